From an optimization exercise on the open Yosys and OpenROAD flow, aimed at small area and a short achievable clock period; shortcuts taken in it are not production practice. In this exercise RTL edits were held to simulation tests only and were not proved equivalent to the original. The runs stand in the order in which they began. Some may have run side by side, so a run need not build on the results above it, and the first need not be the original design. Not every run is shown, and edits may drop behaviour that the tests do not exercise.

--- flow/run.sh ---
#!/bin/bash
# synth_recipe.tcl (not shown) runs the flow's synth.tcl, then flattens the netlist and writes it again
# the make line also repeats each setting of config.mk as NAME=value (left out here)
make -C /OpenROAD-flow-scripts/flow DESIGN_CONFIG=/design/flow/config.mk WORK_HOME=/design/flow/orfs CLKGATE_MAP_FILE= SYNTH_SCRIPT=/design/flow/synth_recipe.tcl finish
--- flow/design.v ---
package tcp_frame_pkg;
	localparam int WORD_W     = 32;
	localparam int HALF_W     = 16;
	localparam int MAC_ADDR_W = 48;
	localparam int IP_ADDR_W  = 32;
	localparam int IP_VERSION      = 4;
	localparam int IP_HEAD_WORDS   = 5;
	localparam int TCP_BASE_WORDS  = 5;
	localparam int BASE_HEAD_WORDS = 13;
	localparam int ETH_HEAD_BYTES  = 14;
	localparam int IP_HEAD_BYTES   = 20;
	typedef enum logic [1:0] {
		ST_IDLE,
		ST_HEADER,
		ST_PAYLOAD
	} frame_state_t;
	typedef logic [15:0] word_idx_t;
endpackage
`timescale 1ns/1ps
module header_fields #(
	parameter int TCP_OPT_WORDS = 3
) (
	input  logic                        clk,
	input  logic                        rst_n,
	input  logic                        capture,
	input  logic [47:0]                 mac_dst,
	input  logic [47:0]                 mac_src,
	input  logic [15:0]                 mac_type,
	input  logic [7:0]                  ip_dsf,
	input  logic [15:0]                 ip_id,
	input  logic [2:0]                  ip_flag,
	input  logic [12:0]                 ip_frag_offset,
	input  logic [7:0]                  ip_ttl,
	input  logic [7:0]                  ip_prot,
	input  logic [31:0]                 ip_src,
	input  logic [31:0]                 ip_dst,
	input  logic [15:0]                 tcp_src_port,
	input  logic [15:0]                 tcp_dst_port,
	input  logic [31:0]                 tcp_seq_num,
	input  logic [31:0]                 tcp_ack_num,
	input  logic [3:0]                  tcp_head_len,
	input  logic [5:0]                  tcp_flags,
	input  logic [15:0]                 tcp_window,
	input  logic [15:0]                 tcp_urgent_ptr,
	input  logic [TCP_OPT_WORDS*32-1:0] tcp_options,
	input  logic [15:0]                 payload_len,
	input  logic [15:0]                 payload_sum,
	input  tcp_frame_pkg::word_idx_t    word_idx,
	input  logic [15:0]                 ip_chksum,
	input  logic [15:0]                 tcp_chksum,
	output logic [7:0]                  ip_dsf_q,
	output logic [15:0]                 ip_id_q,
	output logic [2:0]                  ip_flag_q,
	output logic [12:0]                 ip_frag_offset_q,
	output logic [7:0]                  ip_ttl_q,
	output logic [7:0]                  ip_prot_q,
	output logic [31:0]                 ip_src_q,
	output logic [31:0]                 ip_dst_q,
	output logic [15:0]                 ip_total_len,
	output logic [15:0]                 tcp_src_port_q,
	output logic [15:0]                 tcp_dst_port_q,
	output logic [31:0]                 tcp_seq_num_q,
	output logic [31:0]                 tcp_ack_num_q,
	output logic [3:0]                  tcp_head_len_q,
	output logic [5:0]                  tcp_flags_q,
	output logic [15:0]                 tcp_window_q,
	output logic [15:0]                 tcp_urgent_ptr_q,
	output logic [TCP_OPT_WORDS*32-1:0] tcp_options_q,
	output logic [15:0]                 payload_len_q,
	output logic [15:0]                 payload_sum_q,
	output logic [31:0]                 head_word
);
	logic [tcp_frame_pkg::MAC_ADDR_W-1:0] mac_dst_q;
	logic [tcp_frame_pkg::MAC_ADDR_W-1:0] mac_src_q;
	logic [15:0] mac_type_q;
	logic [TCP_OPT_WORDS*32-1:0] opt_masked;
	logic [(TCP_OPT_WORDS+1)*32-1:0] tail_bits;
	tcp_frame_pkg::word_idx_t tail_idx;
	always_comb begin
		opt_masked = tcp_options;
		for (int j = 0; j < TCP_OPT_WORDS; j++) begin
			if (tcp_head_len <= 4'(tcp_frame_pkg::TCP_BASE_WORDS + j))
				opt_masked[(TCP_OPT_WORDS-1-j)*32 +: 32] = '0;
		end
	end
	always_ff @(posedge clk or negedge rst_n) begin
		if (!rst_n) begin
			tcp_head_len_q <= '0;
			payload_len_q  <= '0;
		end else if (capture) begin
			tcp_head_len_q <= tcp_head_len;
			payload_len_q  <= payload_len;
		end
	end
	always_ff @(posedge clk) begin
		if (capture) begin
			mac_dst_q        <= mac_dst;
			mac_src_q        <= mac_src;
			mac_type_q       <= mac_type;
			ip_dsf_q         <= ip_dsf;
			ip_id_q          <= ip_id;
			ip_flag_q        <= ip_flag;
			ip_frag_offset_q <= ip_frag_offset;
			ip_ttl_q         <= ip_ttl;
			ip_prot_q        <= ip_prot;
			ip_src_q         <= ip_src;
			ip_dst_q         <= ip_dst;
			tcp_src_port_q   <= tcp_src_port;
			tcp_dst_port_q   <= tcp_dst_port;
			tcp_seq_num_q    <= tcp_seq_num;
			tcp_ack_num_q    <= tcp_ack_num;
			tcp_flags_q      <= tcp_flags;
			tcp_window_q     <= tcp_window;
			tcp_urgent_ptr_q <= tcp_urgent_ptr;
			tcp_options_q    <= opt_masked;
			payload_sum_q    <= payload_sum;
		end
	end
	assign ip_total_len = 16'(tcp_frame_pkg::IP_HEAD_BYTES) + {10'b0, tcp_head_len_q, 2'b00}
		+ payload_len_q;
	assign tail_bits = {tcp_urgent_ptr_q, tcp_options_q, 16'h0};
	assign tail_idx  = word_idx - tcp_frame_pkg::word_idx_t'(tcp_frame_pkg::BASE_HEAD_WORDS);
	always_comb begin
		case (word_idx)
			16'd0:   head_word = mac_dst_q[47:16];
			16'd1:   head_word = {mac_dst_q[15:0], mac_src_q[47:32]};
			16'd2:   head_word = mac_src_q[31:0];
			16'd3:   head_word = {mac_type_q, 4'(tcp_frame_pkg::IP_VERSION),
				4'(tcp_frame_pkg::IP_HEAD_WORDS), ip_dsf_q};
			16'd4:   head_word = {ip_total_len, ip_id_q};
			16'd5:   head_word = {ip_flag_q, ip_frag_offset_q, ip_ttl_q, ip_prot_q};
			16'd6:   head_word = {ip_chksum, ip_src_q[31:16]};
			16'd7:   head_word = {ip_src_q[15:0], ip_dst_q[31:16]};
			16'd8:   head_word = {ip_dst_q[15:0], tcp_src_port_q};
			16'd9:   head_word = {tcp_dst_port_q, tcp_seq_num_q[31:16]};
			16'd10:  head_word = {tcp_seq_num_q[15:0], tcp_ack_num_q[31:16]};
			16'd11:  head_word = {tcp_ack_num_q[15:0], tcp_head_len_q, 6'b0, tcp_flags_q};
			16'd12:  head_word = {tcp_window_q, tcp_chksum};
			default: begin
				head_word = '0;
				for (int i = 0; i <= TCP_OPT_WORDS; i++) begin
					if (tail_idx == tcp_frame_pkg::word_idx_t'(i))
						head_word = tail_bits[(TCP_OPT_WORDS-i)*32 +: 32];
				end
			end
		endcase
	end
endmodule
`timescale 1ns/1ps
module header_checksum #(
	parameter int TCP_OPT_WORDS = 3
) (
	input  logic                        clk,
	input  logic                        rst_n,
	input  logic [7:0]                  ip_dsf_q,
	input  logic [15:0]                 ip_id_q,
	input  logic [2:0]                  ip_flag_q,
	input  logic [12:0]                 ip_frag_offset_q,
	input  logic [7:0]                  ip_ttl_q,
	input  logic [7:0]                  ip_prot_q,
	input  logic [31:0]                 ip_src_q,
	input  logic [31:0]                 ip_dst_q,
	input  logic [15:0]                 ip_total_len,
	input  logic [15:0]                 tcp_src_port_q,
	input  logic [15:0]                 tcp_dst_port_q,
	input  logic [31:0]                 tcp_seq_num_q,
	input  logic [31:0]                 tcp_ack_num_q,
	input  logic [3:0]                  tcp_head_len_q,
	input  logic [5:0]                  tcp_flags_q,
	input  logic [15:0]                 tcp_window_q,
	input  logic [15:0]                 tcp_urgent_ptr_q,
	input  logic [TCP_OPT_WORDS*32-1:0] tcp_options_q,
	input  logic [15:0]                 payload_len_q,
	input  logic [15:0]                 payload_sum,
	output logic [15:0]                 ip_chksum,
	output logic [15:0]                 tcp_chksum
);
	logic [31:0] ip_sum;
	logic [31:0] ip_fold1;
	logic [31:0] ip_fold2;
	logic [31:0] tcp_sum;
	logic [31:0] tcp_fold1;
	logic [31:0] tcp_fold2;
	logic [15:0] tcp_len;
	assign tcp_len = {10'b0, tcp_head_len_q, 2'b00} + payload_len_q;
	always_comb begin
		ip_sum = {4'(tcp_frame_pkg::IP_VERSION), 4'(tcp_frame_pkg::IP_HEAD_WORDS), ip_dsf_q}
			+ ip_total_len + ip_id_q + {ip_flag_q, ip_frag_offset_q} + {ip_ttl_q, ip_prot_q}
			+ ip_src_q[31:16] + ip_src_q[15:0] + ip_dst_q[31:16] + ip_dst_q[15:0];
		tcp_sum = ip_src_q[31:16] + ip_src_q[15:0] + ip_dst_q[31:16] + ip_dst_q[15:0]
			+ {8'h0, ip_prot_q} + tcp_len;
		tcp_sum = tcp_sum + tcp_src_port_q + tcp_dst_port_q
			+ tcp_seq_num_q[31:16] + tcp_seq_num_q[15:0]
			+ tcp_ack_num_q[31:16] + tcp_ack_num_q[15:0]
			+ {tcp_head_len_q, 6'b0, tcp_flags_q} + tcp_window_q + tcp_urgent_ptr_q
			+ payload_sum;
		for (int i = 0; i < 2 * TCP_OPT_WORDS; i++)
			tcp_sum = tcp_sum + tcp_options_q[i*16 +: 16];
		ip_fold1  = ip_sum[31:16] + ip_sum[15:0];
		ip_fold2  = ip_fold1[31:16] + ip_fold1[15:0];
		tcp_fold1 = tcp_sum[31:16] + tcp_sum[15:0];
		tcp_fold2 = tcp_fold1[31:16] + tcp_fold1[15:0];
	end
	always_ff @(posedge clk or negedge rst_n) begin
		if (!rst_n) begin
			ip_chksum  <= '0;
			tcp_chksum <= '0;
		end else begin
			ip_chksum  <= ~ip_fold2[15:0];
			tcp_chksum <= ~tcp_fold2[15:0];
		end
	end
endmodule
`timescale 1ns/1ps
module frame_sequencer #(
	parameter int TCP_OPT_WORDS = 3
) (
	input  logic                     clk,
	input  logic                     rst_n,
	input  logic                     start,
	input  logic                     data_out_rd,
	input  logic [3:0]               tcp_head_len_q,
	input  logic [15:0]              payload_len_q,
	input  logic [31:0]              head_word,
	input  logic [31:0]              payload_word,
	output logic                     capture,
	output tcp_frame_pkg::word_idx_t word_idx,
	output logic                     accept,
	output logic                     in_payload,
	output logic [31:0]              data_out,
	output logic [1:0]               be_out,
	output logic                     data_out_rdy,
	output logic                     sop,
	output logic                     eop,
	output logic                     busy
);
	tcp_frame_pkg::frame_state_t state;
	logic [3:0] opt_words;
	logic [16:0] total_bytes;
	tcp_frame_pkg::word_idx_t last_idx;
	tcp_frame_pkg::word_idx_t boundary_idx;
	logic at_boundary;
	always_comb begin
		if (tcp_head_len_q <= 4'(tcp_frame_pkg::TCP_BASE_WORDS))
			opt_words = '0;
		else if (tcp_head_len_q >= 4'(tcp_frame_pkg::TCP_BASE_WORDS + TCP_OPT_WORDS))
			opt_words = 4'(TCP_OPT_WORDS);
		else
			opt_words = tcp_head_len_q - 4'(tcp_frame_pkg::TCP_BASE_WORDS);
	end
	assign total_bytes = 17'(tcp_frame_pkg::ETH_HEAD_BYTES + tcp_frame_pkg::IP_HEAD_BYTES
		+ 4 * tcp_frame_pkg::TCP_BASE_WORDS) + {11'b0, opt_words, 2'b00} + {1'b0, payload_len_q};
	assign last_idx     = tcp_frame_pkg::word_idx_t'((total_bytes - 17'd1) >> 2);
	assign boundary_idx = tcp_frame_pkg::word_idx_t'(tcp_frame_pkg::BASE_HEAD_WORDS)
		+ {12'b0, opt_words};
	assign capture      = start & (state == tcp_frame_pkg::ST_IDLE);
	assign data_out_rdy = (state != tcp_frame_pkg::ST_IDLE);
	assign busy         = data_out_rdy;
	assign accept       = data_out_rdy & data_out_rd;
	assign at_boundary  = (state == tcp_frame_pkg::ST_HEADER) & (word_idx == boundary_idx);
	assign in_payload   = at_boundary | (state == tcp_frame_pkg::ST_PAYLOAD);
	assign sop    = data_out_rdy & (word_idx == '0);
	assign eop    = data_out_rdy & (word_idx == last_idx);
	assign be_out = eop ? total_bytes[1:0] : 2'b00;
	always_comb begin
		if (state == tcp_frame_pkg::ST_PAYLOAD)
			data_out = payload_word;
		else if (at_boundary)
			data_out = {head_word[31:16], payload_word[15:0]};
		else
			data_out = head_word;
	end
	always_ff @(posedge clk or negedge rst_n) begin
		if (!rst_n) begin
			state    <= tcp_frame_pkg::ST_IDLE;
			word_idx <= '0;
		end else if (capture) begin
			state    <= tcp_frame_pkg::ST_HEADER;
			word_idx <= '0;
		end else if (accept) begin
			if (eop) begin
				state    <= tcp_frame_pkg::ST_IDLE;
				word_idx <= '0;
			end else begin
				word_idx <= word_idx + 16'd1;
				if (at_boundary)
					state <= tcp_frame_pkg::ST_PAYLOAD;
			end
		end
	end
endmodule
`timescale 1ns/1ps
module payload_aligner (
	input  logic                              clk,
	input  logic                              rst_n,
	input  logic                              capture,
	input  logic                              accept,
	input  logic                              in_payload,
	input  logic [15:0]                       payload_len_q,
	input  logic [tcp_frame_pkg::WORD_W-1:0]  data_in,
	output logic [tcp_frame_pkg::WORD_W-1:0]  payload_word,
	output logic                              data_in_rd
);
	logic [tcp_frame_pkg::HALF_W-1:0] carry;
	logic [15:0] rd_count;
	logic [15:0] words_needed;
	logic more;
	assign words_needed = 16'(({1'b0, payload_len_q} + 17'd3) >> 2);
	assign more         = rd_count < words_needed;
	assign data_in_rd   = accept & in_payload & more;
	assign payload_word = {carry, more ? data_in[31:16] : 16'h0};
	always_ff @(posedge clk or negedge rst_n) begin
		if (!rst_n)
			rd_count <= '0;
		else if (capture)
			rd_count <= '0;
		else if (data_in_rd)
			rd_count <= rd_count + 16'd1;
	end
	always_ff @(posedge clk) begin
		if (data_in_rd)
			carry <= data_in[15:0];
	end
endmodule
`timescale 1ns/1ps
module tcp_frame_top #(
	parameter int TCP_OPT_WORDS = 3
) (
	input  logic                          clk,
	input  logic                          rst_n,
	input  logic                          start,
	input  logic [47:0]                   mac_dst,
	input  logic [47:0]                   mac_src,
	input  logic [15:0]                   mac_type,
	input  logic [7:0]                    ip_dsf,
	input  logic [15:0]                   ip_id,
	input  logic [2:0]                    ip_flag,
	input  logic [12:0]                   ip_frag_offset,
	input  logic [7:0]                    ip_ttl,
	input  logic [7:0]                    ip_prot,
	input  logic [31:0]                   ip_src,
	input  logic [31:0]                   ip_dst,
	input  logic [15:0]                   tcp_src_port,
	input  logic [15:0]                   tcp_dst_port,
	input  logic [31:0]                   tcp_seq_num,
	input  logic [31:0]                   tcp_ack_num,
	input  logic [3:0]                    tcp_head_len,
	input  logic [5:0]                    tcp_flags,
	input  logic [15:0]                   tcp_window,
	input  logic [15:0]                   tcp_urgent_ptr,
	input  logic [TCP_OPT_WORDS*32-1:0]   tcp_options,
	input  logic [15:0]                   payload_len,
	input  logic [15:0]                   payload_sum,
	input  logic                          data_out_rd,
	input  logic [31:0]                   data_in,
	output logic [31:0]                   data_out,
	output logic [1:0]                    be_out,
	output logic                          data_out_rdy,
	output logic                          sop,
	output logic                          eop,
	output logic                          data_in_rd,
	output logic                          busy
);
	logic capture;
	logic accept;
	logic in_payload;
	tcp_frame_pkg::word_idx_t word_idx;
	logic [31:0] head_word;
	logic [31:0] payload_word;
	logic [15:0] ip_chksum;
	logic [15:0] tcp_chksum;
	logic [7:0]  ip_dsf_q;
	logic [15:0] ip_id_q;
	logic [2:0]  ip_flag_q;
	logic [12:0] ip_frag_offset_q;
	logic [7:0]  ip_ttl_q;
	logic [7:0]  ip_prot_q;
	logic [31:0] ip_src_q;
	logic [31:0] ip_dst_q;
	logic [15:0] ip_total_len;
	logic [15:0] tcp_src_port_q;
	logic [15:0] tcp_dst_port_q;
	logic [31:0] tcp_seq_num_q;
	logic [31:0] tcp_ack_num_q;
	logic [3:0]  tcp_head_len_q;
	logic [5:0]  tcp_flags_q;
	logic [15:0] tcp_window_q;
	logic [15:0] tcp_urgent_ptr_q;
	logic [TCP_OPT_WORDS*32-1:0] tcp_options_q;
	logic [15:0] payload_len_q;
	logic [15:0] payload_sum_q;
	header_fields #(.TCP_OPT_WORDS(TCP_OPT_WORDS)) u_fields (
		.clk(clk),
		.rst_n(rst_n),
		.capture(capture),
		.mac_dst(mac_dst),
		.mac_src(mac_src),
		.mac_type(mac_type),
		.ip_dsf(ip_dsf),
		.ip_id(ip_id),
		.ip_flag(ip_flag),
		.ip_frag_offset(ip_frag_offset),
		.ip_ttl(ip_ttl),
		.ip_prot(ip_prot),
		.ip_src(ip_src),
		.ip_dst(ip_dst),
		.tcp_src_port(tcp_src_port),
		.tcp_dst_port(tcp_dst_port),
		.tcp_seq_num(tcp_seq_num),
		.tcp_ack_num(tcp_ack_num),
		.tcp_head_len(tcp_head_len),
		.tcp_flags(tcp_flags),
		.tcp_window(tcp_window),
		.tcp_urgent_ptr(tcp_urgent_ptr),
		.tcp_options(tcp_options),
		.payload_len(payload_len),
		.payload_sum(payload_sum),
		.word_idx(word_idx),
		.ip_chksum(ip_chksum),
		.tcp_chksum(tcp_chksum),
		.ip_dsf_q(ip_dsf_q),
		.ip_id_q(ip_id_q),
		.ip_flag_q(ip_flag_q),
		.ip_frag_offset_q(ip_frag_offset_q),
		.ip_ttl_q(ip_ttl_q),
		.ip_prot_q(ip_prot_q),
		.ip_src_q(ip_src_q),
		.ip_dst_q(ip_dst_q),
		.ip_total_len(ip_total_len),
		.tcp_src_port_q(tcp_src_port_q),
		.tcp_dst_port_q(tcp_dst_port_q),
		.tcp_seq_num_q(tcp_seq_num_q),
		.tcp_ack_num_q(tcp_ack_num_q),
		.tcp_head_len_q(tcp_head_len_q),
		.tcp_flags_q(tcp_flags_q),
		.tcp_window_q(tcp_window_q),
		.tcp_urgent_ptr_q(tcp_urgent_ptr_q),
		.tcp_options_q(tcp_options_q),
		.payload_len_q(payload_len_q),
		.payload_sum_q(payload_sum_q),
		.head_word(head_word)
	);
	header_checksum #(.TCP_OPT_WORDS(TCP_OPT_WORDS)) u_checksum (
		.clk(clk),
		.rst_n(rst_n),
		.ip_dsf_q(ip_dsf_q),
		.ip_id_q(ip_id_q),
		.ip_flag_q(ip_flag_q),
		.ip_frag_offset_q(ip_frag_offset_q),
		.ip_ttl_q(ip_ttl_q),
		.ip_prot_q(ip_prot_q),
		.ip_src_q(ip_src_q),
		.ip_dst_q(ip_dst_q),
		.ip_total_len(ip_total_len),
		.tcp_src_port_q(tcp_src_port_q),
		.tcp_dst_port_q(tcp_dst_port_q),
		.tcp_seq_num_q(tcp_seq_num_q),
		.tcp_ack_num_q(tcp_ack_num_q),
		.tcp_head_len_q(tcp_head_len_q),
		.tcp_flags_q(tcp_flags_q),
		.tcp_window_q(tcp_window_q),
		.tcp_urgent_ptr_q(tcp_urgent_ptr_q),
		.tcp_options_q(tcp_options_q),
		.payload_len_q(payload_len_q),
		.payload_sum(payload_sum_q),
		.ip_chksum(ip_chksum),
		.tcp_chksum(tcp_chksum)
	);
	frame_sequencer #(.TCP_OPT_WORDS(TCP_OPT_WORDS)) u_sequencer (
		.clk(clk),
		.rst_n(rst_n),
		.start(start),
		.data_out_rd(data_out_rd),
		.tcp_head_len_q(tcp_head_len_q),
		.payload_len_q(payload_len_q),
		.head_word(head_word),
		.payload_word(payload_word),
		.capture(capture),
		.word_idx(word_idx),
		.accept(accept),
		.in_payload(in_payload),
		.data_out(data_out),
		.be_out(be_out),
		.data_out_rdy(data_out_rdy),
		.sop(sop),
		.eop(eop),
		.busy(busy)
	);
	payload_aligner u_aligner (
		.clk(clk),
		.rst_n(rst_n),
		.capture(capture),
		.accept(accept),
		.in_payload(in_payload),
		.payload_len_q(payload_len_q),
		.data_in(data_in),
		.payload_word(payload_word),
		.data_in_rd(data_in_rd)
	);
endmodule
--- flow/config.mk ---
export PLATFORM = sky130hd
export DESIGN_NAME = tcp_frame_top
export DESIGN_NICKNAME = tcp_frame_top
export VERILOG_FILES = /design/flow/design.v
export SDC_FILE = /design/flow/constraint.sdc
export NUM_CORES = 4
export LEC_CHECK = 0
export CAP_MARGIN = 20
export CORE_MARGIN = 2
export CORE_UTILIZATION = 40
export SLEW_MARGIN = 20
--- flow/constraint.sdc ---
create_clock -name core_clock -period 14.0 [get_ports {clk}]
set_input_delay 2.8000 -clock core_clock [delete_from_list [all_inputs] [get_ports {clk}]]
set_output_delay 2.8000 -clock core_clock [all_outputs]
set_load 0.01 [all_outputs]
==> results of run 1 <==
[worst max-delay path by stage]
| stage | from | slack, ps | to | depth (start not counted) |
|---|---|---|---|---|
| 6_report | u_fields.ip_src_q[0]$_DFFE_PP_ | 1910 | u_checksum.tcp_chksum[15]$_DFF_PN0_ | 46 |
| 5_1_grt | u_fields.ip_src_q[0]$_DFFE_PP_ | 1110 | u_checksum.tcp_chksum[15]$_DFF_PN0_ | 46 |
| 4_1_cts | u_fields.ip_src_q[0]$_DFFE_PP_ | 2070 | u_checksum.tcp_chksum[15]$_DFF_PN0_ | 46 |
| 3_5_place_dp | u_fields.ip_src_q[0]$_DFFE_PP_ | 2090 | u_checksum.tcp_chksum[15]$_DFF_PN0_ | 46 |
| 3_3_place_gp | u_fields.ip_src_q[0]$_DFFE_PP_ | 2270 | u_checksum.tcp_chksum[15]$_DFF_PN0_ | 46 |
| 2_1_floorplan | u_fields.ip_src_q[0]$_DFFE_PP_ | 3410 | u_checksum.tcp_chksum[15]$_DFF_PN0_ | 46 |
[per-layer routing]
metal	global-route usage, %	vias up	routed length (um)
li1	-	12400	-
met1	43.3	14500	62800
met2	44.8	1678	65900
met3	8.09	205	17000
met4	9.25	0	4380
met5	0	-	0
[sequential cells by signal, indices dropped and copies added, names as in the netlist, 32 cells and up]
register / cells
u_fields.ip_dst_q: 32
u_fields.ip_src_q: 32
u_fields.mac_dst_q: 48
u_fields.mac_src_q: 48
u_fields.tcp_ack_num_q: 32
u_fields.tcp_options_q: 96
u_fields.tcp_seq_num_q: 32
[cells in the mapped netlist (5+ instances only)]
library cell and number:
or3_1 12, nor2_2 12, nor2_1 150, and3_1 27, a22oi_1 128, a31oi_1 8, a221oi_1 37, nor2b_1 50
o21bai_1 6, ha_1 144, a222oi_1 17, nand2b_1 18, nor3_1 43, a2111oi_0 10, xnor2_1 107, dfrtp_1 86
o21ai_1 12, o211ai_1 15, clkbuf_1 57, a211oi_1 21, buf_2 31, nand2_1 164, buf_4 9, a211o_1 11
fa_1 388, o21a_1 19, nand3b_1 7, buf_1 8, and2_1 79, o31ai_1 6, nand4_1 35, a22o_1 26
edfxtp_1 494, a21o_1 22, xor2_1 85, and4_1 5, inv_1 509, nand3_1 63, o21ai_0 88, a21oi_1 106
nor4_1 9
[worst max-delay path: cells and delay by family (launching register included)]
family          cells  cell delay, ps
compound gates     14            2670
xor+xnor            3             720
fa+ha+maj          12            4970
buf+inv             4             350
flops               1             410
simple gates       13            2820
[kinds of logic (layout without fill, tap and decap cells)]
family,after synthesis,in the layout
other,0,13
multiplexers,5,5
flip-flops,580,580
adder cells (fa/ha/maj),533,533
buffers and inverters,621,1249
AND/OR/NAND/NOR,725,725
AO/OA/AOI/OAI,588,588
XOR/XNOR,195,195
[layout make-up]
type | count | area (um2)
inverter | 513 | 1930
clock inverter | 46 | 576
sequential | 580 | 17000
timing repair buffer | 609 | 6010
antenna | 13 | 32.5
fill | 8616 | 48000
tap | 1276 | 1600
clock buffer | 81 | 1840
multi-input combinational | 2046 | 19500
[stage by stage]
step,std cells,util [%]
floorplan,3247,-
global placement,5024,47.7
detailed placement,5024,47.7
CTS,5151,50.2
global route,5162,50.2
finish,5164,50.2
==> run notes, run 1 <==
- The flow ran to the end and the layout has no timing, DRC or antenna violations.
- Synthesis produced a netlist whose cell count is 3,247.
- The top cell types in the final layout, fill and taps aside, are clkdlybuf4s50_1 (571), inv_1 (509), edfxtp_1 (494).
- The worst-skew pair later-pin latency is 670 ps.
- The die covers 99,500 um2.
- The clock tree from TritonCTS is built.
- The leading cell type in the layout, fill and taps excluded is clkdlybuf4s50_1.
- The synthesized area per cell is 12.0 um2.
- Yosys attributes the largest share of cell area to edfxtp_1 (38%), fa_1 (20%), dfrtp_1 (5.5%), inv_1 (4.9%), ha_1 (4.6%).
- At the end of routability-driven placement, the weighted congestion stood at 0.984.
- The required time at the endpoint of the critical path is 14,540 ps.
- The number of top-level pins is 573.
- In the routed layout, each cell is associated on average with a via count of 5.57.
- The distinct cell type count of the synthesized netlist is 109.
- CTS built an H-tree with a depth of 3.
- After clock tree synthesis, the flow added hold-fix buffers numbering 0.
- The post-route netlist has 5.78% of its cells at a drive strength greater than 1.
- The total nets after synthesis is 4,313.
- Setup repair after global routing left no endpoint under its margin.
- The overall routed net length is 150,000 um.
- During placement, the flow inserted port buffers numbering 572.
- For the pin with the worst max-slew slack, the measured transition is 1070 ps.
- Summed over all failing endpoints, the final setup total negative slack is 0 ps.
- Of the total synthesized cell area, the portion taken by full adders, half adders and majority gates is 24.7%.
- From synthesis to final layout, the design area changed by 24.9%.
- The number of antenna violations at the first check in global routing was 18.
- The number of hold violations in the final report is 0.
- The total overflow left after global routing is 0.
- The class of the most critical setup path is flop to flop.
- Synthesis inferred 580 register bits.
- The xor and xnor fraction of the mapped netlist area is 4.50%.
- The Yosys warning count is 4.
- The final-report max-slew violation count is 0.
- Yosys mapped a number of flops with a built-in enable equal to 494.
- The sequential element share of the synthesized area is 43.8%.
- The endpoint identified for the worst register-to-register timing path is u_checksum.tcp_chksum[15]$_DFF_PN0_.
- The number of cells on the worst reg-to-reg path is 46.
- The die span in x is 315 um.
- For hold timing, the worst endpoint is u_aligner.rd_count[15]$_DFFE_PN0P_.
- The proportion of synthesized area in mux cells is 0.135%.
- For the worst setup path, the data arrival time is 12,630 ps.
- The count of nets left with antenna violations once routing finished came out at 0.
- The reg2reg setup slack is 1910 ps.
- Setup violations remaining at the end of the flow were counted as 0.
- Along the worst hold path, the cell count comes to 1.
- The final critical path takes up 86.3% of the cycle.
- The number of placement rows is 114.
- The min-delay analysis places its worst path in the category flop to flop.
- The kind of end point of the critical path is a flop.
- Hold timing on the final database bottoms out at a slack of 514 ps.
- Timing would allow up to 0.0827 GHz.
- The cell that appears most often on the critical path is fa_1.
- The number of cells upsized or downsized after cts is 0.
- After clock tree synthesis, the clock-pin slew on the worst setup and hold paths is 70 ps.
- The peak per-stage delay on the critical path is 610 ps.
- After layout, the worst setup slack is 1910 ps.
- The simple logic cell fraction of the synthesized area is 9.82%.
- The pre-CTS setup slack is 2090 ps.
- The DRC violations left is 0.
- The tool flagged a number of max-cap violations equal to 0.
- The routed design could run at a clock period as short as 12,090 ps.
- The number of DRC violations after detailed-routing iteration 0 is 3,568.
- The number of nets at the end of the flow is 4,887.
- The maximum fanout along the worst path is 4.
- The die is 315 um tall.
- The master of the slowest instance on the critical path is or4b_1.
- The headroom to the max-slew limit is 27.1%.
- The overall routing resource usage is 30.2%.
- CTS saw 580 sinks.
- Detailed routing inserted a total of 28,800 vias.
- The synthesized netlist devotes 10.8% of its cell area to compound gates.
- The share of synthesized registers carrying an async set or reset is 14.8%.
- After floorplanning, the core was sized to cover 96,400 um2.
- No sink is reached through more buffers than the 3 on the longest clock path.
- The via count of the first global-routing pass was 28,800.
- Clock tree synthesis selected as its root buffer the cell clkbuf_16.
- On the final layout, the worst clock skew is 44.6 ps.
- By area, the combinational part of the netlist is dominated by adder cells.
- The mapped cell area is 38,800 um2.
- The average wire per standard cell is 29.1 um.
- Once the clock tree was built, the setup fixing pass inserted 0 buffers.
- The HPWL after detailed placement is 121,000 um.
- The first global-routing pass estimated 210,000 um of wire.
- The maximum number of pins on one net before global-route repair is 157.
- Clock tree synthesis inserted a total of 71 buffers.
- The placed instances occupy a cell area of 46,000 um2.
- The top cell type's share of synthesized area is 38.2%.
- The synthesized design spends more area on one cell type than any other, namely edfxtp_1.
- With fillers left out, the area of the finished cells amounts to 48,500 um2.
- STA classifies the critical path startpoint as a flop.
- The worst register-to-register path begins at u_fields.ip_src_q[0]$_DFFE_PP_.
- The most used flip-flop cell after synthesis is edfxtp_1.
- The number of iterations in the first detailed-routing pass is 8.
- The starting density of the core is 40.2%.
- The critical hold path startpoint is u_aligner.rd_count[15]$_DFFE_PN0P_.
Power of run 1 is left out: the tool's default activity adds up to more than one toggle a clock period on the data nets, which glitch-free logic cannot reach.
==> run 2, diff against run 1 <==
==> flow/design.v (replaced) <==
`timescale 1ns/1ps
module tcp_frame_top #(
	parameter int TCP_OPT_WORDS = 3
) (
	input  logic                          clk,
	input  logic                          rst_n,
	input  logic                          start,
	input  logic [47:0]                   mac_dst,
	input  logic [47:0]                   mac_src,
	input  logic [15:0]                   mac_type,
	input  logic [7:0]                    ip_dsf,
	input  logic [15:0]                   ip_id,
	input  logic [2:0]                    ip_flag,
	input  logic [12:0]                   ip_frag_offset,
	input  logic [7:0]                    ip_ttl,
	input  logic [7:0]                    ip_prot,
	input  logic [31:0]                   ip_src,
	input  logic [31:0]                   ip_dst,
	input  logic [15:0]                   tcp_src_port,
	input  logic [15:0]                   tcp_dst_port,
	input  logic [31:0]                   tcp_seq_num,
	input  logic [31:0]                   tcp_ack_num,
	input  logic [3:0]                    tcp_head_len,
	input  logic [5:0]                    tcp_flags,
	input  logic [15:0]                   tcp_window,
	input  logic [15:0]                   tcp_urgent_ptr,
	input  logic [TCP_OPT_WORDS*32-1:0]   tcp_options,
	input  logic [15:0]                   payload_len,
	input  logic [15:0]                   payload_sum,
	input  logic                          data_out_rd,
	input  logic [31:0]                   data_in,
	output logic [31:0]                   data_out,
	output logic [1:0]                    be_out,
	output logic                          data_out_rdy,
	output logic                          sop,
	output logic                          eop,
	output logic                          data_in_rd,
	output logic                          busy
);
	logic        busy_q;     
	logic [4:0]  widx;       
	logic        pay_q;      
	logic        lo_pay_q;   
	logic [14:0] prem;       
	logic [3:0]  st;         
	logic capture;
	logic accept;
	logic last;
	logic [1:0] opt_words;
	logic at_bnd_next;
	logic [47:0] mac_dst_q;
	logic [47:0] mac_src_q;
	logic [15:0] mac_type_q;
	logic [7:0]  ip_dsf_q;
	logic [15:0] ip_total_len_q;
	logic [15:0] ip_id_q;
	logic [2:0]  ip_flag_q;
	logic [12:0] ip_frag_offset_q;
	logic [7:0]  ip_ttl_q;
	logic [7:0]  ip_prot_q;
	logic [31:0] ip_src_q;
	logic [31:0] ip_dst_q;
	logic [15:0] tcp_src_port_q;
	logic [15:0] tcp_dst_port_q;
	logic [31:0] tcp_seq_num_q;
	logic [31:0] tcp_ack_num_q;
	logic [3:0]  tcp_head_len_q;
	logic [5:0]  tcp_flags_q;
	logic [15:0] tcp_window_q;
	logic [15:0] tcp_urgent_ptr_q;
	logic [95:0] tcp_options_q;
	logic [15:0] carry;
	logic [15:0] ip_total_len_in;
	logic [15:0] tcp_len_in;
	logic [14:0] prem_in;
	assign capture      = start & ~busy_q;
	assign accept       = busy_q & data_out_rd;
	assign last         = lo_pay_q & (prem == 15'd0);
	assign busy         = busy_q;
	assign data_out_rdy = busy_q;
	assign sop          = busy_q & (widx == 5'd0);
	assign eop          = last;
	assign be_out       = last ? {~ip_total_len_q[1], ip_total_len_q[0]} : 2'b00;
	assign data_in_rd   = data_out_rd & lo_pay_q
		& ~(last & ~(ip_total_len_q[1] ^ ip_total_len_q[0]));
	always_comb begin
		if (tcp_head_len_q <= 4'd5)
			opt_words = 2'd0;
		else if (tcp_head_len_q >= 4'd8)
			opt_words = 2'd3;
		else
			opt_words = 2'(tcp_head_len_q - 4'd5);
	end
	assign at_bnd_next = (widx == 5'd12 + {3'b0, opt_words});
	assign ip_total_len_in = payload_len + {9'b0, tcp_head_len + 5'd5, 2'b00};
	assign tcp_len_in      = payload_len + {10'b0, tcp_head_len, 2'b00};
	assign prem_in         = {1'b0, payload_len[15:2]} + {14'b0, &payload_len[1:0]};
	always_ff @(posedge clk or negedge rst_n) begin
		if (!rst_n) begin
			busy_q   <= 1'b0;
			pay_q    <= 1'b0;
			lo_pay_q <= 1'b0;
		end else if (capture) begin
			busy_q   <= 1'b1;
			pay_q    <= 1'b0;
			lo_pay_q <= 1'b0;
		end else if (accept) begin
			if (last) begin
				busy_q   <= 1'b0;
				pay_q    <= 1'b0;
				lo_pay_q <= 1'b0;
			end else if (lo_pay_q) begin
				pay_q    <= 1'b1;
			end else if (at_bnd_next) begin
				lo_pay_q <= 1'b1;
			end
		end
	end
	always_ff @(posedge clk) begin
		if (capture) begin
			widx <= '0;
			prem <= prem_in;
		end else if (accept) begin
			if (lo_pay_q)
				prem <= prem - 15'd1;
			else
				widx <= widx + 5'd1;
		end
	end
	always_ff @(posedge clk) begin
		if (capture)
			st <= 4'd1;
		else if (st != 4'd11)
			st <= st + 4'd1;
	end
	always_ff @(posedge clk) begin
		if (capture) begin
			mac_dst_q        <= mac_dst;
			mac_src_q        <= mac_src;
			mac_type_q       <= mac_type;
			ip_dsf_q         <= ip_dsf;
			ip_total_len_q   <= ip_total_len_in;
			ip_id_q          <= ip_id;
			ip_flag_q        <= ip_flag;
			ip_frag_offset_q <= ip_frag_offset;
			ip_ttl_q         <= ip_ttl;
			ip_prot_q        <= ip_prot;
			ip_src_q         <= ip_src;
			ip_dst_q         <= ip_dst;
			tcp_src_port_q   <= tcp_src_port;
			tcp_dst_port_q   <= tcp_dst_port;
			tcp_seq_num_q    <= tcp_seq_num;
			tcp_ack_num_q    <= tcp_ack_num;
			tcp_head_len_q   <= tcp_head_len;
			tcp_flags_q      <= tcp_flags;
			tcp_window_q     <= tcp_window;
			tcp_urgent_ptr_q <= tcp_urgent_ptr;
			tcp_options_q    <= tcp_options;
		end
	end
	always_ff @(posedge clk) begin
		if (data_out_rd)
			carry <= data_in[15:0];
	end
	logic [31:0] ip_acc;
	logic        ip_c;
	logic [31:0] ip_term;
	logic [16:0] ip_lo;
	logic [16:0] ip_hi;
	logic        ip_fold;
	logic [31:0] tc_acc;
	logic        tc_c;
	logic [31:0] tc_term;
	logic [16:0] tc_lo;
	logic [16:0] tc_hi;
	logic        tc_fold;
	logic [15:0] ip_chksum;
	logic [15:0] tcp_chksum;
	assign ip_fold = (st >= 4'd5);
	assign tc_fold = (st >= 4'd11);
	always_comb begin
		case (st)
			4'd1:    ip_term = ip_src_q;
			4'd2:    ip_term = ip_dst_q;
			4'd3:    ip_term = {ip_id_q, ip_flag_q, ip_frag_offset_q};
			4'd4:    ip_term = {16'h0, ip_ttl_q, ip_prot_q};
			default: ip_term = {16'h0, ip_acc[31:16]};
		endcase
	end
	always_comb begin
		case (st)
			4'd1:    tc_term = ip_src_q;
			4'd2:    tc_term = ip_dst_q;
			4'd3:    tc_term = {tcp_src_port_q, tcp_dst_port_q};
			4'd4:    tc_term = tcp_seq_num_q;
			4'd5:    tc_term = tcp_ack_num_q;
			4'd6:    tc_term = {tcp_head_len_q, 6'b0, tcp_flags_q, tcp_window_q};
			4'd7:    tc_term = {tcp_urgent_ptr_q, 8'h0, ip_prot_q};
			4'd8:    tc_term = (opt_words >= 2'd1) ? tcp_options_q[95:64] : 32'h0;
			4'd9:    tc_term = (opt_words >= 2'd2) ? tcp_options_q[63:32] : 32'h0;
			4'd10:   tc_term = (opt_words >= 2'd3) ? tcp_options_q[31:0] : 32'h0;
			default: tc_term = {16'h0, tc_acc[31:16]};
		endcase
	end
	assign ip_lo = {1'b0, ip_acc[15:0]} + {1'b0, ip_term[15:0]} + {16'b0, ip_c};
	assign ip_hi = {1'b0, ip_acc[31:16]} + {1'b0, ip_term[31:16]} + {16'b0, ip_lo[16]};
	assign tc_lo = {1'b0, tc_acc[15:0]} + {1'b0, tc_term[15:0]} + {16'b0, tc_c};
	assign tc_hi = {1'b0, tc_acc[31:16]} + {1'b0, tc_term[31:16]} + {16'b0, tc_lo[16]};
	always_ff @(posedge clk) begin
		if (capture) begin
			ip_acc <= {8'h45, ip_dsf, ip_total_len_in};
			ip_c   <= 1'b0;
			tc_acc <= {payload_sum, tcp_len_in};
			tc_c   <= 1'b0;
		end else begin
			ip_acc <= {ip_fold ? 16'h0 : ip_hi[15:0], ip_lo[15:0]};
			ip_c   <= ip_fold ? ip_lo[16] : ip_hi[16];
			tc_acc <= {tc_fold ? 16'h0 : tc_hi[15:0], tc_lo[15:0]};
			tc_c   <= tc_fold ? tc_lo[16] : tc_hi[16];
		end
	end
	assign ip_chksum  = ~(ip_acc[15:0] | {15'h0, ip_c});
	assign tcp_chksum = ~(tc_acc[15:0] | {15'h0, tc_c});
	logic [31:0] head_word;
	always_comb begin
		case (widx)
			5'd0:    head_word = mac_dst_q[47:16];
			5'd1:    head_word = {mac_dst_q[15:0], mac_src_q[47:32]};
			5'd2:    head_word = mac_src_q[31:0];
			5'd3:    head_word = {mac_type_q, 8'h45, ip_dsf_q};
			5'd4:    head_word = {ip_total_len_q, ip_id_q};
			5'd5:    head_word = {ip_flag_q, ip_frag_offset_q, ip_ttl_q, ip_prot_q};
			5'd6:    head_word = {ip_chksum, ip_src_q[31:16]};
			5'd7:    head_word = {ip_src_q[15:0], ip_dst_q[31:16]};
			5'd8:    head_word = {ip_dst_q[15:0], tcp_src_port_q};
			5'd9:    head_word = {tcp_dst_port_q, tcp_seq_num_q[31:16]};
			5'd10:   head_word = {tcp_seq_num_q[15:0], tcp_ack_num_q[31:16]};
			5'd11:   head_word = {tcp_ack_num_q[15:0], tcp_head_len_q, 6'b0, tcp_flags_q};
			5'd12:   head_word = {tcp_window_q, tcp_chksum};
			5'd13:   head_word = {tcp_urgent_ptr_q, tcp_options_q[95:80]};
			5'd14:   head_word = tcp_options_q[79:48];
			5'd15:   head_word = tcp_options_q[47:16];
			default: head_word = {tcp_options_q[15:0], 16'h0};
		endcase
	end
	assign data_out[31:16] = pay_q ? carry : head_word[31:16];
	assign data_out[15:0]  = lo_pay_q ? data_in[31:16] : head_word[15:0];
endmodule
==> run 2 against run 1 <==
Compared with the run above:
- die area shrank 27%
- global-route usage up 5.0 points
- wire length decreased by 12%
- register-to-register slack improved by 4200 ps
- cell area down 24%
- critical path depth decreased by 38
- worst hold slack improved by 20 ps
- utilization rose by 2.6 points
- setup slack improved by 4000 ps
==> run notes, run 2 <==
- The global placer's final weighted congestion is 0.965 (-1.9%).
- The overall routing resource usage is 35.2% (+5.0 points).
- The min-delay analysis places its worst path in the category flop to flop.
- The flip-flop and latch count after synthesis came to 591 (+1.9%).
- The class of the most critical setup path is flop to output port.
- The run finished with no timing, DRC or antenna violations.
- The average wire per standard cell was 34.3 um (+18%).
- The number of nets at the end of the flow came to 3,482 (-29%).
- In the final layout, the registers with the most flip-flops are tcp_options_q x96, mac_dst_q x48, mac_src_q x48.
- Counting flops per register, the top entry is tcp_options_q.
- STA classifies the critical path endpoint as an output port.
- The number of hold violations in the final report came to 0 (unchanged).
- The total via count in the routed design was 24,100 (-16%).
- The post-synthesis compound-gate area fraction was 18.5% (+7.7 points).
- The largest family of logic cells by synthesized area is compound AO/OA/AOI/OAI gates.
- Setup repair after global routing left no endpoint under its margin.
- Among all cell types in the netlist, the one instantiated most often is edfxtp_1.
- The worst setup path is launched from a flop.
- The number of iterations in the first detailed-routing pass is 9 (+1).
- The headroom to the max-slew limit is 23.7% (-3.4 points).
- The number of max-cap violations came to 0 (unchanged).
- The proportion of synthesized area in mux cells was 1.62% (+1.5 points).
- The xor and xnor fraction of the mapped netlist area is 2.89% (-1.6 points).
- The adder and majority gate portion of the synthesized area was 4.49% (-20 points).
- The arrival time of data at the critical path endpoint is 5280 ps (-7350 ps).
- The total nets after synthesis was 2,939 (-32%).
- The area inside the core boundary is 69,900 um2 (-27%).
- The number of antenna violations at the first check in global routing came to 7 (-11).
- The count of flip-flops with a built-in enable after synthesis is 513 (+3.8%).
- The required time at the endpoint of the critical path is 11,200 ps (-3340 ps).
- Leaving out fill and tap cells, the most frequent cell in the layout is clkdlybuf4s50_1.
- The number of top-level pins is 573 (unchanged).
- After synthesis, the most frequently instantiated cells are edfxtp_1 (513), nand2_1 (192), a21oi_1 (139), nor2_1 (139), a22oi_1 (135).
- The count of antenna-violating nets left after detailed routing is 0 (unchanged).
- The post-CTS setup-driven buffer insertion count is 0 (unchanged).
- The via count of the first global-routing pass came to 24,000 (-17%).
- The starting density of the core is 40.3% (about the same).
- Among all flip-flop cells after synthesis, the most frequent one is edfxtp_1.
- The number of clock sinks is 591 (+1.9%).
- The count of hold buffers inserted by post-cts repair was 0 (unchanged).
- The deepest clock path buffer count is 3 (unchanged).
- The maximum fanout along the worst path is 19 (+15).
- The clock-pin slew on the worst setup and hold paths was 60 ps (about the same).
- The top cell type's share of synthesized area is 54.7% (+16 points).
- The number of setup violations in the final report is 0 (unchanged).
- The largest clock skew in the final design was 41.1 ps (-3.52 ps).
- The share of the clock period used by the worst path is 57.7% (-29 points).
- The global-route wire length before repair is 180,000 um (-14%).
- The flip-flop count of the largest register after layout is 96 (unchanged).
- The cell at the root of the clock tree is clkbuf_16.
- The synthesized area per cell is 12.2 um2 (+2.0%).
- The die span in x is 269 um (-15%).
- The setup TNS after final layout was 0 ps (unchanged).
- The area growth from synthesis to layout is 31.3%.
- The DRC violations left is 0 (unchanged).
- The distinct cell type count of the synthesized netlist is 78 (-28%).
- The core occupancy in the finished layout is 52.9% (+2.6 points).
- The overall routed net length is 132,000 um (-12%).
- The number of DRC violations after detailed-routing iteration 0 came to 3,804 (+6.6%).
- The number of fillers in the final layout is 6,111 (-29%).
- The share of synthesized registers carrying an async set or reset is 0.508% (-14 points).
- The count of mapped cells out of synthesis is 2,310 (-29%).
- The die footprint is 72,500 um2 (-27%).
- The fraction of layout instances using a drive strength above 1 is 5.68% (-0.097 points).
- The vias per cell is 6.27 (+13%).
- The final-report max-slew violation count came to 0 (unchanged).
- The measured slew at the worst slew-check pin is 1150 ps (+78.6 ps).
- The clock tree from TritonCTS is built.
- The CTS buffer count came to 66 (-7.0%).
- edfxtp_1 takes more of the synthesized area than any other cell.
- The HPWL after detailed placement came to 99,700 um (-18%).
- The maximum number of pins on one net before global-route repair is 208 (+32%).
- The sequential element share of the synthesized area is 60.3% (+17 points).
- The simple logic cell fraction of the synthesized area came to 9.35% (-0.47 points).
- The worst-skew pair later-pin latency is 640 ps (-30 ps).
- The total congestion overflow after global routing is 0 (unchanged).
- The number of port buffers is 572 (unchanged).
- The number of placement rows is 97 (-15%).
- The library cells used most frequently in the layout, excluding fill and tap cells, are clkdlybuf4s50_1 (572), edfxtp_1 (513), nand2_1 (192).
- The vertical extent of the die is 269 um (-15%).
- The clock period minus final worst setup slack is 8080 ps (-4010 ps).
- The number of cells upsized or downsized after cts is 0 (unchanged).
- The Yosys warning count came to 1 (-3).
- The post-place instance area is 34,900 um2 (-24%).
- The total non-filler cell area in the finished layout is 37,000 um2 (-24%).
- By area the synthesized netlist is led by edfxtp_1 (55%), dfxtp_1 (5.3%), ha_1 (3.8%), a22oi_1 (3.6%), nand2_1 (2.6%).
- The mapped cell area is 28,100 um2 (-27%).
- The number of H-tree levels is 3 (unchanged).
- The maximum clock frequency came to 0.124 GHz (+50%).
run 2: changes by cell type after synthesis, sizes merged, moves of 29 or more:
cell and delta:
a21oi +31, and2 -69, clkbuf +40, dfrtp -83, dfxtp +75, fa -378, ha -59, inv -446
mux2i +37, nor2b -29, xnor2 -60, xor2 -40
run 2: critical path, stage by stage, from the launching register on:
cell and delay, ps:
dfxtp_1 410, nor2b_1 900, nand2_1 890, nor2_4 1070
a221oi_1 370, nand4_1 180, a211oi_1 80, a21oi_1 180
clkdlybuf4s50_1 570
run 2: kinds of logic after synthesis:
family / count (synthesis)
AND/OR/NAND/NOR: 558
flip-flops: 591
AO/OA/AOI/OAI: 727
buffers and inverters: 201
adder cells (fa/ha/maj): 95
XOR/XNOR: 93
multiplexers: 45
run 2: metal layers:
metal / GRT usage (%) / vias to the layer above / share of wire [%]
li1: - / 10200 / -
met1: 47.0 / 11900 / 39
met2: 55.7 / 1708 / 46
met3: 8.94 / 331 / 11
met4: 12.5 / 4 / 4.1
met5: 0 / - / 0.020
run 2: metrics by stage:
step | setup slack [ps] | hold slack, ps | instances
2_1_floorplan | 3480 | 489 | 2310
3_3_place_gp | 6060 | 507 | 3724
3_5_place_dp | 5960 | 523 | 3724
4_1_cts | 5920 | 530 | 3842
5_1_grt | 5780 | 570 | 3843
6_report | 5920 | 534 | 3844
run 2: area by class of cell:
type	count	area, um2	share of cell area (%)
clock inverter	43	347	0.938
sequential	591	17000	45.9
antenna	1	2.50	0.00677
timing repair buffer	610	6050	16.4
multi-input combinational	1518	10400	28.2
clock buffer	75	1720	4.64
tap	940	1180	3.18
inverter	66	255	0.690
run 2: path summary, 6_finish.rpt:
kind	cells after the start	from	end	slack, ps
setup / recovery	8	widx[4]$_SDFFE_PP0P_	data_out[25]	5920
hold / removal	2	st[1]$_SDFFE_PP0N_	st[1]$_SDFFE_PP0N_	530
setup reg to reg	24	st[0]$_SDFFE_PP1N_	ip_acc[31]$_SDFF_PP0_	6150
hold reg to reg	2	st[1]$_SDFFE_PP0N_	st[1]$_SDFFE_PP0N_	530
max in group asynchronous	1	rst_n	pay_q$_DFFE_PN0P_	11440
min in group asynchronous	1	rst_n	busy_q$_DFFE_PN0P_	2380
Power of run 2 is not shown: the default activity estimate is doubtful for this run.
==> run 3, diff against run 2 <==
--- a/flow/design.v
+++ b/flow/design.v
@@ -42,7 +42,9 @@
 	logic        pay_q;      
 	logic        lo_pay_q;   
 	logic [14:0] prem;       
-	logic [3:0]  st;         
+	logic [10:1] stp;        
+	logic        ip_fold;    
+	logic        tc_fold;    
 	logic capture;
 	logic accept;
 	logic last;
@@ -128,10 +130,9 @@
 		end
 	end
 	always_ff @(posedge clk) begin
-		if (capture)
-			st <= 4'd1;
-		else if (st != 4'd11)
-			st <= st + 4'd1;
+		stp     <= {stp[9:1] & {9{~capture}}, capture};
+		ip_fold <= ~capture & (ip_fold | stp[4]);
+		tc_fold <= ~capture & (tc_fold | stp[10]);
 	end
 	always_ff @(posedge clk) begin
 		if (capture) begin
@@ -162,65 +163,58 @@
 		if (data_out_rd)
 			carry <= data_in[15:0];
 	end
-	logic [31:0] ip_acc;
-	logic        ip_c;
-	logic [31:0] ip_term;
-	logic [16:0] ip_lo;
-	logic [16:0] ip_hi;
-	logic        ip_fold;
-	logic [31:0] tc_acc;
-	logic        tc_c;
-	logic [31:0] tc_term;
-	logic [16:0] tc_lo;
-	logic [16:0] tc_hi;
-	logic        tc_fold;
+	logic [15:0] ip_al, ip_ah, tc_al, tc_ah;
+	logic        ip_cl, ip_ch, tc_cl, tc_ch;
+	logic [31:0] ip_term, tc_term;
+	logic [16:0] ip_lo, ip_hi, tc_lo, tc_hi;
+	logic [15:0] ip_sum, tc_sum;
 	logic [15:0] ip_chksum;
 	logic [15:0] tcp_chksum;
-	assign ip_fold = (st >= 4'd5);
-	assign tc_fold = (st >= 4'd11);
-	always_comb begin
-		case (st)
-			4'd1:    ip_term = ip_src_q;
-			4'd2:    ip_term = ip_dst_q;
-			4'd3:    ip_term = {ip_id_q, ip_flag_q, ip_frag_offset_q};
-			4'd4:    ip_term = {16'h0, ip_ttl_q, ip_prot_q};
-			default: ip_term = {16'h0, ip_acc[31:16]};
-		endcase
-	end
-	always_comb begin
-		case (st)
-			4'd1:    tc_term = ip_src_q;
-			4'd2:    tc_term = ip_dst_q;
-			4'd3:    tc_term = {tcp_src_port_q, tcp_dst_port_q};
-			4'd4:    tc_term = tcp_seq_num_q;
-			4'd5:    tc_term = tcp_ack_num_q;
-			4'd6:    tc_term = {tcp_head_len_q, 6'b0, tcp_flags_q, tcp_window_q};
-			4'd7:    tc_term = {tcp_urgent_ptr_q, 8'h0, ip_prot_q};
-			4'd8:    tc_term = (opt_words >= 2'd1) ? tcp_options_q[95:64] : 32'h0;
-			4'd9:    tc_term = (opt_words >= 2'd2) ? tcp_options_q[63:32] : 32'h0;
-			4'd10:   tc_term = (opt_words >= 2'd3) ? tcp_options_q[31:0] : 32'h0;
-			default: tc_term = {16'h0, tc_acc[31:16]};
-		endcase
-	end
-	assign ip_lo = {1'b0, ip_acc[15:0]} + {1'b0, ip_term[15:0]} + {16'b0, ip_c};
-	assign ip_hi = {1'b0, ip_acc[31:16]} + {1'b0, ip_term[31:16]} + {16'b0, ip_lo[16]};
-	assign tc_lo = {1'b0, tc_acc[15:0]} + {1'b0, tc_term[15:0]} + {16'b0, tc_c};
-	assign tc_hi = {1'b0, tc_acc[31:16]} + {1'b0, tc_term[31:16]} + {16'b0, tc_lo[16]};
+	assign ip_term = ({32{stp[1]}} & ip_src_q)
+		| ({32{stp[2]}} & ip_dst_q)
+		| ({32{stp[3]}} & {ip_id_q, ip_flag_q, ip_frag_offset_q})
+		| ({32{stp[4]}} & {16'h0, ip_ttl_q, ip_prot_q})
+		| ({32{ip_fold}} & {16'h0, ip_ah});
+	assign tc_term = ({32{stp[1]}} & ip_src_q)
+		| ({32{stp[2]}} & ip_dst_q)
+		| ({32{stp[3]}} & {tcp_src_port_q, tcp_dst_port_q})
+		| ({32{stp[4]}} & tcp_seq_num_q)
+		| ({32{stp[5]}} & tcp_ack_num_q)
+		| ({32{stp[6]}} & {tcp_head_len_q, 6'b0, tcp_flags_q, tcp_window_q})
+		| ({32{stp[7]}} & {tcp_urgent_ptr_q, 8'h0, ip_prot_q})
+		| ({32{stp[8] & (opt_words != 2'd0)}} & tcp_options_q[95:64])
+		| ({32{stp[9] & opt_words[1]}} & tcp_options_q[63:32])
+		| ({32{stp[10] & (opt_words == 2'd3)}} & tcp_options_q[31:0])
+		| ({32{tc_fold}} & {16'h0, tc_ah});
+	assign ip_lo = {1'b0, ip_al} + {1'b0, ip_term[15:0]} + {16'b0, ip_cl};
+	assign ip_hi = {1'b0, ip_ah} + {1'b0, ip_term[31:16]} + {16'b0, ip_ch};
+	assign tc_lo = {1'b0, tc_al} + {1'b0, tc_term[15:0]} + {16'b0, tc_cl};
+	assign tc_hi = {1'b0, tc_ah} + {1'b0, tc_term[31:16]} + {16'b0, tc_ch};
 	always_ff @(posedge clk) begin
 		if (capture) begin
-			ip_acc <= {8'h45, ip_dsf, ip_total_len_in};
-			ip_c   <= 1'b0;
-			tc_acc <= {payload_sum, tcp_len_in};
-			tc_c   <= 1'b0;
+			ip_al <= ip_total_len_in;
+			ip_ah <= {8'h45, ip_dsf};
+			ip_cl <= 1'b0;
+			ip_ch <= 1'b0;
+			tc_al <= tcp_len_in;
+			tc_ah <= payload_sum;
+			tc_cl <= 1'b0;
+			tc_ch <= 1'b0;
 		end else begin
-			ip_acc <= {ip_fold ? 16'h0 : ip_hi[15:0], ip_lo[15:0]};
-			ip_c   <= ip_fold ? ip_lo[16] : ip_hi[16];
-			tc_acc <= {tc_fold ? 16'h0 : tc_hi[15:0], tc_lo[15:0]};
-			tc_c   <= tc_fold ? tc_lo[16] : tc_hi[16];
-		end
-	end
-	assign ip_chksum  = ~(ip_acc[15:0] | {15'h0, ip_c});
-	assign tcp_chksum = ~(tc_acc[15:0] | {15'h0, tc_c});
+			ip_al <= ip_lo[15:0];
+			ip_cl <= ip_lo[16];
+			ip_ah <= ip_fold ? {15'h0, ip_ch} : ip_hi[15:0];
+			ip_ch <= ~ip_fold & ip_hi[16];
+			tc_al <= tc_lo[15:0];
+			tc_cl <= tc_lo[16];
+			tc_ah <= tc_fold ? {15'h0, tc_ch} : tc_hi[15:0];
+			tc_ch <= ~tc_fold & tc_hi[16];
+		end
+	end
+	assign ip_sum = {ip_al[15:2], ip_al[1] | (ip_al[0] & ip_cl), ip_al[0] ^ ip_cl};
+	assign tc_sum = {tc_al[15:2], tc_al[1] | (tc_al[0] & tc_cl), tc_al[0] ^ tc_cl};
+	assign ip_chksum  = ~ip_sum;
+	assign tcp_chksum = ~tc_sum;
 	logic [31:0] head_word;
 	always_comb begin
 		case (widx)
==> run 3 against run 2 <==
Compared with the run above:
- critical path type unchanged
- flip-flop and latch count grew 10
- critical path depth shrank 1
- non-clock buffer count grew 6
- worst hold slack lost 72 ps
- synthesized cell count shrank 5.1%
- wire length shrank 6.5%
- die area shrank 1.4%
==> run notes, run 3 <==
- The register ranked first by flip-flop count is tcp_options_q.
- The synthesized area per cell is 12.7 um2 (+3.9%).
- In the post-synthesis netlist, the biggest area contributors are edfxtp_1 (56%), dfxtp_1 (6.1%), a22oi_1 (4.2%), ha_1 (3.7%), nand2_1 (2.7%).
- Setup repair after global routing left no endpoint under its margin.
- The global placer's final weighted congestion came to 0.931 (-3.5%).
- The clock period minus final worst setup slack was 7690 ps (-386 ps).
- The clock-pin slew on the worst setup and hold paths is 60 ps (about the same).
- STA classifies the critical path endpoint as an output port.
- The startpoint type of the worst setup path is a flop.
- The deepest clock path buffer count came to 3 (unchanged).
- The class of the most critical hold timing path is flop to flop.
- The synthesis-to-finish area growth is 33.1%.
- The fraction of layout instances using a drive strength above 1 is 6.54% (+0.85 points).
- The final-report max-slew violation count is 0 (unchanged).
- The total via count in the routed design is 23,800 (-1.3%).
- Among all cell types in the netlist, the one instantiated most often is edfxtp_1.
- The worst-skew pair later-pin latency is 640 ps (about the same).
- Sorting the synthesized cells by how often they occur yields edfxtp_1 (513), nand2_1 (198), a22oi_1 (157).
- The via count of the first global-routing pass is 23,300 (-2.8%).
- The overall routed net length is 123,000 um (-6.5%).
- The arrival time of data at the critical path endpoint is 4890 ps (-390 ps).
- The area taken by flip-flops and latches is 17,200 um2 (+1.2%).
- The number of H-tree levels is 3 (unchanged).
- The area inside the core boundary is 68,600 um2 (-1.9%).
- The number of fillers in the final layout is 5,699 (-6.7%).
- The maximum clock frequency is 0.130 GHz (+5.0%).
- The top cell type's share of synthesized area is 55.5% (+0.78 points).
- The count of mapped cells out of synthesis was 2,193 (-5.1%).
- The die span in x is 267 um (-0.70%).
- The top cell types in the final layout, fill and taps aside, are clkdlybuf4s50_1 (572), edfxtp_1 (513), nand2_1 (198).
- The met1 usage in global routing came to 43.9% (-3.1 points).
- The number of nets at the end of the flow is 3,368 (-3.3%).
- The share of synthesized registers carrying an async set or reset is 0.499% (-0.0084 points).
- The number of cells upsized or downsized after cts is 0 (unchanged).
- The adder and majority gate portion of the synthesized area is 4.42% (-0.071 points).
- The flip-flop count of the largest register after layout is 96 (unchanged).
- The global-route wire length before repair is 168,000 um (-6.7%).
- The setup TNS after final layout is 0 ps (unchanged).
- The required time at the endpoint of the critical path was 11,200 ps (about the same).
- The vias per cell is 6.37 (+1.6%).
- The number of hold violations in the final report is 0 (unchanged).
- The cell sitting at the root of the clock tree is a clkbuf_16.
- The met3 track demand over resource in global routing is 9.08% (+0.14 points).
- The met2 capacity usage during global routing was 52.5% (-3.2 points).
- The clock tree from TritonCTS is built.
- The largest clock skew in the final design is 34.4 ps (-6.67 ps).
- The number of placement rows is 96 (-1.0%).
- The distinct cell type count of the synthesized netlist came to 71 (-9.0%).
- The headroom to the max-slew limit is 15.8% (-7.8 points).
- The sequential element share of the synthesized area is 61.9% (+1.6 points).
- The CTS buffer count is 69 (+4.5%).
- The overall routing resource usage was 33.6% (-1.6 points).
- The core occupancy in the finished layout was 53.9% (+0.99 points).
- The maximum number of pins on one net before global-route repair is 126 (-39%).
- The proportion of synthesized area in mux cells is 1.19% (-0.43 points).
- The worst-case setup margin in the final layout is 6310 ps (+386 ps).
- The count of antenna-violating nets left after detailed routing was 0 (unchanged).
- The number of max-cap violations is 0 (unchanged).
- The maximum fanout along the worst path came to 18 (-1).
- The post-CTS setup-driven buffer insertion count is 0 (unchanged).
- The number of clock sinks is 601 (+1.7%).
- The count of hold buffers inserted by post-cts repair is 0 (unchanged).
- The number of antenna violations at the first check in global routing is 8 (+1).
- The flip-flop and latch count after synthesis came to 601 (+1.7%).
- The die footprint was 71,500 um2 (-1.4%).
- The post-synthesis compound-gate area fraction is 17.8% (-0.68 points).
- The critical path is of the flop to output port type.
- The total non-filler cell area in the finished layout is 36,900 um2 (about the same).
- The Yosys warning count is 1 (unchanged).
- The share of the clock period used by the worst path came to 55.0% (-2.8 points).
- The mapped cell area was 27,800 um2 (-1.4%).
- The post-place instance area is 34,500 um2 (-1.1%).
- The number of top-level pins was 573 (unchanged).
- The measured slew at the worst slew-check pin came to 1260 ps (+118 ps).
- The pre-CTS setup slack is 6760 ps (+795 ps).
- The simple logic cell fraction of the synthesized area is 8.93% (-0.42 points).
- The vertical extent of the die came to 267 um (-0.70%).
- The average wire per standard cell is 33.0 um (-3.7%).
- The HPWL after detailed placement is 90,100 um (-9.7%).
- The number of port buffers is 572 (unchanged).
- The total nets after synthesis is 2,819 (-4.1%).
- The area of combinational cells with multiple inputs came to 9840 um2 (-5.8%).
- The leading cell type in the layout, fill and taps excluded is clkdlybuf4s50_1.
- The most used flip-flop cell after synthesis is edfxtp_1.
- The DRC violations left is 0 (unchanged).
- The largest family of logic cells by synthesized area is compound AO/OA/AOI/OAI gates.
- The number of setup violations in the final report is 0 (unchanged).
- The synthesized design spends more area on one cell type than any other, namely edfxtp_1.
- The number of iterations in the first detailed-routing pass is 14 (+5).
- The count of flip-flops with a built-in enable after synthesis is 513 (unchanged).
- The layer carrying the most global-route usage is met2.
- The xor and xnor fraction of the mapped netlist area is 2.97% (+0.073 points).
- The starting density of the core was 40.5% (+0.20 points).
- The number of DRC violations after detailed-routing iteration 0 is 4,555 (+20%).
- The total congestion overflow after global routing is 0 (unchanged).
- The run finished with no timing, DRC or antenna violations.
- The largest registers in the layout are tcp_options_q x96, mac_dst_q x48, mac_src_q x48.
run 3: path summary, 6_finish.rpt:
kind                                        startpoint              endpoint  slack [ps]  cells after the start
max in group asynchronous                        rst_n  lo_pay_q$_DFFE_PN0P_       11480                      1
min in group asynchronous                        rst_n    busy_q$_DFFE_PN0P_        2360                      1
max reg2reg                tcp_head_len_q[0]$_DFFE_PP_      tc_cl$_SDFF_PP0_        8680                     17
min reg2reg                             stp[8]$_DFF_P_        stp[9]$_DFF_P_         460                      1
max                               widx[2]$_SDFFE_PP0P_          data_out[25]        6310                      7
min                                     stp[8]$_DFF_P_        stp[9]$_DFF_P_         460                      1
run 3: cells by family after synthesis:
| kind of cell | after synthesis |
|---|---|
| compound gates | 662 |
| flops | 601 |
| simple gates | 514 |
| buf+inv | 198 |
| xor+xnor | 94 |
| fa+ha+maj | 92 |
| mux | 32 |
run 3: layer usage:
layer | part of all wire [%] | vias to the layer above
met5 | 0.10 | -
met4 | 5.1 | 8
met3 | 13 | 412
met2 | 45 | 2034
met1 | 37 | 11500
li1 | - | 9829
run 3: layout make-up:
cell class,count,share of cell area [%]
flip-flops and latches,601,46.5
multi-input cells,1394,26.6
repair buffers,616,16.4
clock buffers,81,4.88
well taps,931,3.15
clock inverters,47,1.78
inverters,60,0.630
diodes,3,0.0203
run 3: critical path, cell delays in order, from the launching register on:
cell	delay, ps
dfxtp_1	820
nor3b_1	440
nand2_1	710
and4_1	740
buf_4	320
a2111oi_0	620
a21oi_1	80
clkdlybuf4s50_1	520
run 3: per-stage QoR:
stage,std cells,hold WS [ps]
6_report,3733,462
5_1_grt,3733,493
4_1_cts,3730,463
3_5_place_dp,3602,449
3_3_place_gp,3602,427
2_1_floorplan,2193,421
Power of run 3 is not shown: the default activity estimate is doubtful for this run.
==> run 4, diff against run 3 <==
--- a/flow/design.v
+++ b/flow/design.v
@@ -163,18 +163,17 @@
 		if (data_out_rd)
 			carry <= data_in[15:0];
 	end
-	logic [15:0] ip_al, ip_ah, tc_al, tc_ah;
-	logic        ip_cl, ip_ch, tc_cl, tc_ch;
+	logic [15:0] ip_s, ip_c, tc_s, tc_c;
 	logic [31:0] ip_term, tc_term;
-	logic [16:0] ip_lo, ip_hi, tc_lo, tc_hi;
-	logic [15:0] ip_sum, tc_sum;
+	logic [15:0] ip_s1, ip_c1, ip_s2, ip_c2;
+	logic [15:0] tc_s1, tc_c1, tc_s2, tc_c2;
+	logic [16:0] ip_cpa, tc_cpa;
 	logic [15:0] ip_chksum;
 	logic [15:0] tcp_chksum;
 	assign ip_term = ({32{stp[1]}} & ip_src_q)
 		| ({32{stp[2]}} & ip_dst_q)
 		| ({32{stp[3]}} & {ip_id_q, ip_flag_q, ip_frag_offset_q})
-		| ({32{stp[4]}} & {16'h0, ip_ttl_q, ip_prot_q})
-		| ({32{ip_fold}} & {16'h0, ip_ah});
+		| ({32{stp[4]}} & {16'h0, ip_ttl_q, ip_prot_q});
 	assign tc_term = ({32{stp[1]}} & ip_src_q)
 		| ({32{stp[2]}} & ip_dst_q)
 		| ({32{stp[3]}} & {tcp_src_port_q, tcp_dst_port_q})
@@ -184,37 +183,37 @@
 		| ({32{stp[7]}} & {tcp_urgent_ptr_q, 8'h0, ip_prot_q})
 		| ({32{stp[8] & (opt_words != 2'd0)}} & tcp_options_q[95:64])
 		| ({32{stp[9] & opt_words[1]}} & tcp_options_q[63:32])
-		| ({32{stp[10] & (opt_words == 2'd3)}} & tcp_options_q[31:0])
-		| ({32{tc_fold}} & {16'h0, tc_ah});
-	assign ip_lo = {1'b0, ip_al} + {1'b0, ip_term[15:0]} + {16'b0, ip_cl};
-	assign ip_hi = {1'b0, ip_ah} + {1'b0, ip_term[31:16]} + {16'b0, ip_ch};
-	assign tc_lo = {1'b0, tc_al} + {1'b0, tc_term[15:0]} + {16'b0, tc_cl};
-	assign tc_hi = {1'b0, tc_ah} + {1'b0, tc_term[31:16]} + {16'b0, tc_ch};
+		| ({32{stp[10] & (opt_words == 2'd3)}} & tcp_options_q[31:0]);
+	logic [15:0] ip_m1, ip_m2, tc_m1, tc_m2;
+	assign ip_s1 = ip_s ^ ip_c ^ ip_term[15:0];
+	assign ip_m1 = (ip_s & ip_c) | (ip_s & ip_term[15:0]) | (ip_c & ip_term[15:0]);
+	assign ip_c1 = {ip_m1[14:0], ip_m1[15]};
+	assign ip_s2 = ip_s1 ^ ip_c1 ^ ip_term[31:16];
+	assign ip_m2 = (ip_s1 & ip_c1) | (ip_s1 & ip_term[31:16]) | (ip_c1 & ip_term[31:16]);
+	assign ip_c2 = {ip_m2[14:0], ip_m2[15]};
+	assign tc_s1 = tc_s ^ tc_c ^ tc_term[15:0];
+	assign tc_m1 = (tc_s & tc_c) | (tc_s & tc_term[15:0]) | (tc_c & tc_term[15:0]);
+	assign tc_c1 = {tc_m1[14:0], tc_m1[15]};
+	assign tc_s2 = tc_s1 ^ tc_c1 ^ tc_term[31:16];
+	assign tc_m2 = (tc_s1 & tc_c1) | (tc_s1 & tc_term[31:16]) | (tc_c1 & tc_term[31:16]);
+	assign tc_c2 = {tc_m2[14:0], tc_m2[15]};
+	assign ip_cpa = {1'b0, ip_s} + {1'b0, ip_c};
+	assign tc_cpa = {1'b0, tc_s} + {1'b0, tc_c};
 	always_ff @(posedge clk) begin
 		if (capture) begin
-			ip_al <= ip_total_len_in;
-			ip_ah <= {8'h45, ip_dsf};
-			ip_cl <= 1'b0;
-			ip_ch <= 1'b0;
-			tc_al <= tcp_len_in;
-			tc_ah <= payload_sum;
-			tc_cl <= 1'b0;
-			tc_ch <= 1'b0;
+			ip_s <= ip_total_len_in;
+			ip_c <= {8'h45, ip_dsf};
+			tc_s <= tcp_len_in;
+			tc_c <= payload_sum;
 		end else begin
-			ip_al <= ip_lo[15:0];
-			ip_cl <= ip_lo[16];
-			ip_ah <= ip_fold ? {15'h0, ip_ch} : ip_hi[15:0];
-			ip_ch <= ~ip_fold & ip_hi[16];
-			tc_al <= tc_lo[15:0];
-			tc_cl <= tc_lo[16];
-			tc_ah <= tc_fold ? {15'h0, tc_ch} : tc_hi[15:0];
-			tc_ch <= ~tc_fold & tc_hi[16];
-		end
-	end
-	assign ip_sum = {ip_al[15:2], ip_al[1] | (ip_al[0] & ip_cl), ip_al[0] ^ ip_cl};
-	assign tc_sum = {tc_al[15:2], tc_al[1] | (tc_al[0] & tc_cl), tc_al[0] ^ tc_cl};
-	assign ip_chksum  = ~ip_sum;
-	assign tcp_chksum = ~tc_sum;
+			ip_s <= ip_fold ? ip_cpa[15:0] : ip_s2;
+			ip_c <= ip_fold ? {15'h0, ip_cpa[16]} : ip_c2;
+			tc_s <= tc_fold ? tc_cpa[15:0] : tc_s2;
+			tc_c <= tc_fold ? {15'h0, tc_cpa[16]} : tc_c2;
+		end
+	end
+	assign ip_chksum  = ~ip_s;
+	assign tcp_chksum = ~tc_s;
 	logic [31:0] head_word;
 	always_comb begin
 		case (widx)
==> run 4 against run 3 <==
Compared with the run above:
- still clean on timing, DRC and antenna
- die area is 2.2% higher
- synthesized cell count is 1.3% higher
- flip-flop and latch count is 4 lower
- via count is 0.97% lower
- count of clock-buffer cells in the layout is 4 higher
- wire length is 3.2% higher
- critical path type unchanged
==> run notes, run 4 <==
- The deepest clock path buffer count is 3 (unchanged).
- The final-report max-slew violation count was 0 (unchanged).
- The maximum fanout along the worst path is 24 (+6).
- The sequential element share of the synthesized area came to 60.3% (-1.6 points).
- The worst setup path is captured at an output port.
- The number of DRC violations after detailed-routing iteration 0 is 4,208 (-7.6%).
- The class of the most critical hold timing path is flop to flop.
- The largest registers in the layout are tcp_options_q x96, mac_dst_q x48, mac_src_q x48.
- The mapped cell area came to 28,400 um2 (+2.3%).
- The biggest area contributor in the post-synthesis netlist is edfxtp_1.
- The global-route wire length before repair is 175,000 um (+4.3%).
- The number of nets at the end of the flow was 3,429 (+1.8%).
- The largest clock skew in the final design is 27.5 ps (-6.92 ps).
- The class of the most critical setup path is flop to output port.
- The clock tree from TritonCTS is built.
- The flip-flop and latch count after synthesis is 597 (-0.67%).
- The leading cell type in the layout, fill and taps excluded is clkdlybuf4s50_1.
- The register ranked first by flip-flop count is tcp_options_q.
- The endpoint of the most critical setup path is data_out[28].
- The via count of the first global-routing pass is 23,500 (+0.82%).
- The post-CTS setup-driven buffer insertion count is 0 (unchanged).
- The number of max-cap violations is 0 (unchanged).
- The number of port buffers is 572 (unchanged).
- The path depth of the worst reg2reg path is 12 (-5).
- The arrival time of data at the critical path endpoint came to 5090 ps (+200 ps).
- The setup TNS after final layout came to 0 ps (unchanged).
- The total nets after synthesis is 2,875 (+2.0%).
- The count of mapped cells out of synthesis came to 2,221 (+1.3%).
- In the layout the commonest cells are clkdlybuf4s50_1 (572), edfxtp_1 (513), nand2_1 (202).
- For this run, the leading register cell type out of synthesis is edfxtp_1.
- After synthesis, the most frequently instantiated cells are edfxtp_1 (513), nand2_1 (202), inv_1 (142).
- By instance count, the cell type seen most on the critical path is buf_4.
- The number of top-level pins was 573 (unchanged).
- The number of logic stages on the critical path including buffering is 8 (+1).
- The number of clock sinks is 597 (-0.67%).
- The starting density of the core is 40.5% (about the same).
- The reg2reg setup slack came to 9430 ps (+750 ps).
- The clock period minus final worst setup slack was 7890 ps (+198 ps).
- The worst-skew pair later-pin latency was 630 ps (about the same).
- The worst hold slack came to 457 ps (-5.20 ps).
- The global placer's final weighted congestion came to 0.914 (-1.9%).
- The dominant cell by count in the synthesized netlist is edfxtp_1.
- The overall routing resource usage is 34.0% (+0.44 points).
- In this run the critical register-to-register path is launched from tcp_head_len_q[0]$_DFFE_PP_.
- The total via count in the routed design is 23,500 (-0.97%).
- The number of buffer and inverter instances along the worst setup path is 4 (+2).
- The average wire per standard cell is 33.6 um (+1.9%).
- The Yosys warning count is 1 (unchanged).
- The overall routed net length is 127,000 um (+3.2%).
- The vertical extent of the die came to 270 um (+1.1%).
- The number of setup violations in the final report is 0 (unchanged).
- The total congestion overflow after global routing is 0 (unchanged).
- The count of hold buffers inserted by post-cts repair is 0 (unchanged).
- The share of synthesized registers carrying an async set or reset was 0.503% (+0.0033 points).
- The CTS buffer count is 68 (-1.4%).
- The core occupancy in the finished layout came to 53.4% (-0.48 points).
- The fraction of layout instances using a drive strength above 1 is 6.61% (+0.070 points).
- In this run the worst setup path begins at widx[4]$_SDFFE_PP0P_.
- The post-place instance area came to 35,200 um2 (+2.0%).
- The headroom to the max-slew limit came to 17.9% (+2.1 points).
- The peak per-stage delay on the critical path is 1020 ps (+200 ps).
- The die footprint came to 73,100 um2 (+2.2%).
- The measured slew at the worst slew-check pin is 1230 ps (-31.3 ps).
- Setup repair after global routing left no endpoint under its margin.
- The distinct cell type count of the synthesized netlist is 77 (+8.5%).
- The top cell type's share of synthesized area is 54.3% (-1.2 points).
- The count of flip-flops with a built-in enable after synthesis was 513 (unchanged).
- The flow ran to the end and the layout has no timing, DRC or antenna violations.
- The cell at the root of the clock tree is clkbuf_16.
- The share of the clock period used by the worst path is 56.4% (+1.4 points).
- The flip-flop count of the largest register after layout is 96 (unchanged).
- The end of the worst register-to-register path is tc_s[10]$_DFF_P_.
- The number of H-tree levels is 3 (unchanged).
- The number of placement rows was 97 (+1.0%).
- The number of hold violations in the final report is 0 (unchanged).
- The dominant delay contributor by cell family on the critical path is buffers and inverters.
- The master of the slowest instance on the critical path is dfxtp_1.
- In the post-synthesis netlist, the biggest area contributors are edfxtp_1 (54%), dfxtp_1 (5.7%), fa_1 (4.8%), a22oi_1 (3.3%), nand2_1 (2.7%).
- The clock-pin slew on the worst setup and hold paths is 60 ps (about the same).
- The DRC violations left came to 0 (unchanged).
- The synthesized area per cell was 12.8 um2 (+0.97%).
- The number of antenna violations at the first check in global routing is 11 (+3).
- The vias per cell is 6.23 (-2.2%).
- The required time at the endpoint of the critical path is 11,200 ps (about the same).
- The total non-filler cell area in the finished layout came to 37,400 um2 (+1.4%).
- The number of iterations in the first detailed-routing pass is 7 (-7).
- The die span in x is 270 um (+1.1%).
- The number of cells upsized or downsized after cts is 0 (unchanged).
- From synthesis to final layout, the design area changed by 32.0%.
- The HPWL after detailed placement is 94,200 um (+4.6%).
- The count of antenna-violating nets left after detailed routing is 0 (unchanged).
- The area inside the core boundary was 70,100 um2 (+2.3%).
- The startpoint type of the worst setup path is a flop.
- The maximum clock frequency is 0.127 GHz (-2.5%).
- Traced cell by cell, the critical path runs through inv_1 > ha_1 > buf_4 > nor4_4 > buf_4 > a221oi_1 > a32oi_1 > clkdlybuf4s50_1.
- The maximum number of pins on one net before global-route repair came to 185 (+47%).
-- run 4: how the worst min path moves through the flow --
stage | end | cells after the start | start | slack (ps)
final | stp[10]$_DFF_P_ | 1 | stp[9]$_DFF_P_ | 460
after global routing | stp[10]$_DFF_P_ | 1 | stp[9]$_DFF_P_ | 490
after detailed placement | stp[10]$_DFF_P_ | 1 | stp[9]$_DFF_P_ | 440
after CTS | stp[10]$_DFF_P_ | 1 | stp[9]$_DFF_P_ | 460
after floorplan | stp[10]$_DFF_P_ | 1 | stp[9]$_DFF_P_ | 420
after global placement | stp[10]$_DFF_P_ | 1 | stp[9]$_DFF_P_ | 440
-- run 4: cell type report --
type	instances	area, um2
Antenna cell	10	25.0
Clock buffer	85	1800
Clock inverter	40	415
Fill cell	5986	32700
Inverter	144	553
Multi-Input combinational cell	1343	10300
Sequential cell	597	17100
Tap cell	940	1180
Timing Repair Buffer	621	6120
-- run 4: metal layers --
metal	global-route usage, %	routed length, um
met5	0	0
met4	13.4	5830
met3	8.51	15100
met2	53.7	59000
met1	45.1	47100
-- run 4: logic make-up (layout without fill, tap and decap cells) --
family / after synthesis / after routing / synth area share (%)
multiplexers: 38 / 38 / 1.39
AND/OR/NAND/NOR: 498 / 498 / 8.70
other: 0 / 10 / 0
XOR/XNOR: 66 / 66 / 2.04
AO/OA/AOI/OAI: 621 / 621 / 16.6
adder cells (fa/ha/maj): 120 / 120 / 7.09
flip-flops: 597 / 597 / 60.3
buffers and inverters: 281 / 890 / 3.92
-- run 4: metrics by stage --
stage | cells | worst slack, ps
after floorplan | 2221 | 3850
after global placement | 3640 | 6760
after detailed placement | 3642 | 6760
after CTS | 3767 | 6150
after global routing | 3779 | 6040
final | 3780 | 6110
Power of run 4 is not shown: the default activity estimate is doubtful for this run.
==> run 5, diff against run 4 <==
==> flow/flow/run.sh (new file) <==
#!/bin/bash
# The standard layout (standard.sh, standard synthesis unchanged) with three
# layout knobs: port buffers of buf_1 cells instead of the delay cells buffer_ports
# picks by default, a clock tree of clkbuf_8 without dummy loads, and repair_timing
# asked for extra setup margin so that it works below the design's period.
# make's full output is in standard.log; each step's log is under orfs/logs.
set -euo pipefail
export BUFFER_PORTS_ARGS="-buffer_cell sky130_fd_sc_hd__buf_1"
export CTS_ARGS="-sink_clustering_enable -repair_clock_nets -dont_use_dummy_load -buf_list sky130_fd_sc_hd__clkbuf_8"
export SETUP_SLACK_MARGIN=7.5
bash standard.sh finish > standard.log 2>&1
==> flow/standard.sh (new file) <==
#!/bin/bash
# synth_recipe.tcl (not shown) runs the flow's synth.tcl, then flattens the netlist and writes it again
# the make line also repeats each setting of config.mk as NAME=value (left out here)
make -C /OpenROAD-flow-scripts/flow DESIGN_CONFIG=/design/flow/config.mk WORK_HOME=/design/flow/orfs CLKGATE_MAP_FILE= SYNTH_SCRIPT=/design/flow/synth_recipe.tcl "${@:-finish}"
removed: flow/run.sh
==> run 5 against run 4 <==
Compared with the run above:
- still clean
- global-route usage fell by 1.5 points
- synthesized cell count did not move
- flip-flop and latch count did not move
- critical path type unchanged
==> run notes, run 5 <==
- The fraction of layout instances using a drive strength above 1 came to 7.22% (+0.61 points).
- The CTS buffer count is 102 (+50%).
- The number of port buffers is 572 (unchanged).
- The count of flip-flops with a built-in enable after synthesis is 513 (unchanged).
- The largest clock skew in the final design came to 63.1 ps (+35.6 ps).
- The class of the most critical hold timing path is flop to flop.
- The distinct cell type count of the synthesized netlist is 77 (unchanged).
- The startpoint type of the worst setup path is a flop.
- The library cells used most frequently in the layout, excluding fill and tap cells, are buf_1 (572), edfxtp_1 (513), nand2_1 (202).
- In this run the most used layer during global routing was met2.
- The global-route wire length before repair was 169,000 um (-3.5%).
- The starting density of the core is 40.5% (unchanged).
- Leaving out fill and tap cells, the most frequent cell in the layout is buf_1.
- The maximum clock frequency is 0.155 GHz (+22%).
- The dominant cell by count in the synthesized netlist is edfxtp_1.
- Relative to the synthesized area, the layout overhead comes to 16.9%.
- The number of clock sinks is 597 (unchanged).
- The clock-pin slew on the worst setup and hold paths is 60 ps (about the same).
- The average wire per standard cell is 32.6 um (-3.1%).
- The via count of the first global-routing pass is 23,600 (+0.40%).
- The final-report max-slew violation count is 0 (unchanged).
- The synthesized area per cell came to 12.8 um2 (unchanged).
- The global placer's final weighted congestion is 0.967 (+5.8%).
- The flip-flop and latch count after synthesis is 597 (unchanged).
- The run finished with no timing, DRC or antenna violations.
- The vias per cell is 6.37 (+2.3%).
- The worst hold path stage count is 1 (unchanged).
- The post-place instance area is 31,600 um2 (-10%).
- The Yosys warning count is 1 (unchanged).
- The total congestion overflow after global routing is 0 (unchanged).
- The met1 usage in global routing is 41.7% (-3.4 points).
- The count of mapped cells out of synthesis is 2,221 (unchanged).
- The number of H-tree levels is 3 (unchanged).
- The largest registers in the layout are tcp_options_q x96, mac_dst_q x48, mac_src_q x48.
- The path depth of the worst reg2reg path came to 15 (+3).
- The share of the clock period used by the worst path came to 46.1% (-10 points).
- After synthesis, the cell types taking the most area are edfxtp_1 (54%), dfxtp_1 (5.7%), fa_1 (4.8%), a22oi_1 (3.3%), nand2_1 (2.7%).
- The root buffer cell chosen for the clock tree is clkbuf_8.
- The mapped cell area came to 28,400 um2 (unchanged).
- The path with the worst hold slack has its endpoint at stp[10]$_DFF_P_.
- The number of nets at the end of the flow is 3,468 (+1.1%).
- The worst-case setup margin in the final layout is 7550 ps (+1440 ps).
- The commonest cells after synthesis are edfxtp_1 (513), nand2_1 (202), inv_1 (142).
- The kind of end point of the critical path is an output port.
- The flip-flop count of the largest register after layout is 96 (unchanged).
- The master of the slowest instance on the critical path is buf_4.
- The deepest clock path buffer count is 3 (unchanged).
- The register ranked first by flip-flop count is tcp_options_q.
- The number of top-level pins is 573 (unchanged).
- The number of placement rows is 97 (unchanged).
- The DRC violations left is 0 (unchanged).
- Setup repair after global routing could not meet its margin everywhere.
- The pre-CTS setup slack is 7120 ps (+357 ps).
- The arrival time of data at the critical path endpoint is 3650 ps (-1440 ps).
- The reg2reg setup slack is 9290 ps (-140 ps).
- The number of DRC violations after detailed-routing iteration 0 came to 3,933 (-6.5%).
- The maximum fanout along the worst path came to 29 (+21%).
- The number of buffer and inverter instances along the worst setup path was 2 (-2).
- The met3 track demand over resource in global routing is 7.88% (-0.63 points).
- The clock period minus final worst setup slack is 6450 ps (-1440 ps).
- The vertical extent of the die is 270 um (unchanged).
- The worst-skew pair later-pin latency is 720 ps (+90 ps).
- The total nets after synthesis is 2,875 (unchanged).
- The overall routed net length is 122,000 um (-3.6%).
- The die span in x was 270 um (unchanged).
- The number of hold violations in the final report came to 0 (unchanged).
- The top cell type's share of synthesized area was 54.3% (unchanged).
- The peak per-stage delay on the critical path came to 610 ps (-410 ps).
- The die footprint came to 73,100 um2 (unchanged).
- The dominant delay contributor by cell family on the critical path is buffers and inverters.
- The count of hold buffers inserted by post-cts repair is 0 (unchanged).
- The count of antenna-violating nets left after detailed routing is 0 (unchanged).
- For this run, the leading register cell type out of synthesis is edfxtp_1.
- The total via count in the routed design came to 23,900 (+1.7%).
- The headroom to the max-slew limit is 17.4% (-0.53 points).
- The startpoint identified for the worst hold timing path is stp[9]$_DFF_P_.
- The HPWL after detailed placement came to 89,600 um (-4.9%).
- TritonCTS built the clock tree.
- The measured slew at the worst slew-check pin is 1240 ps (+8.00 ps).
- Walking the worst path, the cells encountered are ha_1 > nor4b_2 > buf_4 > nand2_1 > o21ai_0 > a221oi_1 > and3_1 > a32oi_1 > buf_1.
- The startpoint of the worst-slack reg-to-reg timing path is tcp_head_len_q[0]$_DFFE_PP_.
- The number of iterations in the first detailed-routing pass is 10 (+3).
- The launching element of the worst setup path is widx[0]$_SDFFE_PP0P_.
- The class of the most critical setup path is flop to output port.
- The met2 capacity usage during global routing is 51.6% (-2.1 points).
- The share of synthesized registers carrying an async set or reset is 0.503% (unchanged).
- The required time at the endpoint of the critical path is 11,200 ps (about the same).
- The total non-filler cell area in the finished layout is 33,200 um2 (-11%).
- The area inside the core boundary is 70,100 um2 (unchanged).
- The maximum number of pins on one net before global-route repair was 163 (-12%).
- The sequential element share of the synthesized area was 60.3% (unchanged).
- The overall routing resource usage is 32.5% (-1.5 points).
- Of all cell types, the one taking the most synthesized area is edfxtp_1.
- The number of setup violations in the final report is 0 (unchanged).
- The setup TNS after final layout is 0 ps (unchanged).
- The number of antenna violations at the first check in global routing is 11 (unchanged).
- The end of the worst register-to-register path is tc_s[3]$_DFF_P_.
- The number of max-cap violations is 0 (unchanged).
-- run 5: cell counts after synthesis --
Identical to the previous run, type by type.
-- run 5: layout make-up --
class                           count  area (um2)
Fill cell                        6504       37000
Clock buffer                      102        1400
Antenna cell                        6        15.0
Multi-Input combinational cell   1344       10300
Sequential cell                   597       17100
Tap cell                          940        1180
Inverter                          144         552
Timing Repair Buffer              625        2590
-- run 5: worst register-to-register path, delay by kind of cell, from the launching register on --
| family | cells | cell delay, ps |
|---|---|---|
| simple gates | 5 | 1340 |
| fa+ha+maj | 3 | 1130 |
| buf+inv | 4 | 920 |
| flops | 1 | 640 |
| compound gates | 3 | 520 |
-- run 5: worst max path at each step --
| stage | to | cells past startpoint |
|---|---|---|
| 5_1_grt | data_out[24] | 10 |
| 2_1_floorplan | data_out[9] | 1 |
| 6_report | data_out[26] | 9 |
| 3_3_place_gp | data_out[18] | 8 |
| 4_1_cts | data_out[29] | 10 |
| 3_5_place_dp | data_out[18] | 8 |
-- run 5: cell families (layout without fill, tap and decap cells) --
group / after synthesis / in the layout / share of synthesized area [%]
DFF: 597 / 597 / 60.3
xor gates and xnor gates: 66 / 66 / 2.04
muxes: 38 / 38 / 1.39
AOI/OAI and AO/OA: 621 / 621 / 16.6
and+or+nand+nor: 498 / 499 / 8.70
buffers and inverters: 281 / 871 / 3.92
adders and majority gates: 120 / 120 / 7.09
other: 0 / 6 / 0
-- run 5: what timing repair did --
action                     CTS  global route
cloned                       1             0
setup endpoints to repair   32            12
setup buffers                4             4
pin swaps                    2             1
resized for setup           18             7
-- run 5: stage by stage --
stage / hold WS [ps] / util [%] / cells
2_1_floorplan: 421 / - / 2221
3_3_place_gp: 430 / 45.0 / 3640
3_5_place_dp: 441 / 45.0 / 3641
4_1_cts: 460 / 47.2 / 3748
5_1_grt: 494 / 47.3 / 3757
6_report: 462 / 47.3 / 3758
-- run 5: routing by layer --
metal  share of wire [%]  routed length [um]
met1                  36               44700
met2                  46               56000
met3                  12               14700
met4                 5.7                6970
met5               0.020                  25
Power of run 5 is not shown: the default activity estimate is doubtful for this run.
==> run 6, diff against run 5 <==
--- a/flow/design.v
+++ b/flow/design.v
@@ -38,7 +38,8 @@
 	output logic                          busy
 );
 	logic        busy_q;     
-	logic [4:0]  widx;       
+	logic [16:0] wsel;       
+	logic        pz;         
 	logic        pay_q;      
 	logic        lo_pay_q;   
 	logic [14:0] prem;       
@@ -77,10 +78,10 @@
 	logic [14:0] prem_in;
 	assign capture      = start & ~busy_q;
 	assign accept       = busy_q & data_out_rd;
-	assign last         = lo_pay_q & (prem == 15'd0);
+	assign last         = lo_pay_q & pz;
 	assign busy         = busy_q;
 	assign data_out_rdy = busy_q;
-	assign sop          = busy_q & (widx == 5'd0);
+	assign sop          = busy_q & wsel[0];
 	assign eop          = last;
 	assign be_out       = last ? {~ip_total_len_q[1], ip_total_len_q[0]} : 2'b00;
 	assign data_in_rd   = data_out_rd & lo_pay_q
@@ -93,7 +94,7 @@
 		else
 			opt_words = 2'(tcp_head_len_q - 4'd5);
 	end
-	assign at_bnd_next = (widx == 5'd12 + {3'b0, opt_words});
+	assign at_bnd_next = wsel[5'd12 + {3'b0, opt_words}];
 	assign ip_total_len_in = payload_len + {9'b0, tcp_head_len + 5'd5, 2'b00};
 	assign tcp_len_in      = payload_len + {10'b0, tcp_head_len, 2'b00};
 	assign prem_in         = {1'b0, payload_len[15:2]} + {14'b0, &payload_len[1:0]};
@@ -120,13 +121,16 @@
 	end
 	always_ff @(posedge clk) begin
 		if (capture) begin
-			widx <= '0;
+			wsel <= 17'd1;
 			prem <= prem_in;
+			pz   <= (prem_in == 15'd0);
 		end else if (accept) begin
-			if (lo_pay_q)
+			if (lo_pay_q) begin
 				prem <= prem - 15'd1;
-			else
-				widx <= widx + 5'd1;
+				pz   <= (prem == 15'd1);
+			end else begin
+				wsel <= {wsel[15:0], 1'b0};
+			end
 		end
 	end
 	always_ff @(posedge clk) begin
@@ -215,27 +219,24 @@
 	assign ip_chksum  = ~ip_s;
 	assign tcp_chksum = ~tc_s;
 	logic [31:0] head_word;
-	always_comb begin
-		case (widx)
-			5'd0:    head_word = mac_dst_q[47:16];
-			5'd1:    head_word = {mac_dst_q[15:0], mac_src_q[47:32]};
-			5'd2:    head_word = mac_src_q[31:0];
-			5'd3:    head_word = {mac_type_q, 8'h45, ip_dsf_q};
-			5'd4:    head_word = {ip_total_len_q, ip_id_q};
-			5'd5:    head_word = {ip_flag_q, ip_frag_offset_q, ip_ttl_q, ip_prot_q};
-			5'd6:    head_word = {ip_chksum, ip_src_q[31:16]};
-			5'd7:    head_word = {ip_src_q[15:0], ip_dst_q[31:16]};
-			5'd8:    head_word = {ip_dst_q[15:0], tcp_src_port_q};
-			5'd9:    head_word = {tcp_dst_port_q, tcp_seq_num_q[31:16]};
-			5'd10:   head_word = {tcp_seq_num_q[15:0], tcp_ack_num_q[31:16]};
-			5'd11:   head_word = {tcp_ack_num_q[15:0], tcp_head_len_q, 6'b0, tcp_flags_q};
-			5'd12:   head_word = {tcp_window_q, tcp_chksum};
-			5'd13:   head_word = {tcp_urgent_ptr_q, tcp_options_q[95:80]};
-			5'd14:   head_word = tcp_options_q[79:48];
-			5'd15:   head_word = tcp_options_q[47:16];
-			default: head_word = {tcp_options_q[15:0], 16'h0};
-		endcase
-	end
+	assign head_word =
+		({32{wsel[0]}} & mac_dst_q[47:16]) |
+		({32{wsel[1]}} & {mac_dst_q[15:0], mac_src_q[47:32]}) |
+		({32{wsel[2]}} & mac_src_q[31:0]) |
+		({32{wsel[3]}} & {mac_type_q, 8'h45, ip_dsf_q}) |
+		({32{wsel[4]}} & {ip_total_len_q, ip_id_q}) |
+		({32{wsel[5]}} & {ip_flag_q, ip_frag_offset_q, ip_ttl_q, ip_prot_q}) |
+		({32{wsel[6]}} & {ip_chksum, ip_src_q[31:16]}) |
+		({32{wsel[7]}} & {ip_src_q[15:0], ip_dst_q[31:16]}) |
+		({32{wsel[8]}} & {ip_dst_q[15:0], tcp_src_port_q}) |
+		({32{wsel[9]}} & {tcp_dst_port_q, tcp_seq_num_q[31:16]}) |
+		({32{wsel[10]}} & {tcp_seq_num_q[15:0], tcp_ack_num_q[31:16]}) |
+		({32{wsel[11]}} & {tcp_ack_num_q[15:0], tcp_head_len_q, 6'b0, tcp_flags_q}) |
+		({32{wsel[12]}} & {tcp_window_q, tcp_chksum}) |
+		({32{wsel[13]}} & {tcp_urgent_ptr_q, tcp_options_q[95:80]}) |
+		({32{wsel[14]}} & tcp_options_q[79:48]) |
+		({32{wsel[15]}} & tcp_options_q[47:16]) |
+		({32{wsel[16]}} & {tcp_options_q[15:0], 16'h0});
 	assign data_out[31:16] = pay_q ? carry : head_word[31:16];
 	assign data_out[15:0]  = lo_pay_q ? data_in[31:16] : head_word[15:0];
 endmodule
==> run 6 against run 5 <==
Compared with the run above:
- sequential share of layout area increased by 0.91 points
- non-clock buffer count shrank 11
- still clean
- utilization shrank 0.18 points
- synthesized cell count up 2.0%
- wire length grew 2.0%
- fmax up 0.45%
- worst hold slack improved by 2.2 ps
- global-route usage is 0.54 points higher
- die area up 0.49%
- via count shrank 0.10%
- first-iteration DRC count decreased by 7.8%
- setup slack improved by 29 ps
- highest routed layer unchanged
==> run notes, run 6 <==
- The flow ran to the end and the layout has no timing, DRC or antenna violations.
- The worst hold slack is 464 ps (+2.18 ps).
- Setup repair after global routing left no endpoint under its margin.
- The overall routing resource usage was 33.1% (+0.54 points).
- The sequential element share of the synthesized area is 60.9% (+0.65 points).
- The number of clock sinks is 610 (+2.2%).
- After synthesis, the most frequently instantiated cells are edfxtp_1 (514), nand2_1 (232), a22oi_1 (173).
- The reg2reg setup slack is 9550 ps (+260 ps).
- Relative to the synthesized area, the layout overhead comes to 16.0%.
- The largest clock skew in the final design is 65.0 ps (+1.87 ps).
- The startpoint identified for the worst hold timing path is stp[8]$_DFF_P_.
- The flip-flop and latch count after synthesis came to 610 (+2.2%).
- The maximum fanout along the worst path is 22 (-24%).
- The total nets after synthesis was 2,916 (+1.4%).
- In this run the worst hold path is classified as flop to flop.
- TritonCTS built the clock tree.
- The count of placed standard cells in the final layout, fillers left out is 3,783 (+0.67%).
- The most critical setup path has its startpoint at data_out_rd.
- The count of flip-flops with a built-in enable after synthesis is 514 (+0.19%).
- The fraction of layout instances using a drive strength above 1 is 6.22% (-1.0 points).
- Among the stages of the critical path, the cell type that occurs most often is buf_1.
- The cell at the root of the clock tree is clkbuf_8.
- The most used flip-flop cell after synthesis is edfxtp_1.
- The clock period minus final worst setup slack is 6420 ps (-29.0 ps).
- The vias per cell is 6.32 (-0.76%).
- The count of antenna-violating nets left after detailed routing is 0 (unchanged).
- The endpoint of the most critical setup path is data_in_rd.
- The Yosys warning count is 1 (unchanged).
- The number of top-level pins is 573 (unchanged).
- The total congestion overflow after global routing is 0 (unchanged).
- The HPWL after detailed placement was 88,500 um (-1.2%).
- The CTS buffer count is 104 (+2.0%).
- The number of iterations in the first detailed-routing pass is 9 (-1).
- The deepest clock path buffer count is 3 (unchanged).
- The top cell types in the final layout, fill and taps aside, are buf_1 (572), edfxtp_1 (514), nand2_1 (232).
- The vertical extent of the die is 271 um (+0.24%).
- The count of placed standard cells including taps is 3,663 (+0.60%).
- The count of mapped cells out of synthesis was 2,266 (+2.0%).
- The post-place instance area is 31,600 um2 (about the same).
- The maximum number of pins on one net before global-route repair is 213 (+31%).
- The share of the clock period used by the worst path was 45.9% (-0.21 points).
- The number of H-tree levels is 3 (unchanged).
- The master of the slowest instance on the critical path is buf_12.
- The synthesized area per cell is 12.6 um2 (-1.5%).
- The most area-hungry cell type in the Yosys netlist is edfxtp_1.
- The clock-pin slew on the worst setup and hold paths is 60 ps (about the same).
- The number of port buffers is 572 (unchanged).
- The worst setup path is of the primary input to output port kind.
- The dominant cell by count in the synthesized netlist is edfxtp_1.
- The global placer's final weighted congestion came to 0.945 (-2.2%).
- The register with the most flip-flops in the final layout is tcp_options_q.
- The largest registers in the layout are tcp_options_q x96, mac_dst_q x48, mac_src_q x48.
- The number of hold violations in the final report is 0 (unchanged).
- The average wire per standard cell was 33.0 um (+1.3%).
- Leaving out fill and tap cells, the most frequent cell in the layout is buf_1.
- The number of setup violations in the final report is 0 (unchanged).
- The global-route wire length before repair is 172,000 um (+1.6%).
- The share of synthesized registers carrying an async set or reset was 0.492% (-0.011 points).
- The startpoint of the worst-slack reg-to-reg timing path is tcp_head_len_q[0]$_DFFE_PP_.
- The measured slew at the worst slew-check pin is 1180 ps (-61.0 ps).
- The peak per-stage delay on the critical path is 220 ps (-390 ps).
- The arrival time of data at the critical path endpoint was 3620 ps (-30 ps).
- The via count of the first global-routing pass came to 23,800 (+0.72%).
- The total via count in the routed design is 23,900 (-0.10%).
- The setup TNS after final layout is 0 ps (unchanged).
- The required time at the endpoint of the critical path is 11,200 ps (about the same).
- The die footprint came to 73,400 um2 (+0.49%).
- The number of max-cap violations is 0 (unchanged).
- The path depth of the worst reg2reg path is 16 (+1).
- The mapped cell area was 28,500 um2 (+0.49%).
- The worst-skew pair later-pin latency is 740 ps (+20 ps).
- The starting density of the core is 40.6% (+0.13 points).
- The DRC violations left was 0 (unchanged).
- The number of placement rows came to 97 (unchanged).
- The die span in x is 271 um (+0.24%).
- The number of DRC violations after detailed-routing iteration 0 is 3,627 (-7.8%).
- The maximum clock frequency was 0.156 GHz (+0.45%).
- Walking the worst path, the cells encountered are buf_1 > buf_12 > nand2_1 > a21oi_1 > buf_1.
- The area inside the core boundary is 70,300 um2 (+0.17%).
- The end of the worst register-to-register path is tc_c[0]$_DFF_P_.
- The distinct cell type count of the synthesized netlist is 78 (+1.3%).
- The number of nets at the end of the flow is 3,481 (+0.37%).
- The worst setup path is captured at an output port.
- The number of antenna violations at the first check in global routing is 16 (+5).
- The headroom to the max-slew limit is 21.3% (+4.0 points).
- The overall routed net length is 125,000 um (+2.0%).
- The top cell type's share of synthesized area came to 54.1% (-0.16 points).
- Yosys attributes the largest share of cell area to edfxtp_1 (54%), dfxtp_1 (6.5%), fa_1 (4.8%), a22oi_1 (4.6%), nand2_1 (3.1%).
- The final-report max-slew violation count was 0 (unchanged).
- STA classifies the critical path startpoint as a primary input.
- The flip-flop count of the largest register after layout is 96 (unchanged).
- The total non-filler cell area in the finished layout is 33,100 um2 (-0.20%).
run 6: cell type report:
type,instances,area (um2)
flip-flops and latches,610,17400
multi-input cells,1355,10000
inverters,146,556
clock buffers,104,1430
fillers,6505,37200
repair buffers,614,2520
diodes,14,35.0
well taps,940,1180
run 6: stage by stage:
step / setup slack (ps) / utilization [%]
after CTS: 7560 / 47.0
after floorplan: 7880 / -
final: 7580 / 47.1
after global routing: 7520 / 47.1
after detailed placement: 7480 / 44.9
after global placement: 7500 / 44.9
run 6: per-layer routing:
layer  up-vias  GRT usage [%]  share of wire [%]
met1     11800           42.6                 36
met5         -              0              0.036
met3       386           7.60                 12
li1       9825              -                  -
met4         6           18.6                6.1
met2      1943           51.4                 46
run 6: logic make-up (layout without fill, tap and decap cells):
logic type	Yosys count	in the layout	synth area share, %
other cells	0	14	0
xor+xnor	63	63	1.93
mux	18	18	0.680
simple gates	521	521	8.72
fa+ha+maj	116	116	6.88
buf+inv	301	864	4.05
compound gates	637	637	16.8
flops	610	610	60.9
run 6: what timing repair did:
item	in CTS	in global routing
setup endpoints to repair	1	1
gates cloned	0	0
hold buffers	0	0
setup buffers	0	0
gates resized for setup	1	3
run 6: worst max-delay path, delay by kind of cell:
family	cells	cell delay, ps
AND/OR/NAND/NOR	1	100
buffers and inverters	3	510
AO/OA/AOI/OAI	1	180
run 6: worst min path at each step:
stage	end	slack, ps	cells after the start
after floorplan	stp[10]$_DFF_P_	420	1
after global placement	stp[10]$_DFF_P_	440	1
after detailed placement	stp[10]$_DFF_P_	450	1
after CTS	stp[10]$_DFF_P_	460	1
after global routing	stp[9]$_DFF_P_	480	1
final	stp[9]$_DFF_P_	460	1
Power of run 6 is not shown: the default activity estimate is doubtful for this run.
==> run 7, diff against run 6 <==
--- a/flow/design.v
+++ b/flow/design.v
@@ -42,7 +42,9 @@
 	logic        pz;         
 	logic        pay_q;      
 	logic        lo_pay_q;   
-	logic [14:0] prem;       
+	logic [13:0] prem;       
+	logic        xq;         
+	logic        rdok;       
 	logic [10:1] stp;        
 	logic        ip_fold;    
 	logic        tc_fold;    
@@ -75,7 +77,9 @@
 	logic [15:0] carry;
 	logic [15:0] ip_total_len_in;
 	logic [15:0] tcp_len_in;
-	logic [14:0] prem_in;
+	logic busy_n, pay_n, lo_pay_n, xq_n, pz_n, rdok_n;
+	logic [16:0] wsel_n;
+	logic [13:0] prem_n;
 	assign capture      = start & ~busy_q;
 	assign accept       = busy_q & data_out_rd;
 	assign last         = lo_pay_q & pz;
@@ -84,8 +88,7 @@
 	assign sop          = busy_q & wsel[0];
 	assign eop          = last;
 	assign be_out       = last ? {~ip_total_len_q[1], ip_total_len_q[0]} : 2'b00;
-	assign data_in_rd   = data_out_rd & lo_pay_q
-		& ~(last & ~(ip_total_len_q[1] ^ ip_total_len_q[0]));
+	assign data_in_rd   = data_out_rd & rdok;
 	always_comb begin
 		if (tcp_head_len_q <= 4'd5)
 			opt_words = 2'd0;
@@ -97,41 +100,62 @@
 	assign at_bnd_next = wsel[5'd12 + {3'b0, opt_words}];
 	assign ip_total_len_in = payload_len + {9'b0, tcp_head_len + 5'd5, 2'b00};
 	assign tcp_len_in      = payload_len + {10'b0, tcp_head_len, 2'b00};
-	assign prem_in         = {1'b0, payload_len[15:2]} + {14'b0, &payload_len[1:0]};
+	always_comb begin
+		busy_n   = busy_q;
+		pay_n    = pay_q;
+		lo_pay_n = lo_pay_q;
+		wsel_n   = wsel;
+		prem_n   = prem;
+		xq_n     = xq;
+		pz_n     = pz;
+		if (capture) begin
+			busy_n   = 1'b1;
+			pay_n    = 1'b0;
+			lo_pay_n = 1'b0;
+			wsel_n   = 17'd1;
+			prem_n   = payload_len[15:2];
+			xq_n     = &payload_len[1:0];
+			pz_n     = (payload_len[15:2] == 14'd0) & ~&payload_len[1:0];
+		end else if (accept) begin
+			if (last) begin
+				busy_n   = 1'b0;
+				pay_n    = 1'b0;
+				lo_pay_n = 1'b0;
+			end else if (lo_pay_q) begin
+				pay_n = 1'b1;
+				if (xq) begin
+					xq_n = 1'b0;
+					pz_n = (prem == 14'd0);
+				end else begin
+					prem_n = prem - 14'd1;
+					pz_n   = (prem == 14'd1);
+				end
+			end else begin
+				wsel_n = {wsel[15:0], 1'b0};
+				if (at_bnd_next)
+					lo_pay_n = 1'b1;
+			end
+		end
+		rdok_n = lo_pay_n & ~(pz_n & ~(ip_total_len_q[1] ^ ip_total_len_q[0]));
+	end
 	always_ff @(posedge clk or negedge rst_n) begin
 		if (!rst_n) begin
 			busy_q   <= 1'b0;
 			pay_q    <= 1'b0;
 			lo_pay_q <= 1'b0;
-		end else if (capture) begin
-			busy_q   <= 1'b1;
-			pay_q    <= 1'b0;
-			lo_pay_q <= 1'b0;
-		end else if (accept) begin
-			if (last) begin
-				busy_q   <= 1'b0;
-				pay_q    <= 1'b0;
-				lo_pay_q <= 1'b0;
-			end else if (lo_pay_q) begin
-				pay_q    <= 1'b1;
-			end else if (at_bnd_next) begin
-				lo_pay_q <= 1'b1;
-			end
-		end
-	end
-	always_ff @(posedge clk) begin
-		if (capture) begin
-			wsel <= 17'd1;
-			prem <= prem_in;
-			pz   <= (prem_in == 15'd0);
-		end else if (accept) begin
-			if (lo_pay_q) begin
-				prem <= prem - 15'd1;
-				pz   <= (prem == 15'd1);
-			end else begin
-				wsel <= {wsel[15:0], 1'b0};
-			end
-		end
+			rdok     <= 1'b0;
+		end else begin
+			busy_q   <= busy_n;
+			pay_q    <= pay_n;
+			lo_pay_q <= lo_pay_n;
+			rdok     <= rdok_n;
+		end
+	end
+	always_ff @(posedge clk) begin
+		wsel <= wsel_n;
+		prem <= prem_n;
+		xq   <= xq_n;
+		pz   <= pz_n;
 	end
 	always_ff @(posedge clk) begin
 		stp     <= {stp[9:1] & {9{~capture}}, capture};
@@ -167,17 +191,18 @@
 		if (data_out_rd)
 			carry <= data_in[15:0];
 	end
-	logic [15:0] ip_s, ip_c, tc_s, tc_c;
+	logic [15:0] ip_al, ip_ah, tc_al, tc_ah;
+	logic        ip_cl, ip_ch, tc_cl, tc_ch;
 	logic [31:0] ip_term, tc_term;
-	logic [15:0] ip_s1, ip_c1, ip_s2, ip_c2;
-	logic [15:0] tc_s1, tc_c1, tc_s2, tc_c2;
-	logic [16:0] ip_cpa, tc_cpa;
+	logic [16:0] ip_lo, ip_hi, tc_lo, tc_hi;
+	logic [15:0] ip_sum, tc_sum;
 	logic [15:0] ip_chksum;
 	logic [15:0] tcp_chksum;
 	assign ip_term = ({32{stp[1]}} & ip_src_q)
 		| ({32{stp[2]}} & ip_dst_q)
 		| ({32{stp[3]}} & {ip_id_q, ip_flag_q, ip_frag_offset_q})
-		| ({32{stp[4]}} & {16'h0, ip_ttl_q, ip_prot_q});
+		| ({32{stp[4]}} & {16'h0, ip_ttl_q, ip_prot_q})
+		| ({32{ip_fold}} & {16'h0, ip_ah});
 	assign tc_term = ({32{stp[1]}} & ip_src_q)
 		| ({32{stp[2]}} & ip_dst_q)
 		| ({32{stp[3]}} & {tcp_src_port_q, tcp_dst_port_q})
@@ -187,37 +212,37 @@
 		| ({32{stp[7]}} & {tcp_urgent_ptr_q, 8'h0, ip_prot_q})
 		| ({32{stp[8] & (opt_words != 2'd0)}} & tcp_options_q[95:64])
 		| ({32{stp[9] & opt_words[1]}} & tcp_options_q[63:32])
-		| ({32{stp[10] & (opt_words == 2'd3)}} & tcp_options_q[31:0]);
-	logic [15:0] ip_m1, ip_m2, tc_m1, tc_m2;
-	assign ip_s1 = ip_s ^ ip_c ^ ip_term[15:0];
-	assign ip_m1 = (ip_s & ip_c) | (ip_s & ip_term[15:0]) | (ip_c & ip_term[15:0]);
-	assign ip_c1 = {ip_m1[14:0], ip_m1[15]};
-	assign ip_s2 = ip_s1 ^ ip_c1 ^ ip_term[31:16];
-	assign ip_m2 = (ip_s1 & ip_c1) | (ip_s1 & ip_term[31:16]) | (ip_c1 & ip_term[31:16]);
-	assign ip_c2 = {ip_m2[14:0], ip_m2[15]};
-	assign tc_s1 = tc_s ^ tc_c ^ tc_term[15:0];
-	assign tc_m1 = (tc_s & tc_c) | (tc_s & tc_term[15:0]) | (tc_c & tc_term[15:0]);
-	assign tc_c1 = {tc_m1[14:0], tc_m1[15]};
-	assign tc_s2 = tc_s1 ^ tc_c1 ^ tc_term[31:16];
-	assign tc_m2 = (tc_s1 & tc_c1) | (tc_s1 & tc_term[31:16]) | (tc_c1 & tc_term[31:16]);
-	assign tc_c2 = {tc_m2[14:0], tc_m2[15]};
-	assign ip_cpa = {1'b0, ip_s} + {1'b0, ip_c};
-	assign tc_cpa = {1'b0, tc_s} + {1'b0, tc_c};
+		| ({32{stp[10] & (opt_words == 2'd3)}} & tcp_options_q[31:0])
+		| ({32{tc_fold}} & {16'h0, tc_ah});
+	assign ip_lo = {1'b0, ip_al} + {1'b0, ip_term[15:0]} + {16'b0, ip_cl};
+	assign ip_hi = {1'b0, ip_ah} + {1'b0, ip_term[31:16]} + {16'b0, ip_ch};
+	assign tc_lo = {1'b0, tc_al} + {1'b0, tc_term[15:0]} + {16'b0, tc_cl};
+	assign tc_hi = {1'b0, tc_ah} + {1'b0, tc_term[31:16]} + {16'b0, tc_ch};
 	always_ff @(posedge clk) begin
 		if (capture) begin
-			ip_s <= ip_total_len_in;
-			ip_c <= {8'h45, ip_dsf};
-			tc_s <= tcp_len_in;
-			tc_c <= payload_sum;
+			ip_al <= ip_total_len_in;
+			ip_ah <= {8'h45, ip_dsf};
+			ip_cl <= 1'b0;
+			ip_ch <= 1'b0;
+			tc_al <= tcp_len_in;
+			tc_ah <= payload_sum;
+			tc_cl <= 1'b0;
+			tc_ch <= 1'b0;
 		end else begin
-			ip_s <= ip_fold ? ip_cpa[15:0] : ip_s2;
-			ip_c <= ip_fold ? {15'h0, ip_cpa[16]} : ip_c2;
-			tc_s <= tc_fold ? tc_cpa[15:0] : tc_s2;
-			tc_c <= tc_fold ? {15'h0, tc_cpa[16]} : tc_c2;
-		end
-	end
-	assign ip_chksum  = ~ip_s;
-	assign tcp_chksum = ~tc_s;
+			ip_al <= ip_lo[15:0];
+			ip_cl <= ip_lo[16];
+			ip_ah <= ip_fold ? {15'h0, ip_ch} : ip_hi[15:0];
+			ip_ch <= ~ip_fold & ip_hi[16];
+			tc_al <= tc_lo[15:0];
+			tc_cl <= tc_lo[16];
+			tc_ah <= tc_fold ? {15'h0, tc_ch} : tc_hi[15:0];
+			tc_ch <= ~tc_fold & tc_hi[16];
+		end
+	end
+	assign ip_sum = {ip_al[15:2], ip_al[1] | (ip_al[0] & ip_cl), ip_al[0] ^ ip_cl};
+	assign tc_sum = {tc_al[15:2], tc_al[1] | (tc_al[0] & tc_cl), tc_al[0] ^ tc_cl};
+	assign ip_chksum  = ~ip_sum;
+	assign tcp_chksum = ~tc_sum;
 	logic [31:0] head_word;
 	assign head_word =
 		({32{wsel[0]}} & mac_dst_q[47:16]) |
==> flow/flow/run.sh (replaced) <==
#!/bin/bash
# The standard layout (standard.sh, standard synthesis unchanged) with three
# layout knobs: port buffers of buf_1 cells instead of the delay cells buffer_ports
# picks by default; a clock tree of clkbuf_16 with larger sink clusters and no
# dummy loads; and repair_timing asked for extra setup margin so that it works
# below the design's period. make's full output is in standard.log; each step's
# log is under orfs/logs.
set -euo pipefail
export BUFFER_PORTS_ARGS="-buffer_cell sky130_fd_sc_hd__buf_1"
export CTS_ARGS="-sink_clustering_enable -repair_clock_nets -dont_use_dummy_load -buf_list sky130_fd_sc_hd__clkbuf_16 -sink_clustering_size 30 -sink_clustering_max_diameter 80 -sink_buffer_max_cap_derate 1.0"
export SETUP_SLACK_MARGIN=8.0
bash standard.sh finish > standard.log 2>&1
==> run 7 against run 6 <==
Compared with the run above:
- still clean on timing, DRC and antenna
- worst hold slack worse by 1.3 ps
- synthesized cell count down 2.4%
- via count down 1.5%
- flip-flop and latch count up 5
- die area down 1.9%
- wire length down 2.3%
- register-to-register slack worse by 260 ps
- count of clock-buffer cells in the layout down 66
- global-route usage about the same
- cell area down 2.6%
- highest routed layer unchanged
==> run notes, run 7 <==
- The worst hold slack is 462 ps (-1.30 ps).
- The core occupancy in the finished layout is 46.7% (-0.37 points).
- The measured slew at the worst slew-check pin was 1110 ps (-66.0 ps).
- The flip-flop and latch count after synthesis is 615 (+0.82%).
- The overall routed net length came to 122,000 um (-2.3%).
- The global-route wire length before repair is 167,000 um (-2.8%).
- The clock-pin slew on the worst setup and hold paths is 70 ps (about the same).
- The setup TNS after final layout was 0 ps (unchanged).
- The number of fillers in the final layout was 6,372 (-2.0%).
- The number of top-level pins came to 573 (unchanged).
- The global placer's final weighted congestion was 0.958 (+1.4%).
- The CTS buffer count came to 38 (-63%).
- The number of placement rows is 96 (-1.0%).
- The share of synthesized registers carrying an async set or reset was 0.650% (+0.16 points).
- The most used flip-flop cell after synthesis is edfxtp_1.
- The count of hold buffers inserted by post-cts repair came to 0 (unchanged).
- The count of flip-flops with a built-in enable after synthesis was 513 (-0.19%).
- The reg2reg setup slack is 9290 ps (-260 ps).
- The maximum number of pins on one net before global-route repair is 184 (-14%).
- The final-report max-slew violation count came to 0 (unchanged).
- The via count of the first global-routing pass is 23,100 (-3.0%).
- The die span in x is 268 um (-0.95%).
- The starting density of the core is 40.6% (about the same).
- The path depth of the worst reg2reg path was 14 (-2).
- The top cell type's share of synthesized area is 55.1% (+0.95 points).
- The deepest clock path buffer count is 3 (unchanged).
- The area growth from synthesis to layout is 15.2%.
- The number of max-cap violations is 0 (unchanged).
- Setup repair after global routing could not meet its margin everywhere.
- The number of iterations in the first detailed-routing pass is 9 (unchanged).
- The area inside the core boundary is 68,900 um2 (-1.9%).
- The most area-hungry cell type in the Yosys netlist is edfxtp_1.
- The distinct cell type count of the synthesized netlist came to 83 (+6.4%).
- The die footprint is 72,100 um2 (-1.9%).
- edfxtp_1 is the most common cell in the netlist.
- The number of DRC violations after detailed-routing iteration 0 is 3,726 (+2.7%).
- The synthesized area per cell is 12.7 um2 (+0.52%).
- Sorting the synthesized cells by how often they occur yields edfxtp_1 (513), nand2_1 (227), a22oi_1 (183).
- The headroom to the max-slew limit is 25.8% (+4.5 points).
- The number of antenna violations at the first check in global routing came to 8 (-8).
- The total nets after synthesis came to 2,831 (-2.9%).
- The maximum fanout along the worst path is 1 (-95%).
- The vias per cell is 6.44 (+1.9%).
- The worst hold path stage count is 1 (unchanged).
- The total congestion overflow after global routing came to 0 (unchanged).
- The register ranked first by flip-flop count is tcp_options_q.
- The number of hold violations in the final report is 0 (unchanged).
- The clock tree from TritonCTS is built.
- The number of H-tree levels is 2 (-1).
- STA classifies the critical path endpoint as an output port.
- The number of setup violations in the final report is 0 (unchanged).
- The vertical extent of the die is 268 um (-0.95%).
- The maximum clock frequency is 0.164 GHz (+5.6%).
- The Yosys warning count is 1 (unchanged).
- The fraction of layout instances using a drive strength above 1 came to 5.81% (-0.41 points).
- The count of antenna-violating nets left after detailed routing is 0 (unchanged).
- The number of clock sinks was 615 (+0.82%).
- The flip-flop count of the largest register after layout was 96 (unchanged).
- The largest registers in the layout are tcp_options_q x96, mac_dst_q x48, mac_src_q x48.
- The startpoint type of the worst setup path is a primary input.
- The library cell used most frequently in the layout, excluding fill and tap cells, is buf_1.
- The total via count in the routed design came to 23,600 (-1.5%).
- The average wire per standard cell was 33.4 um (+1.1%).
- The overall routing resource usage is 33.0% (about the same).
- The worst-skew pair later-pin latency is 610 ps (-130 ps).
- Clock tree synthesis selected as its root buffer the cell clkbuf_16.
- The class of the most critical hold timing path is flop to flop.
- The clock period minus final worst setup slack is 6080 ps (-340 ps).
- The count of placed standard cells including taps came to 3,610 (-1.4%).
- The required time at the endpoint of the critical path is 11,200 ps (about the same).
- The mapped cell area is 28,000 um2 (-1.9%).
- The DRC violations left is 0 (unchanged).
- The sequential element share of the synthesized area is 62.4% (+1.5 points).
- The HPWL after detailed placement is 87,400 um (-1.3%).
- The class of the most critical setup path is primary input to output port.
- The share of the clock period used by the worst path came to 43.4% (-2.4 points).
- The count of placed standard cells in the final layout, fillers left out is 3,657 (-3.3%).
- The largest clock skew in the final design is 79.7 ps (+14.7 ps).
- The count of mapped cells out of synthesis was 2,211 (-2.4%).
- The arrival time of data at the critical path endpoint is 3280 ps (-340 ps).
- The number of port buffers is 572 (unchanged).
- The number of nets at the end of the flow is 3,342 (-4.0%).
- Ranked by total cell area, the synthesized netlist is headed by edfxtp_1 (55%), dfxtp_1 (7.0%), a22oi_1 (4.9%), ha_1 (3.4%), nand2_1 (3.0%).
- In the layout the commonest cells are buf_1 (553), edfxtp_1 (513), nand2_1 (227).
- The run finished with no timing, DRC or antenna violations.
[run 7: cell count changes in the layout (fill, tap and decap cells not counted), sizes merged, moves of 14 or more]
| cell | delta |
|---|---|
| nor2 | +22 |
| a221oi | -20 |
| clkbuf | -66 |
| fa | -58 |
| nand4 | +14 |
| ha | +28 |
| inv | -89 |
| nand3b | -17 |
| o21ai | +17 |
| nand3 | -25 |
[run 7: metal layers]
metal  share of wire [%]  wire length [um]  track usage [%]  up-vias
li1                    -                 -                -     9755
met1                  37             45300             42.7    11600
met2                  46             56100             52.9     1775
met3                  10             12200             5.48      393
met4                 6.9              8420             19.0        2
met5               0.011                13                0        -
[run 7: area by class of cell]
class	instances	area, um2	area share [%]
diodes	6	15.0	0.0466
clock buffers	38	951	2.95
inverters	58	229	0.711
multi-input cells	1390	9750	30.3
flip-flops and latches	615	17500	54.3
well taps	931	1160	3.62
repair buffers	619	2630	8.16
[run 7: logic make-up (layout without fill, tap and decap cells)]
| group | count (synthesis) | count (layout) | synth area share, % |
|---|---|---|---|
| flops | 615 | 615 | 62.4 |
| other cells | 0 | 6 | 0 |
| compound gates | 717 | 717 | 19.4 |
| mux | 13 | 13 | 0.488 |
| fa+ha+maj | 86 | 86 | 4.12 |
| xor+xnor | 75 | 75 | 2.35 |
| simple gates | 499 | 499 | 8.32 |
| buf+inv | 206 | 715 | 2.89 |
[run 7: timing repair]
item | CTS | global route
setup buffers | 1 | 1
cloned | 1 | 0
setup endpoints to repair | 17 | 17
pin swaps | 1 | 5
hold endpoints to repair | 0 | 0
gates resized for setup | 27 | 16
[run 7: final timing paths]
path	from	to
max in group asynchronous	rst_n	pay_q$_DFFE_PN0P_
hold reg to reg	stp[8]$_DFF_P_	stp[9]$_DFF_P_
setup / recovery	data_in[21]	data_out[5]
min in group asynchronous	rst_n	busy_q$_DFFE_PN0P_
setup reg to reg	tcp_head_len_q[0]$_DFFE_PP_	tc_cl$_SDFF_PP0_
hold / removal	stp[8]$_DFF_P_	stp[9]$_DFF_P_
[run 7: per-stage QoR]
step	worst slack (ps)	cell area [um2]
3_5_place_dp	7450	31100
3_3_place_gp	7470	31100
5_1_grt	7910	32200
2_1_floorplan	8120	28000
6_report	7920	32200
4_1_cts	7850	32100
[run 7: worst max-delay path, stage by stage]
cell and delay [ps]:
buf_6 90, mux2_4 270, buf_6 120
Power of run 7 is not shown: the default activity estimate is doubtful for this run.
==> run 8, diff against run 7 <==
--- a/flow/config.mk
+++ b/flow/config.mk
@@ -7,5 +7,5 @@
 export LEC_CHECK = 0
 export CAP_MARGIN = 20
 export CORE_MARGIN = 2
-export CORE_UTILIZATION = 40
+export CORE_UTILIZATION = 60
 export SLEW_MARGIN = 20
==> run 8 against run 7 <==
Compared with the run above:
- cell area shrank 1.8%
- first-iteration DRC count rose by 11%
- area after synthesis did not move
- die area fell by 33%
- clock skew is 27 ps lower
- register-to-register slack lost 480 ps
- utilization rose by 22 points
- still clean
==> run notes, run 8 <==
- The Yosys warning count is 1 (unchanged).
- The measured slew at the worst slew-check pin was 1180 ps (+71.3 ps).
- The largest clock skew in the final design is 53.0 ps (-26.6 ps).
- The number of clock sinks was 615 (unchanged).
- The dominant cell by count in the synthesized netlist is edfxtp_1.
- The total congestion overflow after global routing was 0 (unchanged).
- The share of synthesized registers carrying an async set or reset came to 0.650% (unchanged).
- The number of fillers in the final layout is 3,455 (-46%).
- The cell occurring most often along the worst timing path is buf_6.
- The number of iterations in the first detailed-routing pass is 9 (unchanged).
- The number of DRC violations after detailed-routing iteration 0 was 4,148 (+11%).
- The DRC violations left is 0 (unchanged).
- The count of flip-flops with a built-in enable after synthesis is 513 (unchanged).
- The number of placement rows is 79 (-18%).
- The number of port buffers is 572 (unchanged).
- The area of combinational cells with multiple inputs is 9750 um2 (unchanged).
- The detailed-route wire length on metal 1 is 36,900 um (-18%).
- The number of antenna violations at the first check in global routing is 6 (-2).
- The maximum fanout along the worst path is 2 (+1).
- The leading cell type in the layout, fill and taps excluded is buf_1.
- The flip-flop count of the largest register after layout was 96 (unchanged).
- The number of setup violations in the final report is 0 (unchanged).
- The master of the slowest instance on the critical path is and2_4.
- The class of the most critical hold timing path is flop to flop.
- The number of H-tree levels is 1 (-1).
- The distinct cell type count of the synthesized netlist came to 83 (unchanged).
- The vertical extent of the die came to 220 um (-18%).
- STA classifies the critical path endpoint as an output port.
- The worst-skew pair later-pin latency was 640 ps (+30 ps).
- The average wire per standard cell was 32.9 um (-1.5%).
- The HPWL after detailed placement came to 75,800 um (-13%).
- The CTS buffer count is 31 (-18%).
- The length of routed met3 wiring is 15,400 um (+27%).
- The share of the clock period used by the worst path is 43.4% (about the same).
- The top cell types in the final layout, fill and taps aside, are buf_1 (553), edfxtp_1 (513), nand2_1 (227).
- The top cell type's share of synthesized area was 55.1% (unchanged).
- The die footprint came to 48,400 um2 (-33%).
- The worst setup path is launched from a primary input.
- The total nets after synthesis was 2,831 (unchanged).
- The total non-filler cell area in the finished layout was 31,600 um2 (-1.8%).
- The area inside the core boundary was 46,300 um2 (-33%).
- The area taken by flip-flops and latches is 17,500 um2 (about the same).
- The flip-flop and latch count after synthesis is 615 (unchanged).
- The global placer's final weighted congestion is 0.984 (+2.7%).
- The die span in x is 220 um (-18%).
- The deepest clock path buffer count is 3 (unchanged).
- Sorting the synthesized cells by area gives the leading types as edfxtp_1 (55%), dfxtp_1 (7.0%), a22oi_1 (4.9%), ha_1 (3.4%), nand2_1 (3.0%).
- The register ranked first by flip-flop count is tcp_options_q.
- The arrival time of data at the critical path endpoint is 3280 ps (about the same).
- The headroom to the max-slew limit was 21.1% (-4.8 points).
- The clock-pin slew on the worst setup and hold paths is 100 ps (+30 ps).
- The fraction of layout instances using a drive strength above 1 was 5.30% (-0.51 points).
- The final-report max-slew violation count is 0 (unchanged).
- The synthesis-to-finish area growth is 13.1%.
- In the final layout, the registers with the most flip-flops are tcp_options_q x96, mac_dst_q x48, mac_src_q x48.
- The setup TNS after final layout came to 0 ps (unchanged).
- The most used flip-flop cell after synthesis is edfxtp_1.
- The post-place instance area is 30,700 um2 (-1.3%).
- The critical path goes through buf_6 > buf_12 > and2_4 > buf_6.
- The total via count in the routed design is 23,600 (+0.21%).
- After synthesis, the most frequently instantiated cells are edfxtp_1 (513), nand2_1 (227), a22oi_1 (183).
- The maximum clock frequency was 0.165 GHz (about the same).
- The cell at the root of the clock tree is clkbuf_16.
- The number of hold violations in the final report is 0 (unchanged).
- The clock period minus final worst setup slack is 6080 ps (-4.75 ps).
- The clock tree from TritonCTS is built.
- The global-route wire length before repair is 151,000 um (-9.6%).
- The count of antenna-violating nets left after detailed routing is 0 (unchanged).
- The vias per cell is 7.10 (+10%).
- The number of max-cap violations is 0 (unchanged).
- The overall routing resource usage came to 44.2% (+11 points).
- The maximum number of pins on one net before global-route repair is 186 (+1.1%).
- The number of top-level pins is 573 (unchanged).
- The critical path in this run is classified as primary input to output port.
- The mapped cell area was 28,000 um2 (unchanged).
- The run finished with no timing, DRC or antenna violations.
- The peak per-stage delay on the critical path is 130 ps (-140 ps).
- The count of mapped cells out of synthesis is 2,211 (unchanged).
- Setup repair after global routing could not meet its margin everywhere.
- The required time at the endpoint of the critical path is 11,200 ps (about the same).
- The number of buffer and inverter instances along the worst setup path is 3 (+1).
- The starting density of the core is 60.5% (+20 points).
- The via count of the first global-routing pass was 22,800 (-1.2%).
- The sequential element share of the synthesized area was 62.4% (unchanged).
- The overall routed net length is 109,000 um (-10%).
- After detailed routing, no signal wire sits above met5.
- Of all cell types, the one taking the most synthesized area is edfxtp_1.
- The dominant delay contributor by cell family on the critical path is buffers and inverters.
- The routed length on met2 is 48,700 um (-13%).
- The synthesized area per cell is 12.7 um2 (unchanged).
- The number of nets at the end of the flow is 3,338 (-0.12%).
- The count of hold buffers inserted by post-cts repair is 0 (unchanged).
-- run 8: cell counts after synthesis --
Identical to the previous run, type by type.
-- run 8: final timing paths --
path                                             startpoint                 to  slack, ps  depth (start not counted)
worst max-delay path                            data_out_rd         data_in_rd       7920                          4
worst min-delay path                         stp[9]$_DFF_P_    stp[10]$_DFF_P_        480                          1
worst max register to register  tcp_head_len_q[0]$_DFFE_PP_  tc_ah[14]$_DFF_P_       8810                         16
worst min register to register               stp[9]$_DFF_P_    stp[10]$_DFF_P_        480                          1
max in group asynchronous                             rst_n     rdok$_DFF_PN0_      11800                          1
min in group asynchronous                             rst_n  pay_q$_DFFE_PN0P_       2000                          1
-- run 8: kinds of logic after synthesis --
logic type,count (synthesis),share of synthesized area [%]
DFF,615,62.4
xor gates and xnor gates,75,2.35
muxes,13,0.488
buffers and inverters,206,2.89
adders and majority gates,86,4.12
and+or+nand+nor,499,8.32
AOI/OAI and AO/OA,717,19.4
-- run 8: layer usage --
metal	vias to the layer above	global-route usage [%]
met5	-	0
met4	6	27.2
met3	466	11.8
met2	2158	68.1
met1	11200	56.0
li1	9766	-
-- run 8: cell type report --
type                    instances  area share, %
clock buffers                  31           2.45
inverters                      58          0.712
repair buffers                622           8.35
multi-input cells            1390           30.8
flip-flops and latches        615           55.2
well taps                     607           2.40
diodes                          3         0.0237
-- run 8: per-stage QoR --
stage               utilization, %  setup WS, ps  cells  hold slack [ps]
floorplan                        -          8120   2211              430
global placement              66.3          7650   3287              443
detailed placement            66.3          7590   3287              449
CTS                           68.2          7830   3320              473
global route                  68.4          7910   3326              489
finish                        68.4          7920   3326              478
-- run 8: worst reg2reg max path: stages (launching register included) --
cell and delay, ps:
edfxtp_1 620, inv_1 130, ha_1 380, a21oi_1 120, o21a_1 410, buf_4 420, nand2_1 140, nand4_1 100
a221o_1 370, fa_1 530, fa_1 500, a211oi_2 270, o21ai_2 120, o221a_4 260, o41ai_2 350, nand2b_1 90
a32o_1 240
-- run 8: repair_timing --
item	in CTS	in global routing
setup buffers	1	1
pin swaps	2	4
cloned	1	0
endpoints found under the setup margin	17	18
resized for setup	21	23
Power of run 8 is not shown: the default activity estimate is doubtful for this run.
==> run 9, diff against run 8 <==
--- a/flow/design.v
+++ b/flow/design.v
@@ -122,7 +122,8 @@
 				pay_n    = 1'b0;
 				lo_pay_n = 1'b0;
 			end else if (lo_pay_q) begin
-				pay_n = 1'b1;
+				pay_n  = 1'b1;
+				wsel_n = '0;
 				if (xq) begin
 					xq_n = 1'b0;
 					pz_n = (prem == 14'd0);
@@ -243,25 +244,78 @@
 	assign tc_sum = {tc_al[15:2], tc_al[1] | (tc_al[0] & tc_cl), tc_al[0] ^ tc_cl};
 	assign ip_chksum  = ~ip_sum;
 	assign tcp_chksum = ~tc_sum;
+	logic [31:0] W0;
+	logic [31:0] W1;
+	logic [31:0] W2;
+	logic [31:0] W3;
+	logic [31:0] W4;
+	logic [31:0] W5;
+	logic [31:0] W6;
+	logic [31:0] W7;
+	logic [31:0] W8;
+	logic [31:0] W9;
+	logic [31:0] W10;
+	logic [31:0] W11;
+	logic [31:0] W12;
+	logic [31:0] W13;
+	logic [31:0] W14;
+	logic [31:0] W15;
+	logic [31:0] W16;
+	assign W0 = mac_dst_q[47:16];
+	assign W1 = {mac_dst_q[15:0], mac_src_q[47:32]};
+	assign W2 = mac_src_q[31:0];
+	assign W3 = {mac_type_q, 8'h45, ip_dsf_q};
+	assign W4 = {ip_total_len_q, ip_id_q};
+	assign W5 = {ip_flag_q, ip_frag_offset_q, ip_ttl_q, ip_prot_q};
+	assign W6 = {ip_chksum, ip_src_q[31:16]};
+	assign W7 = {ip_src_q[15:0], ip_dst_q[31:16]};
+	assign W8 = {ip_dst_q[15:0], tcp_src_port_q};
+	assign W9 = {tcp_dst_port_q, tcp_seq_num_q[31:16]};
+	assign W10 = {tcp_seq_num_q[15:0], tcp_ack_num_q[31:16]};
+	assign W11 = {tcp_ack_num_q[15:0], tcp_head_len_q, 6'b0, tcp_flags_q};
+	assign W12 = {tcp_window_q, tcp_chksum};
+	assign W13 = {tcp_urgent_ptr_q, tcp_options_q[95:80]};
+	assign W14 = tcp_options_q[79:48];
+	assign W15 = tcp_options_q[47:16];
+	assign W16 = {tcp_options_q[15:0], 16'h0};
+	logic [16:0] lo_sel;
 	logic [31:0] head_word;
-	assign head_word =
-		({32{wsel[0]}} & mac_dst_q[47:16]) |
-		({32{wsel[1]}} & {mac_dst_q[15:0], mac_src_q[47:32]}) |
-		({32{wsel[2]}} & mac_src_q[31:0]) |
-		({32{wsel[3]}} & {mac_type_q, 8'h45, ip_dsf_q}) |
-		({32{wsel[4]}} & {ip_total_len_q, ip_id_q}) |
-		({32{wsel[5]}} & {ip_flag_q, ip_frag_offset_q, ip_ttl_q, ip_prot_q}) |
-		({32{wsel[6]}} & {ip_chksum, ip_src_q[31:16]}) |
-		({32{wsel[7]}} & {ip_src_q[15:0], ip_dst_q[31:16]}) |
-		({32{wsel[8]}} & {ip_dst_q[15:0], tcp_src_port_q}) |
-		({32{wsel[9]}} & {tcp_dst_port_q, tcp_seq_num_q[31:16]}) |
-		({32{wsel[10]}} & {tcp_seq_num_q[15:0], tcp_ack_num_q[31:16]}) |
-		({32{wsel[11]}} & {tcp_ack_num_q[15:0], tcp_head_len_q, 6'b0, tcp_flags_q}) |
-		({32{wsel[12]}} & {tcp_window_q, tcp_chksum}) |
-		({32{wsel[13]}} & {tcp_urgent_ptr_q, tcp_options_q[95:80]}) |
-		({32{wsel[14]}} & tcp_options_q[79:48]) |
-		({32{wsel[15]}} & tcp_options_q[47:16]) |
-		({32{wsel[16]}} & {tcp_options_q[15:0], 16'h0});
-	assign data_out[31:16] = pay_q ? carry : head_word[31:16];
-	assign data_out[15:0]  = lo_pay_q ? data_in[31:16] : head_word[15:0];
+	assign lo_sel = {wsel[16:13] & {4{~lo_pay_q}}, wsel[12:0]};
+	assign head_word[31:16] =
+		({16{wsel[0]}} & W0[31:16]) |
+		({16{wsel[1]}} & W1[31:16]) |
+		({16{wsel[2]}} & W2[31:16]) |
+		({16{wsel[3]}} & W3[31:16]) |
+		({16{wsel[4]}} & W4[31:16]) |
+		({16{wsel[5]}} & W5[31:16]) |
+		({16{wsel[6]}} & W6[31:16]) |
+		({16{wsel[7]}} & W7[31:16]) |
+		({16{wsel[8]}} & W8[31:16]) |
+		({16{wsel[9]}} & W9[31:16]) |
+		({16{wsel[10]}} & W10[31:16]) |
+		({16{wsel[11]}} & W11[31:16]) |
+		({16{wsel[12]}} & W12[31:16]) |
+		({16{wsel[13]}} & W13[31:16]) |
+		({16{wsel[14]}} & W14[31:16]) |
+		({16{wsel[15]}} & W15[31:16]) |
+		({16{wsel[16]}} & W16[31:16]);
+	assign head_word[15:0] =
+		({16{lo_sel[0]}} & W0[15:0]) |
+		({16{lo_sel[1]}} & W1[15:0]) |
+		({16{lo_sel[2]}} & W2[15:0]) |
+		({16{lo_sel[3]}} & W3[15:0]) |
+		({16{lo_sel[4]}} & W4[15:0]) |
+		({16{lo_sel[5]}} & W5[15:0]) |
+		({16{lo_sel[6]}} & W6[15:0]) |
+		({16{lo_sel[7]}} & W7[15:0]) |
+		({16{lo_sel[8]}} & W8[15:0]) |
+		({16{lo_sel[9]}} & W9[15:0]) |
+		({16{lo_sel[10]}} & W10[15:0]) |
+		({16{lo_sel[11]}} & W11[15:0]) |
+		({16{lo_sel[12]}} & W12[15:0]) |
+		({16{lo_sel[13]}} & W13[15:0]) |
+		({16{lo_sel[14]}} & W14[15:0]) |
+		({16{lo_sel[15]}} & W15[15:0]);
+	assign data_out[31:16] = head_word[31:16] | ({16{pay_q}} & carry);
+	assign data_out[15:0]  = head_word[15:0] | ({16{lo_pay_q}} & data_in[31:16]);
 endmodule
--- a/flow/config.mk
+++ b/flow/config.mk
@@ -7,5 +7,5 @@
 export LEC_CHECK = 0
 export CAP_MARGIN = 20
 export CORE_MARGIN = 2
-export CORE_UTILIZATION = 60
+export CORE_UTILIZATION = 40
 export SLEW_MARGIN = 20
==> run 9 against run 8 <==
Compared with the run above:
- still clean
- cell area up 0.63%
- setup slack got worse by 470 ps
- sequential share of layout area decreased by 0.30 points
- count of clock-buffer cells in the layout rose by 5
- critical path type unchanged
- largest cell class unchanged
- highest routed layer unchanged
==> run notes, run 9 <==
- The library cells used most frequently in the layout, excluding fill and tap cells, are buf_1 (555), edfxtp_1 (513), nand2_1 (172).
- The overall routing resource usage is 32.1% (-12 points).
- The arrival time of data at the critical path endpoint came to 3750 ps (+470 ps).
- The number of fillers in the final layout came to 6,323 (+83%).
- The class of the most critical setup path is primary input to output port.
- The share of synthesized registers carrying an async set or reset is 0.650% (unchanged).
- The setup TNS after final layout is 0 ps (unchanged).
- The flip-flop count of the largest register after layout was 96 (unchanged).
- The number of iterations in the first detailed-routing pass came to 7 (-2).
- The number of max-cap violations is 0 (unchanged).
- The average wire per standard cell is 33.4 um (+1.7%).
- The synthesized area per cell is 13.2 um2 (+4.7%).
- Ranked by instance count, the synthesized netlist is headed by edfxtp_1 (513), nand2_1 (177), a22oi_1 (152).
- The number of placement rows is 96 (+22%).
- The length of routed met3 wiring is 12,900 um (-16%).
- The mapped cell area is 27,500 um2 (-1.8%).
- The Yosys warning count is 1 (unchanged).
- The vertical extent of the die came to 266 um (+21%).
- The total congestion overflow after global routing is 0 (unchanged).
- The area of combinational cells with multiple inputs was 9560 um2 (-1.9%).
- The starting density of the core is 40.2% (-20 points).
- The total nets after synthesis is 2,693 (-4.9%).
- The count of mapped cells out of synthesis is 2,073 (-6.2%).
- The number of DRC violations after detailed-routing iteration 0 is 3,344 (-19%).
- The fraction of layout instances using a drive strength above 1 is 6.59% (+1.3 points).
- The count of antenna-violating nets left after detailed routing is 0 (unchanged).
- The area taken by flip-flops and latches is 17,500 um2 (about the same).
- The distinct cell type count of the synthesized netlist is 74 (-11%).
- The number of nets at the end of the flow came to 3,216 (-3.7%).
- The global placer's final weighted congestion is 0.963 (-2.1%).
- The global-route wire length before repair is 161,000 um (+6.2%).
- The highest metal layer carrying signal wires in the routed design is met5.
- The number of top-level pins is 573 (unchanged).
- The overall routed net length came to 117,000 um (+6.7%).
- In the synthesized netlist the dominant register cell turns out to be edfxtp_1.
- The die span in x was 266 um (+21%).
- The deepest clock path buffer count is 3 (unchanged).
- The largest clock skew in the final design is 72.6 ps (+19.6 ps).
- The area inside the core boundary was 68,200 um2 (+47%).
- In this run the clock root is driven by a clkbuf_16.
- STA classifies the critical path endpoint as an output port.
- The total non-filler cell area in the finished layout is 31,800 um2 (+0.63%).
- The count of flip-flops with a built-in enable after synthesis is 513 (unchanged).
- The number of port buffers is 572 (unchanged).
- The clock-pin slew on the worst setup and hold paths came to 80 ps (-20 ps).
- The vias per cell was 6.49 (-8.6%).
- The flow ran to the end and the layout has no timing, DRC or antenna violations.
- The flip-flop and latch count after synthesis is 615 (unchanged).
- The core occupancy in the finished layout was 46.6% (-22 points).
- Compared with the post-synthesis result, the final layout area differs by 15.9%.
- The number of hold violations in the final report is 0 (unchanged).
- The routed length on met2 was 53,300 um (+9.4%).
- The clock period minus final worst setup slack is 6550 ps (+471 ps).
- Leaving out fill and tap cells, the most frequent cell in the layout is buf_1.
- The min-delay analysis places its worst path in the category flop to flop.
- The top cell type's share of synthesized area came to 56.1% (+1.0 points).
- Setup repair after global routing could not meet its margin everywhere.
- The die footprint is 70,800 um2 (+46%).
- The share of the clock period used by the worst path is 46.8% (+3.4 points).
- The number of clock sinks is 615 (unchanged).
- The maximum number of pins on one net before global-route repair is 189 (+1.6%).
- tcp_options_q holds more flip-flops than any other register.
- The maximum fanout along the worst path was 1 (-1).
- In the final layout, the registers with the most flip-flops are tcp_options_q x96, mac_dst_q x48, mac_src_q x48.
- The CTS buffer count came to 36 (+16%).
- The number of antenna violations at the first check in global routing is 31 (+25).
- The HPWL after detailed placement is 82,800 um (+9.2%).
- The total via count in the routed design is 22,700 (-4.1%).
- The most area-hungry cell type in the Yosys netlist is edfxtp_1.
- The detailed-route wire length on metal 1 is 45,900 um (+24%).
- The worst-skew pair later-pin latency is 610 ps (-30 ps).
- The headroom to the max-slew limit is 14.9% (-6.2 points).
- The DRC violations left was 0 (unchanged).
- The final-report max-slew violation count is 0 (unchanged).
- The required time at the endpoint of the critical path is 11,200 ps (about the same).
- The sequential element share of the synthesized area is 63.6% (+1.2 points).
- The count of hold buffers inserted by post-cts repair is 0 (unchanged).
- By area the synthesized netlist is led by edfxtp_1 (56%), dfxtp_1 (7.1%), a22oi_1 (4.2%), ha_1 (3.5%), a22o_1 (2.8%).
- The measured slew at the worst slew-check pin is 1270 ps (+91.0 ps).
- The startpoint type of the worst setup path is a primary input.
- The dominant cell by count in the synthesized netlist is edfxtp_1.
- The number of setup violations in the final report was 0 (unchanged).
- The clock tree from TritonCTS is built.
- The number of H-tree levels is 2 (+1).
- The maximum clock frequency is 0.153 GHz (-7.2%).
- The via count of the first global-routing pass came to 22,300 (-2.0%).
- The post-place instance area came to 30,700 um2 (about the same).
## run 9: path summary, 6_finish.rpt
check / from / to / slack, ps / cells after the start
max: data_in[18] / data_out[2] / 7450 / 6
min: stp[10]$_DFF_P_ / tc_fold$_DFF_P_ / 470 / 2
max reg2reg: tcp_head_len_q[0]$_DFFE_PP_ / tc_al[14]$_DFF_P_ / 8590 / 16
min reg2reg: stp[10]$_DFF_P_ / tc_fold$_DFF_P_ / 470 / 2
max in group asynchronous: rst_n / pay_q$_DFFE_PN0P_ / 11670 / 1
min in group asynchronous: rst_n / rdok$_DFF_PN0_ / 2080 / 1
## run 9: area by class of cell
class                           count  area share [%]
Tap cell                          882            3.47
Clock buffer                       36            2.83
Timing Repair Buffer              620            8.30
Antenna cell                       14           0.110
Sequential cell                   615            54.9
Multi-Input combinational cell   1299            30.0
Inverter                           24           0.307
## run 9: layer usage
metal | up-vias | global-route usage, %
met4 | 34 | 11.4
li1 | 9407 | -
met5 | - | 0
met1 | 11300 | 43.6
met2 | 1599 | 51.0
met3 | 280 | 6.89
## run 9: cell families (layout without fill, tap and decap cells)
group	Yosys count	after routing	share of synthesized area, %
muxes	8	8	0.305
AOI/OAI and AO/OA	675	675	19.2
DFF	615	615	63.6
and+or+nand+nor	455	455	8.03
buffers and inverters	159	680	2.25
other	0	14	0
adders and majority gates	86	86	4.19
xor gates and xnor gates	75	75	2.39
## run 9: worst max-delay path, stage by stage
cell and delay [ps]:
buf_6 100, a22o_4 230, a221oi_2 170, and3_1 200, nand3_2 100, buf_6 150
## run 9: timing repair
item / in CTS / in global routing
setup buffers: 2 / 0
gates resized for setup: 24 / 14
cloned: 1 / 0
endpoints found under the setup margin: 17 / 17
pin swaps: 6 / 8
## run 9: through the flow
stage	instances	hold WS [ps]	worst slack, ps
after floorplan	2073	430	7780
after global placement	3437	448	7410
after detailed placement	3437	470	7390
after CTS	3476	473	7460
after global routing	3486	499	7420
final	3490	473	7450
Power of run 9 is not shown: the default activity estimate is doubtful for this run.
==> run 10, diff against run 9 <==
--- a/flow/design.v
+++ b/flow/design.v
@@ -278,9 +278,7 @@
 	assign W14 = tcp_options_q[79:48];
 	assign W15 = tcp_options_q[47:16];
 	assign W16 = {tcp_options_q[15:0], 16'h0};
-	logic [16:0] lo_sel;
 	logic [31:0] head_word;
-	assign lo_sel = {wsel[16:13] & {4{~lo_pay_q}}, wsel[12:0]};
 	assign head_word[31:16] =
 		({16{wsel[0]}} & W0[31:16]) |
 		({16{wsel[1]}} & W1[31:16]) |
@@ -300,22 +298,22 @@
 		({16{wsel[15]}} & W15[31:16]) |
 		({16{wsel[16]}} & W16[31:16]);
 	assign head_word[15:0] =
-		({16{lo_sel[0]}} & W0[15:0]) |
-		({16{lo_sel[1]}} & W1[15:0]) |
-		({16{lo_sel[2]}} & W2[15:0]) |
-		({16{lo_sel[3]}} & W3[15:0]) |
-		({16{lo_sel[4]}} & W4[15:0]) |
-		({16{lo_sel[5]}} & W5[15:0]) |
-		({16{lo_sel[6]}} & W6[15:0]) |
-		({16{lo_sel[7]}} & W7[15:0]) |
-		({16{lo_sel[8]}} & W8[15:0]) |
-		({16{lo_sel[9]}} & W9[15:0]) |
-		({16{lo_sel[10]}} & W10[15:0]) |
-		({16{lo_sel[11]}} & W11[15:0]) |
-		({16{lo_sel[12]}} & W12[15:0]) |
-		({16{lo_sel[13]}} & W13[15:0]) |
-		({16{lo_sel[14]}} & W14[15:0]) |
-		({16{lo_sel[15]}} & W15[15:0]);
+		({16{wsel[0]}} & W0[15:0]) |
+		({16{wsel[1]}} & W1[15:0]) |
+		({16{wsel[2]}} & W2[15:0]) |
+		({16{wsel[3]}} & W3[15:0]) |
+		({16{wsel[4]}} & W4[15:0]) |
+		({16{wsel[5]}} & W5[15:0]) |
+		({16{wsel[6]}} & W6[15:0]) |
+		({16{wsel[7]}} & W7[15:0]) |
+		({16{wsel[8]}} & W8[15:0]) |
+		({16{wsel[9]}} & W9[15:0]) |
+		({16{wsel[10]}} & W10[15:0]) |
+		({16{wsel[11]}} & W11[15:0]) |
+		({16{wsel[12]}} & W12[15:0]) |
+		({16{wsel[13]}} & W13[15:0]) |
+		({16{wsel[14]}} & W14[15:0]) |
+		({16{wsel[15]}} & W15[15:0]);
 	assign data_out[31:16] = head_word[31:16] | ({16{pay_q}} & carry);
-	assign data_out[15:0]  = head_word[15:0] | ({16{lo_pay_q}} & data_in[31:16]);
+	assign data_out[15:0]  = lo_pay_q ? data_in[31:16] : head_word[15:0];
 endmodule
==> run 10 against run 9 <==
Compared with the run above:
- largest cell class unchanged
- area after synthesis up 0.46%
- die area up 0.46%
- via count up 1.0%
- register-to-register slack better by 210 ps
- global-route usage down 0.52 points
- setup slack better by 490 ps
- count of clock-buffer cells in the layout unchanged
- synthesized cell count up 1.6%
- sequential share of layout area up 0.15 points
- critical path depth down 3
==> run notes, run 10 <==
- The flow ran to the end and the layout has no timing, DRC or antenna violations.
- The vertical extent of the die is 267 um (+0.23%).
- The number of placement rows is 96 (unchanged).
- The overall routed net length was 116,000 um (-0.79%).
- The starting density of the core is 40.3% (+0.045 points).
- The top cell type's share of synthesized area is 55.8% (-0.26 points).
- The deepest clock path buffer count was 3 (unchanged).
- The overall routing resource usage is 31.6% (-0.52 points).
- The count of mapped cells out of synthesis is 2,107 (+1.6%).
- The clock period minus final worst setup slack came to 6060 ps (-485 ps).
- The launching element of the worst setup path is data_in[21].
- The reg2reg setup slack came to 8800 ps (+210 ps).
- The fraction of layout instances using a drive strength above 1 was 5.41% (-1.2 points).
- The dominant cell by count in the synthesized netlist is edfxtp_1.
- The HPWL after detailed placement was 82,300 um (-0.62%).
- The via count of the first global-routing pass came to 22,500 (+0.81%).
- The register ranked first by flip-flop count is tcp_options_q.
- The cell at the root of the clock tree is clkbuf_16.
- The number of H-tree levels is 2 (unchanged).
- The total congestion overflow after global routing is 0 (unchanged).
- For this design, the slowest cell found on the critical path is mux2_2.
- Setup repair after global routing could not meet its margin everywhere.
- The setup TNS after final layout came to 0 ps (unchanged).
- The average wire per standard cell was 32.9 um (-1.5%).
- The die span in x is 267 um (+0.23%).
- The worst-skew pair later-pin latency is 610 ps (about the same).
- The core occupancy in the finished layout is 46.4% (-0.28 points).
- The most area-hungry cell type in the Yosys netlist is edfxtp_1.
- The share of synthesized registers carrying an async set or reset is 0.650% (unchanged).
- The peak per-stage delay on the critical path is 270 ps (+40 ps).
- The number of buffer and inverter instances along the worst setup path was 2 (unchanged).
- The number of port buffers is 572 (unchanged).
- The synthesis-to-finish area growth is 15.1%.
- The count of antenna-violating nets left after detailed routing was 0 (unchanged).
- The number of antenna violations at the first check in global routing is 15 (-52%).
- In this design, the largest share of critical-path delay is due to multiplexers.
- The mapped cell area is 27,600 um2 (+0.46%).
- The number of fillers in the final layout is 6,359 (+0.57%).
- The clock tree from TritonCTS is built.
- The share of the clock period used by the worst path is 43.3% (-3.5 points).
- The critical path goes through buf_1 > mux2_2 > clkbuf_2.
- The flip-flop and latch count after synthesis came to 615 (unchanged).
- The measured slew at the worst slew-check pin is 1180 ps (-91.8 ps).
- The total via count in the routed design is 22,900 (+1.0%).
- For this run, the leading register cell type out of synthesis is edfxtp_1.
- The number of hold violations in the final report is 0 (unchanged).
- The global-route wire length before repair came to 159,000 um (-0.74%).
- The largest registers in the layout are tcp_options_q x96, mac_dst_q x48, mac_src_q x48.
- Counting instances in the post-synthesis netlist gives the leading cell types as edfxtp_1 (513), nand2_1 (176), a22oi_1 (168).
- The maximum fanout along the worst path is 1 (unchanged).
- The path with the worst hold slack has its endpoint at stp[10]$_DFF_P_.
- The startpoint of the worst-slack reg-to-reg timing path is tcp_head_len_q[0]$_DFFE_PP_.
- The end of the worst register-to-register path is tc_ah[15]$_DFF_P_.
- The count of flip-flops with a built-in enable after synthesis is 513 (unchanged).
- The path depth of the worst reg2reg path is 18 (+2).
- The vias per cell came to 6.51 (+0.28%).
- The number of clock sinks came to 615 (unchanged).
- The final-report max-slew violation count came to 0 (unchanged).
- The startpoint type of the worst setup path is a primary input.
- In this run the worst hold path is classified as flop to flop.
- The CTS buffer count was 36 (unchanged).
- The leading cell type in the layout, fill and taps excluded is buf_1.
- The number of max-cap violations came to 0 (unchanged).
- The class of the most critical setup path is primary input to output port.
- The area inside the core boundary is 68,500 um2 (+0.35%).
- The number of nets at the end of the flow is 3,246 (+0.93%).
- The distinct cell type count of the synthesized netlist is 74 (unchanged).
- The maximum clock frequency is 0.165 GHz (+8.0%).
- The headroom to the max-slew limit is 19.1% (+4.2 points).
- The number of setup violations in the final report is 0 (unchanged).
- The total nets after synthesis is 2,727 (+1.3%).
- After synthesis, the cell types taking the most area are edfxtp_1 (56%), dfxtp_1 (7.1%), a22oi_1 (4.6%), ha_1 (3.4%), a22o_1 (2.9%).
- The arrival time of data at the critical path endpoint was 3260 ps (-490 ps).
- Leaving out fill and tap cells, the most frequent cells in the layout are buf_1 (553), edfxtp_1 (513), nand2_1 (176).
- The clock-pin slew on the worst setup and hold paths is 60 ps (-20 ps).
- The die footprint is 71,100 um2 (+0.46%).
- The largest clock skew in the final design is 70.3 ps (-2.34 ps).
- The number of iterations in the first detailed-routing pass is 10 (+3).
- The maximum number of pins on one net before global-route repair was 175 (-7.4%).
- The flip-flop count of the largest register after layout is 96 (unchanged).
- The number of top-level pins was 573 (unchanged).
- The worst hold path stage count was 1 (-1).
- The number of DRC violations after detailed-routing iteration 0 is 3,320 (-0.72%).
- The synthesized area per cell is 13.1 um2 (-1.2%).
- The worst setup path is captured at an output port.
- The worst hold path begins at stp[9]$_DFF_P_.
- The sequential element share of the synthesized area came to 63.3% (-0.29 points).
- The DRC violations left was 0 (unchanged).
- The Yosys warning count is 1 (unchanged).
- The global placer's final weighted congestion is 0.952 (-1.1%).
- The required time at the endpoint of the critical path was 11,200 ps (about the same).
- The count of hold buffers inserted by post-cts repair is 0 (unchanged).
[run 10: cell types whose count changed after synthesis, moves of 7 or more]
| cell | before | now |
|---|---|---|
| a22oi_1 | 152 | 168 |
| a21oi_1 | 49 | 70 |
| inv_1 | 23 | 37 |
| nor2_1 | 70 | 77 |
| a222oi_1 | 52 | 37 |
| a32oi_1 | 0 | 7 |
| o21ai_0 | 79 | 69 |
| nand3_1 | 24 | 14 |
| o21ai_1 | 4 | 12 |
| nand4_1 | 48 | 57 |
[run 10: worst max-delay path by stage]
stage / end / slack (ps) / cells past startpoint
finish: data_out[5] / 7940 / 3
global route: data_out[5] / 7920 / 3
CTS: data_out[8] / 7920 / 4
detailed placement: tcp_options_q[12]$_DFFE_PP_ / 7120 / 7
global placement: ip_frag_offset_q[11]$_DFFE_PP_ / 7270 / 7
floorplan: data_in_rd / 8080 / 2
[run 10: repair_timing]
item,in CTS,in global routing
pin swaps,3,3
endpoints found under the setup margin,91,94
resized for setup,22,13
setup buffers,0,5
cloned,1,0
[run 10: routing by layer]
layer / global-route usage [%] / wire length (um)
met5: 0.208 / 63
met4: 11.3 / 4740
met3: 7.99 / 14000
met2: 49.7 / 52400
met1: 42.4 / 44500
[run 10: area by class of cell]
type                       instances  area (um2)  area share [%]
antenna                           10        25.0          0.0788
clock buffer                      36         901            2.84
inverter                          37         151           0.477
multi-input combinational       1317        9470            29.8
sequential                       615       17500            55.1
tap                              882        1100            3.48
timing repair buffer             619        2610            8.21
[run 10: per-stage QoR]
stage | cell area [um2] | hold slack (ps) | instances | setup slack, ps
6_report | 31700 | 468 | 3516 | 7940
5_1_grt | 31700 | 484 | 3515 | 7920
4_1_cts | 31600 | 460 | 3501 | 7920
3_5_place_dp | 30700 | 446 | 3464 | 7120
3_3_place_gp | 30700 | 447 | 3464 | 7270
2_1_floorplan | 27600 | 430 | 2107 | 8080
[run 10: cells by family after synthesis]
family,count (synthesis),synth area share [%]
flip-flops,615,63.3
XOR/XNOR,74,2.35
AND/OR/NAND/NOR,447,7.80
AO/OA/AOI/OAI,700,19.5
buffers and inverters,175,2.50
adder cells (fa/ha/maj),86,4.17
multiplexers,10,0.386
Power of run 10 is not shown: the default activity estimate is doubtful for this run.
==> run 11, diff against run 10 <==
--- a/flow/flow/run.sh
+++ b/flow/flow/run.sh
@@ -8,5 +8,5 @@
 set -euo pipefail
 export BUFFER_PORTS_ARGS="-buffer_cell sky130_fd_sc_hd__buf_1"
 export CTS_ARGS="-sink_clustering_enable -repair_clock_nets -dont_use_dummy_load -buf_list sky130_fd_sc_hd__clkbuf_16 -sink_clustering_size 30 -sink_clustering_max_diameter 80 -sink_buffer_max_cap_derate 1.0"
-export SETUP_SLACK_MARGIN=8.0
+export SETUP_SLACK_MARGIN=8.3
 bash standard.sh finish > standard.log 2>&1
--- a/flow/config.mk
+++ b/flow/config.mk
@@ -7,5 +7,5 @@
 export LEC_CHECK = 0
 export CAP_MARGIN = 20
 export CORE_MARGIN = 2
-export CORE_UTILIZATION = 40
+export CORE_UTILIZATION = 60
 export SLEW_MARGIN = 20
==> run 11 against run 10 <==
Compared with the run above:
- cell count is 8.1% lower
- register-to-register slack is essentially flat
- critical endpoint unchanged
- first-iteration DRC count is 36% higher
- cell area about the same
- count of clock-buffer cells in the layout down 2
- non-clock buffer count shrank 3
- global-route usage up 12 points
- largest cell class unchanged
- fmax about the same
- still clean
- utilization is 24 points higher
- critical path type unchanged
- flip-flop and latch count unchanged
- highest routed layer unchanged
- critical path depth did not move
==> run notes, run 11 <==
- The startpoint type of the worst setup path is a primary input.
- The flow ran to the end and the layout has no timing, DRC or antenna violations.
- The final-report max-slew violation count is 0 (unchanged).
- The number of nets at the end of the flow is 3,241 (-0.15%).
- The xor and xnor fraction of the mapped netlist area is 2.35% (unchanged).
- In the final layout, the registers with the most flip-flops are tcp_options_q x96, mac_dst_q x48, mac_src_q x48.
- The overall routing resource usage is 43.2% (+12 points).
- The total nets after synthesis is 2,727 (unchanged).
- The flip-flop count of the largest register after layout is 96 (unchanged).
- The number of clock sinks was 615 (unchanged).
- The number of antenna violations at the first check in global routing is 14 (-1).
- The leading cell type in the layout, fill and taps excluded is buf_1.
- The number of hold violations in the final report is 0 (unchanged).
- The length of routed met3 wiring is 15,600 um (+11%).
- By area the synthesized netlist is led by edfxtp_1 (56%), dfxtp_1 (7.1%), a22oi_1 (4.6%), ha_1 (3.4%), a22o_1 (2.9%).
- The post-synthesis compound-gate area fraction is 19.5% (unchanged).
- The DRC violations left is 0 (unchanged).
- The adder and majority gate portion of the synthesized area is 4.17% (unchanged).
- The number of max-cap violations was 0 (unchanged).
- The fraction of layout instances using a drive strength above 1 is 6.45% (+1.0 points).
- The commonest cells after synthesis are edfxtp_1 (513), nand2_1 (176), a22oi_1 (168).
- The HPWL after detailed placement is 74,500 um (-9.5%).
- The number of DRC violations after detailed-routing iteration 0 is 4,499 (+36%).
- The die span in x is 218 um (-18%).
- The count of flip-flops with a built-in enable after synthesis is 513 (unchanged).
- The reg2reg setup slack came to 8810 ps (about the same).
- The global-route wire length before repair is 146,000 um (-8.1%).
- The largest family of logic cells by synthesized area is compound AO/OA/AOI/OAI gates.
- The overall routed net length is 105,000 um (-9.4%).
- The top layer reached by signal wires is met5.
- The required time at the endpoint of the critical path was 11,200 ps (about the same).
- The total non-filler cell area in the finished layout was 31,700 um2 (about the same).
- The synthesized area per cell was 13.1 um2 (unchanged).
- The share of the clock period used by the worst path came to 43.3% (about the same).
- The area inside the core boundary is 45,400 um2 (-34%).
- The CTS buffer count was 34 (-5.6%).
- The via count of the first global-routing pass is 22,300 (-0.75%).
- The maximum clock frequency is 0.165 GHz (about the same).
- The top cell type's share of synthesized area is 55.8% (unchanged).
- The Yosys warning count was 1 (unchanged).
- The number of setup violations in the final report came to 0 (unchanged).
- The sequential element share of the synthesized area was 63.3% (unchanged).
- The count of antenna-violating nets left after detailed routing came to 0 (unchanged).
- The worst-skew pair later-pin latency is 600 ps (about the same).
- The detailed-route wire length on metal 1 is 37,300 um (-16%).
- The critical path in this run is classified as primary input to output port.
- The arrival time of data at the critical path endpoint was 3260 ps (about the same).
- The number of port buffers is 572 (unchanged).
- The setup TNS after final layout is 0 ps (unchanged).
- The mapped cell area is 27,600 um2 (unchanged).
- The vias per cell is 7.10 (+9.0%).
- Summed over all instances, the cell type with the most area after synthesis is edfxtp_1.
- The number of H-tree levels is 2 (unchanged).
- The maximum fanout along the worst path came to 1 (unchanged).
- The clock tree from TritonCTS is built.
- The deepest clock path buffer count is 3 (unchanged).
- In the synthesized netlist the dominant register cell turns out to be edfxtp_1.
- The maximum number of pins on one net before global-route repair came to 232 (+33%).
- The distinct cell type count of the synthesized netlist is 74 (unchanged).
- The class of the most critical hold timing path is flop to flop.
- The number of iterations in the first detailed-routing pass is 9 (-1).
- The starting density of the core came to 60.8% (+20 points).
- The largest clock skew in the final design is 54.5 ps (-15.8 ps).
- Yosys instantiated no cell more often than edfxtp_1.
- The number of placement rows is 78 (-19%).
- The die footprint is 47,700 um2 (-33%).
- The synthesis-to-finish area growth is 15.0% (about the same).
- The proportion of synthesized area in mux cells was 0.386% (unchanged).
- The top cell types in the final layout, fill and taps aside, are buf_1 (541), edfxtp_1 (513), nand2_1 (176).
- The number of top-level pins is 573 (unchanged).
- More flip-flops sit in one register than any other, and that register is tcp_options_q.
- The average wire per standard cell came to 32.5 um (-1.4%).
- The count of mapped cells out of synthesis came to 2,107 (unchanged).
- The flip-flop and latch count after synthesis was 615 (unchanged).
- The share of synthesized registers carrying an async set or reset is 0.650% (unchanged).
- The count of hold buffers inserted by post-cts repair was 0 (unchanged).
- The total via count in the routed design is 22,900 (+0.22%).
- Setup repair after global routing could not meet its margin everywhere.
- The vertical extent of the die came to 218 um (-18%).
- The total congestion overflow after global routing is 0 (unchanged).
- The cell sitting at the root of the clock tree is a clkbuf_16.
- The global placer's final weighted congestion was 0.984 (+3.3%).
- STA classifies the critical path endpoint as an output port.
- The measured slew at the worst slew-check pin is 1280 ps (+94.6 ps).
- The clock period minus final worst setup slack is 6060 ps (-2.33 ps).
- The headroom to the max-slew limit was 14.8% (-4.3 points).
- The routed length on met2 is 47,200 um (-10%).
- The simple logic cell fraction of the synthesized area is 7.80% (unchanged).
- The clock-pin slew on the worst setup and hold paths was 70 ps (about the same).
- The post-place instance area is 30,500 um2 (-0.50%).
- The number of fillers in the final layout was 3,251 (-49%).
[run 11: kinds of logic (layout without fill, tap and decap cells)]
| group | count (synthesis) | in the layout |
|---|---|---|
| adders and majority gates | 86 | 86 |
| AOI/OAI and AO/OA | 700 | 700 |
| other | 0 | 13 |
| xor gates and xnor gates | 74 | 74 |
| and+or+nand+nor | 447 | 447 |
| buffers and inverters | 175 | 687 |
| DFF | 615 | 615 |
| muxes | 10 | 10 |
[run 11: metal layers]
metal | GRT usage [%] | up-vias
met4 | 17.8 | 6
li1 | - | 9458
met1 | 58.1 | 11000
met5 | 0 | -
met2 | 65.9 | 2115
met3 | 13.0 | 350
[run 11: final timing paths]
path                                       to                         from  depth (start not counted)
setup / recovery                  data_out[5]                  data_in[21]                          3
hold / removal                stp[10]$_DFF_P_               stp[9]$_DFF_P_                          1
setup reg to reg            tc_ah[15]$_DFF_P_  tcp_head_len_q[0]$_DFFE_PP_                         16
hold reg to reg               stp[10]$_DFF_P_               stp[9]$_DFF_P_                          1
max in group asynchronous  lo_pay_q$_DFF_PN0_                        rst_n                          1
min in group asynchronous  busy_q$_DFFE_PN0P_                        rst_n                          1
[run 11: final cells by class]
type | instances | area [um2] | share of cell area [%]
diodes | 13 | 32.5 | 0.103
inverters | 37 | 244 | 0.769
well taps | 600 | 751 | 2.37
clock buffers | 34 | 851 | 2.68
flip-flops and latches | 615 | 17500 | 55.1
multi-input cells | 1317 | 9590 | 30.2
repair buffers | 616 | 2770 | 8.74
[run 11: through the flow]
stage | hold slack [ps] | util [%] | cells | setup WS [ps]
final | 457 | 69.9 | 3232 | 7940
after global placement | 448 | 67.3 | 3181 | 7590
after detailed placement | 447 | 67.3 | 3181 | 7590
after floorplan | 430 | - | 2107 | 8140
after CTS | 461 | 69.7 | 3218 | 7940
after global routing | 469 | 69.9 | 3228 | 7930
[run 11: worst max-delay path, stage by stage]
cell	delay, ps
buf_1	80
mux2_4	250
clkbuf_2	130
[run 11: timing repair]
item                       in CTS  in global routing
setup buffers                   2                  0
gates cloned                    1                  0
gates resized for setup        81                  9
setup endpoints to repair      44                 75
pin swaps                       7                  0
Power of run 11 is not shown: the default activity estimate is doubtful for this run.
==> run 12, diff against run 11 <==
--- a/flow/design.v
+++ b/flow/design.v
@@ -1,4 +1,17 @@
 `timescale 1ns/1ps
+module payload_aligner (
+	input  logic        lo_pay,        
+	input  logic        rd_ok,         
+	input  logic        data_out_rd,
+	input  logic [15:0] data_in_hi,
+	input  logic [15:0] head_lo,
+	output logic [15:0] data_out_lo,
+	output logic        data_in_rd
+);
+	assign data_out_lo = lo_pay ? data_in_hi : head_lo;
+	assign data_in_rd  = data_out_rd & rd_ok;
+endmodule
+`timescale 1ns/1ps
 module tcp_frame_top #(
 	parameter int TCP_OPT_WORDS = 3
 ) (
@@ -88,7 +101,6 @@
 	assign sop          = busy_q & wsel[0];
 	assign eop          = last;
 	assign be_out       = last ? {~ip_total_len_q[1], ip_total_len_q[0]} : 2'b00;
-	assign data_in_rd   = data_out_rd & rdok;
 	always_comb begin
 		if (tcp_head_len_q <= 4'd5)
 			opt_words = 2'd0;
@@ -315,5 +327,13 @@
 		({16{wsel[14]}} & W14[15:0]) |
 		({16{wsel[15]}} & W15[15:0]);
 	assign data_out[31:16] = head_word[31:16] | ({16{pay_q}} & carry);
-	assign data_out[15:0]  = lo_pay_q ? data_in[31:16] : head_word[15:0];
+	payload_aligner u_aligner (
+		.lo_pay(lo_pay_q),
+		.rd_ok(rdok),
+		.data_out_rd(data_out_rd),
+		.data_in_hi(data_in[31:16]),
+		.head_lo(head_word[15:0]),
+		.data_out_lo(data_out[15:0]),
+		.data_in_rd(data_in_rd)
+	);
 endmodule
--- a/flow/flow/run.sh
+++ b/flow/flow/run.sh
@@ -8,5 +8,5 @@
 set -euo pipefail
 export BUFFER_PORTS_ARGS="-buffer_cell sky130_fd_sc_hd__buf_1"
 export CTS_ARGS="-sink_clustering_enable -repair_clock_nets -dont_use_dummy_load -buf_list sky130_fd_sc_hd__clkbuf_16 -sink_clustering_size 30 -sink_clustering_max_diameter 80 -sink_buffer_max_cap_derate 1.0"
-export SETUP_SLACK_MARGIN=8.3
+export SETUP_SLACK_MARGIN=8.0
 bash standard.sh finish > standard.log 2>&1
--- a/flow/config.mk
+++ b/flow/config.mk
@@ -9,3 +9,5 @@
 export CORE_MARGIN = 2
 export CORE_UTILIZATION = 60
 export SLEW_MARGIN = 20
+export SYNTH_HIERARCHICAL = 1
+export SYNTH_MINIMUM_KEEP_SIZE = 0
==> run 12 against run 11 <==
Compared with the run above:
- worst hold slack improved by 17 ps
- clock skew decreased by 6.3 ps
- setup slack got worse by 16 ps
- global-route usage increased by 0.68 points
- critical path depth unchanged
- fmax decreased by 0.27%
- largest cell class unchanged
==> run notes, run 12 <==
- The run finished with no timing, DRC or antenna violations.
- The number of top-level pins is 573 (unchanged).
- The number of max-cap violations is 0 (unchanged).
- The flip-flop and latch count after synthesis is 615 (unchanged).
- The CTS buffer count is 35 (+2.9%).
- The path depth of the worst reg2reg path is 18 (+2).
- In the layout the commonest cells are buf_1 (554), edfxtp_1 (513), nand2_1 (176).
- Setup repair after global routing could not meet its margin everywhere.
- The DRC violations left is 0 (unchanged).
- The proportion of synthesized area in mux cells is 1.09% (+0.71 points).
- The library cell used most frequently in the layout, excluding fill and tap cells, is buf_1.
- The area of combinational cells with multiple inputs was 9520 um2 (-0.74%).
- By instance count, the leading cell after synthesis is edfxtp_1.
- The maximum fanout along the worst path is 12 (+11).
- The startpoint type of the worst setup path is a primary input.
- The number of port buffers is 572 (unchanged).
- The mapped cell area was 27,600 um2 (about the same).
- The critical path goes through clkbuf_16 > and2_1 > clkbuf_2.
- The number of DRC violations after detailed-routing iteration 0 was 4,094 (-9.0%).
- The worst setup path is of the primary input to output port kind.
- The HPWL after detailed placement is 74,400 um (-0.19%).
- The total via count in the routed design is 22,900 (-0.096%).
- The tree is rooted in a clkbuf_16.
- The vias per cell is 7.10 (about the same).
- The overall routing resource usage is 43.9% (+0.68 points).
- The number of fillers in the final layout was 3,353 (+3.1%).
- The die footprint was 47,700 um2 (about the same).
- The global-route wire length before repair is 148,000 um (+1.2%).
- TritonCTS built the clock tree.
- The share of synthesized registers carrying an async set or reset came to 0.650% (unchanged).
- edfxtp_1 takes more of the synthesized area than any other cell.
- The synthesized area per cell is 13.2 um2 (+1.1%).
- The area taken by flip-flops and latches is 17,500 um2 (about the same).
- The largest clock skew in the final design is 48.2 ps (-6.32 ps).
- The count of antenna-violating nets left after detailed routing is 0 (unchanged).
- The global placer's final weighted congestion came to 1.01 (+3.1%).
- The kind of end point of the critical path is an output port.
- The sequential element share of the synthesized area was 63.3% (about the same).
- The count of mapped cells out of synthesis is 2,085 (-1.0%).
- The master of the slowest instance on the critical path is clkbuf_16.
- The number of nets at the end of the flow is 3,224 (-0.52%).
- The commonest cells after synthesis are edfxtp_1 (513), nand2_1 (176), a22oi_1 (167).
- The min-delay analysis places its worst path in the category flop to flop.
- The clock period minus final worst setup slack came to 6080 ps (+16.5 ps).
- The synthesis-to-finish area growth is 13.9%.
- The number of placement rows is 78 (unchanged).
- The flip-flop count of the largest register after layout is 96 (unchanged).
- The fraction of layout instances using a drive strength above 1 came to 5.50% (-0.96 points).
- In the post-synthesis netlist, the biggest area contributors are edfxtp_1 (56%), dfxtp_1 (7.1%), a22oi_1 (4.5%), ha_1 (3.4%), a22o_1 (2.9%).
- The number of setup violations in the final report is 0 (unchanged).
- The via count of the first global-routing pass came to 22,200 (-0.64%).
- The xor and xnor fraction of the mapped netlist area is 2.38% (+0.030 points).
- The number of iterations in the first detailed-routing pass is 12 (+3).
- The peak per-stage delay on the critical path is 180 ps (-70 ps).
- The maximum number of pins on one net before global-route repair was 217 (-6.5%).
- The number of logic stages on the critical path including buffering came to 3 (unchanged).
- The top cell type's share of synthesized area is 55.8% (about the same).
- The starting density of the core is 60.8% (about the same).
- The clock-pin slew on the worst setup and hold paths is 80 ps (about the same).
- The simple logic cell fraction of the synthesized area is 7.95% (+0.15 points).
- The number of buffer and inverter instances along the worst setup path is 2 (unchanged).
- The worst hold path stage count is 1 (unchanged).
- Ranked by flip-flop count, first place goes to tcp_options_q.
- The Yosys warning count was 7 (+6).
- The distinct cell type count of the synthesized netlist came to 76 (+2.7%).
- The number of hold violations in the final report was 0 (unchanged).
- The adder and majority gate portion of the synthesized area is 4.17% (about the same).
- The die span in x came to 219 um (about the same).
- The measured slew at the worst slew-check pin is 1290 ps (+7.54 ps).
- The total congestion overflow after global routing came to 0 (unchanged).
- The worst-skew pair later-pin latency came to 600 ps (about the same).
- The overall routed net length is 106,000 um (+1.5%).
- The count of flip-flops with a built-in enable after synthesis is 513 (unchanged).
- The headroom to the max-slew limit was 14.2% (-0.62 points).
- The total nets after synthesis came to 2,705 (-0.81%).
- The maximum clock frequency is 0.165 GHz (-0.27%).
- The deepest clock path buffer count is 3 (unchanged).
- The most used flip-flop cell after synthesis is edfxtp_1.
- The post-synthesis compound-gate area fraction came to 18.8% (-0.72 points).
- The post-CTS setup-driven buffer insertion count is 0 (-2).
- The number of antenna violations at the first check in global routing is 22 (+8).
- The number of H-tree levels was 2 (unchanged).
- The number of clock sinks is 615 (unchanged).
- The final-report max-slew violation count came to 0 (unchanged).
- The largest family of logic cells by synthesized area is compound AO/OA/AOI/OAI gates.
- The count of hold buffers inserted by post-cts repair came to 0 (unchanged).
- The share of the clock period used by the worst path is 43.4% (+0.12 points).
- Among cell families on the critical path, the largest total delay comes from buffers and inverters.
- The average wire per standard cell was 33.0 um (+1.6%).
- The setup TNS after final layout is 0 ps (unchanged).
- The area inside the core boundary came to 45,400 um2 (unchanged).
- The required time at the endpoint of the critical path is 11,200 ps (about the same).
- The vertical extent of the die came to 219 um (about the same).
- In the final layout, the registers with the most flip-flops are tcp_options_q x96, mac_dst_q x48, mac_src_q x48.
- The arrival time of data at the critical path endpoint is 3280 ps (+20 ps).
-- run 12: cell count changes in the layout (fill, tap and decap cells not counted), sizes merged, moves of 4 or more --
cell	previous run	this run
a211o	10	4
a21oi	70	52
a221o	32	26
a221oi	79	83
a222oi	37	42
a32oi	7	0
and4	7	3
clkbuf	36	41
diode	13	26
inv	37	23
mux2	5	19
nand3	14	25
nor2	77	68
-- run 12: path summary, 6_finish.rpt --
path	startpoint	to	slack, ps
worst max-delay path	data_out_rd	data_in_rd	7920
worst min-delay path	stp[9]$_DFF_P_	stp[10]$_DFF_P_	470
worst max register to register	tcp_head_len_q[0]$_DFFE_PP_	tc_ah[15]$_DFF_P_	8620
worst min register to register	stp[9]$_DFF_P_	stp[10]$_DFF_P_	470
max in group asynchronous	rst_n	lo_pay_q$_DFF_PN0_	11730
min in group asynchronous	rst_n	rdok$_DFF_PN0_	2060
-- run 12: cell type report --
type / count / area share [%]
diodes: 26 / 0.207
clock buffers: 35 / 2.78
inverters: 23 / 0.298
multi-input cells: 1310 / 30.3
flip-flops and latches: 615 / 55.6
well taps: 600 / 2.39
repair buffers: 619 / 8.48
-- run 12: modules after synthesis, one instance, submodules excluded --
module | flops+latches | times used | cell area [um2]
tcp_frame_top | 615 | 1 | 27400
payload_aligner | 0 | 1 | 255
-- run 12: kinds of logic (layout without fill, tap and decap cells) --
group	count (synthesis)	after routing
simple gates	454	454
fa+ha+maj	86	86
flops	615	615
compound gates	671	671
other cells	0	26
buf+inv	160	677
xor+xnor	75	75
mux	24	24
-- run 12: repair_timing --
item                                    CTS  global route
gates cloned                              1             0
endpoints found under the setup margin   17            17
resized for setup                        29            14
pin swaps                                 0             0
-- run 12: worst reg2reg max path: stages, from the launching register on --
cell and delay (ps):
edfxtp_1 690, inv_1 170, ha_1 230, nor2_1 100, nand2_1 100, a21oi_1 240, o21a_1 610, buf_4 540
nand2_1 110, nand4_1 110, a221o_1 180, ha_1 260, a211o_1 280, a2111o_1 390, a31oi_2 400, nor3_1 140
o41a_1 340, xor2_1 150, a22o_1 210
-- run 12: metal layers --
metal / routed length (um) / global-route usage (%) / vias to the layer above
li1: - / - / 9434
met1: 36600 / 57.3 / 10900
met2: 47100 / 66.4 / 2131
met3: 16400 / 13.5 / 437
met4: 6440 / 22.6 / 2
met5: 8 / 0 / -
-- run 12: metrics by stage --
step / hold slack [ps] / utilization (%) / setup WS (ps) / cell area, um2 / instances
after floorplan: 430 / - / 8120 / 27600 / 2085
after global placement: 442 / 66.8 / 7350 / 30300 / 3165
after detailed placement: 446 / 66.8 / 7300 / 30300 / 3165
after CTS: 474 / 69.0 / 7920 / 31300 / 3201
after global routing: 497 / 69.3 / 7920 / 31400 / 3218
final: 474 / 69.3 / 7920 / 31500 / 3228
Power of run 12 is not shown: the default activity estimate is doubtful for this run.
==> run 13, diff against run 12 <==
--- a/flow/design.v
+++ b/flow/design.v
@@ -87,7 +87,6 @@
 	logic [15:0] tcp_window_q;
 	logic [15:0] tcp_urgent_ptr_q;
 	logic [95:0] tcp_options_q;
-	logic [15:0] carry;
 	logic [15:0] ip_total_len_in;
 	logic [15:0] tcp_len_in;
 	logic busy_n, pay_n, lo_pay_n, xq_n, pz_n, rdok_n;
@@ -200,10 +199,6 @@
 			tcp_options_q    <= tcp_options;
 		end
 	end
-	always_ff @(posedge clk) begin
-		if (data_out_rd)
-			carry <= data_in[15:0];
-	end
 	logic [15:0] ip_al, ip_ah, tc_al, tc_ah;
 	logic        ip_cl, ip_ch, tc_cl, tc_ch;
 	logic [31:0] ip_term, tc_term;
@@ -242,8 +237,13 @@
 			tc_cl <= 1'b0;
 			tc_ch <= 1'b0;
 		end else begin
-			ip_al <= ip_lo[15:0];
-			ip_cl <= ip_lo[16];
+			if (lo_pay_q & data_out_rd) begin
+				ip_al <= data_in[15:0];
+				ip_cl <= 1'b0;
+			end else begin
+				ip_al <= ip_lo[15:0];
+				ip_cl <= ip_lo[16];
+			end
 			ip_ah <= ip_fold ? {15'h0, ip_ch} : ip_hi[15:0];
 			ip_ch <= ~ip_fold & ip_hi[16];
 			tc_al <= tc_lo[15:0];
@@ -326,7 +326,7 @@
 		({16{wsel[13]}} & W13[15:0]) |
 		({16{wsel[14]}} & W14[15:0]) |
 		({16{wsel[15]}} & W15[15:0]);
-	assign data_out[31:16] = head_word[31:16] | ({16{pay_q}} & carry);
+	assign data_out[31:16] = head_word[31:16] | ({16{pay_q}} & ip_al);
 	payload_aligner u_aligner (
 		.lo_pay(lo_pay_q),
 		.rd_ok(rdok),
==> run 13 against run 12 <==
Compared with the run above:
- still clean
- critical path depth grew 4
- die area shrank 1.8%
- cell area shrank 1.9%
- worst hold slack lost 11 ps
- cell count shrank 0.84%
- sequential share of layout area shrank 0.47 points
- utilization grew 0.15 points
- critical path type is now flop to output port
==> run notes, run 13 <==
- The worst hold slack was 463 ps (-10.5 ps).
- The number of hold violations in the final report is 0 (unchanged).
- The number of clock sinks is 599 (-2.6%).
- The number of placement rows was 77 (-1.3%).
- The number of antenna violations at the first check in global routing is 7 (-68%).
- The maximum number of pins on one net before global-route repair is 220 (+1.4%).
- The total nets after synthesis came to 2,714 (+0.33%).
- The number of H-tree levels was 2 (unchanged).
- The share of the clock period used by the worst path was 43.5% (+0.053 points).
- The largest clock skew in the final design is 57.4 ps (+9.20 ps).
- The Yosys warning count was 7 (unchanged).
- The overall routing resource usage was 43.9% (about the same).
- The required time at the endpoint of the critical path is 11,200 ps (about the same).
- The global-route wire length before repair is 147,000 um (-1.2%).
- The post-CTS setup-driven buffer insertion count is 0 (unchanged).
- The critical hold path startpoint is stp[9]$_DFF_P_.
- In the layout the commonest cells are buf_1 (551), edfxtp_1 (497), nand2_1 (192).
- The count of antenna-violating nets left after detailed routing is 0 (unchanged).
- The critical path starts at wsel[1]$_SDFFE_PP0P_.
- The flow ran to the end and the layout has no timing, DRC or antenna violations.
- The maximum fanout along the worst path is 24 (+12).
- The deepest clock path buffer count was 3 (unchanged).
- The core occupancy in the finished layout is 69.5% (+0.15 points).
- The number of iterations in the first detailed-routing pass came to 9 (-3).
- The synthesis-to-finish area growth is 13.8%.
- The number of nets at the end of the flow is 3,220 (-0.12%).
- tcp_options_q holds more flip-flops than any other register.
- The average wire per standard cell is 32.9 um (-0.43%).
- The flip-flop and latch count after synthesis is 599 (-2.6%).
- The path depth of the worst reg2reg path is 19 (+1).
- The cell at the root of the clock tree is clkbuf_16.
- Sorting the synthesized cells by area gives the leading types as edfxtp_1 (55%), dfxtp_1 (7.2%), a22oi_1 (4.3%), ha_1 (3.5%), a22o_1 (3.1%).
- The number of port buffers is 572 (unchanged).
- The end of the worst hold path is stp[10]$_DFF_P_.
- The number of max-cap violations is 0 (unchanged).
- The mapped cell area is 27,100 um2 (-1.8%).
- The worst-skew pair later-pin latency is 590 ps (about the same).
- The clock-pin slew on the worst setup and hold paths was 90 ps (about the same).
- The CTS buffer count is 34 (-2.9%).
- The die footprint is 46,900 um2 (-1.8%).
- The number of top-level pins is 573 (unchanged).
- The number of DRC violations after detailed-routing iteration 0 is 4,288 (+4.7%).
- The count of flip-flops with a built-in enable after synthesis came to 497 (-3.1%).
- The clock tree from TritonCTS is built.
- The vias per cell was 7.08 (-0.27%).
- The HPWL after detailed placement is 74,000 um (-0.45%).
- The headroom to the max-slew limit is 20.7% (+6.5 points).
- The fraction of layout instances using a drive strength above 1 was 5.54% (+0.047 points).
- The total congestion overflow after global routing is 0 (unchanged).
- The post-place instance area came to 29,800 um2 (-1.7%).
- The startpoint of the worst-slack reg-to-reg timing path is tcp_head_len_q[0]$_DFFE_PP_.
- Counting instances in the post-synthesis netlist gives the leading cell types as edfxtp_1 (497), nand2_1 (192), a22oi_1 (154).
- The vertical extent of the die is 217 um (-0.89%).
- The number of fillers in the final layout is 3,227 (-3.8%).
- The final-report max-slew violation count is 0 (unchanged).
- The total via count in the routed design is 22,700 (-1.1%).
- The area inside the core boundary came to 44,400 um2 (-2.1%).
- The count of mapped cells out of synthesis is 2,094 (+0.43%).
- The top cell type's share of synthesized area is 55.0% (-0.75 points).
- The end of the worst register-to-register path is tc_al[10]$_DFF_P_.
- The leading cell type in the layout, fill and taps excluded is buf_1.
- The share of synthesized registers carrying an async set or reset was 0.668% (+0.017 points).
- Setup repair after global routing could not meet its margin everywhere.
- The maximum clock frequency is 0.164 GHz (-0.12%).
- STA classifies the critical path endpoint as an output port.
- The worst hold path stage count came to 1 (unchanged).
- The DRC violations left is 0 (unchanged).
- The clock period minus final worst setup slack came to 6090 ps (+7.36 ps).
- edfxtp_1 is the most common cell in the netlist.
- The sequential element share of the synthesized area is 62.6% (-0.61 points).
- By startpoint and endpoint, the worst setup path is classified as flop to output port.
- The total non-filler cell area in the finished layout is 30,800 um2 (-1.9%).
- The reg2reg setup slack is 8740 ps (+120 ps).
- The global placer's final weighted congestion is 0.990 (-2.4%).
- The startpoint type of the worst setup path is a flop.
- The via count of the first global-routing pass is 22,000 (-0.78%).
- The flip-flop count of the largest register after layout came to 96 (unchanged).
- The count of hold buffers inserted by post-cts repair is 0 (unchanged).
- The most area-hungry cell type in the Yosys netlist is edfxtp_1.
- The starting density of the core came to 61.0% (+0.21 points).
- The setup TNS after final layout is 0 ps (unchanged).
- The tightest min-delay check is of the flop to flop type.
- The arrival time of data at the critical path endpoint came to 3290 ps (about the same).
- The distinct cell type count of the synthesized netlist was 67 (-12%).
- The overall routed net length came to 105,000 um (-1.3%).
- The synthesized area per cell is 12.9 um2 (-2.2%).
- The measured slew at the worst slew-check pin is 1190 ps (-96.0 ps).
- The most used flip-flop cell after synthesis is edfxtp_1.
- The die span in x came to 217 um (-0.89%).
- The number of setup violations in the final report is 0 (unchanged).
- In the final layout, the registers with the most flip-flops are tcp_options_q x96, mac_dst_q x48, mac_src_q x48.
[run 13: cell types whose count changed after synthesis, moves of 15 or more]
cell,delta
a21oi_1,+27
o21ai_1,-18
edfxtp_1,-16
o21ai_0,+16
nor2b_1,-15
nand2_1,+16
[run 13: final cells by class]
type	count	area, um2	share of cell area, %
flip-flops and latches	599	17000	55.1
well taps	592	741	2.40
multi-input cells	1321	9500	30.8
repair buffers	613	2600	8.43
diodes	11	27.5	0.0892
inverters	31	129	0.418
clock buffers	34	851	2.76
[run 13: repair_timing]
| item | 4_1_cts | 5_1_grt |
|---|---|---|
| endpoints found under the setup margin | 17 | 35 |
| gates cloned | 0 | 0 |
| gates resized for setup | 33 | 20 |
[run 13: worst max path at each step]
| stage | cells past startpoint | endpoint |
|---|---|---|
| 6_report | 7 | data_out[1] |
| 3_5_place_dp | 7 | wsel[1]$_SDFFE_PP0P_ |
| 3_3_place_gp | 7 | wsel[14]$_SDFFE_PP0P_ |
| 5_1_grt | 3 | data_out[2] |
| 4_1_cts | 3 | data_out[2] |
| 2_1_floorplan | 5 | ip_dsf_q[0]$_DFFE_PP_ |
[run 13: worst max-delay path, stage by stage, from the launching register on]
cell     delay (ps)
dfxtp_1         640
buf_4           470
a22oi_1         300
nand2_1          80
nor3_1          460
o31ai_1         280
mux2_4          350
buf_6           120
[run 13: through the flow]
stage | std cells | setup WS, ps
finish | 3201 | 7910
global route | 3193 | 7920
CTS | 3190 | 7920
detailed placement | 3156 | 7520
global placement | 3156 | 7530
floorplan | 2094 | 8050
[run 13: per-layer routing]
metal / wire length (um) / track usage, % / vias up
li1: - / - / 9347
met1: 36100 / 56.4 / 10700
met2: 46400 / 67.0 / 2137
met3: 14300 / 10.1 / 481
met4: 8400 / 29.4 / 4
met5: 28 / 0 / -
[run 13: modules after synthesis, one instance, submodules excluded]
| module | cell area (um2) | copies in the design | flops+latches | cells inside |
|---|---|---|---|---|
| tcp_frame_top | 26900 | 1 | 599 | 2075 |
| payload_aligner | 255 | 1 | 0 | 19 |
[run 13: cells by family after synthesis]
| logic type | after synthesis | synth area share, % |
|---|---|---|
| XOR/XNOR | 82 | 2.65 |
| buffers and inverters | 174 | 2.51 |
| flip-flops | 599 | 62.6 |
| adder cells (fa/ha/maj) | 86 | 4.25 |
| multiplexers | 35 | 1.51 |
| AND/OR/NAND/NOR | 449 | 7.83 |
| AO/OA/AOI/OAI | 669 | 18.6 |
Power of run 13 is not shown: the default activity estimate is doubtful for this run.
==> run 14, diff against run 13 <==
--- a/flow/config.mk
+++ b/flow/config.mk
@@ -5,9 +5,9 @@
 export SDC_FILE = /design/flow/constraint.sdc
 export NUM_CORES = 4
 export LEC_CHECK = 0
-export CAP_MARGIN = 20
+export CAP_MARGIN = 10
 export CORE_MARGIN = 2
 export CORE_UTILIZATION = 60
-export SLEW_MARGIN = 20
+export SLEW_MARGIN = 10
 export SYNTH_HIERARCHICAL = 1
 export SYNTH_MINIMUM_KEEP_SIZE = 0
==> run 14 against run 13 <==
Compared with the run above:
- still clean on timing, DRC and antenna
- worst hold slack is essentially flat
- die area is the same
- non-clock buffer count is the same
- setup slack lost 1.9 ps
- global-route usage grew 0.095 points
- area after synthesis is the same
==> run notes, run 14 <==
- The path depth of the worst reg2reg path was 19 (unchanged).
- The required time at the endpoint of the critical path is 11,200 ps (about the same).
- The cell at the root of the clock tree is clkbuf_16.
- Setup repair after global routing could not meet its margin everywhere.
- The number of antenna violations at the first check in global routing is 7 (unchanged).
- The worst-skew pair later-pin latency was 590 ps (about the same).
- The area inside the core boundary is 44,400 um2 (unchanged).
- The global-route wire length before repair is 147,000 um (+0.52%).
- The final-report max-slew violation count was 0 (unchanged).
- The vertical extent of the die is 217 um (unchanged).
- The via count of the first global-routing pass was 21,900 (-0.47%).
- The share of synthesized registers carrying an async set or reset was 0.668% (unchanged).
- The maximum clock frequency is 0.164 GHz (about the same).
- The number of hold violations in the final report is 0 (unchanged).
- The post-CTS setup-driven buffer insertion count is 0 (unchanged).
- The synthesis-to-finish area growth was 13.8% (about the same).
- The overall routed net length was 105,000 um (-0.20%).
- The die span in x is 217 um (unchanged).
- The average wire per standard cell is 32.8 um (-0.17%).
- The distinct cell type count of the synthesized netlist is 67 (unchanged).
- The number of DRC violations after detailed-routing iteration 0 was 3,969 (-7.4%).
- The share of the clock period used by the worst path came to 43.5% (about the same).
- The measured slew at the worst slew-check pin was 1170 ps (-14.4 ps).
- The critical path is of the primary input to output port type.
- The fraction of layout instances using a drive strength above 1 is 5.54% (about the same).
- The flip-flop count of the largest register after layout came to 96 (unchanged).
- The top cell type's share of synthesized area was 55.0% (unchanged).
- TritonCTS built the clock tree.
- The number of clock sinks is 599 (unchanged).
- The number of nets at the end of the flow is 3,221 (+0.031%).
- The global placer's final weighted congestion came to 0.990 (unchanged).
- The largest clock skew in the final design came to 41.4 ps (-16.0 ps).
- The endpoint identified for the worst register-to-register timing path is tc_al[10]$_DFF_P_.
- The count of antenna-violating nets left after detailed routing is 0 (unchanged).
- The arrival time of data at the critical path endpoint is 3290 ps (about the same).
- The number of placement rows came to 77 (unchanged).
- The vias per cell is 7.05 (-0.37%).
- STA classifies the critical path endpoint as an output port.
- The path with the worst hold slack has its endpoint at stp[10]$_DFF_P_.
- The setup TNS after final layout was 0 ps (unchanged).
- The Yosys warning count is 7 (unchanged).
- The mapped cell area is 27,100 um2 (unchanged).
- The total congestion overflow after global routing is 0 (unchanged).
- The number of setup violations in the final report is 0 (unchanged).
- The die footprint is 46,900 um2 (unchanged).
- Of all cell types, the one taking the most synthesized area is edfxtp_1.
- The maximum fanout along the worst path is 1 (-96%).
- The overall routing resource usage is 44.0% (+0.095 points).
- The synthesized area per cell is 12.9 um2 (unchanged).
- The deepest clock path buffer count came to 3 (unchanged).
- The starting density of the core is 61.0% (unchanged).
- The count of hold buffers inserted by post-cts repair is 0 (unchanged).
- The number of top-level pins was 573 (unchanged).
- The HPWL after detailed placement is 73,900 um (-0.14%).
- For this run, the leading register cell type out of synthesis is edfxtp_1.
- The leading cell type in the layout, fill and taps excluded is buf_1.
- The DRC violations left is 0 (unchanged).
- The number of max-cap violations is 0 (unchanged).
- The total via count in the routed design was 22,600 (-0.40%).
- The clock period minus final worst setup slack is 6090 ps (+1.87 ps).
- The most common cell in the synthesized netlist is edfxtp_1.
- The number of iterations in the first detailed-routing pass is 9 (unchanged).
- The number of H-tree levels came to 2 (unchanged).
- The headroom to the max-slew limit is 21.7% (+0.96 points).
- In this run the most critical hold path is launched from stp[9]$_DFF_P_.
- The number of port buffers is 572 (unchanged).
- The flow ran to the end and the layout has no timing, DRC or antenna violations.
- The CTS buffer count is 35 (+2.9%).
- Leaving out fill and tap cells, the most frequent cells in the layout are buf_1 (551), edfxtp_1 (497), nand2_1 (192).
- The class of the most critical hold timing path is flop to flop.
- The worst hold path stage count is 1 (unchanged).
- The worst setup path is launched from a primary input.
- The number of fillers in the final layout is 3,223 (-0.12%).
- In the final layout, the registers with the most flip-flops are tcp_options_q x96, mac_dst_q x48, mac_src_q x48.
- In the post-synthesis netlist, the biggest area contributors are edfxtp_1 (55%), dfxtp_1 (7.2%), a22oi_1 (4.3%), ha_1 (3.5%), a22o_1 (3.1%).
- The count of mapped cells out of synthesis is 2,094 (unchanged).
- Sorting the synthesized cells by how often they occur yields edfxtp_1 (497), nand2_1 (192), a22oi_1 (154).
- The startpoint of the worst-slack reg-to-reg timing path is tcp_head_len_q[0]$_DFFE_PP_.
- The sequential element share of the synthesized area came to 62.6% (unchanged).
- The maximum number of pins on one net before global-route repair is 220 (unchanged).
- The count of flip-flops with a built-in enable after synthesis is 497 (unchanged).
- The total nets after synthesis is 2,714 (unchanged).
- The flip-flop and latch count after synthesis was 599 (unchanged).
- The register with the most flip-flops in the final layout is tcp_options_q.
- The reg2reg setup slack came to 8780 ps (+40 ps).
- The clock-pin slew on the worst setup and hold paths came to 70 ps (-20 ps).
==> run 14: changes by cell type in the layout (fill, tap and decap cells not counted) <==
| cell | delta |
|---|---|
| clkbuf_16 | +1 |
| inv_12 | +1 |
| buf_6 | -1 |
| and2_4 | -1 |
| clkinv_8 | -1 |
| buf_2 | +1 |
| diode_2 | -2 |
| and2_1 | +1 |
==> run 14: metrics by stage <==
step                cell area [um2]  std cells  setup WS (ps)  hold slack, ps  util [%]
finish                        30900       3200           7910             463      69.5
global placement              29800       3156           7530             444      67.1
detailed placement            29800       3156           7370             447      67.1
global route                  30800       3194           7910             499      69.5
CTS                           30800       3191           7920             464      69.3
floorplan                     27100       2094           8050             430         -
==> run 14: Yosys stat by module (local to each module, per instance) <==
| module | flip-flops and latches | cells inside | cell area, um2 | times used |
|---|---|---|---|---|
| tcp_frame_top | 599 | 2075 | 26900 | 1 |
| payload_aligner | 0 | 19 | 255 | 1 |
==> run 14: logic make-up after synthesis <==
| family | Yosys count | synth area share [%] |
|---|---|---|
| compound gates | 669 | 18.6 |
| flops | 599 | 62.6 |
| simple gates | 449 | 7.83 |
| buf+inv | 174 | 2.51 |
| fa+ha+maj | 86 | 4.25 |
| xor+xnor | 82 | 2.65 |
| mux | 35 | 1.51 |
==> run 14: how the worst max path moves through the flow <==
stage	from	to	slack (ps)	depth (start not counted)
2_1_floorplan	start	ip_dsf_q[0]$_DFFE_PP_	8050	5
3_3_place_gp	start	wsel[14]$_SDFFE_PP0P_	7530	7
3_5_place_dp	start	wsel[1]$_SDFFE_PP0P_	7370	7
4_1_cts	data_in[30]	data_out[14]	7920	3
5_1_grt	data_in[18]	data_out[2]	7910	3
6_report	data_in[18]	data_out[2]	7910	3
==> run 14: cell type report <==
class	count	area (um2)	area share, %
Clock buffer	35	876	2.84
Antenna cell	9	22.5	0.0730
Inverter	31	129	0.418
Tap cell	592	741	2.40
Sequential cell	599	17000	55.1
Timing Repair Buffer	613	2590	8.40
Multi-Input combinational cell	1321	9500	30.8
==> run 14: timing repair <==
| item | in CTS | in global routing |
|---|---|---|
| endpoints found under the setup margin | 33 | 17 |
| cloned | 0 | 0 |
| gates resized for setup | 28 | 24 |
==> run 14: worst max-delay path, cell delays in order <==
cell and delay [ps]:
buf_6 100, mux2_4 260, buf_6 120
==> run 14: routing by layer <==
layer | vias up | wire [um] | track usage [%]
met2 | 2083 | 46800 | 67.5
met3 | 464 | 14300 | 10.5
met4 | 2 | 7990 | 28.2
li1 | 9342 | - | -
met5 | - | 13 | 0
met1 | 10700 | 35900 | 56.5
Power of run 14 is not shown: the default activity estimate is doubtful for this run.
==> run 15, diff against run 14 <==
--- a/flow/design.v
+++ b/flow/design.v
@@ -8,8 +8,27 @@
 	output logic [15:0] data_out_lo,
 	output logic        data_in_rd
 );
-	assign data_out_lo = lo_pay ? data_in_hi : head_lo;
-	assign data_in_rd  = data_out_rd & rd_ok;
+	logic [15:0] pay_n;    
+	logic [15:0] head_n;   
+	assign head_n = ~(head_lo & {16{~lo_pay}});
+	payload_nand u_sel (
+		.a(data_in_hi),
+		.b({16{lo_pay}}),
+		.y(pay_n)
+	);
+	payload_nand u_merge (
+		.a(pay_n),
+		.b(head_n),
+		.y(data_out_lo)
+	);
+	assign data_in_rd = data_out_rd & rd_ok;
+endmodule
+module payload_nand (
+	input  logic [15:0] a,
+	input  logic [15:0] b,
+	output logic [15:0] y
+);
+	assign y = ~(a & b);
 endmodule
 `timescale 1ns/1ps
 module tcp_frame_top #(
--- a/flow/config.mk
+++ b/flow/config.mk
@@ -5,9 +5,9 @@
 export SDC_FILE = /design/flow/constraint.sdc
 export NUM_CORES = 4
 export LEC_CHECK = 0
-export CAP_MARGIN = 10
+export CAP_MARGIN = 20
 export CORE_MARGIN = 2
 export CORE_UTILIZATION = 60
-export SLEW_MARGIN = 10
+export SLEW_MARGIN = 20
 export SYNTH_HIERARCHICAL = 1
 export SYNTH_MINIMUM_KEEP_SIZE = 0
==> run 15 against run 14 <==
Compared with the run above:
- still clean
- worst hold slack better by 3.5 ps
- register-to-register slack better by 30 ps
- utilization shrank 0.88 points
- non-clock buffer count rose by 1
- critical path depth up 1
- count of clock-buffer cells in the layout increased by 1
- flip-flop and latch count is the same
- cell count grew 1.6%
- wire length rose by 2.3%
- cell area increased by 0.24%
- area after synthesis rose by 0.50%
- setup slack better by 96 ps
- critical endpoint is now data_out[0]
==> run notes, run 15 <==
- The layer carrying the most global-route usage is met2.
- The deepest clock path buffer count was 3 (unchanged).
- On the critical path, the stage with the largest delay is an instance of buf_2.
- Walking the worst path, the cells encountered are buf_1 > nand2_1 > nand2_1 > buf_2.
- Sorting the synthesized cells by area gives the leading types as edfxtp_1 (55%), dfxtp_1 (7.2%), a22oi_1 (4.2%), ha_1 (3.5%), a22o_1 (3.1%).
- The number of H-tree levels is 2 (unchanged).
- The post-CTS setup-driven buffer insertion count is 0 (unchanged).
- The number of setup violations in the final report was 0 (unchanged).
- The number of nets at the end of the flow was 3,267 (+1.4%).
- The number of hold violations in the final report was 0 (unchanged).
- The arrival time of data at the critical path endpoint is 3190 ps (-100 ps).
- In the layout the commonest cells are buf_1 (565), edfxtp_1 (497), nand2_1 (208).
- The simple logic cell fraction of the synthesized area is 8.65% (+0.82 points).
- The launching element of the worst setup path is data_in[16].
- The number of logic stages on the critical path including buffering was 4 (+1).
- The clock period minus final worst setup slack came to 5990 ps (-95.9 ps).
- The total nets after synthesis is 2,756 (+1.5%).
- The number of clock sinks is 599 (unchanged).
- The largest clock skew in the final design is 75.9 ps (+34.5 ps).
- The adder and majority gate portion of the synthesized area is 4.22% (-0.021 points).
- From synthesis to final layout, the design area changed by 13.5%.
- The most area-hungry cell type in the Yosys netlist is edfxtp_1.
- The number of buffer and inverter instances along the worst setup path is 2 (unchanged).
- Among all cell types in the netlist, the one instantiated most often is edfxtp_1.
- The clock tree from TritonCTS is built.
- The count of hold buffers inserted by post-cts repair came to 0 (unchanged).
- The met2 capacity usage during global routing was 67.6% (+0.072 points).
- The die span in x is 217 um (+0.25%).
- The HPWL after detailed placement is 75,500 um (+2.1%).
- The overall routing resource usage came to 44.7% (+0.69 points).
- The overall routed net length is 107,000 um (+2.3%).
- The number of iterations in the first detailed-routing pass is 7 (-2).
- The largest family of logic cells by synthesized area is compound AO/OA/AOI/OAI gates.
- The headroom to the max-slew limit is 18.6% (-3.0 points).
- The xor and xnor fraction of the mapped netlist area came to 2.44% (-0.21 points).
- The proportion of synthesized area in mux cells is 0.771% (-0.74 points).
- The global placer's final weighted congestion came to 1.02 (+3.0%).
- The mapped cell area is 27,200 um2 (+0.50%).
- The startpoint type of the worst setup path is a primary input.
- The number of placement rows is 78 (+1.3%).
- The met3 track demand over resource in global routing was 11.9% (+1.4 points).
- The count of flip-flops with a built-in enable after synthesis was 497 (unchanged).
- Setup repair after global routing left no endpoint under its margin.
- The cell occurring most often along the worst timing path is nand2_1.
- The fraction of layout instances using a drive strength above 1 came to 3.93% (-1.6 points).
- The library cell used most frequently in the layout, excluding fill and tap cells, is buf_1.
- The flip-flop and latch count after synthesis is 599 (unchanged).
- The core occupancy in the finished layout is 68.6% (-0.88 points).
- The maximum number of pins on one net before global-route repair is 211 (-4.1%).
- The vertical extent of the die is 217 um (+0.25%).
- The met1 usage in global routing is 57.2% (+0.76 points).
- The flow ran to the end and the layout has no timing, DRC or antenna violations.
- The CTS buffer count is 36 (+2.9%).
- The flip-flop count of the largest register after layout was 96 (unchanged).
- The reg2reg setup slack was 8810 ps (+30 ps).
- The worst-skew pair later-pin latency is 600 ps (about the same).
- The post-synthesis compound-gate area fraction came to 19.2% (+0.56 points).
- The vias per cell was 7.16 (+1.6%).
- The setup TNS after final layout is 0 ps (unchanged).
- The share of the clock period used by the worst path is 42.8% (-0.69 points).
- The most used flip-flop cell after synthesis is edfxtp_1.
- The average wire per standard cell is 33.0 um (+0.68%).
- The number of max-cap violations came to 0 (unchanged).
- The global-route wire length before repair came to 150,000 um (+2.0%).
- The kind of end point of the critical path is an output port.
- The clock-pin slew on the worst setup and hold paths is 80 ps (about the same).
- The share of synthesized registers carrying an async set or reset was 0.668% (unchanged).
- The path depth of the worst reg2reg path came to 18 (-1).
- The register ranked first by flip-flop count is tcp_options_q.
- The Yosys warning count is 7 (unchanged).
- The required time at the endpoint of the critical path is 11,200 ps (about the same).
- The area inside the core boundary is 45,100 um2 (+1.5%).
- The sequential element share of the synthesized area is 62.3% (-0.31 points).
- The final-report max-slew violation count is 0 (unchanged).
- The commonest cells after synthesis are edfxtp_1 (497), nand2_1 (208), a22oi_1 (153).
- The top cell type's share of synthesized area is 54.8% (-0.28 points).
- The cell at the root of the clock tree is clkbuf_16.
- In the final layout, the registers with the most flip-flops are tcp_options_q x96, mac_dst_q x48, mac_src_q x48.
- The count of antenna-violating nets left after detailed routing is 0 (unchanged).
- The peak per-stage delay on the critical path is 130 ps (-130 ps).
- The DRC violations left came to 0 (unchanged).
- The total via count in the routed design came to 23,300 (+3.2%).
- The via count of the first global-routing pass is 22,500 (+2.7%).
- The total congestion overflow after global routing is 0 (unchanged).
- The maximum fanout along the worst path is 1 (unchanged).
- The number of port buffers is 572 (unchanged).
- The startpoint of the worst-slack reg-to-reg timing path is tcp_head_len_q[0]$_DFFE_PP_.
- The maximum clock frequency is 0.167 GHz (+1.6%).
- The end of the worst register-to-register path is tc_cl$_SDFF_PP0_.
- The die footprint came to 47,100 um2 (+0.49%).
- The number of DRC violations after detailed-routing iteration 0 is 3,779 (-4.8%).
- The number of top-level pins is 573 (unchanged).
- The synthesized area per cell is 12.8 um2 (-1.5%).
- The dominant delay contributor by cell family on the critical path is buffers and inverters.
- The class of the most critical hold timing path is flop to flop.
- The count of mapped cells out of synthesis is 2,136 (+2.0%).
- The worst setup path is of the primary input to output port kind.
- In this run the worst setup path terminates at data_out[0].
- The measured slew at the worst slew-check pin is 1220 ps (+43.9 ps).
- The number of antenna violations at the first check in global routing is 10 (+3).
- The starting density of the core is 60.4% (-0.61 points).
- The distinct cell type count of the synthesized netlist came to 68 (+1.5%).
==> run 15: changes by cell type in the layout (fill, tap and decap cells not counted), sizes merged, moves of 5 or more <==
cell / before / now
a221oi: 94 / 89
mux2: 17 / 0
o31ai: 11 / 6
xor2: 31 / 24
nor3: 12 / 19
a211oi: 5 / 10
nand2b: 10 / 31
a211o: 1 / 7
a21oi: 79 / 70
nand2: 192 / 208
a221o: 26 / 33
==> run 15: timing repair <==
item | 4_1_cts | 5_1_grt
pin swaps | 0 | 1
endpoints found under the setup margin | 2 | 5
gates cloned | 0 | 0
gates resized for setup | 2 | 9
hold endpoints to repair | 0 | 0
==> run 15: tightest hold or removal path, stage by stage, from the launching register on <==
cell and delay [ps]:
dfxtp_1 340, nor2_1 50, nor2_1 70
==> run 15: per-module statistics from Yosys (local to each module, per instance) <==
module           flops+latches  copies in the design  cells  area, um2
payload_aligner              0                     1     18        114
tcp_frame_top              599                     1   2086      27000
payload_nand                 0                     2     16       60.1
==> run 15: worst min path at each step <==
stage                          from  slack (ps)         endpoint  depth (start not counted)
finish              stp[10]$_DFF_P_         470  tc_fold$_DFF_P_                          2
floorplan            stp[9]$_DFF_P_         430  stp[10]$_DFF_P_                          1
detailed placement   stp[8]$_DFF_P_         450   stp[9]$_DFF_P_                          1
global placement     stp[8]$_DFF_P_         430   stp[9]$_DFF_P_                          1
global route         stp[2]$_DFF_P_         500   stp[3]$_DFF_P_                          1
CTS                  stp[8]$_DFF_P_         470   stp[9]$_DFF_P_                          1
==> run 15: cells by family (layout without fill, tap and decap cells) <==
| group | Yosys count | in the layout |
|---|---|---|
| AOI/OAI and AO/OA | 685 | 685 |
| buffers and inverters | 172 | 681 |
| other | 0 | 7 |
| adders and majority gates | 86 | 86 |
| xor gates and xnor gates | 76 | 76 |
| and+or+nand+nor | 497 | 497 |
| muxes | 21 | 21 |
| DFF | 599 | 599 |
==> run 15: per-layer routing <==
metal / up-vias / wire (um)
met5: - / 31
met4: 4 / 8590
met3: 499 / 15000
met2: 2210 / 46800
met1: 11100 / 37000
li1: 9513 / -
==> run 15: area by class of cell <==
type                            instances  area [um2]
Timing Repair Buffer                  614        2520
Inverter                               31         124
Antenna cell                            7        17.5
Clock buffer                           36         901
Sequential cell                       599       17000
Tap cell                              600         751
Fill cell                            3274       14200
Multi-Input combinational cell       1365        9630
==> run 15: per-stage QoR <==
stage          instances  setup WS, ps  hold WS (ps)  instance area (um2)
6_report            3252          8010           467                30900
5_1_grt             3247          8000           500                30900
4_1_cts             3244          7990           469                30900
3_5_place_dp        3208          7900           446                30000
3_3_place_gp        3207          7930           434                29900
2_1_floorplan       2136          8070           430                27300
Power of run 15 is not shown: the default activity estimate is doubtful for this run.
==> run 16, diff against run 15 <==
--- a/flow/design.v
+++ b/flow/design.v
@@ -188,11 +188,9 @@
 		xq   <= xq_n;
 		pz   <= pz_n;
 	end
-	always_ff @(posedge clk) begin
-		stp     <= {stp[9:1] & {9{~capture}}, capture};
-		ip_fold <= ~capture & (ip_fold | stp[4]);
-		tc_fold <= ~capture & (tc_fold | stp[10]);
-	end
+	assign stp     = wsel[9:0] & {10{data_out_rd}};
+	assign ip_fold = ~|wsel[3:0];
+	assign tc_fold = ~|wsel[9:0];
 	always_ff @(posedge clk) begin
 		if (capture) begin
 			mac_dst_q        <= mac_dst;
==> run 16 against run 15 <==
Compared with the run above:
- global-route usage decreased by 0.77 points
- non-clock buffer count increased by 3
- die area decreased by 0.67%
- still clean on timing, DRC and antenna
- wire length decreased by 2.5%
- critical endpoint is now data_in_rd
- register-to-register slack about the same
- synthesized cell count decreased by 0.80%
- flip-flop and latch count decreased by 12
- area after synthesis decreased by 0.68%
==> run notes, run 16 <==
- The worst hold path stage count is 3 (+1).
- The setup TNS after final layout is 0 ps (unchanged).
- The maximum fanout along the worst path came to 6 (+5).
- The startpoint type of the worst setup path is a primary input.
- The vias per cell was 7.12 (-0.60%).
- After synthesis, the most frequently instantiated cells are edfxtp_1 (497), nand2_1 (214), a22oi_1 (136).
- The flip-flop and latch count after synthesis is 587 (-2.0%).
- The class of the most critical hold timing path is flop to flop.
- The library cells used most frequently in the layout, excluding fill and tap cells, are buf_1 (562), edfxtp_1 (497), nand2_1 (214).
- The number of max-cap violations is 0 (unchanged).
- The largest clock skew in the final design came to 86.5 ps (+10.6 ps).
- The distinct cell type count of the synthesized netlist is 77 (+13%).
- The critical hold path startpoint is pz$_DFF_P_.
- The number of top-level pins is 573 (unchanged).
- The largest total area in the synthesized netlist belongs to edfxtp_1.
- The number of port buffers is 572 (unchanged).
- The number of clock sinks is 587 (-2.0%).
- The flow ran to the end and the layout has no timing, DRC or antenna violations.
- The simple logic cell fraction of the synthesized area is 8.74% (+0.092 points).
- The HPWL after detailed placement is 73,500 um (-2.6%).
- The reg2reg setup slack is 8810 ps (about the same).
- The kind of end point of the critical path is an output port.
- In the final layout, the registers with the most flip-flops are tcp_options_q x96, mac_dst_q x48, mac_src_q x48.
- The number of fillers in the final layout came to 3,172 (-3.1%).
- The headroom to the max-slew limit was 16.0% (-2.7 points).
- After synthesis, the largest family of logic cells by area is compound AO/OA/AOI/OAI gates.
- The vertical extent of the die is 216 um (-0.34%).
- The count of antenna-violating nets left after detailed routing is 0 (unchanged).
- The count of flip-flops with a built-in enable after synthesis is 497 (unchanged).
- The flip-flop count of the largest register after layout is 96 (unchanged).
- The starting density of the core was 60.9% (+0.50 points).
- The worst-skew pair later-pin latency was 650 ps (+50 ps).
- The measured slew at the worst slew-check pin is 1260 ps (+40.1 ps).
- The leading cell type in the layout, fill and taps excluded is buf_1.
- The count of mapped cells out of synthesis is 2,119 (-0.80%).
- The number of H-tree levels is 1 (-1).
- The die span in x is 216 um (-0.34%).
- The total congestion overflow after global routing is 0 (unchanged).
- The global-route wire length before repair is 147,000 um (-1.9%).
- The number of hold violations in the final report is 0 (unchanged).
- The number of setup violations in the final report came to 0 (unchanged).
- The final-report max-slew violation count is 0 (unchanged).
- The count of placed standard cells in the final layout, fillers left out is 3,219 (-1.0%).
- The overall routed net length is 105,000 um (-2.5%).
- The die footprint came to 46,800 um2 (-0.67%).
- The adder and majority gate portion of the synthesized area was 4.25% (+0.029 points).
- The most used flip-flop cell after synthesis is edfxtp_1.
- The number of nets at the end of the flow is 3,247 (-0.61%).
- In the post-synthesis netlist, the biggest area contributors are edfxtp_1 (55%), dfxtp_1 (6.4%), a22oi_1 (3.8%), ha_1 (3.5%), a22o_1 (3.4%).
- The required time at the endpoint of the critical path is 11,200 ps (about the same).
- The number of antenna violations at the first check in global routing is 4 (-6).
- The sequential element share of the synthesized area is 61.9% (-0.46 points).
- The overall routing resource usage is 43.9% (-0.77 points).
- The CTS buffer count is 30 (-17%).
- The fraction of layout instances using a drive strength above 1 is 5.18% (+1.2 points).
- The via count of the first global-routing pass is 22,200 (-1.5%).
- The synthesis-to-finish area growth is 13.3%.
- The total nets after synthesis is 2,739 (-0.62%).
- The mapped cell area is 27,100 um2 (-0.68%).
- The count of placed standard cells including taps came to 3,182 (-0.81%).
- The arrival time of data at the critical path endpoint is 3280 ps (+90 ps).
- The maximum number of pins on one net before global-route repair is 144 (-32%).
- The share of synthesized registers carrying an async set or reset is 0.681% (+0.014 points).
- Setup repair after global routing could not meet its margin everywhere.
- The xor and xnor fraction of the mapped netlist area is 2.43% (-0.016 points).
- The share of the clock period used by the worst path is 43.4% (+0.60 points).
- The clock period minus final worst setup slack is 6080 ps (+84.3 ps).
- The post-synthesis compound-gate area fraction was 19.3% (+0.081 points).
- The worst setup path is of the primary input to output port kind.
- The number of DRC violations after detailed-routing iteration 0 is 4,191 (+11%).
- The clock-pin slew on the worst setup and hold paths came to 120 ps (+40 ps).
- The path depth of the worst reg2reg path came to 16 (-2).
- TritonCTS built the clock tree.
- The register ranked first by flip-flop count is tcp_options_q.
- The proportion of synthesized area in mux cells came to 0.860% (+0.089 points).
- Tracing the worst setup path back leads to its startpoint at data_out_rd.
- The number of iterations in the first detailed-routing pass came to 8 (+1).
- The count of hold buffers inserted by post-cts repair is 0 (unchanged).
- The synthesized area per cell is 12.8 um2 (+0.11%).
- The average wire per standard cell is 32.5 um (-1.5%).
- The global placer's final weighted congestion was 0.979 (-4.0%).
- The startpoint of the worst-slack reg-to-reg timing path is wsel[3]$_SDFFE_PP0P_.
- The number of placement rows is 77 (-1.3%).
- The top cell type's share of synthesized area is 55.1% (+0.38 points).
- The deepest clock path buffer count came to 3 (unchanged).
- In this run the clock root is driven by a clkbuf_16.
- The maximum clock frequency came to 0.165 GHz (-1.4%).
- The DRC violations left is 0 (unchanged).
- The Yosys warning count is 7 (unchanged).
- The area inside the core boundary is 44,400 um2 (-1.5%).
- The total via count in the routed design is 22,900 (-1.6%).
- Among all cell types in the netlist, the one instantiated most often is edfxtp_1.
run 16: path summary, 6_finish.rpt:
check,to
setup / recovery,data_in_rd
hold / removal,busy_q$_DFFE_PN0P_
setup reg to reg,tc_al[14]$_DFF_P_
hold reg to reg,busy_q$_DFFE_PN0P_
max in group asynchronous,pay_q$_DFFE_PN0P_
min in group asynchronous,busy_q$_DFFE_PN0P_
run 16: final cells by class:
class	instances	area [um2]	area share, %
antenna	2	5.00	0.0163
clock buffer	30	751	2.45
inverter	37	146	0.477
multi-input combinational	1354	9710	31.7
sequential	587	16800	54.7
tap	592	741	2.42
timing repair buffer	617	2550	8.33
run 16: metal layers:
metal | vias to the layer above | GRT usage, % | part of all wire [%]
met5 | - | 0.729 | 0.024
met4 | 4 | 28.8 | 8.5
met3 | 524 | 10.4 | 14
met2 | 2202 | 66.3 | 43
met1 | 10700 | 57.1 | 34
li1 | 9451 | - | -
run 16: per-stage QoR:
stage	hold WS, ps	setup slack [ps]	cell area (um2)	util, %
after floorplan	514	8010	27100	-
after global placement	585	7010	29700	67.0
after detailed placement	592	6900	29700	67.0
after CTS	625	7930	30600	68.8
after global routing	670	7920	30700	69.0
final	632	7920	30700	69.0
run 16: cell families after synthesis:
logic type / Yosys count
xor gates and xnor gates: 75
buffers and inverters: 178
and+or+nand+nor: 495
AOI/OAI and AO/OA: 675
muxes: 23
adders and majority gates: 86
DFF: 587
run 16: per-module statistics from Yosys, one instance, submodules excluded:
module,flops+latches,times used
tcp_frame_top,587,1
payload_aligner,0,1
payload_nand,0,2
run 16: timing repair:
item,CTS,global route
gates resized for setup,18,27
gates cloned,1,0
setup buffers,3,1
pin swaps,1,4
endpoints found under the setup margin,21,27
run 16: worst max-delay path, cell delays in order:
cell	delay, ps
buf_8	100
buf_6	120
and2_4	140
buf_6	110
Power of run 16 is not shown: the default activity estimate is doubtful for this run.
==> run 17, diff against run 16 <==
--- a/flow/flow/run.sh
+++ b/flow/flow/run.sh
@@ -7,6 +7,6 @@
 # log is under orfs/logs.
 set -euo pipefail
 export BUFFER_PORTS_ARGS="-buffer_cell sky130_fd_sc_hd__buf_1"
-export CTS_ARGS="-sink_clustering_enable -repair_clock_nets -dont_use_dummy_load -buf_list sky130_fd_sc_hd__clkbuf_16 -sink_clustering_size 30 -sink_clustering_max_diameter 80 -sink_buffer_max_cap_derate 1.0"
+export CTS_ARGS="-sink_clustering_enable -repair_clock_nets -dont_use_dummy_load -buf_list sky130_fd_sc_hd__clkbuf_16 -sink_clustering_size 25 -sink_clustering_max_diameter 100 -sink_buffer_max_cap_derate 1.0"
 export SETUP_SLACK_MARGIN=8.0
 bash standard.sh finish > standard.log 2>&1
--- a/flow/config.mk
+++ b/flow/config.mk
@@ -7,7 +7,7 @@
 export LEC_CHECK = 0
 export CAP_MARGIN = 20
 export CORE_MARGIN = 2
-export CORE_UTILIZATION = 60
+export CORE_UTILIZATION = 40
 export SLEW_MARGIN = 20
 export SYNTH_HIERARCHICAL = 1
 export SYNTH_MINIMUM_KEEP_SIZE = 0
==> run 17 against run 16 <==
Compared with the run above:
- still clean
- worst hold slack worse by 23 ps
- global-route usage decreased by 12 points
- clock skew fell by 18 ps
- utilization down 23 points
- critical path type unchanged
- critical endpoint unchanged
- highest routed layer unchanged
==> run notes, run 17 <==
- The worst hold path stage count was 3 (unchanged).
- The flip-flop count of the largest register after layout was 96 (unchanged).
- The die footprint was 69,800 um2 (+49%).
- The number of iterations in the first detailed-routing pass is 9 (+1).
- The number of DRC violations after detailed-routing iteration 0 came to 3,576 (-15%).
- In the layout the commonest cells are buf_1 (561), edfxtp_1 (497), nand2_1 (213).
- The clock tree from TritonCTS is built.
- The die span in x came to 264 um (+22%).
- The CTS buffer count was 29 (-3.3%).
- The register ranked first by flip-flop count is tcp_options_q.
- The largest clock skew in the final design is 68.5 ps (-18.0 ps).
- The total nets after synthesis is 2,739 (unchanged).
- The number of nets at the end of the flow came to 3,244 (-0.092%).
- The dominant cell by count in the synthesized netlist is edfxtp_1.
- The number of clock sinks is 587 (unchanged).
- The headroom to the max-slew limit came to 15.8% (-0.16 points).
- The number of max-cap violations is 0 (unchanged).
- The critical hold path startpoint is pz$_DFF_P_.
- Clock tree synthesis selected as its root buffer the cell clkbuf_16.
- The largest registers in the layout are tcp_options_q x96, mac_dst_q x48, mac_src_q x48.
- The vertical extent of the die was 264 um (+22%).
- The number of port buffers is 572 (unchanged).
- The share of synthesized registers carrying an async set or reset is 0.681% (unchanged).
- The HPWL after detailed placement came to 84,700 um (+15%).
- The required time at the endpoint of the critical path came to 11,200 ps (about the same).
- The share of the clock period used by the worst path was 43.6% (+0.16 points).
- The global-route wire length before repair came to 159,000 um (+8.1%).
- The starting density of the core is 40.4% (-21 points).
- The setup TNS after final layout was 0 ps (unchanged).
- The end of the worst hold path is busy_q$_DFFE_PN0P_.
- The sequential element share of the synthesized area is 61.9% (unchanged).
- The count of antenna-violating nets left after detailed routing was 0 (unchanged).
- STA classifies the critical path endpoint as an output port.
- The count of mapped cells out of synthesis came to 2,119 (unchanged).
- The area inside the core boundary was 67,000 um2 (+51%).
- The Yosys warning count is 7 (unchanged).
- The maximum fanout along the worst path is 5 (-1).
- The core occupancy in the finished layout is 46.4% (-23 points).
- The reg2reg setup slack is 9240 ps (+430 ps).
- The overall routed net length is 115,000 um (+9.8%).
- The synthesized area per cell came to 12.8 um2 (unchanged).
- The path depth of the worst reg2reg path is 18 (+2).
- The global placer's final weighted congestion came to 1.00 (+2.3%).
- The class of the most critical setup path is primary input to output port.
- The number of hold violations in the final report is 0 (unchanged).
- The final-report max-slew violation count came to 0 (unchanged).
- The deepest clock path buffer count came to 3 (unchanged).
- Ranked by total cell area, the synthesized netlist is headed by edfxtp_1 (55%), dfxtp_1 (6.4%), a22oi_1 (3.8%), ha_1 (3.5%), a22o_1 (3.4%).
- In this run the critical register-to-register path is captured at tc_al[14]$_DFF_P_.
- The overall routing resource usage came to 31.8% (-12 points).
- The total via count in the routed design was 22,500 (-1.8%).
- The top cell type's share of synthesized area is 55.1% (unchanged).
- Summed over all instances, the cell type with the most area after synthesis is edfxtp_1.
- The distinct cell type count of the synthesized netlist was 77 (unchanged).
- The clock period minus final worst setup slack is 6100 ps (+21.9 ps).
- The count of flip-flops with a built-in enable after synthesis is 497 (unchanged).
- The number of setup violations in the final report is 0 (unchanged).
- The total congestion overflow after global routing is 0 (unchanged).
- The number of top-level pins came to 573 (unchanged).
- The startpoint type of the worst setup path is a primary input.
- The arrival time of data at the critical path endpoint came to 3300 ps (+20 ps).
- The vias per cell is 6.42 (-9.8%).
- The DRC violations left is 0 (unchanged).
- The library cell used most frequently in the layout, excluding fill and tap cells, is buf_1.
- In this run the worst hold path is classified as flop to flop.
- The worst-skew pair later-pin latency is 660 ps (about the same).
- The flow ran to the end and the layout has no timing, DRC or antenna violations.
- The number of antenna violations at the first check in global routing is 14 (+10).
- Relative to the synthesized area, the layout overhead comes to 14.9%.
- Setup repair after global routing could not meet its margin everywhere.
- The via count of the first global-routing pass is 22,200 (-0.13%).
- The number of placement rows is 95 (+23%).
- The average wire per standard cell is 32.8 um (+0.89%).
- The commonest cells after synthesis are edfxtp_1 (497), nand2_1 (214), a22oi_1 (136).
- The clock-pin slew on the worst setup and hold paths was 90 ps (-30 ps).
- The most used flip-flop cell after synthesis is edfxtp_1.
- The startpoint of the worst-slack reg-to-reg timing path is tcp_head_len_q[0]$_DFFE_PP_.
- The mapped cell area is 27,100 um2 (unchanged).
- The maximum number of pins on one net before global-route repair came to 194 (+35%).
- The number of H-tree levels came to 1 (unchanged).
- The flip-flop and latch count after synthesis is 587 (unchanged).
- The maximum clock frequency is 0.164 GHz (-0.36%).
- The fraction of layout instances using a drive strength above 1 was 5.30% (+0.12 points).
- The measured slew at the worst slew-check pin is 1260 ps (+4.15 ps).
-- run 17: cell counts after synthesis --
Identical to the previous run, type by type.
-- run 17: through the flow --
stage / area [um2] / hold slack (ps) / worst slack, ps / cells
CTS: 30900 / 609 / 7910 / 3494
detailed placement: 30100 / 587 / 6860 / 3462
global route: 31100 / 652 / 7900 / 3500
finish: 31100 / 608 / 7900 / 3504
global placement: 30100 / 568 / 6980 / 3462
floorplan: 27100 / 514 / 8010 / 2119
-- run 17: how the worst max path moves through the flow --
stage	start	end	slack (ps)	cells after the start
final	data_out_rd	data_in_rd	7900	4
after floorplan	data_out_rd	tc_ah[14]$_DFF_P_	8010	17
after detailed placement	data_out_rd	tc_al[14]$_DFF_P_	6860	17
after CTS	data_out_rd	data_in_rd	7910	4
after global placement	data_out_rd	tc_al[14]$_DFF_P_	6980	17
after global routing	data_out_rd	data_in_rd	7900	4
-- run 17: logic make-up after synthesis --
group	count (synthesis)	share of synthesized area, %
and+or+nand+nor	495	8.74
buffers and inverters	178	2.59
adders and majority gates	86	4.25
DFF	587	61.9
xor gates and xnor gates	75	2.43
AOI/OAI and AO/OA	675	19.3
muxes	23	0.860
-- run 17: modules after synthesis (local to each module, per instance) --
| module | flops+latches | cells inside | times used | area, um2 |
|---|---|---|---|---|
| payload_nand | 0 | 16 | 2 | 60.1 |
| payload_aligner | 0 | 18 | 1 | 114 |
| tcp_frame_top | 587 | 2069 | 1 | 26800 |
-- run 17: area by class of cell --
type	instances	area (um2)
multi-input combinational	1354	9740
sequential	587	16800
timing repair buffer	615	2610
clock buffer	29	726
fill	6154	35900
inverter	37	146
antenna	9	22.5
tap	873	1090
-- run 17: per-layer routing --
metal | part of all wire (%) | track usage (%) | vias to the layer above
met4 | 5.7 | 14.8 | 12
li1 | - | - | 9460
met2 | 47 | 52.3 | 1700
met1 | 36 | 40.6 | 11000
met3 | 11 | 6.32 | 325
met5 | 0.072 | 0 | -
-- run 17: critical path, cell delays in order --
cell and delay [ps]:
buf_8 100, buf_12 130, and2_4 150, buf_6 110
-- run 17: what timing repair did --
action,in CTS,in global routing
pin swaps,3,7
endpoints found under the setup margin,18,23
hold buffers,0,0
gates resized for setup,19,33
cloned,1,0
setup buffers,2,1
Power of run 17 is not shown: the default activity estimate is doubtful for this run.
==> run 18, diff against run 17 <==
--- a/flow/flow/run.sh
+++ b/flow/flow/run.sh
@@ -7,6 +7,6 @@
 # log is under orfs/logs.
 set -euo pipefail
 export BUFFER_PORTS_ARGS="-buffer_cell sky130_fd_sc_hd__buf_1"
-export CTS_ARGS="-sink_clustering_enable -repair_clock_nets -dont_use_dummy_load -buf_list sky130_fd_sc_hd__clkbuf_16 -sink_clustering_size 25 -sink_clustering_max_diameter 100 -sink_buffer_max_cap_derate 1.0"
+export CTS_ARGS="-sink_clustering_enable -repair_clock_nets -dont_use_dummy_load -buf_list sky130_fd_sc_hd__clkbuf_16 -sink_clustering_size 30 -sink_clustering_max_diameter 80 -sink_buffer_max_cap_derate 1.0"
 export SETUP_SLACK_MARGIN=8.0
 bash standard.sh finish > standard.log 2>&1
==> run 18 against run 17 <==
Compared with the run above:
- area after synthesis unchanged
- highest routed layer unchanged
- die area unchanged
- cell count increased by 0.20%
- register-to-register slack improved by 150 ps
- still clean on timing, DRC and antenna
==> run notes, run 18 <==
- The total congestion overflow after global routing is 0 (unchanged).
- The worst hold path belongs to the class flop to flop.
- Leaving out fill and tap cells, the most frequent cell in the layout is buf_1.
- The path depth of the worst reg2reg path came to 18 (unchanged).
- The startpoint type of the worst setup path is a primary input.
- The number of antenna violations at the first check in global routing is 16 (+2).
- The number of placement rows is 95 (unchanged).
- The top cell type's share of synthesized area came to 55.1% (unchanged).
- The count of flip-flops with a built-in enable after synthesis was 497 (unchanged).
- Ranked by flip-flop count, first place goes to tcp_options_q.
- The CTS buffer count is 36 (+24%).
- The required time at the endpoint of the critical path is 11,200 ps (about the same).
- The master of the slowest instance on the critical path is and2_4.
- The fraction of layout instances using a drive strength above 1 is 5.70% (+0.40 points).
- The vertical extent of the die came to 264 um (unchanged).
- The number of max-cap violations is 0 (unchanged).
- The worst register-to-register path begins at tcp_head_len_q[0]$_DFFE_PP_.
- The die span in x is 264 um (unchanged).
- The number of top-level pins was 573 (unchanged).
- Of all cell types, the one taking the most synthesized area is edfxtp_1.
- The share of the clock period used by the worst path is 43.6% (+0.076 points).
- The reg2reg setup slack is 9390 ps (+150 ps).
- The endpoint identified for the worst register-to-register timing path is tc_al[14]$_DFF_P_.
- The flip-flop count of the largest register after layout is 96 (unchanged).
- In this run the most critical hold path is launched from pz$_DFF_P_.
- The headroom to the max-slew limit was 17.9% (+2.1 points).
- The number of iterations in the first detailed-routing pass is 10 (+1).
- The count of mapped cells out of synthesis is 2,119 (unchanged).
- The run finished with no timing, DRC or antenna violations.
- The number of DRC violations after detailed-routing iteration 0 was 3,709 (+3.7%).
- The HPWL after detailed placement is 84,700 um (unchanged).
- The mapped cell area came to 27,100 um2 (unchanged).
- The setup TNS after final layout came to 0 ps (unchanged).
- The worst hold path terminates at busy_q$_DFFE_PN0P_.
- The DRC violations left is 0 (unchanged).
- The number of port buffers is 572 (unchanged).
- The global placer's final weighted congestion is 1.00 (unchanged).
- Counting instances in the post-synthesis netlist gives the leading cell types as edfxtp_1 (497), nand2_1 (214), a22oi_1 (136).
- The average wire per standard cell was 32.9 um (+0.26%).
- The clock-pin slew on the worst setup and hold paths is 60 ps (-30 ps).
- The number of hold violations in the final report was 0 (unchanged).
- The final-report max-slew violation count is 0 (unchanged).
- The largest registers in the layout are tcp_options_q x96, mac_dst_q x48, mac_src_q x48.
- The maximum clock frequency came to 0.164 GHz (-0.17%).
- The measured slew at the worst slew-check pin was 1230 ps (-31.4 ps).
- The critical path is of the primary input to output port type.
- The number of logic stages on the critical path including buffering is 4 (unchanged).
- The vias per cell is 6.43 (+0.16%).
- The Yosys warning count is 7 (unchanged).
- The dominant cell by count in the synthesized netlist is edfxtp_1.
- In the layout the commonest cells are buf_1 (561), edfxtp_1 (497), nand2_1 (213).
- The number of setup violations in the final report was 0 (unchanged).
- The share of synthesized registers carrying an async set or reset was 0.681% (unchanged).
- The distinct cell type count of the synthesized netlist is 77 (unchanged).
- The worst hold path stage count is 3 (unchanged).
- The number of H-tree levels is 2 (+1).
- The peak per-stage delay on the critical path is 150 ps (about the same).
- The total via count in the routed design is 22,600 (+0.36%).
- The count of hold buffers inserted by post-cts repair is 0 (unchanged).
- The area inside the core boundary is 67,000 um2 (unchanged).
- The starting density of the core is 40.4% (unchanged).
- The number of nets at the end of the flow is 3,253 (+0.28%).
- Traced cell by cell, the critical path runs through buf_12 > buf_12 > and2_4 > buf_6.
- The cell occurring most often along the worst timing path is buf_12.
- The total nets after synthesis is 2,739 (unchanged).
- The count of antenna-violating nets left after detailed routing is 0 (unchanged).
- Setup repair after global routing could not meet its margin everywhere.
- The flip-flop and latch count after synthesis came to 587 (unchanged).
- The worst-skew pair later-pin latency is 610 ps (-50 ps).
- The maximum fanout along the worst path is 5 (unchanged).
- Compared with the post-synthesis result, the final layout area differs by 15.8%.
- The most used flip-flop cell after synthesis is edfxtp_1.
- The largest clock skew in the final design is 72.7 ps (+4.19 ps).
- Among cell families on the critical path, the largest total delay comes from buffers and inverters.
- The number of buffer and inverter instances along the worst setup path is 3 (unchanged).
- The clock period minus final worst setup slack came to 6110 ps (+10.6 ps).
- The sequential element share of the synthesized area is 61.9% (unchanged).
- The synthesized area per cell was 12.8 um2 (unchanged).
- The number of clock sinks came to 587 (unchanged).
- The arrival time of data at the critical path endpoint came to 3310 ps (about the same).
- The overall routed net length came to 115,000 um (+0.46%).
- In the post-synthesis netlist, the biggest area contributors are edfxtp_1 (55%), dfxtp_1 (6.4%), a22oi_1 (3.8%), ha_1 (3.5%), a22o_1 (3.4%).
- The via count of the first global-routing pass came to 22,100 (-0.027%).
- The overall routing resource usage is 32.1% (+0.24 points).
- The kind of end point of the critical path is an output port.
- The maximum number of pins on one net before global-route repair came to 194 (unchanged).
- The die footprint is 69,800 um2 (unchanged).
- The clock tree from TritonCTS is built.
- The global-route wire length before repair is 160,000 um (+0.34%).
- The tree is rooted in a clkbuf_16.
- The deepest clock path buffer count is 3 (unchanged).
-- run 18: cell type report --
type	count	area, um2
tap	873	1090
clock buffer	36	901
inverter	37	146
fill	6137	35700
multi-input combinational	1354	9760
sequential	587	16800
timing repair buffer	617	2670
antenna	7	17.5
-- run 18: metal layers --
| metal | up-vias | part of all wire (%) | GRT usage (%) |
|---|---|---|---|
| li1 | 9483 | - | - |
| met4 | 16 | 5.7 | 16.0 |
| met3 | 330 | 11 | 6.12 |
| met5 | - | 0.099 | 0 |
| met2 | 1760 | 47 | 52.5 |
| met1 | 11000 | 37 | 40.9 |
-- run 18: tightest hold or removal path, delay by kind of cell (launching register included) --
family	cells	cell delay, ps
flops	1	360
simple gates	3	210
-- run 18: per-module statistics from Yosys (local to each module, per instance) --
module / cells inside / flops+latches / times used / cell area, um2
payload_aligner: 18 / 0 / 1 / 114
payload_nand: 16 / 0 / 2 / 60.1
tcp_frame_top: 2069 / 587 / 1 / 26800
-- run 18: timing repair --
item,4_1_cts,5_1_grt
gates cloned,2,0
setup buffers,3,1
resized for setup,23,38
pin swaps,3,6
endpoints found under the setup margin,19,24
-- run 18: how the worst max path moves through the flow --
stage,slack (ps),startpoint,to
global route,7890,data_out_rd,data_in_rd
detailed placement,6860,data_out_rd,tc_al[14]$_DFF_P_
floorplan,8010,data_out_rd,tc_ah[14]$_DFF_P_
CTS,7890,data_out_rd,data_in_rd
global placement,6980,data_out_rd,tc_al[14]$_DFF_P_
finish,7890,data_out_rd,data_in_rd
-- run 18: cells by family after synthesis --
group / after synthesis / share of synthesized area, %
multiplexers: 23 / 0.860
AND/OR/NAND/NOR: 495 / 8.74
XOR/XNOR: 75 / 2.43
adder cells (fa/ha/maj): 86 / 4.25
flip-flops: 587 / 61.9
buffers and inverters: 178 / 2.59
AO/OA/AOI/OAI: 675 / 19.3
-- run 18: stage by stage --
step	utilization, %	hold WS [ps]	worst slack (ps)	instance area, um2	cells
3_5_place_dp	44.9	587	6860	30100	3462
4_1_cts	46.5	602	7890	31200	3503
6_report	46.7	602	7890	31300	3511
3_3_place_gp	44.9	568	6980	30100	3462
2_1_floorplan	-	514	8010	27100	2119
5_1_grt	46.7	647	7890	31300	3509
Power of run 18 is not shown: the default activity estimate is doubtful for this run.
==> run 19, diff against run 18 <==
--- a/flow/config.mk
+++ b/flow/config.mk
@@ -7,7 +7,7 @@
 export LEC_CHECK = 0
 export CAP_MARGIN = 20
 export CORE_MARGIN = 2
-export CORE_UTILIZATION = 40
+export CORE_UTILIZATION = 70
 export SLEW_MARGIN = 20
 export SYNTH_HIERARCHICAL = 1
 export SYNTH_MINIMUM_KEEP_SIZE = 0
==> run 19 against run 18 <==
Compared with the run above:
- still clean
- utilization increased by 33 points
- flip-flop and latch count is the same
- fmax is 0.70% lower
- count of clock-buffer cells in the layout shrank 8
- critical path type is now flop to output port
==> run notes, run 19 <==
- The clock-pin slew on the worst setup and hold paths is 80 ps (+20 ps).
- Leaving out fill and tap cells, the most frequent cells in the layout are buf_1 (559), edfxtp_1 (497), nand2_1 (213).
- Setup repair after global routing could not meet its margin everywhere.
- The starting density of the core was 70.5% (+30 points).
- The number of clock sinks is 587 (unchanged).
- The count of flip-flops with a built-in enable after synthesis was 497 (unchanged).
- The master of the slowest instance on the critical path is dfxtp_1.
- The DRC violations left is 0 (unchanged).
- The vertical extent of the die came to 201 um (-24%).
- The HPWL after detailed placement came to 74,500 um (-12%).
- The area taken by flip-flops and latches is 16,800 um2 (about the same).
- The number of fillers in the final layout is 2,238 (-64%).
- The number of top-level pins was 573 (unchanged).
- The area of combinational cells with multiple inputs is 9720 um2 (-0.38%).
- The setup TNS after final layout is 0 ps (unchanged).
- The number of max-cap violations was 0 (unchanged).
- The number of antenna violations at the first check in global routing came to 5 (-11).
- The number of port buffers is 572 (unchanged).
- The dominant delay contributor by cell family on the critical path is flip-flops.
- The number of nets at the end of the flow came to 3,244 (-0.28%).
- The flip-flop count of the largest register after layout is 96 (unchanged).
- The synthesized area per cell is 12.8 um2 (unchanged).
- The worst setup path is of the flop to output port kind.
- The share of synthesized registers carrying an async set or reset is 0.681% (unchanged).
- The cell occurring most often along the worst timing path is nand2_1.
- The count of placed standard cells in the final layout, fillers left out is 3,141 (-11%).
- The vias per cell is 7.64 (+19%).
- The deepest clock path buffer count came to 3 (unchanged).
- The maximum fanout along the worst path is 23 (+18).
- The number of buffer and inverter instances along the worst setup path is 2 (-1).
- By instance count, the leading cell after synthesis is edfxtp_1.
- The top cell type's share of synthesized area is 55.1% (unchanged).
- The number of DRC violations after detailed-routing iteration 0 came to 4,964 (+34%).
- The measured slew at the worst slew-check pin is 1390 ps (+158 ps).
- The distinct cell type count of the synthesized netlist is 77 (unchanged).
- The post-synthesis compound-gate area fraction was 19.3% (unchanged).
- The cell at the root of the clock tree is clkbuf_16.
- The total congestion overflow after global routing is 0 (unchanged).
- The largest family of logic cells by synthesized area is compound AO/OA/AOI/OAI gates.
- The maximum number of pins on one net before global-route repair is 170 (-12%).
- The required time at the endpoint of the critical path is 11,200 ps (about the same).
- The average wire per standard cell came to 33.6 um (+2.1%).
- The most used flip-flop cell after synthesis is edfxtp_1.
- The fraction of layout instances using a drive strength above 1 is 5.07% (-0.63 points).
- The total via count in the routed design is 24,000 (+6.2%).
- The mapped cell area is 27,100 um2 (unchanged).
- The proportion of synthesized area in mux cells is 0.860% (unchanged).
- The run finished with no timing, DRC or antenna violations.
- The CTS buffer count is 28 (-22%).
- The peak per-stage delay on the critical path is 1050 ps (+900 ps).
- The via count of the first global-routing pass is 23,600 (+6.6%).
- The number of placement rows is 72 (-24%).
- The share of the clock period used by the worst path is 43.9% (+0.31 points).
- The xor and xnor fraction of the mapped netlist area is 2.43% (unchanged).
- The number of hold violations in the final report is 0 (unchanged).
- The area inside the core boundary is 38,400 um2 (-43%).
- The global placer's final weighted congestion is 1.03 (+3.3%).
- The sequential element share of the synthesized area is 61.9% (unchanged).
- The count of antenna-violating nets left after detailed routing is 0 (unchanged).
- The maximum clock frequency is 0.163 GHz (-0.70%).
- The flip-flop and latch count after synthesis is 587 (unchanged).
- The global-route wire length before repair is 149,000 um (-6.8%).
- By area the synthesized netlist is led by edfxtp_1 (55%), dfxtp_1 (6.4%), a22oi_1 (3.8%), ha_1 (3.5%), a22o_1 (3.4%).
- The number of iterations in the first detailed-routing pass is 17 (+7).
- Sorting the synthesized cells by how often they occur yields edfxtp_1 (497), nand2_1 (214), a22oi_1 (136).
- The worst setup path is launched from a flop.
- TritonCTS built the clock tree.
- The final-report max-slew violation count is 0 (unchanged).
- The headroom to the max-slew limit was 7.37% (-11 points).
- The number of setup violations in the final report is 0 (unchanged).
- Traced cell by cell, the critical path runs through buf_4 > a22oi_1 > nand2_1 > nor3_1 > o31ai_1 > nand2b_1 > nand2_1 > clkbuf_2.
- The die span in x came to 201 um (-24%).
- The clock period minus final worst setup slack was 6150 ps (+43.0 ps).
- The tightest min-delay check is of the flop to flop type.
- The register with the most flip-flops in the final layout is tcp_options_q.
- The count of placed standard cells including taps came to 3,106 (-10%).
- The worst-skew pair later-pin latency is 630 ps (+20 ps).
- The kind of end point of the critical path is an output port.
- The die footprint is 40,300 um2 (-42%).
- The Yosys warning count is 7 (unchanged).
- The number of H-tree levels is 1 (-1).
- The simple logic cell fraction of the synthesized area is 8.74% (unchanged).
- The total nets after synthesis is 2,739 (unchanged).
- The overall routed net length is 106,000 um (-8.6%).
- The count of mapped cells out of synthesis is 2,119 (unchanged).
- The synthesis-to-finish area growth is 13.1%.
- In the final layout, the registers with the most flip-flops are tcp_options_q x96, mac_dst_q x48, mac_src_q x48.
- Leaving out fill and tap cells, the most frequent cell in the layout is buf_1.
- The overall routing resource usage is 51.0% (+19 points).
- The count of hold buffers inserted by post-cts repair was 0 (unchanged).
- The most area-hungry cell type in the Yosys netlist is edfxtp_1.
- The largest clock skew in the final design was 55.0 ps (-17.7 ps).
- The adder and majority gate portion of the synthesized area came to 4.25% (unchanged).
- The arrival time of data at the critical path endpoint came to 3350 ps (+40 ps).
==> run 19: cell counts after synthesis <==
No cell type changed its count.
==> run 19: worst reg2reg max path, delay by kind of cell, from the launching register on <==
kind                       cells  cell delay [ps]
AOI/OAI and AO/OA              6             1070
xor gates and xnor gates       1              140
and+or+nand+nor                3             1220
muxes                          1               90
DFF                            1              580
buffers and inverters          2              810
adders and majority gates      2              910
==> run 19: final cells by class <==
cell class | count | area share [%]
timing repair buffer | 616 | 8.63
antenna | 1 | 0.00817
tap | 518 | 2.12
clock buffer | 28 | 2.29
sequential | 587 | 54.7
multi-input combinational | 1354 | 31.7
inverter | 37 | 0.478
==> run 19: per-stage QoR <==
step	setup slack [ps]	hold WS [ps]	utilization [%]	instance area, um2
2_1_floorplan	8010	514	-	27100
3_3_place_gp	7040	481	77.2	29600
3_5_place_dp	6930	496	77.2	29600
4_1_cts	7900	523	79.4	30500
5_1_grt	7890	556	79.8	30600
6_report	7850	524	79.8	30600
==> run 19: per-module statistics from Yosys, one instance, submodules excluded <==
module,area (um2),flops+latches,copies in the design
payload_aligner,114,0,1
payload_nand,60.1,0,2
tcp_frame_top,26800,587,1
==> run 19: what timing repair did <==
action                     4_1_cts  5_1_grt
setup buffers                    1        2
gates resized for setup         25       29
setup endpoints to repair       18       30
pin swaps                        2        5
cloned                           2        0
==> run 19: worst paths after layout <==
| check | slack [ps] | cells after the start | start | end |
|---|---|---|---|---|
| setup / recovery | 7850 | 8 | wsel[14]$_SDFFE_PP0P_ | data_out[1] |
| hold / removal | 520 | 1 | wsel[10]$_SDFFE_PP0P_ | wsel[10]$_SDFFE_PP0P_ |
| setup reg to reg | 9010 | 15 | wsel[1]$_SDFFE_PP0P_ | tc_al[14]$_DFF_P_ |
| hold reg to reg | 520 | 1 | wsel[10]$_SDFFE_PP0P_ | wsel[10]$_SDFFE_PP0P_ |
| max in group asynchronous | 11780 | 1 | rst_n | busy_q$_DFFE_PN0P_ |
| min in group asynchronous | 2010 | 1 | rst_n | rdok$_DFF_PN0_ |
==> run 19: routing by layer <==
layer | routed length, um | share of wire [%] | vias up | track usage, %
li1 | - | - | 9440 | -
met1 | 32100 | 30 | 11000 | 61.4
met2 | 44800 | 42 | 2747 | 77.0
met3 | 16800 | 16 | 823 | 15.3
met4 | 11700 | 11 | 10 | 40.7
met5 | 81 | 0.077 | - | 0
==> run 19: logic make-up (layout without fill, tap and decap cells) <==
group,count (synthesis),count (layout)
AO/OA/AOI/OAI,675,675
flip-flops,587,587
AND/OR/NAND/NOR,495,495
buffers and inverters,178,681
adder cells (fa/ha/maj),86,86
XOR/XNOR,75,75
multiplexers,23,23
other,0,1
Power of run 19 is not shown: the default activity estimate is doubtful for this run.
==> run 20, diff against run 19 <==
--- a/flow/config.mk
+++ b/flow/config.mk
@@ -7,7 +7,7 @@
 export LEC_CHECK = 0
 export CAP_MARGIN = 20
 export CORE_MARGIN = 2
-export CORE_UTILIZATION = 70
+export CORE_UTILIZATION = 65
 export SLEW_MARGIN = 20
 export SYNTH_HIERARCHICAL = 1
 export SYNTH_MINIMUM_KEEP_SIZE = 0
==> run 20 against run 19 <==
Compared with the run above:
- synthesized cell count is the same
- still clean on timing, DRC and antenna
- wire length grew 0.47%
- critical endpoint is now data_in_rd
- cell count grew 0.48%
- register-to-register slack lost 70 ps
- cell area shrank 0.23%
- utilization shrank 5.1 points
- setup slack gained 77 ps
- area after synthesis is the same
- via count shrank 2.2%
- critical path type is now primary input to output port
- highest routed layer is now met4
- fmax grew 1.3%
- largest cell class unchanged
==> run notes, run 20 <==
- The maximum number of pins on one net before global-route repair is 207 (+22%).
- The maximum clock frequency came to 0.165 GHz (+1.3%).
- The headroom to the max-slew limit is 24.0% (+17 points).
- The reg2reg setup slack is 8940 ps (-70 ps).
- The number of hold violations in the final report is 0 (unchanged).
- In this run the worst setup path begins at data_out_rd.
- The register with the most flip-flops in the final layout is tcp_options_q.
- The clock tree from TritonCTS is built.
- The peak per-stage delay on the critical path is 130 ps (-920 ps).
- The class of the most critical hold timing path is flop to flop.
- The maximum fanout along the worst path is 7 (-70%).
- The kind of end point of the critical path is an output port.
- The cell sitting at the root of the clock tree is a clkbuf_16.
- The number of nets at the end of the flow is 3,243 (-0.031%).
- The total via count in the routed design is 23,500 (-2.2%).
- The most used flip-flop cell after synthesis is edfxtp_1.
- The clock period minus final worst setup slack is 6070 ps (-77.2 ps).
- The count of hold buffers inserted by post-cts repair is 0 (unchanged).
- Walking the worst path, the cells encountered are buf_8 > buf_8 > and2_4 > buf_6.
- The global placer's final weighted congestion is 0.990 (-4.3%).
- The slowest stage of the critical path belongs to the cell buf_8.
- The measured slew at the worst slew-check pin is 1140 ps (-252 ps).
- The flip-flop count of the largest register after layout is 96 (unchanged).
- The number of clock sinks was 587 (unchanged).
- The share of the clock period used by the worst path came to 43.4% (-0.55 points).
- The CTS buffer count is 27 (-3.6%).
- The number of top-level pins is 573 (unchanged).
- In this run the critical register-to-register path is launched from wsel[0]$_SDFFE_PP1P_.
- Ranked by total cell area, the synthesized netlist is headed by edfxtp_1 (55%), dfxtp_1 (6.4%), a22oi_1 (3.8%), ha_1 (3.5%), a22o_1 (3.4%).
- The area inside the core boundary is 40,900 um2 (+6.6%).
- The mapped cell area is 27,100 um2 (unchanged).
- In this run the most critical hold path is launched from ip_ch$_SDFF_PP0_.
- The via count of the first global-routing pass is 22,900 (-2.9%).
- Summed over all instances, the cell type with the most area after synthesis is edfxtp_1.
- The number of placement rows came to 74 (+2.8%).
- The xor and xnor fraction of the mapped netlist area came to 2.43% (unchanged).
- The number of max-cap violations is 0 (unchanged).
- The top cell type's share of synthesized area is 55.1% (unchanged).
- The number of setup violations in the final report is 0 (unchanged).
- The distinct cell type count of the synthesized netlist was 77 (unchanged).
- The share of synthesized registers carrying an async set or reset was 0.681% (unchanged).
- The overall routed net length is 106,000 um (+0.47%).
- The synthesis-to-finish area growth is 12.9%.
- The required time at the endpoint of the critical path came to 11,200 ps (about the same).
- The DRC violations left is 0 (unchanged).
- The global-route wire length before repair was 150,000 um (+0.92%).
- The count of flip-flops with a built-in enable after synthesis is 497 (unchanged).
- The number of iterations in the first detailed-routing pass was 11 (-6).
- The adder and majority gate portion of the synthesized area was 4.25% (unchanged).
- The deepest clock path buffer count came to 3 (unchanged).
- The post-synthesis compound-gate area fraction was 19.3% (unchanged).
- The number of DRC violations after detailed-routing iteration 0 was 4,542 (-8.5%).
- The library cell used most frequently in the layout, excluding fill and tap cells, is buf_1.
- The number of buffer and inverter instances along the worst setup path is 3 (+1).
- The die span in x is 208 um (+3.7%).
- The number of H-tree levels came to 1 (unchanged).
- The proportion of synthesized area in mux cells is 0.860% (unchanged).
- The arrival time of data at the critical path endpoint is 3270 ps (-80 ps).
- The count of mapped cells out of synthesis is 2,119 (unchanged).
- The largest registers in the layout are tcp_options_q x96, mac_dst_q x48, mac_src_q x48.
- The class of the most critical setup path is primary input to output port.
- The simple logic cell fraction of the synthesized area was 8.74% (unchanged).
- The clock-pin slew on the worst setup and hold paths is 80 ps (about the same).
- The number of port buffers is 572 (unchanged).
- The HPWL after detailed placement is 74,700 um (+0.18%).
- The cell family contributing the most delay on the critical path is buffers and inverters.
- The cell occurring most often along the worst timing path is buf_8.
- After synthesis, the largest family of logic cells by area is compound AO/OA/AOI/OAI gates.
- The total congestion overflow after global routing is 0 (unchanged).
- The count of antenna-violating nets left after detailed routing is 0 (unchanged).
- The flip-flop and latch count after synthesis came to 587 (unchanged).
- The vertical extent of the die is 208 um (+3.7%).
- The vias per cell is 7.43 (-2.6%).
- STA classifies the critical path startpoint as a primary input.
- The Yosys warning count was 7 (unchanged).
- The sequential element share of the synthesized area was 61.9% (unchanged).
- The setup TNS after final layout is 0 ps (unchanged).
- The library cells used most frequently in the layout, excluding fill and tap cells, are buf_1 (554), edfxtp_1 (497), nand2_1 (214).
- The fraction of layout instances using a drive strength above 1 was 5.23% (+0.15 points).
- Setup repair after global routing could not meet its margin everywhere.
- The overall routing resource usage was 47.8% (-3.2 points).
- Ranked by instance count, the synthesized netlist is headed by edfxtp_1 (497), nand2_1 (214), a22oi_1 (136).
- The starting density of the core is 66.1% (-4.4 points).
- The number of antenna violations at the first check in global routing is 4 (-1).
- The synthesized area per cell is 12.8 um2 (unchanged).
- The average wire per standard cell is 33.6 um (about the same).
- The total nets after synthesis came to 2,739 (unchanged).
- The largest clock skew in the final design is 76.6 ps (+21.6 ps).
- The die footprint is 43,300 um2 (+7.5%).
- The worst-skew pair later-pin latency was 640 ps (about the same).
- Yosys instantiated no cell more often than edfxtp_1.
- The flow ran to the end and the layout has no timing, DRC or antenna violations.
- The final-report max-slew violation count is 0 (unchanged).
run 20: metal layers:
metal / global-route usage (%) / wire, um / vias to the layer above
met1: 60.0 / 34100 / 10800
li1: - / - / 9450
met3: 13.8 / 16400 / 586
met4: 32.2 / 9400 / 0
met5: 0 / 0 / -
met2: 72.3 / 46200 / 2577
run 20: final cells by class:
| cell class | instances | area [um2] |
|---|---|---|
| tap | 532 | 666 |
| fill | 2638 | 10400 |
| inverter | 37 | 146 |
| timing repair buffer | 616 | 2600 |
| sequential | 587 | 16800 |
| antenna | 3 | 7.51 |
| clock buffer | 27 | 676 |
| multi-input combinational | 1354 | 9690 |
run 20: per-stage QoR:
step                utilization (%)  area, um2  cells  hold WS [ps]  worst slack (ps)
finish                         74.6      30500   3156           612              7930
global route                   74.6      30500   3154           662              7920
floorplan                         -      27100   2119           514              8010
CTS                            74.4      30500   3153           610              7930
detailed placement             72.5      29700   3121           599              6970
global placement               72.5      29700   3121           602              7100
run 20: path summary, 6_finish.rpt:
kind                                      endpoint  cells past startpoint
worst max-delay path                    data_in_rd                      4
worst min-delay path              ip_ah[0]$_DFF_P_                      2
worst max register to register   tc_al[14]$_DFF_P_                     16
worst min register to register    ip_ah[0]$_DFF_P_                      2
max in group asynchronous       lo_pay_q$_DFF_PN0_                      1
min in group asynchronous       busy_q$_DFFE_PN0P_                      1
run 20: timing repair:
action | CTS | global route
pin swaps | 4 | 14
cloned | 1 | 0
setup endpoints to repair | 19 | 36
resized for setup | 18 | 33
setup buffers | 4 | 0
run 20: logic make-up (layout without fill, tap and decap cells):
logic type | count (synthesis) | count (layout)
adders and majority gates | 86 | 86
AOI/OAI and AO/OA | 675 | 675
and+or+nand+nor | 495 | 495
DFF | 587 | 587
buffers and inverters | 178 | 680
other | 0 | 3
muxes | 23 | 23
xor gates and xnor gates | 75 | 75
run 20: modules after synthesis, one instance, submodules excluded:
| module | cells inside | cell area (um2) | flip-flops and latches |
|---|---|---|---|
| payload_aligner | 18 | 114 | 0 |
| payload_nand | 16 | 60.1 | 0 |
| tcp_frame_top | 2069 | 26800 | 587 |
run 20: tightest hold or removal path, stage by stage (launching register included):
cell and delay (ps):
dfxtp_1 350, mux2i_1 140, o21ai_0 80
Power of run 20 is not shown: the default activity estimate is doubtful for this run.

port drivers added, routing unchanged:
How much do the figures lean on ideal ports? The routed layouts below were timed once more, with nothing changed but the port constraints.
Step 1, drivers: a clkbuf_16 drives clk and a buf_2 each remaining input, both assumed.
Step 2 times the ports against the registers' clock, not the clock port: input delays grow and output delays shrink by t, the midpoint of the rising clock arrivals with the driver on.
Three values: ideal, step 1, step 2; two values: the first two.
| run | t, ns | setup WS [ns] | hold WS [ns] |
|---|---|---|---|
| run 1 | 0.720 | 1.915 / 1.915 / 1.915 | 0.514 / 0.514 / 0.514 |
| run 2 | 0.680 | 5.920 / 5.855 / 6.145 | 0.534 / 0.534 / 0.534 |
| run 3 | 0.685 | 6.306 / 6.239 / 6.731 | 0.462 / 0.462 / 0.462 |
| run 4 | 0.679 | 6.108 / 6.042 / 6.721 | 0.457 / 0.457 / 0.457 |
| run 5 | 0.758 | 7.548 / 7.484 / 7.537 | 0.462 / 0.462 / 0.462 |
| run 6 | 0.765 | 7.577 / 7.547 / 7.547 | 0.464 / 0.464 / 0.464 |
| run 7 | 0.642 | 7.917 / 7.869 / 7.869 | 0.462 / 0.462 / 0.462 |
| run 8 | 0.671 | 7.922 / 7.892 / 7.892 | 0.478 / 0.478 / 0.478 |
| run 9 | 0.641 | 7.451 / 7.417 / 7.417 | 0.473 / 0.473 / 0.473 |
| run 10 | 0.643 | 7.936 / 7.885 / 7.660 | 0.468 / 0.468 / 0.468 |
| run 11 | 0.631 | 7.939 / 7.903 / 7.903 | 0.457 / 0.457 / 0.457 |
| run 12 | 0.639 | 7.922 / 7.754 / 7.703 | 0.474 / 0.474 / 0.474 |
| run 13 | 0.626 | 7.915 / 7.853 / 7.642 | 0.463 / 0.463 / 0.463 |
| run 14 | 0.630 | 7.913 / 7.880 / 7.572 | 0.463 / 0.463 / 0.463 |
| run 15 | 0.618 | 8.009 / 7.977 / 7.652 | 0.467 / 0.467 / 0.467 |
| run 16 | 0.670 | 7.924 / 7.871 / 7.392 | 0.632 / 0.632 / 0.632 |
| run 17 | 0.688 | 7.903 / 7.854 / 7.413 | 0.608 / 0.608 / 0.608 |
| run 18 | 0.641 | 7.892 / 7.835 / 7.448 | 0.602 / 0.602 / 0.602 |
| run 19 | 0.663 | 7.849 / 7.789 / 7.363 | 0.524 / 0.524 / 0.524 |
| run 20 | 0.661 | 7.926 / 7.874 / 7.357 | 0.612 / 0.612 / 0.612 |
After both steps setup and hold are still met in every run listed. The setup slack of run 20, which loses most, moves by -0.052 ns with the drivers and by -0.569 ns with both steps.
